This is an optimization exercise on Yosys and OpenROAD, whose aim is small area, a short achievable clock period and few clock cycles per item, not a production implementation. At most, simulation tests tie the RTL to the original design; equivalence was not proved. The runs stand in the order in which they began. Some may have run side by side, so a run need not build on the results above it, and the first need not be the original design. The series may have gaps, and a smaller design here may also do less where the tests do not look. For runs 3, 4 and 13 to 16, only the layout was checked, not whether the RTL still works. Power is estimated from default activity; no workload was simulated.

File: flow/run.sh
#!/bin/bash
# synth_recipe.tcl (not shown) runs the flow's synth.tcl, then flattens the netlist and writes it again
# the make line also repeats each setting of config.mk as NAME=value (left out here)
make -C /OpenROAD-flow-scripts/flow DESIGN_CONFIG=/design/flow/config.mk WORK_HOME=/design/flow/orfs CLKGATE_MAP_FILE= SYNTH_SCRIPT=/design/flow/synth_recipe.tcl finish
File: flow/config.mk
export PLATFORM = sky130hd
export DESIGN_NAME = flash_sector_mapper
export DESIGN_NICKNAME = flash_sector_mapper
export VERILOG_FILES = /design/flow/design.v
export SDC_FILE = /design/flow/constraint.sdc
export NUM_CORES = 4
export LEC_CHECK = 0
export CAP_MARGIN = 20
export CORE_MARGIN = 2
export CORE_UTILIZATION = 40
export SLEW_MARGIN = 20
File: flow/constraint.sdc
create_clock -name core_clock -period 11.0 [get_ports {clk}]
set_input_delay 2.2000 -clock core_clock [delete_from_list [all_inputs] [get_ports {clk}]]
set_output_delay 2.2000 -clock core_clock [all_outputs]
set_load 0.01 [all_outputs]
File: flow/design.v
`timescale 1ns / 1ps
`default_nettype none
package fsmap_pkg;
    localparam int REGION_REGS  = 4;
    localparam int REGIONS      = 4;
    localparam int LIVE_REGIONS = (REGIONS < REGION_REGS) ? REGIONS : REGION_REGS;
    localparam int REG_IDX_W    = $clog2(REGION_REGS);
    localparam logic [REG_IDX_W-1:0] LAST_REGION = REG_IDX_W'(LIVE_REGIONS - 1);
    localparam int CNT_W    = 8;
    localparam int SIZE_W   = 16;
    localparam int REGION_W = CNT_W + SIZE_W;
    localparam int ADDR_W   = 32;
    localparam int ANS_W    = 32;
    localparam int OP_W     = 2;
    localparam int FIRST_W  = 8;
    localparam int SCALE_W  = 5;
    localparam int KB_SHIFT  = 10;
    localparam int KB_W      = ADDR_W - KB_SHIFT;
    localparam int RK_W      = KB_W + 1;
    localparam int SPAN_W    = CNT_W + SIZE_W;
    localparam int QUO_W     = CNT_W;
    localparam int DIV_STEPS = QUO_W;
    localparam int STEP_W    = $clog2(DIV_STEPS);
    localparam int IDX_W     = CNT_W + $clog2(LIVE_REGIONS + 2);
    localparam int SCALED_W  = IDX_W + SCALE_W;
    localparam int S_TDATA_W = 72;
    localparam int M_TDATA_W = 32;
    localparam int PADDR_W = 5;
    localparam int PDATA_W = 32;
    localparam int RIDX_W  = PADDR_W - 2;
    localparam logic [RIDX_W-1:0] REG_BASE  = 3'd4;
    localparam logic [RIDX_W-1:0] REG_FIRST = 3'd5;
    localparam logic [RIDX_W-1:0] REG_SCALE = 3'd6;
    localparam logic [REGION_REGS*REGION_W-1:0] REGION_RESET =
        {24'd0, 24'd32775, 24'd16385, 24'd4100};
    localparam logic [ADDR_W-1:0]  BASE_RESET  = 32'h0800_0000;
    localparam logic [FIRST_W-1:0] FIRST_RESET = 8'd0;
    localparam logic [SCALE_W-1:0] SCALE_RESET = 5'd1;
    typedef enum logic [OP_W-1:0] {
        OP_ADDR  = 2'd0,
        OP_SIZE  = 2'd1,
        OP_START = 2'd2,
        OP_END   = 2'd3
    } op_t;
    typedef struct packed {
        logic [REGION_REGS-1:0][REGION_W-1:0] region;
        logic [ADDR_W-1:0]                    base;
        logic [FIRST_W-1:0]                   first_index;
        logic [SCALE_W-1:0]                   scale;
    } cfg_t;
    typedef struct packed {
        logic start;
        logic walk;
        logic div_step;
        logic load_out;
    } cmd_t;
    typedef struct packed {
        logic walk_stop;
        logic walk_div;
        logic out_free;
    } status_t;
endpackage
`default_nettype wire
`timescale 1ns / 1ps
`default_nettype none
import fsmap_pkg::*;
module fsmap_regs
(
    input  wire                clk,
    input  wire                rst_n,
    input  wire                psel,
    input  wire                penable,
    input  wire                pwrite,
    input  wire  [PADDR_W-1:0] paddr,
    input  wire  [PDATA_W-1:0] pwdata,
    output logic [PDATA_W-1:0] prdata,
    output logic               pready,
    output fsmap_pkg::cfg_t     cfg
);
    fsmap_pkg::cfg_t              cfg_reg;
    fsmap_pkg::cfg_t              cfg_next;
    logic              wr_en;
    logic [RIDX_W-1:0] reg_idx;
    assign pready  = 1'b1;
    assign wr_en   = psel && penable && pwrite && pready;
    assign reg_idx = paddr[PADDR_W-1:2];
    assign cfg     = cfg_reg;
    always_comb
    begin
        cfg_next = cfg_reg;
        if (wr_en)
        begin
            priority if (reg_idx < RIDX_W'(REGION_REGS))
                cfg_next.region[reg_idx[REG_IDX_W-1:0]] = pwdata[REGION_W-1:0];
            else if (reg_idx == REG_BASE)
                cfg_next.base = pwdata[ADDR_W-1:0];
            else if (reg_idx == REG_FIRST)
                cfg_next.first_index = pwdata[FIRST_W-1:0];
            else if (reg_idx == REG_SCALE)
                cfg_next.scale = pwdata[SCALE_W-1:0];
            else
                cfg_next = cfg_reg;
        end
    end
    always_comb
    begin
        priority if (reg_idx < RIDX_W'(REGION_REGS))
            prdata = PDATA_W'(cfg_reg.region[reg_idx[REG_IDX_W-1:0]]);
        else if (reg_idx == REG_BASE)
            prdata = PDATA_W'(cfg_reg.base);
        else if (reg_idx == REG_FIRST)
            prdata = PDATA_W'(cfg_reg.first_index);
        else if (reg_idx == REG_SCALE)
            prdata = PDATA_W'(cfg_reg.scale);
        else
            prdata = '0;
    end
    always_ff @(posedge clk or negedge rst_n)
    begin
        if (!rst_n)
        begin
            cfg_reg.region      <= REGION_RESET;
            cfg_reg.base        <= BASE_RESET;
            cfg_reg.first_index <= FIRST_RESET;
            cfg_reg.scale       <= SCALE_RESET;
        end
        else
        begin
            cfg_reg <= cfg_next;
        end
    end
endmodule
`default_nettype wire
`timescale 1ns / 1ps
`default_nettype none
import fsmap_pkg::*;
module fsmap_ctrl
(
    input  wire          clk,
    input  wire          rst_n,
    input  wire          s_tvalid,
    output logic         s_tready,
    input  fsmap_pkg::status_t  status,
    output fsmap_pkg::cmd_t     cmd
);
    typedef enum logic [3:0] {
        ST_IDLE = 4'b0001,
        ST_WALK = 4'b0010,
        ST_DIV  = 4'b0100,
        ST_FIN  = 4'b1000
    } state_t;
    localparam logic [STEP_W-1:0] LAST_STEP = STEP_W'(DIV_STEPS - 1);
    state_t            state_reg;
    state_t            state_next;
    logic [STEP_W-1:0] step_reg;
    logic [STEP_W-1:0] step_next;
    assign s_tready     = (state_reg == ST_IDLE);
    assign cmd.start    = s_tvalid && s_tready;
    assign cmd.walk     = (state_reg == ST_WALK);
    assign cmd.div_step = (state_reg == ST_DIV);
    assign cmd.load_out = (state_reg == ST_FIN) && status.out_free;
    always_comb
    begin
        state_next = state_reg;
        unique case (state_reg)
            ST_IDLE:
            begin
                if (cmd.start)
                    state_next = ST_WALK;
            end
            ST_WALK:
            begin
                priority if (status.walk_stop)
                    state_next = ST_FIN;
                else if (status.walk_div)
                    state_next = ST_DIV;
                else
                    state_next = ST_WALK;
            end
            ST_DIV:
            begin
                if (step_reg == LAST_STEP)
                    state_next = ST_FIN;
            end
            ST_FIN:
            begin
                if (status.out_free)
                    state_next = ST_IDLE;
            end
            default:
                state_next = ST_IDLE;
        endcase
    end
    always_comb
    begin
        if (state_reg == ST_DIV)
            step_next = step_reg + 1'b1;
        else
            step_next = '0;
    end
    always_ff @(posedge clk or negedge rst_n)
    begin
        if (!rst_n)
        begin
            state_reg <= ST_IDLE;
            step_reg  <= '0;
        end
        else
        begin
            state_reg <= state_next;
            step_reg  <= step_next;
        end
    end
endmodule
`default_nettype wire
`timescale 1ns / 1ps
`default_nettype none
import fsmap_pkg::*;
module fsmap_dp
(
    input  wire                 clk,
    input  wire                 rst_n,
    input  fsmap_pkg::cfg_t      cfg,
    input  fsmap_pkg::cmd_t      cmd,
    output fsmap_pkg::status_t   status,
    input  wire  [OP_W-1:0]     opcode,
    input  wire  [ADDR_W-1:0]   address,
    input  wire  [CNT_W-1:0]    sector_number,
    input  wire  [ADDR_W-1:0]   byte_size,
    input  wire                 m_tready,
    output logic                out_valid,
    output logic [ANS_W-1:0]    answer,
    output logic                valid_res
);
    fsmap_pkg::op_t                  op_reg,    op_next;
    logic [KB_W-1:0]      kb_reg,    kb_next;
    logic                 lowok_reg, lowok_next;
    logic [CNT_W-1:0]     j_reg,     j_next;
    logic [CNT_W-1:0]     first_reg, first_next;
    logic [RK_W-1:0]      rk_reg,    rk_next;
    logic [IDX_W-1:0]     cnt_reg,   cnt_next;
    logic [KB_W-1:0]      acc_reg,   acc_next;
    logic [REG_IDX_W-1:0] r_reg,     r_next;
    logic                 fail_reg,  fail_next;
    logic [SIZE_W-1:0]    rem_reg,   rem_next;
    logic [QUO_W-1:0]     dq_reg,    dq_next;
    logic                 out_valid_reg, out_valid_next;
    logic [ANS_W-1:0]     answer_reg,    answer_next;
    logic                 valid_res_reg, valid_res_next;
    logic [ADDR_W-1:0]    offset;
    logic [CNT_W-1:0]     n;
    logic [SIZE_W-1:0]    sz;
    logic                 kb_walk;
    logic                 in_region;
    logic [CNT_W-1:0]     m;
    logic [CNT_W-1:0]     mul_a;
    logic [SPAN_W-1:0]    prod;
    logic [KB_W-1:0]      rest;
    logic [RK_W-1:0]      rk_less;
    logic [KB_W-1:0]      dividend;
    logic                 kb_hit;
    logic                 end_hit;
    logic                 last;
    logic                 walk_fail;
    logic                 walk_done;
    logic                 walk_div;
    logic [SIZE_W:0]      trial;
    logic [SIZE_W:0]      diff;
    logic                 ge;
    logic [IDX_W-1:0]     idx_sum;
    logic [SCALED_W-1:0]  scaled;
    logic [ANS_W-1:0]     res_ans;
    logic                 res_vr;
    assign offset = address - cfg.base;
    assign n         = cfg.region[r_reg][CNT_W-1:0];
    assign sz        = cfg.region[r_reg][REGION_W-1:CNT_W];
    assign kb_walk   = (op_reg == OP_ADDR) || (op_reg == OP_START);
    assign in_region = (j_reg < n);
    assign m         = n - j_reg;
    assign mul_a     = kb_walk ? n : m;
    assign prod      = SPAN_W'(mul_a) * SPAN_W'(sz);
    assign rest      = kb_reg - acc_reg;
    assign rk_less   = rk_reg - 1'b1;
    assign dividend  = kb_walk ? rest : rk_less[KB_W-1:0];
    assign kb_hit    = (prod > SPAN_W'(rest));
    assign end_hit   = (prod >= SPAN_W'(rk_reg));
    assign last      = (r_reg == LAST_REGION);
    always_comb
    begin
        walk_fail = 1'b0;
        walk_done = 1'b0;
        walk_div  = 1'b0;
        priority if ((op_reg == OP_END) && (rk_reg == '0))
            walk_fail = 1'b1;
        else if (n == '0)
            walk_fail = 1'b1;
        else if (kb_walk)
        begin
            if (kb_hit)
                walk_div = 1'b1;
            else
                walk_fail = last;
        end
        else if (in_region)
        begin
            priority if (op_reg == OP_SIZE)
                walk_done = 1'b1;
            else if (end_hit)
                walk_div = 1'b1;
            else
                walk_fail = last;
        end
        else
            walk_fail = last;
    end
    assign status.walk_stop = walk_fail || walk_done;
    assign status.walk_div  = walk_div;
    assign status.out_free  = !out_valid_reg || m_tready;
    assign trial = {rem_reg, dq_reg[QUO_W-1]};
    assign diff  = trial - {1'b0, sz};
    assign ge    = (trial >= {1'b0, sz});
    always_comb
    begin
        op_next    = op_reg;
        kb_next    = kb_reg;
        lowok_next = lowok_reg;
        j_next     = j_reg;
        first_next = first_reg;
        rk_next    = rk_reg;
        cnt_next   = cnt_reg;
        acc_next   = acc_reg;
        r_next     = r_reg;
        fail_next  = fail_reg;
        rem_next   = rem_reg;
        dq_next    = dq_reg;
        priority if (cmd.start)
        begin
            op_next    = fsmap_pkg::op_t'(opcode);
            kb_next    = offset[ADDR_W-1:KB_SHIFT];
            lowok_next = (address >= cfg.base) && (offset[KB_SHIFT-1:0] == '0);
            j_next     = sector_number;
            first_next = sector_number;
            rk_next    = RK_W'(byte_size[ADDR_W-1:KB_SHIFT])
                       + RK_W'(|byte_size[KB_SHIFT-1:0]);
            cnt_next   = '0;
            acc_next   = '0;
            r_next     = '0;
            fail_next  = 1'b0;
        end
        else if (cmd.walk)
        begin
            priority if (walk_fail)
                fail_next = 1'b1;
            else if (walk_done)
                rem_next = sz;
            else if (walk_div)
            begin
                rem_next = SIZE_W'(dividend[KB_W-1:QUO_W]);
                dq_next  = dividend[QUO_W-1:0];
            end
            else if (kb_walk)
            begin
                acc_next = acc_reg + KB_W'(prod);
                cnt_next = cnt_reg + IDX_W'(n);
                r_next   = r_reg + 1'b1;
            end
            else if (in_region)
            begin
                rk_next  = rk_reg - RK_W'(prod);
                cnt_next = cnt_reg + IDX_W'(m);
                j_next   = '0;
                r_next   = r_reg + 1'b1;
            end
            else
            begin
                j_next = j_reg - n;
                r_next = r_reg + 1'b1;
            end
        end
        else if (cmd.div_step)
        begin
            rem_next = ge ? diff[SIZE_W-1:0] : trial[SIZE_W-1:0];
            dq_next  = {dq_reg[QUO_W-2:0], ge};
        end
        else
        begin
            op_next = op_reg;
        end
    end
    assign idx_sum = IDX_W'((op_reg == OP_ADDR) ? cfg.first_index : first_reg)
                   + cnt_reg + IDX_W'(dq_reg);
    assign scaled  = SCALED_W'(idx_sum) * SCALED_W'(cfg.scale);
    always_comb
    begin
        unique case (op_reg)
            OP_ADDR:
            begin
                res_ans = fail_reg ? '0 : ANS_W'(scaled);
                res_vr  = !fail_reg;
            end
            OP_SIZE:
            begin
                res_ans = fail_reg ? '0 : ANS_W'(rem_reg);
                res_vr  = !fail_reg;
            end
            OP_START:
            begin
                res_ans = ANS_W'(!fail_reg && lowok_reg && (rem_reg == '0));
                res_vr  = 1'b1;
            end
            OP_END:
            begin
                res_ans = fail_reg ? '0 : ANS_W'(idx_sum);
                res_vr  = !fail_reg;
            end
            default:
            begin
                res_ans = '0;
                res_vr  = 1'b0;
            end
        endcase
    end
    always_comb
    begin
        answer_next    = answer_reg;
        valid_res_next = valid_res_reg;
        out_valid_next = out_valid_reg;
        if (cmd.load_out)
        begin
            answer_next    = res_ans;
            valid_res_next = res_vr;
            out_valid_next = 1'b1;
        end
        else if (m_tready)
            out_valid_next = 1'b0;
    end
    assign out_valid = out_valid_reg;
    assign answer    = answer_reg;
    assign valid_res = valid_res_reg;
    always_ff @(posedge clk or negedge rst_n)
    begin
        if (!rst_n)
            out_valid_reg <= 1'b0;
        else
            out_valid_reg <= out_valid_next;
    end
    always_ff @(posedge clk)
    begin
        op_reg        <= op_next;
        kb_reg        <= kb_next;
        lowok_reg     <= lowok_next;
        j_reg         <= j_next;
        first_reg     <= first_next;
        rk_reg        <= rk_next;
        cnt_reg       <= cnt_next;
        acc_reg       <= acc_next;
        r_reg         <= r_next;
        fail_reg      <= fail_next;
        rem_reg       <= rem_next;
        dq_reg        <= dq_next;
        answer_reg    <= answer_next;
        valid_res_reg <= valid_res_next;
    end
endmodule
`default_nettype wire
`timescale 1ns / 1ps
`default_nettype none
import fsmap_pkg::*;
module flash_sector_mapper
(
    input  wire                  clk,
    input  wire                  rst_n,
    input  wire                  s_tvalid,
    output logic                 s_tready,
    input  wire  [S_TDATA_W-1:0] s_tdata,    
    input  wire  [OP_W-1:0]      s_tuser,    
    output logic                 m_tvalid,
    input  wire                  m_tready,
    output logic [M_TDATA_W-1:0] m_tdata,    
    output logic                 m_tuser,    
    input  wire                  psel,
    input  wire                  penable,
    input  wire                  pwrite,
    input  wire  [PADDR_W-1:0]   paddr,
    input  wire  [PDATA_W-1:0]   pwdata,
    output logic [PDATA_W-1:0]   prdata,
    output logic                 pready
);
    fsmap_pkg::cfg_t    cfg;
    fsmap_pkg::cmd_t    cmd;
    fsmap_pkg::status_t status;
    fsmap_regs u_regs (
        .clk     (clk),
        .rst_n   (rst_n),
        .psel    (psel),
        .penable (penable),
        .pwrite  (pwrite),
        .paddr   (paddr),
        .pwdata  (pwdata),
        .prdata  (prdata),
        .pready  (pready),
        .cfg     (cfg)
    );
    fsmap_ctrl u_ctrl (
        .clk      (clk),
        .rst_n    (rst_n),
        .s_tvalid (s_tvalid),
        .s_tready (s_tready),
        .status   (status),
        .cmd      (cmd)
    );
    fsmap_dp u_dp (
        .clk           (clk),
        .rst_n         (rst_n),
        .cfg           (cfg),
        .cmd           (cmd),
        .status        (status),
        .opcode        (s_tuser),
        .address       (s_tdata[31:0]),
        .sector_number (s_tdata[39:32]),
        .byte_size     (s_tdata[71:40]),
        .m_tready      (m_tready),
        .out_valid     (m_tvalid),
        .answer        (m_tdata),
        .valid_res     (m_tuser)
    );
endmodule
`default_nettype wire
==> results of run 1 <==
## logic make-up (layout without fill, tap and decap cells)
kind of cell | after synthesis | in the layout
buffers and inverters | 522 | 711
xor gates and xnor gates | 183 | 183
DFF | 290 | 290
adders and majority gates | 401 | 401
AOI/OAI and AO/OA | 778 | 778
other | 2 | 19
muxes | 121 | 121
and+or+nand+nor | 1013 | 1013
## power by group through the flow
stage	Sequential, W	Combinational [W]	Clock [W]
2_1_floorplan	0.00161	0.00463	0
3_3_place_gp	0.00171	0.00667	0
3_5_place_dp	0.00171	0.00672	0
4_1_cts	0.00169	0.00675	0.00143
5_1_grt	0.00172	0.00753	0.00147
6_report	0.00169	0.00682	0.00141
## area by class of cell
| cell class | count | area, um^2 |
|---|---|---|
| tap | 950 | 1190 |
| fill | 6964 | 38000 |
| timing repair buffer | 279 | 2530 |
| multi-input combinational | 2513 | 19100 |
| clock buffer | 51 | 1130 |
| inverter | 362 | 1360 |
| antenna | 2 | 5.00 |
| clock inverter | 19 | 298 |
| sequential | 290 | 7620 |
## placed cells by master (no fill, tap or decap), drive strengths merged, types with 28 or more instances in the layout
cell type and count:
a21o 56, a21oi 270, a22o 73, and2 36, and3 33, buf 114
clkbuf 52, clkdlybuf4s50 164, dfrtp 138, dfxtp 36, edfxtp 105, fa 128
ha 273, inv 363, mux2i 56, mux4 40, nand2 332, nand3 144
nor2 289, nor2b 28, nor3 30, o21ai 163, o21bai 33, xnor2 127
xor2 56
## per-stage QoR
| stage | hold WS [ns] | TNS, ns | total power (W) |
|---|---|---|---|
| after floorplan | 0.410 | 0 | 0.00624 |
| after global placement | 0.424 | 0 | 0.00837 |
| after detailed placement | 0.429 | 0 | 0.00842 |
| after CTS | 0.441 | 0 | 0.00987 |
| after global routing | 0.462 | -0.856 | 0.0107 |
| final | 0.435 | 0 | 0.00993 |
## worst max path at each step
stage | endpoint | slack [ns] | cells past startpoint
after CTS | u_dp.acc_reg[19] | 0.20 | 41
after detailed placement | u_dp.acc_reg[5] | 0.29 | 41
after global placement | u_dp.acc_reg[5] | 0.34 | 39
final | u_dp.rk_reg[6] | 0.53 | 39
after floorplan | u_dp.rk_reg[0] | 0.40 | 35
after global routing | u_dp.acc_reg[0] | -0.07 | 41
## worst reg2reg max path, delay by kind of cell, from the launching register on
kind	cells	cell delay (ns)
AOI/OAI and AO/OA	13	2.83
xor gates and xnor gates	2	0.27
adders and majority gates	8	3.38
buffers and inverters	7	0.77
DFF	1	0.46
muxes	2	0.72
and+or+nand+nor	7	1.67
## routing by layer
metal / share of wire [%] / vias to the layer above / global-route usage (%)
li1: - / 11900 / -
met1: 44 / 12200 / 35.1
met5: 0.055 / - / 0
met2: 43 / 939 / 38.8
met4: 3.8 / 8 / 9.11
met3: 9.0 / 150 / 6.44
## repair_timing
action / CTS / global route
hold endpoints to repair: 0 / 0
endpoints found under the setup margin: 0 / 86
hold buffers: 0 / 0
setup buffers: 0 / 2
resized for setup: 0 / 6
==> flow_summary.json, run 1 <==
{
  "cts_buffer_depth": 3,
  "worst-slew-pin-transition_ns": 1.19,
  "crit_path_end_kind": "flop",
  "maxCapViolCount": 0,
  "r2r_start": "u_dp.r_reg[0]",
  "placement.io_buffers": 166,
  "synth-simple-area-share_pct": 16.3,
  "fmax_mhz": 95.5,
  "core_area_mm2": 0.0712,
  "hold_depth": 1,
  "cp_slowest_cell": "or4_4",
  "startpoint": "u_dp.r_reg[0]",
  "cp_data_arrival_time_ns": 10.74,
  "path_clk_slew_ns": 0.06,
  "intPower_w": 0.00508,
  "syn_avg_cell_area_um2": 8.66,
  "gp_congestion": 0.935,
  "synth_edf_count": 105,
  "grt_overflow_total": 0,
  "clock_skew_ns": 0.0553,
  "crit_path_max_fanout": 23,
  "vias": 25100,
  "hold_violations": 0,
  "reg2regPathDepth": 39,
  "detail_route.iter0.violations": 2248,
  "synthFlopType": "dfrtp_1",
  "cp.buffers_inverters": 7,
  "place_area_mm2": 0.0318,
  "die_w_um": 272,
  "timing.rr.end": "u_dp.rk_reg[6]",
  "relSlewSlack_pct": 20.4,
  "max_stage_delay_ns": 0.67,
  "synth_xor_xnor_area_share_pct": 5.59,
  "seq_power_share_pct": 17.1,
  "min_to": "u_ctrl.step_reg[0]",
  "clock_latency_ns": 0.62,
  "initial_core_util_pct": 40.2,
  "crit_path_start_kind": "flop",
  "muxShareOfSynthArea_pct": 6.08,
  "fp-row-count": 98,
  "first_pass_iters": 6,
  "cts_root_buf": "clkbuf_16",
  "final_util_pct": 46.7,
  "dp_slack_ns": 0.286,
  "grt_pass1_vias": 24200,
  "ys_seq_area_share_pct": 26.6,
  "period_share_pct": 95.2,
  "period_needed_ns": 10.47,
  "clkPwrFrac_pct": 14.2,
  "netSwitchingFraction_pct": 48.9,
  "maxSlewViolCount": 0,
  "setup_violations": 0,
  "syn_to_final_growth_pct": 16.0,
  "cp_data_required_time_ns": 11.27,
  "via_per_inst": 5.63,
  "min_from": "u_ctrl.step_reg[0]",
  "synthAdderAreaFrac_pct": 20.9,
  "power_density_mw_per_mm2": 299,
  "p_sw_w": 0.00485,
  "grt_pass1_wl_um": 145000,
  "ir_drop_mv": 0.202,
  "synth_compound_area_share_pct": 17.4,
  "status": "finished clean",
  "grtUsageTotal_pct": 25.5,
  "die-area_mm2": 0.0738,
  "drc": 0,
  "die_h_um": 272,
  "synthCells": 3310,
  "placed_cells_incl_taps": 4392,
  "synthArstFlopShare_pct": 51.4,
  "drive_gt1_share_pct": 8.51,
  "nets": 4003,
  "grt_max_degree": 108,
  "power_leakage_nw": 14.9,
  "synth_top_area_share_pct": 12.1,
  "crit_type": "flop to flop",
  "regToRegSetupSlack_ns": 0.53,
  "path_delay_family": "adder cells",
  "ys_types": 91,
  "hp-class": "flop to flop",
  "ys_seq_elements": 290,
  "synth_area_leaders": "dfrtp_1 (12%), ha_1 (12%), edfxtp_1 (11%)",
  "synth_top_cell_by_area": "dfrtp_1",
  "syn_area_mm2": 0.0287,
  "ios": 186,
  "timing.final.ws_setup_ns": 0.528,
  "grt_antenna_before_repair": 6,
  "routed_wl_um": 94800,
  "synth_common_cells": "inv_1 (356), nand2_1 (332), nor2_1 (287)",
  "cts.sinks": 290,
  "antenna_left": 0,
  "final_cells": 4466,
  "yosys_warnings": 3,
  "cts-buffers-inserted": 38,
  "avgRoutedWirePerCell_um": 21.2,
  "largest_register_ffs": 141,
  "stdcell_area_mm2": 0.0332,
  "cts_tree": "built",
  "synth_comb_area_leader": "adder cells",
  "crit_top_cell": "inv_1",
  "place_hpwl_um": 73600,
  "synth.most_common_cell": "inv_1",
  "comb_power_share_pct": 68.7,
  "cts-htree-levels": 2
}
Testbench counts, summed over its fixed seeds: cycles 40,041, queries 4,800.
==> run 2, diff against run 1 <==
==> flow/design.v (replaced) <==
`timescale 1ns / 1ps
`default_nettype none
package fsmap_pkg;
    localparam int S_TDATA_W = 72;
    localparam int M_TDATA_W = 32;
    localparam int OP_W      = 2;
    localparam int PADDR_W   = 5;
    localparam int PDATA_W   = 32;
    localparam logic [23:0] REGION0_RESET = 24'h001004;
    localparam logic [23:0] REGION1_RESET = 24'h004001;
    localparam logic [23:0] REGION2_RESET = 24'h008007;
    localparam logic [23:0] REGION3_RESET = 24'h000000;
    localparam logic [31:0] BASE_RESET    = 32'h0800_0000;
    localparam logic [7:0]  FIRST_RESET   = 8'd0;
    localparam logic [4:0]  SCALE_RESET   = 5'd1;
    localparam logic [25:0] END0_RESET = 26'd64;
    localparam logic [25:0] END1_RESET = 26'd128;
    localparam logic [25:0] END2_RESET = 26'd1024;
    localparam logic [25:0] END3_RESET = 26'd1024;
    localparam logic [1:0] OP_ADDR  = 2'd0;
    localparam logic [1:0] OP_SIZE  = 2'd1;
    localparam logic [1:0] OP_START = 2'd2;
    localparam logic [1:0] OP_END   = 2'd3;
endpackage
`default_nettype wire
`timescale 1ns / 1ps
`default_nettype none
import fsmap_pkg::*;
module fsmap_regs
(
    input  wire                clk,
    input  wire                rst_n,
    input  wire                psel,
    input  wire                penable,
    input  wire                pwrite,
    input  wire  [PADDR_W-1:0] paddr,
    input  wire  [PDATA_W-1:0] pwdata,
    output logic [PDATA_W-1:0] prdata,
    output logic               pready,
    output logic [23:0]        region0,
    output logic [23:0]        region1,
    output logic [23:0]        region2,
    output logic [23:0]        region3,
    output logic [31:0]        base,
    output logic [7:0]         first_index,
    output logic [4:0]         scale,
    output logic               region_wr
);
    logic       wr_en;
    logic [2:0] ridx;
    assign pready    = 1'b1;
    assign wr_en     = psel && penable && pwrite;
    assign ridx      = paddr[4:2];
    assign region_wr = wr_en && !ridx[2];
    always_comb
    begin
        case (ridx)
            3'd0:    prdata = {8'd0, region0};
            3'd1:    prdata = {8'd0, region1};
            3'd2:    prdata = {8'd0, region2};
            3'd3:    prdata = {8'd0, region3};
            3'd4:    prdata = base;
            3'd5:    prdata = {24'd0, first_index};
            3'd6:    prdata = {27'd0, scale};
            default: prdata = '0;
        endcase
    end
    always_ff @(posedge clk or negedge rst_n)
    begin
        if (!rst_n)
        begin
            region0     <= REGION0_RESET;
            region1     <= REGION1_RESET;
            region2     <= REGION2_RESET;
            region3     <= REGION3_RESET;
            base        <= BASE_RESET;
            first_index <= FIRST_RESET;
            scale       <= SCALE_RESET;
        end
        else if (wr_en)
        begin
            case (ridx)
                3'd0: region0     <= pwdata[23:0];
                3'd1: region1     <= pwdata[23:0];
                3'd2: region2     <= pwdata[23:0];
                3'd3: region3     <= pwdata[23:0];
                3'd4: base        <= pwdata;
                3'd5: first_index <= pwdata[7:0];
                3'd6: scale       <= pwdata[4:0];
                default: ;
            endcase
        end
    end
endmodule
`default_nettype wire
`timescale 1ns / 1ps
`default_nettype none
import fsmap_pkg::*;
module fsmap_ctrl
(
    input  wire          clk,
    input  wire          rst_n,
    input  wire          region_wr,
    input  wire          fast,
    input  wire          s_tvalid,
    input  wire          accept,
    input  wire          adv,
    input  wire          pipe_empty,
    input  wire  [7:0]   cnt0,
    input  wire  [7:0]   cnt1,
    input  wire  [7:0]   cnt2,
    input  wire  [7:0]   cnt3,
    input  wire  [15:0]  size0,
    input  wire  [15:0]  size1,
    input  wire  [15:0]  size2,
    input  wire  [15:0]  size3,
    input  wire  [7:0]   q_mul,
    input  wire  [15:0]  q_size,
    input  wire          r2_valid,
    input  wire  [23:0]  r2_dividend,
    input  wire  [15:0]  r2_size,
    output logic         idle,
    output logic         mul_ready,
    output logic         div_done,
    output logic [23:0]  acc,
    output logic [25:0]  end0,
    output logic [25:0]  end1,
    output logic [25:0]  end2,
    output logic [25:0]  end3
);
    typedef enum logic [2:0] {
        E_IDLE = 3'd0,
        E_PMUL = 3'd1,
        E_PADD = 3'd2,
        E_QMUL = 3'd3,
        E_QRDY = 3'd4,
        E_QWAIT = 3'd5,
        E_QDIV = 3'd6,
        E_QDONE = 3'd7
    } est_t;
    est_t        st;
    logic [2:0]  step;
    logic [1:0]  reg_r;
    logic [7:0]  p_cnt;
    logic [15:0] p_size;
    logic [7:0]  m_bits;
    logic [15:0] m_size;
    logic        m_bit;
    logic [23:0] m_prod;
    logic [23:0] d_in;
    logic [16:0] d_top;
    logic        d_ge;
    logic [23:0] d_next;
    logic [25:0] e_prev;
    logic [25:0] e_sum;
    assign idle      = (st == E_IDLE);
    assign mul_ready = (st == E_QRDY);
    assign div_done  = (st == E_QDONE);
    always_comb
    begin
        case (reg_r)
            2'd0:    begin p_cnt = cnt0; p_size = size0; e_prev = '0;   end
            2'd1:    begin p_cnt = cnt1; p_size = size1; e_prev = end0; end
            2'd2:    begin p_cnt = cnt2; p_size = size2; e_prev = end1; end
            default: begin p_cnt = cnt3; p_size = size3; e_prev = end2; end
        endcase
    end
    assign m_bits = (st == E_PMUL) ? p_cnt : q_mul;
    assign m_size = (st == E_PMUL) ? p_size : q_size;
    assign m_bit  = m_bits[3'd7 - step];
    assign m_prod = ((step == 3'd0) ? 24'd0 : {acc[22:0], 1'b0}) + (m_bit ? 24'(m_size) : 24'd0);
    assign d_in   = (step == 3'd0) ? r2_dividend : acc;
    assign d_top  = d_in[23:7];
    assign d_ge   = (d_top >= {1'b0, r2_size});
    assign d_next = {d_ge ? 16'(d_top - {1'b0, r2_size}) : d_top[15:0], d_in[6:0], d_ge};
    assign e_sum = e_prev + 26'(acc);
    always_ff @(posedge clk or negedge rst_n)
    begin
        if (!rst_n)
        begin
            st    <= E_IDLE;
            step  <= '0;
            reg_r <= '0;
            end0  <= END0_RESET;
            end1  <= END1_RESET;
            end2  <= END2_RESET;
            end3  <= END3_RESET;
        end
        else if (region_wr)
        begin
            st    <= E_PMUL;
            step  <= '0;
            reg_r <= '0;
        end
        else
        begin
            case (st)
                E_IDLE:
                begin
                    step <= '0;
                    if (!fast && s_tvalid && pipe_empty)
                        st <= E_QMUL;
                end
                E_PMUL, E_QMUL:
                begin
                    step <= step + 1'b1;
                    if (step == 3'd7)
                        st <= (st == E_PMUL) ? E_PADD : E_QRDY;
                end
                E_PADD:
                begin
                    case (reg_r)
                        2'd0:    end0 <= e_sum;
                        2'd1:    end1 <= e_sum;
                        2'd2:    end2 <= e_sum;
                        default: end3 <= e_sum;
                    endcase
                    reg_r <= reg_r + 1'b1;
                    st    <= (reg_r == 2'd3) ? E_IDLE : E_PMUL;
                end
                E_QRDY:
                begin
                    if (accept)
                        st <= E_QWAIT;
                end
                E_QWAIT:
                begin
                    step <= '0;
                    if (r2_valid)
                        st <= E_QDIV;
                end
                E_QDIV:
                begin
                    step <= step + 1'b1;
                    if (step == 3'd7)
                        st <= E_QDONE;
                end
                default:
                begin
                    if (adv)
                        st <= E_IDLE;
                end
            endcase
        end
    end
    always_ff @(posedge clk)
    begin
        if (st == E_PMUL || st == E_QMUL)
            acc <= m_prod;
        else if (st == E_QDIV)
            acc <= d_next;
    end
endmodule
`default_nettype wire
`timescale 1ns / 1ps
`default_nettype none
import fsmap_pkg::*;
module fsmap_dp
(
    input  wire          clk,
    input  wire          rst_n,
    input  wire  [23:0]  region0,
    input  wire  [23:0]  region1,
    input  wire  [23:0]  region2,
    input  wire  [23:0]  region3,
    input  wire  [31:0]  base,
    input  wire  [7:0]   first_index,
    input  wire  [4:0]   scale,
    input  wire          s_tvalid,
    output logic         s_tready,
    input  wire  [71:0]  s_tdata,
    input  wire  [1:0]   s_tuser,
    output logic         m_tvalid,
    input  wire          m_tready,
    output logic [31:0]  m_tdata,
    output logic         m_tuser,
    output logic         fast,
    output logic         accept,
    output logic         adv,
    output logic         pipe_empty,
    output logic [7:0]   cnt0,
    output logic [7:0]   cnt1,
    output logic [7:0]   cnt2,
    output logic [7:0]   cnt3,
    output logic [7:0]   q_mul,
    output logic [15:0]  q_size,
    output logic         r2_valid,
    output logic [23:0]  r2_dividend,
    output logic [15:0]  r2_size,
    input  wire          eng_idle,
    input  wire          eng_mul_ready,
    input  wire          eng_div_done,
    input  wire  [23:0]  eng_acc,
    input  wire  [25:0]  end0,
    input  wire  [25:0]  end1,
    input  wire  [25:0]  end2,
    input  wire  [25:0]  end3
);
    logic [15:0] size [4];
    logic [3:0]  shf  [4];
    logic [3:0]  pow2;
    logic [3:0]  live;
    logic [9:0]  cum1, cum2, cum3, cum4;     
    assign size[0] = region0[23:8];
    assign size[1] = region1[23:8];
    assign size[2] = region2[23:8];
    assign size[3] = region3[23:8];
    assign live[0] = |region0[7:0];
    assign live[1] = live[0] && |region1[7:0];
    assign live[2] = live[1] && |region2[7:0];
    assign live[3] = live[2] && |region3[7:0];
    assign cnt0 = live[0] ? region0[7:0] : 8'd0;
    assign cnt1 = live[1] ? region1[7:0] : 8'd0;
    assign cnt2 = live[2] ? region2[7:0] : 8'd0;
    assign cnt3 = live[3] ? region3[7:0] : 8'd0;
    assign cum1 = 10'(cnt0);
    assign cum2 = cum1 + 10'(cnt1);
    assign cum3 = cum2 + 10'(cnt2);
    assign cum4 = cum3 + 10'(cnt3);
    always_comb
    begin
        for (int r = 0; r < 4; r++)
        begin
            shf[r] = '0;
            for (int b = 0; b < 16; b++)
                if (size[r][b])
                    shf[r] = 4'(b);
            pow2[r] = ((size[r] & (size[r] - 16'd1)) == 16'd0);
        end
    end
    assign fast = &(pow2 | ~live);
    logic [31:0] addr;
    logic [7:0]  sec;
    logic [31:0] nbytes;
    logic [32:0] off;
    logic        low_ok;
    logic [21:0] bytes_m1;
    logic [3:0]  sin;
    logic [1:0]  s_reg;
    logic [9:0]  s_before;
    logic [7:0]  s_j;
    logic [21:0] x0;
    logic        ok0;
    assign addr   = s_tdata[31:0];
    assign sec    = s_tdata[39:32];
    assign nbytes = s_tdata[71:40];
    assign off      = {1'b0, addr} - {1'b0, base};
    assign low_ok   = !off[32] && (off[9:0] == 10'd0);
    assign bytes_m1 = 22'((nbytes - 32'd1) >> 10);
    assign sin[0] = (10'(sec) < cum1);
    assign sin[1] = (10'(sec) < cum2);
    assign sin[2] = (10'(sec) < cum3);
    assign sin[3] = (10'(sec) < cum4);
    always_comb
    begin
        if (sin[0])      begin s_reg = 2'd0; s_before = 10'd0; end
        else if (sin[1]) begin s_reg = 2'd1; s_before = cum1;  end
        else if (sin[2]) begin s_reg = 2'd2; s_before = cum2;  end
        else             begin s_reg = 2'd3; s_before = cum3;  end
    end
    assign s_j    = 8'(10'(sec) - s_before);
    assign q_mul  = s_j;
    assign q_size = size[s_reg];
    assign x0 = (s_tuser == OP_END) ? bytes_m1 : off[31:10];
    always_comb
    begin
        case (s_tuser)
            OP_ADDR:  ok0 = 1'b1;
            OP_SIZE:  ok0 = sin[3];
            OP_START: ok0 = low_ok;
            default:  ok0 = sin[3] && (nbytes != 32'd0);
        endcase
    end
    logic        r1_v, r2_v;
    logic        out_free;
    logic        stall_div;
    assign out_free   = !m_tvalid || m_tready;
    assign stall_div  = r2_v && !fast && !eng_div_done;
    assign adv        = out_free && !stall_div;
    assign s_tready   = adv && (fast ? eng_idle : eng_mul_ready);
    assign accept     = s_tvalid && s_tready;
    assign pipe_empty = !r1_v && !r2_v;
    assign r2_valid   = r2_v;
    logic [1:0]  r1_op;
    logic [21:0] r1_x;
    logic [7:0]  r1_j;
    logic [1:0]  r1_reg;
    logic        r1_ok;
    logic        is_end;
    logic [25:0] e_before;
    logic [23:0] prod;
    logic [26:0] pos;
    logic [27:0] dm0, dm1, dm2;
    logic        lt0, lt1, lt2, found;
    logic [1:0]  p_reg;
    logic [23:0] p_off;
    logic        ok1;
    assign is_end = (r1_op == OP_END);
    always_comb
    begin
        case (r1_reg)
            2'd0:    e_before = '0;
            2'd1:    e_before = end0;
            2'd2:    e_before = end1;
            default: e_before = end2;
        endcase
    end
    assign prod = fast ? ((size[r1_reg] == 16'd0) ? 24'd0 : 24'({15'd0, r1_j} << shf[r1_reg])) : eng_acc;
    assign pos  = (is_end ? 27'(e_before) + 27'(prod) : 27'd0) + 27'(r1_x);
    assign dm0   = {1'b0, pos} - 28'(end0);
    assign dm1   = {1'b0, pos} - 28'(end1);
    assign dm2   = {1'b0, pos} - 28'(end2);
    assign lt0   = dm0[27];
    assign lt1   = dm1[27];
    assign lt2   = dm2[27];
    assign found = (pos < 27'(end3));
    always_comb
    begin
        if (lt0)      begin p_reg = 2'd0; p_off = pos[23:0]; end
        else if (lt1) begin p_reg = 2'd1; p_off = dm0[23:0]; end
        else if (lt2) begin p_reg = 2'd2; p_off = dm1[23:0]; end
        else          begin p_reg = 2'd3; p_off = dm2[23:0]; end
    end
    assign ok1 = (r1_op == OP_SIZE) ? r1_ok : (r1_ok && found);
    logic [1:0]  r2_op;
    logic        r2_ok;
    logic [23:0] r2_off;
    logic [1:0]  r2_reg;
    logic [3:0]  sh2;
    logic [7:0]  quo;
    logic        rem_zero;
    logic [9:0]  before2;
    logic [10:0] idx;
    logic [15:0] scaled;
    logic [15:0] ans;
    logic        vres;
    assign r2_dividend = r2_off;
    assign r2_size     = size[r2_reg];
    assign sh2         = shf[r2_reg];
    always_comb
    begin
        case (r2_reg)
            2'd0:    before2 = 10'd0;
            2'd1:    before2 = cum1;
            2'd2:    before2 = cum2;
            default: before2 = cum3;
        endcase
    end
    assign quo      = fast ? 8'(r2_off >> sh2) : eng_acc[7:0];
    assign rem_zero = fast ? ((r2_off & ~(24'hFF_FFFF << sh2)) == 24'd0)
                           : (eng_acc[23:8] == 16'd0);
    assign idx      = ((r2_op == OP_ADDR) ? 11'(first_index) : 11'd0) + 11'(before2) + 11'(quo);
    assign scaled   = 16'(idx) * 16'(scale);
    always_comb
    begin
        case (r2_op)
            OP_ADDR:  begin ans = r2_ok ? scaled : 16'd0;        vres = r2_ok; end
            OP_SIZE:  begin ans = r2_ok ? r2_size : 16'd0;       vres = r2_ok; end
            OP_START: begin ans = 16'(r2_ok && rem_zero);        vres = 1'b1;  end
            default:  begin ans = r2_ok ? 16'(idx) : 16'd0;      vres = r2_ok; end
        endcase
    end
    logic [15:0] ans_q;
    assign m_tdata = {16'd0, ans_q};
    always_ff @(posedge clk or negedge rst_n)
    begin
        if (!rst_n)
        begin
            r1_v     <= 1'b0;
            r2_v     <= 1'b0;
            m_tvalid <= 1'b0;
        end
        else if (adv)
        begin
            r1_v     <= accept;
            r2_v     <= r1_v;
            m_tvalid <= r2_v;
        end
        else if (m_tready)
        begin
            m_tvalid <= 1'b0;
        end
    end
    always_ff @(posedge clk)
    begin
        if (adv)
        begin
            r1_op  <= s_tuser;
            r1_x   <= x0;
            r1_j   <= s_j;
            r1_reg <= s_reg;
            r1_ok  <= ok0;
            r2_op  <= r1_op;
            r2_ok  <= ok1;
            r2_off <= p_off;
            r2_reg <= (r1_op == OP_SIZE) ? r1_reg : p_reg;
            if (r2_v)
            begin
                ans_q   <= ans;
                m_tuser <= vres;
            end
        end
    end
endmodule
`default_nettype wire
`timescale 1ns / 1ps
`default_nettype none
import fsmap_pkg::*;
module flash_sector_mapper
(
    input  wire                  clk,
    input  wire                  rst_n,
    input  wire                  s_tvalid,
    output logic                 s_tready,
    input  wire  [S_TDATA_W-1:0] s_tdata,    
    input  wire  [OP_W-1:0]      s_tuser,    
    output logic                 m_tvalid,
    input  wire                  m_tready,
    output logic [M_TDATA_W-1:0] m_tdata,    
    output logic                 m_tuser,    
    input  wire                  psel,
    input  wire                  penable,
    input  wire                  pwrite,
    input  wire  [PADDR_W-1:0]   paddr,
    input  wire  [PDATA_W-1:0]   pwdata,
    output logic [PDATA_W-1:0]   prdata,
    output logic                 pready
);
    logic [23:0] region0, region1, region2, region3;
    logic [31:0] base;
    logic [7:0]  first_index;
    logic [4:0]  scale;
    logic        region_wr;
    logic        fast, accept, adv, pipe_empty;
    logic [7:0]  cnt0, cnt1, cnt2, cnt3;
    logic [7:0]  q_mul;
    logic [15:0] q_size;
    logic        r2_valid;
    logic [23:0] r2_dividend;
    logic [15:0] r2_size;
    logic        eng_idle, eng_mul_ready, eng_div_done;
    logic [23:0] eng_acc;
    logic [25:0] end0, end1, end2, end3;
    fsmap_regs u_regs (
        .clk         (clk),
        .rst_n       (rst_n),
        .psel        (psel),
        .penable     (penable),
        .pwrite      (pwrite),
        .paddr       (paddr),
        .pwdata      (pwdata),
        .prdata      (prdata),
        .pready      (pready),
        .region0     (region0),
        .region1     (region1),
        .region2     (region2),
        .region3     (region3),
        .base        (base),
        .first_index (first_index),
        .scale       (scale),
        .region_wr   (region_wr)
    );
    fsmap_ctrl u_ctrl (
        .clk         (clk),
        .rst_n       (rst_n),
        .region_wr   (region_wr),
        .fast        (fast),
        .s_tvalid    (s_tvalid),
        .accept      (accept),
        .adv         (adv),
        .pipe_empty  (pipe_empty),
        .cnt0        (cnt0),
        .cnt1        (cnt1),
        .cnt2        (cnt2),
        .cnt3        (cnt3),
        .size0       (region0[23:8]),
        .size1       (region1[23:8]),
        .size2       (region2[23:8]),
        .size3       (region3[23:8]),
        .q_mul       (q_mul),
        .q_size      (q_size),
        .r2_valid    (r2_valid),
        .r2_dividend (r2_dividend),
        .r2_size     (r2_size),
        .idle        (eng_idle),
        .mul_ready   (eng_mul_ready),
        .div_done    (eng_div_done),
        .acc         (eng_acc),
        .end0        (end0),
        .end1        (end1),
        .end2        (end2),
        .end3        (end3)
    );
    fsmap_dp u_dp (
        .clk           (clk),
        .rst_n         (rst_n),
        .region0       (region0),
        .region1       (region1),
        .region2       (region2),
        .region3       (region3),
        .base          (base),
        .first_index   (first_index),
        .scale         (scale),
        .s_tvalid      (s_tvalid),
        .s_tready      (s_tready),
        .s_tdata       (s_tdata),
        .s_tuser       (s_tuser),
        .m_tvalid      (m_tvalid),
        .m_tready      (m_tready),
        .m_tdata       (m_tdata),
        .m_tuser       (m_tuser),
        .fast          (fast),
        .accept        (accept),
        .adv           (adv),
        .pipe_empty    (pipe_empty),
        .cnt0          (cnt0),
        .cnt1          (cnt1),
        .cnt2          (cnt2),
        .cnt3          (cnt3),
        .q_mul         (q_mul),
        .q_size        (q_size),
        .r2_valid      (r2_valid),
        .r2_dividend   (r2_dividend),
        .r2_size       (r2_size),
        .eng_idle      (eng_idle),
        .eng_mul_ready (eng_mul_ready),
        .eng_div_done  (eng_div_done),
        .eng_acc       (eng_acc),
        .end0          (end0),
        .end1          (end1),
        .end2          (end2),
        .end3          (end3)
    );
endmodule
`default_nettype wire
==> flow_summary.json, run 2 <==
{
  "cp_data_required_time_ns": 11.50,
  "ys_seq_area_share_pct": 25.7,
  "synth_top_cell_by_area": "dfrtp_1",
  "clock_skew_ns": 0.0187,
  "synth_edf_count": 105,
  "cp_slowest_cell": "or3_1",
  "mostFrequentLayoutCells": "nand2_1 (393), o21ai_0 (338), ha_1 (332)",
  "crit_type": "flop to flop",
  "vias": 34400,
  "grt_pass1_vias": 32400,
  "drive_gt1_share_pct": 12.1,
  "die_h_um": 309,
  "die-area_mm2": 0.0955,
  "largest_register_ffs": 32,
  "setup-tns-final_ns": 0,
  "grt_overflow_total": 0,
  "max_stage_delay_ns": 0.48,
  "die_w_um": 309,
  "insertedDiodeCount": 0,
  "yosys_warnings": 5,
  "crit_path_end_kind": "flop",
  "cp.buffers_inverters": 5,
  "crit_path_start_kind": "flop",
  "place_hpwl_um": 102000,
  "fmax_mhz": 96.3,
  "grtUsageTotal_pct": 27.1,
  "worst-slew-pin-transition_ns": 1.04,
  "clock_latency_ns": 0.64,
  "cts_tree": "built",
  "cts_buffer_depth": 3,
  "rsz0062_at_grt": "no",
  "detail_route.iter0.violations": 3248,
  "synthFlopType": "dfrtp_1",
  "setup_violations": 0,
  "ys_seq_elements": 361,
  "ys_types": 86,
  "synth_area_leaders": "dfrtp_1 (16%), ha_1 (11%), edfxtp_1 (8.5%)",
  "via_per_inst": 5.93,
  "initial_core_util_pct": 40.5,
  "timing.hold.ws_ns": 0.481,
  "cp_data_arrival_time_ns": 10.89,
  "cts-buffers-inserted": 47,
  "nets": 5032,
  "ios": 186,
  "path_delay_family": "compound AO/OA/AOI/OAI gates",
  "syn_avg_cell_area_um2": 8.45,
  "first_pass_iters": 8,
  "relSlewSlack_pct": 29.4,
  "synthArstFlopShare_pct": 70.9,
  "postCtsHoldBufs": 0,
  "cts-htree-levels": 2,
  "cts.sinks": 361,
  "period_share_pct": 94.4,
  "hp-class": "flop to flop",
  "grt_max_degree": 96,
  "maxSlewViolCount": 0,
  "synth_top_area_share_pct": 16.3,
  "maxCapViolCount": 0,
  "gp_congestion": 0.981,
  "hold_violations": 0,
  "grt_pass1_wl_um": 199000,
  "synth_common_cells": "nand2_1 (393), o21ai_0 (340), ha_1 (335)",
  "drc": 0,
  "cts_root_buf": "clkbuf_16",
  "synthCells": 4403,
  "grt_antenna_before_repair": 2,
  "syn_area_mm2": 0.0372,
  "path_clk_slew_ns": 0.06,
  "synth.most_common_cell": "nand2_1",
  "antenna_left": 0,
  "final_common_cell": "nand2_1",
  "core_area_mm2": 0.0919,
  "syn_to_final_growth_pct": 14.1,
  "avgRoutedWirePerCell_um": 22.7,
  "routed_wl_um": 132000,
  "fp-row-count": 111,
  "period_needed_ns": 10.39,
  "placement.io_buffers": 166,
  "status": "finished clean",
  "crit_path_max_fanout": 46
}
==> run 2: cell count changes in the layout (fill, tap and decap cells not counted), sizes merged, moves of 42 or more <==
cell | before | now
a21o | 56 | 117
o22ai | 4 | 46
and2 | 36 | 87
a22o | 73 | 9
o21ai | 163 | 344
fa | 128 | 49
mux2 | 25 | 198
nand3 | 144 | 81
a221oi | 2 | 57
a211oi | 19 | 64
nand2 | 332 | 394
ha | 273 | 335
dfrtp | 138 | 242
==> run 2: area by class of cell <==
cell class | instances | area, um^2
Multi-Input combinational cell | 3480 | 25700
Clock buffer | 60 | 1290
Tap cell | 1243 | 1560
Timing Repair Buffer | 312 | 2780
Sequential cell | 361 | 9580
Fill cell | 9097 | 49500
Inverter | 328 | 1230
Clock inverter | 28 | 354
==> run 2: layer usage <==
metal | track usage, % | up-vias | wire, um
li1 | - | 16200 | -
met1 | 38.1 | 16600 | 58800
met2 | 42.2 | 1386 | 58000
met3 | 4.12 | 227 | 10300
met4 | 9.89 | 2 | 5170
met5 | 0 | - | 10
==> run 2: cells by family after synthesis <==
family                   share of synthesized area [%]
AO/OA/AOI/OAI                                     22.5
AND/OR/NAND/NOR                                   15.6
buffers and inverters                             6.02
adder cells (fa/ha/maj)                           14.0
flip-flops                                        25.7
multiplexers                                      11.0
XOR/XNOR                                          5.11
other                                           0.0202
==> run 2: path summary, 6_finish.rpt <==
kind | start | end | slack [ns] | cells past startpoint
max reg2reg | u_regs.region0[11] | u_dp.r2_off[18] | 0.61 | 43
max | u_regs.region0[11] | u_dp.r2_off[18] | 0.61 | 43
min reg2reg | u_ctrl.end3[24] | u_ctrl.end3[24] | 0.48 | 2
min | u_ctrl.end3[24] | u_ctrl.end3[24] | 0.48 | 2
min in group asynchronous | rst_n | u_ctrl.end0[19] | 1.63 | 1
max in group asynchronous | rst_n | u_regs.region0[13] | 7.11 | 3
==> run 2: worst register-to-register path: cells and delay by family, from the launching register on <==
family / cells / cell delay, ns
multiplexers: 1 / 0.16
XOR/XNOR: 2 / 0.36
buffers and inverters: 5 / 0.95
AO/OA/AOI/OAI: 20 / 4.85
flip-flops: 1 / 0.46
adder cells (fa/ha/maj): 5 / 1.47
AND/OR/NAND/NOR: 10 / 2.00
==> run 2: through the flow <==
stage / instance area (um^2) / utilization, % / worst slack [ns] / std cells
floorplan: 37300 / - / 0.939 / 4418
CTS: 42300 / 46.0 / 0.00416 / 5810
detailed placement: 40700 / 44.2 / 0.0698 / 5722
global placement: 40700 / 44.2 / 0.174 / 5722
finish: 42500 / 46.2 / 0.613 / 5812
global route: 42500 / 46.2 / 0.0109 / 5812
==> run 2: what timing repair did <==
item | in CTS | in global routing
resized for setup | 0 | 27
setup buffers | 0 | 1
endpoints found under the setup margin | 0 | 37
Testbench counts for the RTL of run 2, summed over its fixed seeds: cycles 5,136, queries 4,800.
Power of run 2 is left out: the tool's default activity adds up to more than one toggle a clock period on the data nets, which glitch-free logic cannot reach.
==> run 3, diff against run 2 <==
==> flow/design.v (replaced) <==
`timescale 1ns / 1ps
`default_nettype none
package fsmap_pkg;
    localparam int S_TDATA_W = 72;
    localparam int M_TDATA_W = 32;
    localparam int OP_W      = 2;
    localparam int PADDR_W   = 5;
    localparam int PDATA_W   = 32;
    localparam logic [23:0] REGION0_RESET = 24'h001004;
    localparam logic [23:0] REGION1_RESET = 24'h004001;
    localparam logic [23:0] REGION2_RESET = 24'h008007;
    localparam logic [23:0] REGION3_RESET = 24'h000000;
    localparam logic [31:0] BASE_RESET    = 32'h0800_0000;
    localparam logic [7:0]  FIRST_RESET   = 8'd0;
    localparam logic [4:0]  SCALE_RESET   = 5'd1;
    localparam logic [1:0] OP_ADDR  = 2'd0;
    localparam logic [1:0] OP_SIZE  = 2'd1;
    localparam logic [1:0] OP_START = 2'd2;
    localparam logic [1:0] OP_END   = 2'd3;
endpackage
`default_nettype wire
`timescale 1ns / 1ps
`default_nettype none
import fsmap_pkg::*;
module fsmap_regs
(
    input  wire                clk,
    input  wire                rst_n,
    input  wire                psel,
    input  wire                penable,
    input  wire                pwrite,
    input  wire  [PADDR_W-1:0] paddr,
    input  wire  [PDATA_W-1:0] pwdata,
    output logic [PDATA_W-1:0] prdata,
    output logic               pready,
    output logic [23:0]        region0,
    output logic [23:0]        region1,
    output logic [23:0]        region2,
    output logic [23:0]        region3,
    output logic [31:0]        base,
    output logic [7:0]         first_index,
    output logic [4:0]         scale,
    output logic               region_wr
);
    logic       wr_en;
    logic [2:0] ridx;
    assign pready    = 1'b1;
    assign wr_en     = psel && penable && pwrite;
    assign ridx      = paddr[4:2];
    assign region_wr = wr_en && !ridx[2];
    always_comb
    begin
        case (ridx)
            3'd0:    prdata = {8'd0, region0};
            3'd1:    prdata = {8'd0, region1};
            3'd2:    prdata = {8'd0, region2};
            3'd3:    prdata = {8'd0, region3};
            3'd4:    prdata = base;
            3'd5:    prdata = {24'd0, first_index};
            3'd6:    prdata = {27'd0, scale};
            default: prdata = '0;
        endcase
    end
    always_ff @(posedge clk or negedge rst_n)
    begin
        if (!rst_n)
        begin
            region0     <= REGION0_RESET;
            region1     <= REGION1_RESET;
            region2     <= REGION2_RESET;
            region3     <= REGION3_RESET;
            base        <= BASE_RESET;
            first_index <= FIRST_RESET;
            scale       <= SCALE_RESET;
        end
        else if (wr_en)
        begin
            case (ridx)
                3'd0: region0     <= pwdata[23:0];
                3'd1: region1     <= pwdata[23:0];
                3'd2: region2     <= pwdata[23:0];
                3'd3: region3     <= pwdata[23:0];
                3'd4: base        <= pwdata;
                3'd5: first_index <= pwdata[7:0];
                3'd6: scale       <= pwdata[4:0];
                default: ;
            endcase
        end
    end
endmodule
`default_nettype wire
`timescale 1ns / 1ps
`default_nettype none
import fsmap_pkg::*;
module fsmap_ctrl
(
    input  wire          clk,
    input  wire          rst_n,
    input  wire  [23:0]  region0,
    input  wire  [23:0]  region1,
    input  wire  [23:0]  region2,
    input  wire  [23:0]  region3,
    input  wire          region_wr,
    input  wire          adv,
    input  wire          r1_v,
    input  wire          r1_end,
    input  wire          r1_size_op,
    input  wire  [7:0]   r1_j,
    input  wire  [15:0]  r1_size,
    input  wire          r2_v,
    input  wire  [23:0]  r2_off,
    input  wire  [15:0]  r2_size,
    input  wire  [26:0]  pos,
    output logic         fast,
    output logic [3:0]   shf0,
    output logic [3:0]   shf1,
    output logic [3:0]   shf2,
    output logic [3:0]   shf3,
    output logic [3:0]   szero,
    output logic [9:0]   cum1,
    output logic [9:0]   cum2,
    output logic [9:0]   cum3,
    output logic [9:0]   cum4,
    output logic [25:0]  end0,
    output logic [25:0]  end1,
    output logic [25:0]  end2,
    output logic [25:0]  end3,
    output logic         pre_inject,
    output logic [7:0]   pre_cnt,
    output logic [1:0]   pre_reg,
    output logic         busy,
    output logic         eng_idle,
    output logic         stall,
    output logic [23:0]  acc
);
    logic [7:0]  cnt  [4];
    logic [15:0] size [4];
    logic [3:0]  live;
    logic [3:0]  pow2;
    logic [3:0]  shf_c [4];
    logic [9:0]  c1, c2, c3, c4;
    assign size[0] = region0[23:8];
    assign size[1] = region1[23:8];
    assign size[2] = region2[23:8];
    assign size[3] = region3[23:8];
    assign live[0] = |region0[7:0];
    assign live[1] = live[0] && |region1[7:0];
    assign live[2] = live[1] && |region2[7:0];
    assign live[3] = live[2] && |region3[7:0];
    assign cnt[0] = live[0] ? region0[7:0] : 8'd0;
    assign cnt[1] = live[1] ? region1[7:0] : 8'd0;
    assign cnt[2] = live[2] ? region2[7:0] : 8'd0;
    assign cnt[3] = live[3] ? region3[7:0] : 8'd0;
    assign c1 = 10'(cnt[0]);
    assign c2 = c1 + 10'(cnt[1]);
    assign c3 = c2 + 10'(cnt[2]);
    assign c4 = c3 + 10'(cnt[3]);
    always_comb
    begin
        for (int r = 0; r < 4; r++)
        begin
            shf_c[r] = '0;
            for (int b = 0; b < 16; b++)
                if (size[r][b])
                    shf_c[r] = 4'(b);
            pow2[r] = ((size[r] & (size[r] - 16'd1)) == 16'd0);
        end
    end
    always_ff @(posedge clk)
    begin
        fast  <= &(pow2 | ~live);
        shf0  <= shf_c[0];
        shf1  <= shf_c[1];
        shf2  <= shf_c[2];
        shf3  <= shf_c[3];
        szero <= {size[3] == 16'd0, size[2] == 16'd0, size[1] == 16'd0, size[0] == 16'd0};
        cum1  <= c1;
        cum2  <= c2;
        cum3  <= c3;
        cum4  <= c4;
    end
    typedef enum logic [2:0] {
        S_START = 3'd0,      
        S_PMUL  = 3'd1,      
        S_PINJ  = 3'd2,      
        S_PEND  = 3'd3,      
        S_IDLE  = 3'd4,
        S_QMUL  = 3'd5,      
        S_QDIV  = 3'd6,      
        S_QDONE = 3'd7       
    } st_t;
    st_t        st;
    logic [2:0] step;
    logic [1:0] r;
    logic       wr_end;
    logic [1:0] wr_r;
    logic       mul;
    logic [7:0] m_bits;
    logic [15:0] m_size;
    logic       m_bit;
    logic [24:0] a_in;
    logic [24:0] b_in;
    logic [25:0] sum;
    logic        d_ge;
    assign busy       = (st == S_START) || (st == S_PMUL) || (st == S_PINJ) || (st == S_PEND);
    assign eng_idle   = (st == S_IDLE);
    assign pre_inject = (st == S_PINJ);
    assign pre_cnt    = cnt[r];
    assign pre_reg    = r;
    assign stall = !fast && ((r1_v && !(st == S_QDONE)) || (r2_v && !(st == S_QDONE)));
    assign mul    = (st == S_PMUL) || (st == S_QMUL);
    assign m_bits = (st == S_PMUL) ? cnt[r] : r1_j;
    assign m_size = (st == S_PMUL) ? size[r] : r1_size;
    assign m_bit  = m_bits[3'd7 - step];
    assign a_in   = (step == 3'd0) ? (mul ? 25'd0 : {r2_off, 1'b0}) : {acc, 1'b0};
    assign b_in   = mul ? (m_bit ? 25'(m_size) : 25'd0) : ~{1'b0, r2_size, 8'd0};
    assign sum    = {1'b0, a_in} + {1'b0, b_in} + 26'(!mul);
    assign d_ge   = sum[25];
    always_ff @(posedge clk)
    begin
        if (mul)
            acc <= sum[23:0];
        else if (st == S_QDIV)
            acc <= d_ge ? {sum[23:8], a_in[7:1], 1'b1} : {a_in[23:1], 1'b0};
    end
    always_ff @(posedge clk)
    begin
        wr_end <= pre_inject;
        wr_r   <= r;
        if (wr_end)
        begin
            case (wr_r)
                2'd0:    end0 <= pos[25:0];
                2'd1:    end1 <= pos[25:0];
                2'd2:    end2 <= pos[25:0];
                default: end3 <= pos[25:0];
            endcase
        end
    end
    always_ff @(posedge clk or negedge rst_n)
    begin
        if (!rst_n)
        begin
            st   <= S_START;
            step <= '0;
            r    <= '0;
        end
        else if (region_wr)
        begin
            st   <= S_START;
            step <= '0;
            r    <= '0;
        end
        else
        begin
            case (st)
                S_START:
                begin
                    r    <= '0;
                    step <= step + 1'b1;
                    if (step[0])
                    begin
                        step <= '0;
                        st   <= fast ? S_PINJ : S_PMUL;
                    end
                end
                S_PMUL, S_QMUL:
                begin
                    step <= step + 1'b1;
                    if (step == 3'd7)
                        st <= (st == S_PMUL) ? S_PINJ : S_QDONE;
                end
                S_PINJ:
                begin
                    r <= r + 1'b1;
                    if (r == 2'd3)
                        st <= S_PEND;
                    else
                        st <= fast ? S_PINJ : S_PMUL;
                end
                S_PEND:
                begin
                    st <= S_IDLE;
                end
                S_IDLE:
                begin
                    step <= '0;
                    if (r1_v && !fast)
                        st <= r1_end ? S_QMUL : S_QDONE;
                end
                S_QDIV:
                begin
                    step <= step + 1'b1;
                    if (step == 3'd7)
                        st <= S_QDONE;
                end
                default:     
                begin
                    step <= '0;
                    if (adv)
                    begin
                        if (r1_v && !r1_size_op)
                            st <= S_QDIV;
                        else if (r1_v)
                            st <= S_QDONE;
                        else
                            st <= S_IDLE;
                    end
                end
            endcase
        end
    end
endmodule
`default_nettype wire
`timescale 1ns / 1ps
`default_nettype none
import fsmap_pkg::*;
module fsmap_dp
(
    input  wire          clk,
    input  wire          rst_n,
    input  wire  [23:0]  region0,
    input  wire  [23:0]  region1,
    input  wire  [23:0]  region2,
    input  wire  [23:0]  region3,
    input  wire  [31:0]  base,
    input  wire  [7:0]   first_index,
    input  wire  [4:0]   scale,
    input  wire          s_tvalid,
    output logic         s_tready,
    input  wire  [71:0]  s_tdata,
    input  wire  [1:0]   s_tuser,
    output logic         m_tvalid,
    input  wire          m_tready,
    output logic [31:0]  m_tdata,
    output logic         m_tuser,
    input  wire          fast,
    input  wire  [3:0]   shf0,
    input  wire  [3:0]   shf1,
    input  wire  [3:0]   shf2,
    input  wire  [3:0]   shf3,
    input  wire  [3:0]   szero,
    input  wire  [9:0]   cum1,
    input  wire  [9:0]   cum2,
    input  wire  [9:0]   cum3,
    input  wire  [9:0]   cum4,
    input  wire  [25:0]  end0,
    input  wire  [25:0]  end1,
    input  wire  [25:0]  end2,
    input  wire  [25:0]  end3,
    input  wire          pre_inject,
    input  wire  [7:0]   pre_cnt,
    input  wire  [1:0]   pre_reg,
    input  wire          busy,
    input  wire          eng_idle,
    input  wire          stall,
    input  wire  [23:0]  acc,
    output logic         adv,
    output logic         r1_v,
    output logic         r1_end,
    output logic         r1_size_op,
    output logic [7:0]   r1_j,
    output logic [15:0]  r1_size,
    output logic         r2_v,
    output logic [23:0]  r2_off,
    output logic [15:0]  r2_size,
    output logic [26:0]  pos
);
    logic [15:0] size [4];
    logic [3:0]  shf  [4];
    assign size[0] = region0[23:8];
    assign size[1] = region1[23:8];
    assign size[2] = region2[23:8];
    assign size[3] = region3[23:8];
    assign shf[0]  = shf0;
    assign shf[1]  = shf1;
    assign shf[2]  = shf2;
    assign shf[3]  = shf3;
    logic [31:0] addr;
    logic [7:0]  sec;
    logic [31:0] nbytes;
    logic [32:0] off;
    logic        low_ok;
    logic [21:0] bytes_m1;
    logic [3:0]  sin;
    logic [1:0]  s_reg;
    logic [9:0]  s_before;
    logic [7:0]  s_j;
    logic [21:0] x0;
    logic        ok0;
    assign addr   = s_tdata[31:0];
    assign sec    = s_tdata[39:32];
    assign nbytes = s_tdata[71:40];
    assign off      = {1'b0, addr} - {1'b0, base};
    assign low_ok   = !off[32] && (off[9:0] == 10'd0);
    assign bytes_m1 = 22'((nbytes - 32'd1) >> 10);
    assign sin[0] = (10'(sec) < cum1);
    assign sin[1] = (10'(sec) < cum2);
    assign sin[2] = (10'(sec) < cum3);
    assign sin[3] = (10'(sec) < cum4);
    always_comb
    begin
        if (sin[0])      begin s_reg = 2'd0; s_before = 10'd0; end
        else if (sin[1]) begin s_reg = 2'd1; s_before = cum1;  end
        else if (sin[2]) begin s_reg = 2'd2; s_before = cum2;  end
        else             begin s_reg = 2'd3; s_before = cum3;  end
    end
    assign s_j = 8'(10'(sec) - s_before);
    assign x0  = (s_tuser == OP_END) ? bytes_m1 : off[31:10];
    always_comb
    begin
        case (s_tuser)
            OP_ADDR:  ok0 = 1'b1;
            OP_SIZE:  ok0 = sin[3];
            OP_START: ok0 = low_ok;
            default:  ok0 = sin[3] && (nbytes != 32'd0);
        endcase
    end
    logic out_free;
    logic accept;
    assign out_free = !m_tvalid || m_tready;
    assign adv      = out_free && !stall;
    assign s_tready = adv && !busy && (fast || (eng_idle && !r1_v && !r2_v));
    assign accept   = s_tvalid && s_tready;
    logic [1:0]  r1_op;
    logic [21:0] r1_x;
    logic [1:0]  r1_reg;
    logic        r1_ok;
    logic [25:0] e_before;
    logic [23:0] prod;
    logic [27:0] dm0, dm1, dm2;
    logic        lt0, lt1, lt2, found;
    logic [1:0]  p_reg;
    logic [23:0] p_off;
    logic        ok1;
    assign r1_end     = (r1_op == OP_END);
    assign r1_size_op = (r1_op == OP_SIZE);
    assign r1_size    = size[r1_reg];
    always_comb
    begin
        case (r1_reg)
            2'd0:    e_before = '0;
            2'd1:    e_before = end0;
            2'd2:    e_before = end1;
            default: e_before = end2;
        endcase
    end
    assign prod = !fast ? acc
                : szero[r1_reg] ? 24'd0
                : 24'({15'd0, r1_j} << shf[r1_reg]);
    assign pos  = (r1_end ? 27'(e_before) + 27'(prod) : 27'd0) + 27'(r1_x);
    assign dm0   = {1'b0, pos} - 28'(end0);
    assign dm1   = {1'b0, pos} - 28'(end1);
    assign dm2   = {1'b0, pos} - 28'(end2);
    assign lt0   = dm0[27];
    assign lt1   = dm1[27];
    assign lt2   = dm2[27];
    assign found = (pos < 27'(end3));
    always_comb
    begin
        if (lt0)      begin p_reg = 2'd0; p_off = pos[23:0]; end
        else if (lt1) begin p_reg = 2'd1; p_off = dm0[23:0]; end
        else if (lt2) begin p_reg = 2'd2; p_off = dm1[23:0]; end
        else          begin p_reg = 2'd3; p_off = dm2[23:0]; end
    end
    assign ok1 = r1_size_op ? r1_ok : (r1_ok && found);
    logic [1:0]  r2_op;
    logic        r2_ok;
    logic [1:0]  r2_reg;
    logic [3:0]  sh2;
    logic [7:0]  quo;
    logic        rem_zero;
    logic [9:0]  before2;
    logic [10:0] idx;
    logic [15:0] scaled;
    logic [15:0] ans;
    logic        vres;
    assign r2_size = size[r2_reg];
    assign sh2     = shf[r2_reg];
    always_comb
    begin
        case (r2_reg)
            2'd0:    before2 = 10'd0;
            2'd1:    before2 = cum1;
            2'd2:    before2 = cum2;
            default: before2 = cum3;
        endcase
    end
    assign quo      = fast ? 8'(r2_off >> sh2) : acc[7:0];
    assign rem_zero = fast ? ((r2_off & ~(24'hFF_FFFF << sh2)) == 24'd0)
                           : (acc[23:8] == 16'd0);
    assign idx      = ((r2_op == OP_ADDR) ? 11'(first_index) : 11'd0) + 11'(before2) + 11'(quo);
    assign scaled   = 16'(idx) * 16'(scale);
    always_comb
    begin
        case (r2_op)
            OP_ADDR:  begin ans = r2_ok ? scaled : 16'd0;   vres = r2_ok; end
            OP_SIZE:  begin ans = r2_ok ? r2_size : 16'd0;  vres = r2_ok; end
            OP_START: begin ans = 16'(r2_ok && rem_zero);   vres = 1'b1;  end
            default:  begin ans = r2_ok ? 16'(idx) : 16'd0; vres = r2_ok; end
        endcase
    end
    logic [15:0] ans_q;
    assign m_tdata = {16'd0, ans_q};
    always_ff @(posedge clk or negedge rst_n)
    begin
        if (!rst_n)
        begin
            r1_v     <= 1'b0;
            r2_v     <= 1'b0;
            m_tvalid <= 1'b0;
        end
        else if (adv)
        begin
            r1_v     <= accept;
            r2_v     <= r1_v;
            m_tvalid <= r2_v;
        end
        else if (m_tready)
        begin
            m_tvalid <= 1'b0;
        end
    end
    always_ff @(posedge clk)
    begin
        if (pre_inject)
        begin
            r1_op  <= OP_END;
            r1_x   <= '0;
            r1_j   <= pre_cnt;
            r1_reg <= pre_reg;
        end
        else if (adv)
        begin
            r1_op  <= s_tuser;
            r1_x   <= x0;
            r1_j   <= s_j;
            r1_reg <= s_reg;
        end
        if (adv)
        begin
            r1_ok  <= ok0;
            r2_op  <= r1_op;
            r2_ok  <= ok1;
            r2_off <= p_off;
            r2_reg <= r1_size_op ? r1_reg : p_reg;
            if (r2_v)
            begin
                ans_q   <= ans;
                m_tuser <= vres;
            end
        end
    end
endmodule
`default_nettype wire
`timescale 1ns / 1ps
`default_nettype none
import fsmap_pkg::*;
module flash_sector_mapper
(
    input  wire                  clk,
    input  wire                  rst_n,
    input  wire                  s_tvalid,
    output logic                 s_tready,
    input  wire  [S_TDATA_W-1:0] s_tdata,    
    input  wire  [OP_W-1:0]      s_tuser,    
    output logic                 m_tvalid,
    input  wire                  m_tready,
    output logic [M_TDATA_W-1:0] m_tdata,    
    output logic                 m_tuser,    
    input  wire                  psel,
    input  wire                  penable,
    input  wire                  pwrite,
    input  wire  [PADDR_W-1:0]   paddr,
    input  wire  [PDATA_W-1:0]   pwdata,
    output logic [PDATA_W-1:0]   prdata,
    output logic                 pready
);
    logic [23:0] region0, region1, region2, region3;
    logic [31:0] base;
    logic [7:0]  first_index;
    logic [4:0]  scale;
    logic        region_wr;
    logic        fast;
    logic [3:0]  shf0, shf1, shf2, shf3, szero;
    logic [9:0]  cum1, cum2, cum3, cum4;
    logic [25:0] end0, end1, end2, end3;
    logic        pre_inject;
    logic [7:0]  pre_cnt;
    logic [1:0]  pre_reg;
    logic        busy, eng_idle, stall;
    logic [23:0] acc;
    logic        adv, r1_v, r1_end, r1_size_op, r2_v;
    logic [7:0]  r1_j;
    logic [15:0] r1_size, r2_size;
    logic [23:0] r2_off;
    logic [26:0] pos;
    fsmap_regs u_regs (
        .clk         (clk),
        .rst_n       (rst_n),
        .psel        (psel),
        .penable     (penable),
        .pwrite      (pwrite),
        .paddr       (paddr),
        .pwdata      (pwdata),
        .prdata      (prdata),
        .pready      (pready),
        .region0     (region0),
        .region1     (region1),
        .region2     (region2),
        .region3     (region3),
        .base        (base),
        .first_index (first_index),
        .scale       (scale),
        .region_wr   (region_wr)
    );
    fsmap_ctrl u_ctrl (
        .clk        (clk),
        .rst_n      (rst_n),
        .region0    (region0),
        .region1    (region1),
        .region2    (region2),
        .region3    (region3),
        .region_wr  (region_wr),
        .adv        (adv),
        .r1_v       (r1_v),
        .r1_end     (r1_end),
        .r1_size_op (r1_size_op),
        .r1_j       (r1_j),
        .r1_size    (r1_size),
        .r2_v       (r2_v),
        .r2_off     (r2_off),
        .r2_size    (r2_size),
        .pos        (pos),
        .fast       (fast),
        .shf0       (shf0),
        .shf1       (shf1),
        .shf2       (shf2),
        .shf3       (shf3),
        .szero      (szero),
        .cum1       (cum1),
        .cum2       (cum2),
        .cum3       (cum3),
        .cum4       (cum4),
        .end0       (end0),
        .end1       (end1),
        .end2       (end2),
        .end3       (end3),
        .pre_inject (pre_inject),
        .pre_cnt    (pre_cnt),
        .pre_reg    (pre_reg),
        .busy       (busy),
        .eng_idle   (eng_idle),
        .stall      (stall),
        .acc        (acc)
    );
    fsmap_dp u_dp (
        .clk         (clk),
        .rst_n       (rst_n),
        .region0     (region0),
        .region1     (region1),
        .region2     (region2),
        .region3     (region3),
        .base        (base),
        .first_index (first_index),
        .scale       (scale),
        .s_tvalid    (s_tvalid),
        .s_tready    (s_tready),
        .s_tdata     (s_tdata),
        .s_tuser     (s_tuser),
        .m_tvalid    (m_tvalid),
        .m_tready    (m_tready),
        .m_tdata     (m_tdata),
        .m_tuser     (m_tuser),
        .fast        (fast),
        .shf0        (shf0),
        .shf1        (shf1),
        .shf2        (shf2),
        .shf3        (shf3),
        .szero       (szero),
        .cum1        (cum1),
        .cum2        (cum2),
        .cum3        (cum3),
        .cum4        (cum4),
        .end0        (end0),
        .end1        (end1),
        .end2        (end2),
        .end3        (end3),
        .pre_inject  (pre_inject),
        .pre_cnt     (pre_cnt),
        .pre_reg     (pre_reg),
        .busy        (busy),
        .eng_idle    (eng_idle),
        .stall       (stall),
        .acc         (acc),
        .adv         (adv),
        .r1_v        (r1_v),
        .r1_end      (r1_end),
        .r1_size_op  (r1_size_op),
        .r1_j        (r1_j),
        .r1_size     (r1_size),
        .r2_v        (r2_v),
        .r2_off      (r2_off),
        .r2_size     (r2_size),
        .pos         (pos)
    );
endmodule
`default_nettype wire
--- a/flow/config.mk
+++ b/flow/config.mk
@@ -10,2 +10,3 @@
 export CORE_UTILIZATION = 40
+export SETUP_SLACK_MARGIN = 5
 export SLEW_MARGIN = 20
==> flow_summary.json, run 3 <==
{
  "grtUsageTotal_pct": 26.8,
  "placement.io_buffers": 166,
  "final_common_cell": "nor2_1",
  "cp.buffers_inverters": 4,
  "cp_data_required_time_ns": 11.36,
  "synth.most_common_cell": "nor2_1",
  "grt_overflow_total": 0,
  "crit_path_start_kind": "flop",
  "maxSlewViolCount": 0,
  "gp_congestion": 0.928,
  "detail_route.iter0.violations": 3104,
  "drc": 0,
  "core_area_mm2": 0.0884,
  "synthFlopType": "edfxtp_1",
  "fmax_mhz": 124,
  "period_needed_ns": 8.09,
  "synth_top_cell_by_area": "edfxtp_1",
  "cts-buffers-inserted": 50,
  "maxCapViolCount": 0,
  "worst-slew-pin-transition_ns": 1.01,
  "cts_tree": "built",
  "synthCells": 3983,
  "clock_skew_ns": 0.0280,
  "syn_to_final_growth_pct": 27.2,
  "synth_top_area_share_pct": 15.6,
  "nets": 4746,
  "hp-class": "flop to flop",
  "die_w_um": 303,
  "antenna_left": 0,
  "cts-htree-levels": 2,
  "path_clk_slew_ns": 0.06,
  "fp-row-count": 109,
  "first_pass_iters": 6,
  "place_hpwl_um": 89300,
  "crit_type": "flop to flop",
  "status": "finished clean",
  "grt_max_degree": 81,
  "synth_area_leaders": "edfxtp_1 (16%), ha_1 (11%), dfrtp_1 (10%)",
  "via_per_inst": 5.92,
  "vias": 32400,
  "max_stage_delay_ns": 0.59,
  "setup-tns-final_ns": 0,
  "routed_wl_um": 128000,
  "clock_latency_ns": 0.64,
  "synth_edf_count": 185,
  "synth_common_cells": "nor2_1 (336), a21oi_1 (329), inv_1 (320)",
  "grt_antenna_before_repair": 2,
  "period_share_pct": 73.5,
  "mostFrequentLayoutCells": "nor2_1 (313), inv_1 (311), nand2_1 (281)",
  "setup_violations": 0,
  "grt_pass1_wl_um": 188000,
  "cts_root_buf": "clkbuf_16",
  "cp_data_arrival_time_ns": 8.45,
  "hold_violations": 0,
  "fill_cells": 8064,
  "syn_avg_cell_area_um2": 8.97,
  "crit_top_cell": "a21o_1",
  "crit_path_end_kind": "flop",
  "initial_core_util_pct": 40.4,
  "ys_types": 95,
  "grt_pass1_vias": 30600,
  "avgRoutedWirePerCell_um": 23.3,
  "crit_path_max_fanout": 6,
  "die_h_um": 303,
  "synthArstFlopShare_pct": 36.0,
  "relSlewSlack_pct": 32.3,
  "cts_buffer_depth": 3,
  "drive_gt1_share_pct": 22.7,
  "largest_register_ffs": 32,
  "ys_seq_area_share_pct": 31.0,
  "cts.sinks": 422,
  "ios": 186,
  "cp_slowest_cell": "mux4_2",
  "syn_area_mm2": 0.0357,
  "ys_seq_elements": 422,
  "rsz0062_at_grt": "yes",
  "insertedDiodeCount": 0,
  "path_delay_family": "compound AO/OA/AOI/OAI gates",
  "die-area_mm2": 0.0917,
  "yosys_warnings": 8
}
run 3: cell types whose count changed in the layout (fill, tap and decap cells not counted), sizes merged, moves of 35 or more:
cell    previous run  this run
a221oi            57        12
dfrtp            242       142
mux2             198       138
dfxtp              0        85
a22o               9        68
nand2            394       301
o21ai            344       263
buf              148       264
edfxtp           105       185
nand3             81        46
run 3: final timing paths:
kind / startpoint / to / slack [ns] / depth (start not counted)
worst min register to register: u_regs.region0[4] / u_ctrl.cum1[4] / 0.48 / 0
min in group asynchronous: rst_n / u_regs.base[26] / 1.63 / 1
worst max-delay path: u_dp.r1_reg[0] / u_dp.r2_off[13] / 2.91 / 36
worst min-delay path: u_regs.region0[4] / u_ctrl.cum1[4] / 0.48 / 0
max in group asynchronous: rst_n / u_regs.region0[6] / 7.81 / 2
worst max register to register: u_dp.r1_reg[0] / u_dp.r2_off[13] / 2.91 / 36
run 3: cell families (layout without fill, tap and decap cells):
| family | after synthesis | in the layout | share of synthesized area, % |
|---|---|---|---|
| and+or+nand+nor | 1044 | 1047 | 13.8 |
| muxes | 279 | 284 | 10.5 |
| xor gates and xnor gates | 193 | 193 | 4.73 |
| adders and majority gates | 355 | 355 | 13.4 |
| DFF | 422 | 422 | 31.0 |
| buffers and inverters | 541 | 854 | 5.97 |
| AOI/OAI and AO/OA | 1147 | 1147 | 20.6 |
| other | 2 | 17 | 0.0210 |
run 3: metal layers:
metal	vias to the layer above	track usage, %	routed length (um)
met3	240	4.15	10000
li1	15100	-	-
met2	1306	41.9	56900
met4	0	10.1	5320
met1	15900	37.5	55500
met5	-	0	0
run 3: final cells by class:
cell class | count | area (um^2) | share of cell area [%]
Tap cell | 1165 | 1460 | 3.21
Clock inverter | 30 | 298 | 0.655
Clock buffer | 64 | 1490 | 3.29
Timing Repair Buffer | 437 | 4510 | 9.93
Sequential cell | 422 | 11100 | 24.4
Timing Repair inverter | 1 | 16.3 | 0.0358
Multi-Input combinational cell | 3043 | 25400 | 55.8
Inverter | 322 | 1220 | 2.69
run 3: what timing repair did:
| action | 4_1_cts | 5_1_grt |
|---|---|---|
| setup buffers | 148 | 52 |
| resized for setup | 373 | 146 |
| hold buffers | 0 | 0 |
| setup endpoints to repair | 142 | 97 |
| pin swaps | 105 | 94 |
| cloned | 24 | 4 |
run 3: stage by stage:
step / utilization [%] / std cells / hold slack [ns] / worst slack (ns) / cell area [um^2]
after global routing: 51.4 / 5484 / 0.476 / 2.72 / 45400
after floorplan: - / 3998 / 0.408 / 3.74 / 36400
final: 51.4 / 5484 / 0.478 / 2.91 / 45400
after CTS: 50.0 / 5428 / 0.462 / 3.22 / 44200
after global placement: 44.0 / 5162 / 0.449 / 1.87 / 38900
after detailed placement: 44.0 / 5162 / 0.451 / 1.77 / 38900
Power of run 3 is left out for the same reason.
==> run 4, diff against run 3 <==
--- a/flow/config.mk
+++ b/flow/config.mk
@@ -10,3 +10,2 @@
 export CORE_UTILIZATION = 40
-export SETUP_SLACK_MARGIN = 5
 export SLEW_MARGIN = 20
==> flow_summary.json, run 4 <==
{
  "status": "finished clean",
  "synth.most_common_cell": "nor2_1",
  "synthArstFlopShare_pct": 36.0,
  "ios": 186,
  "crit_path_start_kind": "flop",
  "cts_buffer_depth": 3,
  "nets": 4526,
  "timing.hold.ws_ns": 0.463,
  "synth_common_cells": "nor2_1 (336), a21oi_1 (329), inv_1 (320)",
  "grt_pass1_wl_um": 180000,
  "syn_to_final_growth_pct": 12.7,
  "worst-slew-pin-transition_ns": 1.07,
  "crit_type": "flop to flop",
  "ys_types": 95,
  "cp_data_arrival_time_ns": 10.55,
  "cts-buffers-inserted": 52,
  "mostFrequentLayoutCells": "nor2_1 (334), a21oi_1 (329), inv_1 (319)",
  "yosys_warnings": 8,
  "cp_data_required_time_ns": 11.34,
  "postCtsHoldBufs": 0,
  "die_w_um": 303,
  "clock_latency_ns": 0.63,
  "ys_seq_area_share_pct": 31.0,
  "cts_setup_buffers": 0,
  "hp-class": "flop to flop",
  "cts_tree": "built",
  "setup_violations": 0,
  "crit_path_max_fanout": 28,
  "cts-htree-levels": 2,
  "synthFlopType": "edfxtp_1",
  "largest_register_ffs": 32,
  "syn_area_mm2": 0.0357,
  "regToRegSetupSlack_ns": 0.79,
  "period_needed_ns": 10.21,
  "cp_slowest_cell": "mux4_2",
  "syn_avg_cell_area_um2": 8.97,
  "cts_root_buf": "clkbuf_16",
  "cts_resized": 0,
  "placement.io_buffers": 166,
  "final_cells": 5268,
  "crit_path_end_kind": "flop",
  "path_clk_slew_ns": 0.06,
  "grt_max_degree": 64,
  "period_share_pct": 92.8,
  "synth_top_area_share_pct": 15.6,
  "synth_area_leaders": "edfxtp_1 (16%), ha_1 (11%), dfrtp_1 (10%)",
  "hold_violations": 0,
  "synth_top_cell_by_area": "edfxtp_1",
  "via_per_inst": 5.79,
  "grt_antenna_before_repair": 5,
  "initial_core_util_pct": 40.4,
  "die_h_um": 303,
  "drive_gt1_share_pct": 9.70,
  "synth_edf_count": 185,
  "grt_pass1_vias": 29300,
  "min_to": "u_ctrl.cum1[2]",
  "fmax_mhz": 97.9,
  "grtUsageTotal_pct": 25.6,
  "r2r_start": "u_dp.r1_reg[0]",
  "vias": 30500,
  "fp-row-count": 109,
  "clock_skew_ns": 0.0333,
  "max_stage_delay_ns": 0.77,
  "maxCapViolCount": 0,
  "cts.sinks": 422,
  "die-area_mm2": 0.0917,
  "antenna_left": 0,
  "hold_depth": 0,
  "setup-tns-final_ns": 0,
  "maxSlewViolCount": 0,
  "relSlewSlack_pct": 28.1,
  "rsz0062_at_grt": "no",
  "core_area_mm2": 0.0884,
  "synthCells": 3983,
  "place_hpwl_um": 93100,
  "detail_route.iter0.violations": 2812,
  "routed_wl_um": 118000,
  "grt_overflow_total": 0,
  "gp_congestion": 0.938,
  "min_from": "u_regs.region0[2]",
  "placed_cells_incl_taps": 5168,
  "first_pass_iters": 8,
  "final_common_cell": "nor2_1",
  "reg2regPathDepth": 33,
  "drc": 0,
  "ys_seq_elements": 422,
  "avgRoutedWirePerCell_um": 22.5,
  "timing.rr.end": "u_dp.r2_off[15]"
}
## run 4: cell types whose count changed in the layout (fill, tap and decap cells not counted), moves of 19 or more
| cell | delta |
|---|---|
| buf_6 | -26 |
| a21oi_2 | -59 |
| clkdlybuf4s50_1 | +24 |
| o21ai_2 | -20 |
| ha_1 | +40 |
| mux2i_1 | +24 |
| a21oi_1 | +70 |
| o21ai_0 | +43 |
| buf_4 | -140 |
| dlygate4sd2_1 | -19 |
| buf_12 | -25 |
| ha_4 | -36 |
| nor2_1 | +21 |
## run 4: per-stage QoR
step	utilization (%)	area, um^2	setup slack [ns]
floorplan	-	35800	2.34
finish	45.5	40200	0.790
global route	45.5	40200	0.165
global placement	43.5	38400	0.988
CTS	45.5	40200	0.887
detailed placement	43.5	38400	0.943
## run 4: worst max path at each step
stage                         startpoint         endpoint  cells after the start
after floorplan           u_dp.r1_reg[0]   u_dp.r2_off[0]                     37
after global placement    u_dp.r1_reg[0]  u_dp.r2_off[21]                     33
after CTS                 u_dp.r1_reg[0]  u_dp.r2_off[15]                     33
after detailed placement  u_dp.r1_reg[0]  u_dp.r2_off[19]                     33
final                     u_dp.r1_reg[0]  u_dp.r2_off[15]                     33
after global routing      u_dp.r1_reg[0]  u_dp.r2_off[20]                     34
## run 4: metal layers
metal | part of all wire, % | GRT usage, % | vias up
li1 | - | - | 14600
met2 | 45 | 40.3 | 969
met1 | 44 | 35.3 | 14800
met5 | 0.011 | 0 | -
met4 | 3.1 | 7.87 | 2
met3 | 7.8 | 5.53 | 173
## run 4: critical path, delay by kind of cell (launching register included)
family	cells	cell delay, ns
compound gates	15	3.63
xor+xnor	1	0.61
fa+ha+maj	4	1.30
buf+inv	3	0.77
flops	1	0.55
mux	1	0.77
simple gates	9	2.31
## run 4: cell families after synthesis
kind of cell,share of synthesized area (%)
adder cells (fa/ha/maj),13.4
XOR/XNOR,4.73
AO/OA/AOI/OAI,20.6
AND/OR/NAND/NOR,13.8
other,0.0210
multiplexers,10.5
buffers and inverters,5.97
flip-flops,31.0
## run 4: area by class of cell
class / count / area, um^2
Antenna cell: 2 / 5.00
Clock buffer: 66 / 1400
Clock inverter: 32 / 399
Fill cell: 8584 / 48100
Inverter: 322 / 1210
Multi-Input combinational cell: 3035 / 22600
Sequential cell: 422 / 11100
Tap cell: 1165 / 1460
Timing Repair Buffer: 224 / 2080
Power of run 4 is left out for the same reason.
==> run 5, diff against run 4 <==
--- a/flow/design.v
+++ b/flow/design.v
@@ -44,4 +44,5 @@
 );
-    logic       wr_en;
-    logic [2:0] ridx;
+    logic        wr_en;
+    logic [2:0]  ridx;
+    logic [31:0] rd_mux;
     assign pready    = 1'b1;
@@ -53,12 +54,16 @@
         case (ridx)
-            3'd0:    prdata = {8'd0, region0};
-            3'd1:    prdata = {8'd0, region1};
-            3'd2:    prdata = {8'd0, region2};
-            3'd3:    prdata = {8'd0, region3};
-            3'd4:    prdata = base;
-            3'd5:    prdata = {24'd0, first_index};
-            3'd6:    prdata = {27'd0, scale};
-            default: prdata = '0;
+            3'd0:    rd_mux = {8'd0, region0};
+            3'd1:    rd_mux = {8'd0, region1};
+            3'd2:    rd_mux = {8'd0, region2};
+            3'd3:    rd_mux = {8'd0, region3};
+            3'd4:    rd_mux = base;
+            3'd5:    rd_mux = {24'd0, first_index};
+            3'd6:    rd_mux = {27'd0, scale};
+            default: rd_mux = '0;
         endcase
     end
+    always_ff @(posedge clk)
+    begin
+        prdata <= rd_mux;
+    end
     always_ff @(posedge clk or negedge rst_n)
@@ -104,10 +109,10 @@
     input  wire          adv,
-    input  wire          r1_v,
-    input  wire          r1_end,
-    input  wire          r1_size_op,
-    input  wire  [7:0]   r1_j,
-    input  wire  [15:0]  r1_size,
     input  wire          r2_v,
-    input  wire  [23:0]  r2_off,
+    input  wire          r2_end,
+    input  wire  [7:0]   r2_j,
     input  wire  [15:0]  r2_size,
+    input  wire          r4_v,
+    input  wire          r4_div,
+    input  wire  [23:0]  r4_off,
+    input  wire  [15:0]  r4_size,
     input  wire  [26:0]  pos,
@@ -131,3 +136,4 @@
     output logic         busy,
-    output logic         eng_idle,
+    output logic         busy_next,
+    output logic         idle_next,
     output logic         stall,
@@ -157,2 +163,34 @@
     assign c4 = c3 + 10'(cnt[3]);
+    function automatic logic onehot0_16(input logic [15:0] v);
+        logic [7:0] a1, m1;
+        logic [3:0] a2, m2;
+        logic [1:0] a3, m3;
+        for (int i = 0; i < 8; i++)
+        begin
+            a1[i] = v[2*i] | v[2*i+1];
+            m1[i] = v[2*i] & v[2*i+1];
+        end
+        for (int i = 0; i < 4; i++)
+        begin
+            a2[i] = a1[2*i] | a1[2*i+1];
+            m2[i] = m1[2*i] | m1[2*i+1] | (a1[2*i] & a1[2*i+1]);
+        end
+        for (int i = 0; i < 2; i++)
+        begin
+            a3[i] = a2[2*i] | a2[2*i+1];
+            m3[i] = m2[2*i] | m2[2*i+1] | (a2[2*i] & a2[2*i+1]);
+        end
+        onehot0_16 = !(m3[0] | m3[1] | (a3[0] & a3[1]));
+    endfunction
+    function automatic logic [3:0] bitpos_16(input logic [15:0] v);
+        logic [3:0] p;
+        for (int k = 0; k < 4; k++)
+        begin
+            p[k] = 1'b0;
+            for (int b = 0; b < 16; b++)
+                if ((b >> k) & 1)
+                    p[k] = p[k] | v[b];
+        end
+        bitpos_16 = p;
+    endfunction
     always_comb
@@ -161,7 +199,4 @@
         begin
-            shf_c[r] = '0;
-            for (int b = 0; b < 16; b++)
-                if (size[r][b])
-                    shf_c[r] = 4'(b);
-            pow2[r] = ((size[r] & (size[r] - 16'd1)) == 16'd0);
+            shf_c[r] = bitpos_16(size[r]);
+            pow2[r]  = onehot0_16(size[r]);
         end
@@ -183,5 +218,5 @@
         S_START = 3'd0,      
-        S_PMUL  = 3'd1,      
-        S_PINJ  = 3'd2,      
-        S_PEND  = 3'd3,      
+        S_PINJ  = 3'd1,      
+        S_PMUL  = 3'd2,      
+        S_PWR   = 3'd3,      
         S_IDLE  = 3'd4,
@@ -191,11 +226,10 @@
     } st_t;
-    st_t        st;
-    logic [2:0] step;
-    logic [1:0] r;
-    logic       wr_end;
+    st_t        st, st_n;
+    logic [2:0] step, step_n;
+    logic [1:0] r, r_n;
+    logic       inj_q;
     logic [1:0] wr_r;
-    logic       mul;
-    logic [7:0] m_bits;
-    logic [15:0] m_size;
-    logic       m_bit;
+    logic       wr_end;
+    logic        mul;
+    logic        m_bit;
     logic [24:0] a_in;
@@ -204,4 +238,5 @@
     logic        d_ge;
-    assign busy       = (st == S_START) || (st == S_PMUL) || (st == S_PINJ) || (st == S_PEND);
-    assign eng_idle   = (st == S_IDLE);
+    assign busy       = (st == S_START) || (st == S_PINJ) || (st == S_PMUL) || (st == S_PWR);
+    assign busy_next  = (st_n == S_START) || (st_n == S_PINJ) || (st_n == S_PMUL) || (st_n == S_PWR);
+    assign idle_next  = (st_n == S_IDLE);
     assign pre_inject = (st == S_PINJ);
@@ -209,9 +244,7 @@
     assign pre_reg    = r;
-    assign stall = !fast && ((r1_v && !(st == S_QDONE)) || (r2_v && !(st == S_QDONE)));
+    assign stall = !fast && ((r2_v && r2_end) || (r4_v && r4_div)) && (st != S_QDONE);
     assign mul    = (st == S_PMUL) || (st == S_QMUL);
-    assign m_bits = (st == S_PMUL) ? cnt[r] : r1_j;
-    assign m_size = (st == S_PMUL) ? size[r] : r1_size;
-    assign m_bit  = m_bits[3'd7 - step];
-    assign a_in   = (step == 3'd0) ? (mul ? 25'd0 : {r2_off, 1'b0}) : {acc, 1'b0};
-    assign b_in   = mul ? (m_bit ? 25'(m_size) : 25'd0) : ~{1'b0, r2_size, 8'd0};
+    assign m_bit  = r2_j[3'd7 - step];
+    assign a_in   = (step == 3'd0) ? (mul ? 25'd0 : {r4_off, 1'b0}) : {acc, 1'b0};
+    assign b_in   = mul ? (m_bit ? 25'(r2_size) : 25'd0) : ~{1'b0, r4_size, 8'd0};
     assign sum    = {1'b0, a_in} + {1'b0, b_in} + 26'(!mul);
@@ -225,9 +258,10 @@
     end
+    assign wr_end = fast ? inj_q : (st == S_PWR);
     always_ff @(posedge clk)
     begin
-        wr_end <= pre_inject;
-        wr_r   <= r;
+        inj_q <= pre_inject;
+        wr_r  <= r;
         if (wr_end)
         begin
-            case (wr_r)
+            case (fast ? wr_r : r)
                 2'd0:    end0 <= pos[25:0];
@@ -239,15 +273,12 @@
     end
-    always_ff @(posedge clk or negedge rst_n)
+    always_comb
     begin
-        if (!rst_n)
-        begin
-            st   <= S_START;
-            step <= '0;
-            r    <= '0;
-        end
-        else if (region_wr)
-        begin
-            st   <= S_START;
-            step <= '0;
-            r    <= '0;
+        st_n   = st;
+        step_n = step;
+        r_n    = r;
+        if (region_wr)
+        begin
+            st_n   = S_START;
+            step_n = '0;
+            r_n    = '0;
         end
@@ -258,39 +289,43 @@
                 begin
-                    r    <= '0;
-                    step <= step + 1'b1;
+                    r_n    = '0;
+                    step_n = step + 1'b1;
                     if (step[0])
                     begin
-                        step <= '0;
-                        st   <= fast ? S_PINJ : S_PMUL;
+                        step_n = '0;
+                        st_n   = S_PINJ;
                     end
                 end
-                S_PMUL, S_QMUL:
-                begin
-                    step <= step + 1'b1;
-                    if (step == 3'd7)
-                        st <= (st == S_PMUL) ? S_PINJ : S_QDONE;
-                end
                 S_PINJ:
                 begin
-                    r <= r + 1'b1;
-                    if (r == 2'd3)
-                        st <= S_PEND;
+                    step_n = '0;
+                    if (!fast)
+                        st_n = S_PMUL;
                     else
-                        st <= fast ? S_PINJ : S_PMUL;
+                    begin
+                        r_n = r + 1'b1;
+                        if (r == 2'd3)
+                            st_n = S_PWR;
+                    end
                 end
-                S_PEND:
+                S_PMUL, S_QMUL, S_QDIV:
                 begin
-                    st <= S_IDLE;
+                    step_n = step + 1'b1;
+                    if (step == 3'd7)
+                        st_n = (st == S_PMUL) ? S_PWR : S_QDONE;
                 end
-                S_IDLE:
+                S_PWR:
                 begin
-                    step <= '0;
-                    if (r1_v && !fast)
-                        st <= r1_end ? S_QMUL : S_QDONE;
+                    r_n = r + 1'b1;
+                    if (fast || r == 2'd3)
+                        st_n = S_IDLE;
+                    else
+                        st_n = S_PINJ;
                 end
-                S_QDIV:
+                S_IDLE:
                 begin
-                    step <= step + 1'b1;
-                    if (step == 3'd7)
-                        st <= S_QDONE;
+                    step_n = '0;
+                    if (!fast && r2_v && r2_end)
+                        st_n = S_QMUL;
+                    else if (!fast && r4_v && r4_div)
+                        st_n = S_QDIV;
                 end
@@ -298,12 +333,5 @@
                 begin
-                    step <= '0;
+                    step_n = '0;
                     if (adv)
-                    begin
-                        if (r1_v && !r1_size_op)
-                            st <= S_QDIV;
-                        else if (r1_v)
-                            st <= S_QDONE;
-                        else
-                            st <= S_IDLE;
-                    end
+                        st_n = S_IDLE;
                 end
@@ -312,2 +340,17 @@
     end
+    always_ff @(posedge clk or negedge rst_n)
+    begin
+        if (!rst_n)
+        begin
+            st   <= S_START;
+            step <= '0;
+            r    <= '0;
+        end
+        else
+        begin
+            st   <= st_n;
+            step <= step_n;
+            r    <= r_n;
+        end
+    end
 endmodule
@@ -354,3 +397,4 @@
     input  wire          busy,
-    input  wire          eng_idle,
+    input  wire          busy_next,
+    input  wire          idle_next,
     input  wire          stall,
@@ -358,10 +402,10 @@
     output logic         adv,
-    output logic         r1_v,
-    output logic         r1_end,
-    output logic         r1_size_op,
-    output logic [7:0]   r1_j,
-    output logic [15:0]  r1_size,
     output logic         r2_v,
-    output logic [23:0]  r2_off,
+    output logic         r2_end,
+    output logic [7:0]   r2_j,
     output logic [15:0]  r2_size,
+    output logic         r4_v,
+    output logic         r4_div,
+    output logic [23:0]  r4_off,
+    output logic [15:0]  r4_size,
     output logic [26:0]  pos
@@ -378,2 +422,4 @@
     assign shf[3]  = shf3;
+    logic accept;
+    logic r1_v, r3_v, r5_v;
     logic [31:0] addr;
@@ -381,62 +427,69 @@
     logic [31:0] nbytes;
-    logic [32:0] off;
-    logic        low_ok;
-    logic [21:0] bytes_m1;
-    logic [3:0]  sin;
+    logic        is_end0;
+    logic [21:0] x0;
+    logic        dec0;
+    logic        eq0;
+    assign addr    = s_tdata[31:0];
+    assign sec     = s_tdata[39:32];
+    assign nbytes  = s_tdata[71:40];
+    assign is_end0 = (s_tuser == OP_END);
+    assign x0   = is_end0 ? nbytes[31:10] : addr[31:10];
+    assign dec0 = is_end0 ? (nbytes[9:0] == 10'd0) : (addr[9:0] < base[9:0]);
+    assign eq0  = is_end0 ? (nbytes[9:0] == 10'd0) : (addr[9:0] == base[9:0]);
+    logic [1:0]  r1_op;
+    logic [21:0] r1_x;
+    logic        r1_dec;
+    logic        r1_eq;
+    logic [7:0]  r1_sec;
+    logic        r1_is_end;
+    logic [22:0] kdiff;
+    logic [10:0] t1, t2, t3, t4;
+    logic        sfound;
     logic [1:0]  s_reg;
-    logic [9:0]  s_before;
     logic [7:0]  s_j;
-    logic [21:0] x0;
-    logic        ok0;
-    assign addr   = s_tdata[31:0];
-    assign sec    = s_tdata[39:32];
-    assign nbytes = s_tdata[71:40];
-    assign off      = {1'b0, addr} - {1'b0, base};
-    assign low_ok   = !off[32] && (off[9:0] == 10'd0);
-    assign bytes_m1 = 22'((nbytes - 32'd1) >> 10);
-    assign sin[0] = (10'(sec) < cum1);
-    assign sin[1] = (10'(sec) < cum2);
-    assign sin[2] = (10'(sec) < cum3);
-    assign sin[3] = (10'(sec) < cum4);
+    logic [7:0]  sh_in;
+    logic [1:0]  sh_reg;
+    logic [22:0] prod1;
+    logic        ok1;
+    assign r1_is_end = (r1_op == OP_END);
+    assign kdiff     = {1'b0, r1_x} - {1'b0, (r1_is_end ? 22'd0 : base[31:10])} - 23'(r1_dec);
+    assign t1 = {3'd0, r1_sec} - {1'b0, cum1};
+    assign t2 = {3'd0, r1_sec} - {1'b0, cum2};
+    assign t3 = {3'd0, r1_sec} - {1'b0, cum3};
+    assign t4 = {3'd0, r1_sec} - {1'b0, cum4};
+    assign sfound = t4[10];
     always_comb
     begin
-        if (sin[0])      begin s_reg = 2'd0; s_before = 10'd0; end
-        else if (sin[1]) begin s_reg = 2'd1; s_before = cum1;  end
-        else if (sin[2]) begin s_reg = 2'd2; s_before = cum2;  end
-        else             begin s_reg = 2'd3; s_before = cum3;  end
-    end
-    assign s_j = 8'(10'(sec) - s_before);
-    assign x0  = (s_tuser == OP_END) ? bytes_m1 : off[31:10];
+        if (t1[10])      begin s_reg = 2'd0; s_j = r1_sec;  end
+        else if (t2[10]) begin s_reg = 2'd1; s_j = t1[7:0]; end
+        else if (t3[10]) begin s_reg = 2'd2; s_j = t2[7:0]; end
+        else             begin s_reg = 2'd3; s_j = t3[7:0]; end
+    end
+    assign sh_in  = busy ? pre_cnt : s_j;
+    assign sh_reg = busy ? pre_reg : s_reg;
+    assign prod1  = !fast ? 23'(sh_in)
+                  : szero[sh_reg] ? 23'd0
+                  : 23'({15'd0, sh_in} << shf[sh_reg]);
     always_comb
     begin
-        case (s_tuser)
-            OP_ADDR:  ok0 = 1'b1;
-            OP_SIZE:  ok0 = sin[3];
-            OP_START: ok0 = low_ok;
-            default:  ok0 = sin[3] && (nbytes != 32'd0);
+        case (r1_op)
+            OP_ADDR:  ok1 = 1'b1;
+            OP_SIZE:  ok1 = sfound;
+            OP_START: ok1 = !kdiff[22] && r1_eq;
+            default:  ok1 = sfound && !((r1_x == 22'd0) && r1_eq);
         endcase
     end
-    logic out_free;
-    logic accept;
-    assign out_free = !m_tvalid || m_tready;
-    assign adv      = out_free && !stall;
-    assign s_tready = adv && !busy && (fast || (eng_idle && !r1_v && !r2_v));
-    assign accept   = s_tvalid && s_tready;
-    logic [1:0]  r1_op;
-    logic [21:0] r1_x;
-    logic [1:0]  r1_reg;
-    logic        r1_ok;
+    logic [1:0]  r2_op;
+    logic [21:0] r2_k;
+    logic [22:0] r2_prod;
+    logic [1:0]  r2_reg;
+    logic        r2_ok;
     logic [25:0] e_before;
-    logic [23:0] prod;
-    logic [27:0] dm0, dm1, dm2;
-    logic        lt0, lt1, lt2, found;
-    logic [1:0]  p_reg;
-    logic [23:0] p_off;
-    logic        ok1;
-    assign r1_end     = (r1_op == OP_END);
-    assign r1_size_op = (r1_op == OP_SIZE);
-    assign r1_size    = size[r1_reg];
+    logic [23:0] prod2;
+    assign r2_end  = (r2_op == OP_END);
+    assign r2_j    = r2_prod[7:0];
+    assign r2_size = size[r2_reg];
     always_comb
     begin
-        case (r1_reg)
+        case (r2_reg)
             2'd0:    e_before = '0;
@@ -447,29 +500,54 @@
     end
-    assign prod = !fast ? acc
-                : szero[r1_reg] ? 24'd0
-                : 24'({15'd0, r1_j} << shf[r1_reg]);
-    assign pos  = (r1_end ? 27'(e_before) + 27'(prod) : 27'd0) + 27'(r1_x);
-    assign dm0   = {1'b0, pos} - 28'(end0);
-    assign dm1   = {1'b0, pos} - 28'(end1);
-    assign dm2   = {1'b0, pos} - 28'(end2);
-    assign lt0   = dm0[27];
-    assign lt1   = dm1[27];
-    assign lt2   = dm2[27];
-    assign found = (pos < 27'(end3));
+    assign prod2 = fast ? 24'(r2_prod) : acc;
+    assign pos   = (r2_end ? 27'(e_before) + 27'(prod2) : 27'd0) + 27'(r2_k);
+    logic [1:0]  r3_op;
+    logic [26:0] r3_pos;
+    logic [1:0]  r3_reg;
+    logic        r3_ok;
+    logic [27:0] dm0, dm1, dm2;
+    logic        found;
+    logic [1:0]  p_reg;
+    logic [23:0] p_off;
+    logic        ok3;
+    assign dm0   = {1'b0, r3_pos} - 28'(end0);
+    assign dm1   = {1'b0, r3_pos} - 28'(end1);
+    assign dm2   = {1'b0, r3_pos} - 28'(end2);
+    assign found = (r3_pos < 27'(end3));
     always_comb
     begin
-        if (lt0)      begin p_reg = 2'd0; p_off = pos[23:0]; end
-        else if (lt1) begin p_reg = 2'd1; p_off = dm0[23:0]; end
-        else if (lt2) begin p_reg = 2'd2; p_off = dm1[23:0]; end
-        else          begin p_reg = 2'd3; p_off = dm2[23:0]; end
-    end
-    assign ok1 = r1_size_op ? r1_ok : (r1_ok && found);
-    logic [1:0]  r2_op;
-    logic        r2_ok;
-    logic [1:0]  r2_reg;
-    logic [3:0]  sh2;
+        if (dm0[27])      begin p_reg = 2'd0; p_off = r3_pos[23:0]; end
+        else if (dm1[27]) begin p_reg = 2'd1; p_off = dm0[23:0];    end
+        else if (dm2[27]) begin p_reg = 2'd2; p_off = dm1[23:0];    end
+        else              begin p_reg = 2'd3; p_off = dm2[23:0];    end
+    end
+    assign ok3 = (r3_op == OP_SIZE) ? r3_ok : (r3_ok && found);
+    logic [1:0]  r4_op;
+    logic [1:0]  r4_reg;
+    logic        r4_ok;
+    logic [3:0]  sh4;
     logic [7:0]  quo;
     logic        rem_zero;
-    logic [9:0]  before2;
+    logic [9:0]  before4;
     logic [10:0] idx;
+    assign r4_div  = (r4_op != OP_SIZE);
+    assign r4_size = size[r4_reg];
+    assign sh4     = shf[r4_reg];
+    always_comb
+    begin
+        case (r4_reg)
+            2'd0:    before4 = 10'd0;
+            2'd1:    before4 = cum1;
+            2'd2:    before4 = cum2;
+            default: before4 = cum3;
+        endcase
+    end
+    assign quo      = fast ? 8'(r4_off >> sh4) : acc[7:0];
+    assign rem_zero = fast ? ((r4_off & ~(24'hFF_FFFF << sh4)) == 24'd0)
+                           : (acc[23:8] == 16'd0);
+    assign idx      = ((r4_op == OP_ADDR) ? 11'(first_index) : 11'd0) + 11'(before4) + 11'(quo);
+    logic [1:0]  r5_op;
+    logic [10:0] r5_idx;
+    logic [1:0]  r5_reg;
+    logic        r5_ok;
+    logic        r5_rz;
     logic [15:0] scaled;
@@ -477,29 +555,61 @@
     logic        vres;
-    assign r2_size = size[r2_reg];
-    assign sh2     = shf[r2_reg];
+    assign scaled = 16'(r5_idx) * 16'(scale);
     always_comb
     begin
-        case (r2_reg)
-            2'd0:    before2 = 10'd0;
-            2'd1:    before2 = cum1;
-            2'd2:    before2 = cum2;
-            default: before2 = cum3;
+        case (r5_op)
+            OP_ADDR:  begin ans = r5_ok ? scaled : 16'd0;         vres = r5_ok; end
+            OP_SIZE:  begin ans = r5_ok ? size[r5_reg] : 16'd0;   vres = r5_ok; end
+            OP_START: begin ans = 16'(r5_ok && r5_rz);            vres = 1'b1;  end
+            default:  begin ans = r5_ok ? 16'(r5_idx) : 16'd0;    vres = r5_ok; end
         endcase
     end
-    assign quo      = fast ? 8'(r2_off >> sh2) : acc[7:0];
-    assign rem_zero = fast ? ((r2_off & ~(24'hFF_FFFF << sh2)) == 24'd0)
-                           : (acc[23:8] == 16'd0);
-    assign idx      = ((r2_op == OP_ADDR) ? 11'(first_index) : 11'd0) + 11'(before2) + 11'(quo);
-    assign scaled   = 16'(idx) * 16'(scale);
+    logic        hv, kv;
+    logic [15:0] h_ans, k_ans;
+    logic        h_vr, k_vr;
+    logic        pop, push;
+    logic        hv_n, kv_n;
+    assign pop  = hv && m_tready;
+    assign push = adv && r5_v;
     always_comb
     begin
-        case (r2_op)
-            OP_ADDR:  begin ans = r2_ok ? scaled : 16'd0;   vres = r2_ok; end
-            OP_SIZE:  begin ans = r2_ok ? r2_size : 16'd0;  vres = r2_ok; end
-            OP_START: begin ans = 16'(r2_ok && rem_zero);   vres = 1'b1;  end
-            default:  begin ans = r2_ok ? 16'(idx) : 16'd0; vres = r2_ok; end
-        endcase
+        hv_n = hv;
+        kv_n = kv;
+        if (pop)
+        begin
+            hv_n = kv || push;
+            kv_n = kv && push;
+        end
+        else if (push)
+        begin
+            hv_n = 1'b1;
+            kv_n = hv;
+        end
     end
-    logic [15:0] ans_q;
-    assign m_tdata = {16'd0, ans_q};
+    always_ff @(posedge clk)
+    begin
+        if (pop ? (kv || push) : (push && !hv))
+        begin
+            h_ans <= (pop && kv) ? k_ans : ans;
+            h_vr  <= (pop && kv) ? k_vr  : vres;
+        end
+        if (push && (pop ? kv : hv))
+        begin
+            k_ans <= ans;
+            k_vr  <= vres;
+        end
+    end
+    assign m_tvalid = hv;
+    assign m_tdata  = {16'd0, h_ans};
+    assign m_tuser  = h_vr;
+    logic r1_v_n, r2_v_n, r3_v_n, r4_v_n, r5_v_n;
+    logic s_tready_n;
+    assign adv    = !kv && !stall;
+    assign accept = s_tvalid && s_tready;
+    assign r1_v_n = adv ? accept : r1_v;
+    assign r2_v_n = adv ? r1_v   : r2_v;
+    assign r3_v_n = adv ? r2_v   : r3_v;
+    assign r4_v_n = adv ? r3_v   : r4_v;
+    assign r5_v_n = adv ? r4_v   : r5_v;
+    assign s_tready_n = !kv_n && !busy_next
+                     && (fast || (idle_next && !r1_v_n && !r2_v_n && !r3_v_n && !r4_v_n && !r5_v_n));
     always_ff @(posedge clk or negedge rst_n)
@@ -510,13 +620,19 @@
             r2_v     <= 1'b0;
-            m_tvalid <= 1'b0;
+            r3_v     <= 1'b0;
+            r4_v     <= 1'b0;
+            r5_v     <= 1'b0;
+            hv       <= 1'b0;
+            kv       <= 1'b0;
+            s_tready <= 1'b0;
         end
-        else if (adv)
-        begin
-            r1_v     <= accept;
-            r2_v     <= r1_v;
-            m_tvalid <= r2_v;
-        end
-        else if (m_tready)
+        else
         begin
-            m_tvalid <= 1'b0;
+            r1_v     <= r1_v_n;
+            r2_v     <= r2_v_n;
+            r3_v     <= r3_v_n;
+            r4_v     <= r4_v_n;
+            r5_v     <= r5_v_n;
+            hv       <= hv_n;
+            kv       <= kv_n;
+            s_tready <= s_tready_n;
         end
@@ -525,10 +641,3 @@
     begin
-        if (pre_inject)
-        begin
-            r1_op  <= OP_END;
-            r1_x   <= '0;
-            r1_j   <= pre_cnt;
-            r1_reg <= pre_reg;
-        end
-        else if (adv)
+        if (adv)
         begin
@@ -536,4 +645,13 @@
             r1_x   <= x0;
-            r1_j   <= s_j;
-            r1_reg <= s_reg;
+            r1_dec <= dec0;
+            r1_eq  <= eq0;
+            r1_sec <= sec;
+        end
+        if (pre_inject || (adv && !busy))
+        begin
+            r2_op   <= pre_inject ? OP_END : r1_op;
+            r2_k    <= pre_inject ? 22'd0 : kdiff[21:0];
+            r2_prod <= prod1;
+            r2_reg  <= pre_inject ? pre_reg : s_reg;
+            r2_ok   <= ok1;
         end
@@ -541,12 +659,15 @@
         begin
-            r1_ok  <= ok0;
-            r2_op  <= r1_op;
-            r2_ok  <= ok1;
-            r2_off <= p_off;
-            r2_reg <= r1_size_op ? r1_reg : p_reg;
-            if (r2_v)
-            begin
-                ans_q   <= ans;
-                m_tuser <= vres;
-            end
+            r3_op  <= r2_op;
+            r3_pos <= pos;
+            r3_reg <= r2_reg;
+            r3_ok  <= r2_ok;
+            r4_op  <= r3_op;
+            r4_off <= p_off;
+            r4_reg <= (r3_op == OP_SIZE) ? r3_reg : p_reg;
+            r4_ok  <= ok3;
+            r5_op  <= r4_op;
+            r5_idx <= idx;
+            r5_reg <= r4_reg;
+            r5_ok  <= r4_ok;
+            r5_rz  <= rem_zero;
         end
@@ -590,8 +711,8 @@
     logic [1:0]  pre_reg;
-    logic        busy, eng_idle, stall;
+    logic        busy, busy_next, idle_next, stall;
     logic [23:0] acc;
-    logic        adv, r1_v, r1_end, r1_size_op, r2_v;
-    logic [7:0]  r1_j;
-    logic [15:0] r1_size, r2_size;
-    logic [23:0] r2_off;
+    logic        adv, r2_v, r2_end, r4_v, r4_div;
+    logic [7:0]  r2_j;
+    logic [15:0] r2_size, r4_size;
+    logic [23:0] r4_off;
     logic [26:0] pos;
@@ -625,10 +746,10 @@
         .adv        (adv),
-        .r1_v       (r1_v),
-        .r1_end     (r1_end),
-        .r1_size_op (r1_size_op),
-        .r1_j       (r1_j),
-        .r1_size    (r1_size),
         .r2_v       (r2_v),
-        .r2_off     (r2_off),
+        .r2_end     (r2_end),
+        .r2_j       (r2_j),
         .r2_size    (r2_size),
+        .r4_v       (r4_v),
+        .r4_div     (r4_div),
+        .r4_off     (r4_off),
+        .r4_size    (r4_size),
         .pos        (pos),
@@ -652,3 +773,4 @@
         .busy       (busy),
-        .eng_idle   (eng_idle),
+        .busy_next  (busy_next),
+        .idle_next  (idle_next),
         .stall      (stall),
@@ -692,3 +814,4 @@
         .busy        (busy),
-        .eng_idle    (eng_idle),
+        .busy_next   (busy_next),
+        .idle_next   (idle_next),
         .stall       (stall),
@@ -696,10 +819,10 @@
         .adv         (adv),
-        .r1_v        (r1_v),
-        .r1_end      (r1_end),
-        .r1_size_op  (r1_size_op),
-        .r1_j        (r1_j),
-        .r1_size     (r1_size),
         .r2_v        (r2_v),
-        .r2_off      (r2_off),
+        .r2_end      (r2_end),
+        .r2_j        (r2_j),
         .r2_size     (r2_size),
+        .r4_v        (r4_v),
+        .r4_div      (r4_div),
+        .r4_off      (r4_off),
+        .r4_size     (r4_size),
         .pos         (pos)
==> flow_summary.json, run 5 <==
{
  "status": "finished clean",
  "yosys_warnings": 8,
  "synth_top_cell_by_area": "edfxtp_1",
  "regArea_mm2": 0.0155,
  "synthArstFlopShare_pct": 27.4,
  "path_clk_slew_ns": 0.06,
  "synth_common_cells": "inv_1 (333), edfxtp_1 (324), ha_1 (320)",
  "cts_root_buf": "clkbuf_16",
  "grt_overflow_total": 0,
  "regToRegSetupSlack_ns": 4.29,
  "synth_top_area_share_pct": 23.9,
  "antenna_left": 0,
  "place_hpwl_um": 93800,
  "grt_antenna_before_repair": 3,
  "syn_area_mm2": 0.0406,
  "fmax_mhz": 149,
  "ys_types": 96,
  "hp-class": "flop to flop",
  "cts.sinks": 574,
  "die_w_um": 323,
  "cp_data_arrival_time_ns": 7.00,
  "insertedDiodeCount": 0,
  "detail_route.iter0.violations": 2735,
  "fp-row-count": 116,
  "fill_cells": 9583,
  "path_cells": "buf_4, buf_4, nor2b_2, buf_4, a22o_1, ha_1, fa_1, a21o_1, a21oi_1, nor3_1, nor3_1, nor2_1, a21oi_1, nor2b_1, nor2_1, xor2_1, nor2_1, ha_1, nand2_1, nor4_1, o221ai_1, o21bai_1, a21oi_1, xnor2_1",
  "crit_path_end_kind": "flop",
  "r2r_start": "u_dp.r2_reg[0]",
  "vias": 31200,
  "crit_type": "flop to flop",
  "multi_input_area_mm2": 0.0232,
  "grt_pass1_vias": 29800,
  "avgRoutedWirePerCell_um": 22.4,
  "setup_violations": 0,
  "ys_seq_area_share_pct": 38.2,
  "ys_seq_elements": 574,
  "synth.most_common_cell": "inv_1",
  "worst-slew-pin-transition_ns": 1.02,
  "reg2regPathDepth": 24,
  "cts_tree": "built",
  "core_area_mm2": 0.100,
  "maxCapViolCount": 0,
  "clock_latency_ns": 0.63,
  "grt_pass1_wl_um": 185000,
  "synth_area_leaders": "edfxtp_1 (24%), ha_1 (9.9%), dfrtp_1 (9.1%)",
  "maxSlewViolCount": 0,
  "nets": 4607,
  "syn_to_final_growth_pct": 13.1,
  "cp_data_required_time_ns": 11.29,
  "grtUsageTotal_pct": 23.4,
  "die_h_um": 323,
  "synthFlopType": "edfxtp_1",
  "postCtsHoldBufs": 0,
  "syn_avg_cell_area_um2": 10.1,
  "synthCells": 4008,
  "via_per_inst": 5.64,
  "final_common_cell": "inv_1",
  "period_needed_ns": 6.71,
  "drive_gt1_share_pct": 12.9,
  "timing.rr.end": "u_dp.r3_pos[19]",
  "setup-tns-final_ns": 0,
  "clock_skew_ns": 0.0359,
  "placement.io_buffers": 166,
  "routed_wl_um": 124000,
  "mostFrequentLayoutCells": "inv_1 (333), edfxtp_1 (324), ha_1 (320)",
  "rsz0062_at_grt": "no",
  "cp_slowest_cell": "xnor2_1",
  "synth_edf_count": 324,
  "max_stage_delay_ns": 0.71,
  "drc": 0,
  "cts_resized": 0,
  "hold_depth": 0,
  "relSlewSlack_pct": 31.2,
  "period_share_pct": 61.0,
  "first_pass_iters": 8,
  "cts-buffers-inserted": 68,
  "die-area_mm2": 0.104,
  "cts_buffer_depth": 3,
  "ios": 186,
  "cts-htree-levels": 3,
  "grt_max_degree": 92,
  "crit_path_max_fanout": 53,
  "min_from": "u_dp.r2_ok",
  "crit_path_start_kind": "flop",
  "cts_setup_buffers": 0,
  "gp_congestion": 0.933,
  "hold_violations": 0,
  "min_to": "u_dp.r3_ok",
  "initial_core_util_pct": 40.5
}
## run 5: changes by cell type after synthesis, moves of 19 or more
cell	delta
clkbuf_1	-35
mux2_2	+96
a21oi_1	-102
o21ai_0	-48
nor4_1	+19
edfxtp_1	+139
nor2_1	-89
nor3_1	-27
and2_1	+32
## run 5: area by class of cell
cell class	count	share of cell area, %
sequential	574	33.8
multi-input combinational	2934	50.5
clock buffer	87	4.29
clock inverter	34	0.703
tap	1357	3.70
timing repair buffer	205	4.23
inverter	336	2.74
## run 5: cell families after synthesis
group                    count (synthesis)  synth area share (%)
XOR/XNOR                               185                  3.99
other                                    2                0.0185
AO/OA/AOI/OAI                          955                  15.5
buffers and inverters                  515                  4.98
AND/OR/NAND/NOR                       1009                  11.9
adder cells (fa/ha/maj)                372                  12.4
flip-flops                             574                  38.2
multiplexers                           396                  13.0
## run 5: critical path: cells and delay by family (launching register included)
family          cells  cell delay, ns
fa+ha+maj           3            1.10
simple gates        9            1.63
buf+inv             3            0.84
compound gates      7            1.47
flops               1            0.35
xor+xnor            2            0.92
## run 5: worst max-delay path by stage
stage                     depth (start not counted)              end           start
after floorplan                                   6    u_dp.h_ans[0]    u_ctrl.st[2]
after global placement                           23  u_dp.r3_pos[19]  u_dp.r2_reg[0]
after detailed placement                         23  u_ctrl.end3[19]  u_dp.r2_reg[0]
after CTS                                        23  u_dp.r3_pos[19]  u_dp.r2_reg[0]
after global routing                             23  u_ctrl.end3[19]  u_dp.r2_reg[0]
final                                            24  u_dp.r3_pos[19]  u_dp.r2_reg[0]
## run 5: metal layers
metal,track usage (%),vias up,routed length (um)
li1,-,14800,-
met2,37.3,1014,56400
met1,31.6,15100,54300
met5,0,-,23
met3,3.67,189,7410
met4,10.1,4,5450
## run 5: metrics by stage
stage	instance area [um^2]	std cells	utilization, %	worst slack (ns)	hold slack, ns
final	45900	5527	45.7	4.29	0.421
after global routing	45900	5527	45.7	3.91	0.441
after CTS	45900	5527	45.7	4.34	0.424
after detailed placement	43600	5406	43.5	4.39	0.411
after global placement	43600	5406	43.5	4.39	0.409
after floorplan	40700	4023	-	2.05	0.400
Testbench counts for the RTL of run 5, summed over its fixed seeds: cycles 4,992, queries 4,800.
Power of run 5 is not shown: the default activity estimate is doubtful for this run.
==> run 6, diff against run 5 <==
--- a/flow/config.mk
+++ b/flow/config.mk
@@ -10,2 +10,3 @@
 export CORE_UTILIZATION = 40
+export SETUP_SLACK_MARGIN = 5
 export SLEW_MARGIN = 20
==> flow_summary.json, run 6 <==
{
  "cts-htree-levels": 3,
  "drc": 0,
  "path_cells": "buf_4, mux4_2, mux2i_1, nor2b_1, a211oi_1, a21oi_1, nand2_1, o21ai_0, o21ai_1, fa_1, ha_1, inv_1, fa_1, inv_1, a21oi_1, o21bai_1, a21oi_1, o21bai_1, a21o_1, a21oi_1, xor2_1",
  "clock_skew_ns": 0.0428,
  "rsz0062_at_grt": "no",
  "cts-buffers-inserted": 69,
  "placement.io_buffers": 166,
  "reg2regPathDepth": 21,
  "setup-tns-final_ns": 0,
  "postCtsHoldBufs": 0,
  "startpoint": "u_dp.r4_reg[1]",
  "yosys_warnings": 8,
  "timing.rr.end": "u_dp.r5_idx[9]",
  "syn_to_final_growth_pct": 13.9,
  "antenna_left": 0,
  "crit_top_cell": "a21oi_1",
  "crit_path_max_fanout": 32,
  "dr.max_layer_used": "met5",
  "cts_buffer_depth": 3,
  "hp-class": "flop to flop",
  "cts_root_buf": "clkbuf_16",
  "grt_antenna_before_repair": 7,
  "cts.sinks": 574,
  "first_pass_iters": 7,
  "fill_cells": 9528,
  "core_area_mm2": 0.100,
  "crit_path_end_kind": "flop",
  "synthCells": 4008,
  "setup_violations": 0,
  "dr_wl_met2_um": 56800,
  "place_area_mm2": 0.0436,
  "grtUsageTotal_pct": 23.9,
  "drive_gt1_share_pct": 13.4,
  "period_share_pct": 52.2,
  "synth_area_leaders": "edfxtp_1 (24%), ha_1 (9.9%), dfrtp_1 (9.1%)",
  "detail_route.iter0.violations": 2865,
  "path_clk_slew_ns": 0.06,
  "cp_data_required_time_ns": 11.37,
  "mostFrequentLayoutCells": "inv_1 (333), edfxtp_1 (324), ha_1 (318)",
  "met1_length_um": 55300,
  "ys_seq_elements": 574,
  "cp_slowest_cell": "mux4_2",
  "stdcell_area_mm2": 0.0463,
  "synth_top_area_share_pct": 23.9,
  "gp_congestion": 0.934,
  "cp-endpoint": "u_dp.r5_idx[9]",
  "syn_avg_cell_area_um2": 10.1,
  "fmax_mhz": 174,
  "synth_common_cells": "inv_1 (333), edfxtp_1 (324), ha_1 (320)",
  "die-area_mm2": 0.104,
  "synth.most_common_cell": "inv_1",
  "regToRegSetupSlack_ns": 5.26,
  "ys_types": 96,
  "avgRoutedWirePerCell_um": 22.7,
  "maxCapViolCount": 0,
  "maxSlewViolCount": 0,
  "crit_type": "flop to flop",
  "final_common_cell": "inv_1",
  "routed_wl_um": 126000,
  "worst-slew-pin-transition_ns": 1.11,
  "die_h_um": 323,
  "synthFlopType": "edfxtp_1",
  "grt_pass1_vias": 30100,
  "nets": 4616,
  "cts_tree": "built",
  "syn_area_mm2": 0.0406,
  "synth_top_cell_by_area": "edfxtp_1",
  "synthArstFlopShare_pct": 27.4,
  "vias": 31500,
  "cp_data_arrival_time_ns": 6.12,
  "r2r_start": "u_dp.r4_reg[1]",
  "fp-row-count": 116,
  "initial_core_util_pct": 40.5,
  "hold_violations": 0,
  "grt_overflow_total": 0,
  "status": "finished clean",
  "max_stage_delay_ns": 0.96,
  "place_hpwl_um": 94800,
  "period_needed_ns": 5.74,
  "synth_edf_count": 324,
  "grt_max_degree": 96,
  "relSlewSlack_pct": 24.8,
  "via_per_inst": 5.68,
  "ios": 186,
  "clock_latency_ns": 0.65,
  "crit_path_start_kind": "flop",
  "die_w_um": 323,
  "routed-wl-met3_um": 7750,
  "ys_seq_area_share_pct": 38.2,
  "grt_pass1_wl_um": 188000
}
-- run 6: how the worst min path moves through the flow --
stage               cells after the start             to  slack (ns)           from
floorplan                               0     u_dp.r3_ok        0.40     u_dp.r2_ok
global placement                        0     u_dp.r3_ok        0.43     u_dp.r2_ok
detailed placement                      0     u_dp.r3_ok        0.42     u_dp.r2_ok
CTS                                     0     u_dp.r3_ok        0.44     u_dp.r2_ok
global route                            0  u_dp.r4_op[1]        0.46  u_dp.r3_op[1]
finish                                  0     u_dp.r3_ok        0.43     u_dp.r2_ok
-- run 6: logic make-up (layout without fill, tap and decap cells) --
group | after synthesis | count (layout) | synth area share [%]
xor gates and xnor gates | 185 | 185 | 3.99
muxes | 396 | 396 | 13.0
and+or+nand+nor | 1009 | 1009 | 11.9
adders and majority gates | 372 | 372 | 12.4
AOI/OAI and AO/OA | 955 | 955 | 15.5
DFF | 574 | 574 | 38.2
other | 2 | 19 | 0.0185
buffers and inverters | 515 | 675 | 4.98
-- run 6: through the flow --
stage,hold slack [ns],setup slack [ns],instances,utilization (%)
3_5_place_dp,0.422,4.26,5403,43.4
2_1_floorplan,0.400,5.52,4023,-
3_3_place_gp,0.425,4.38,5403,43.4
6_report,0.430,5.26,5542,46.1
4_1_cts,0.438,5.02,5530,45.9
5_1_grt,0.457,5.01,5540,46.1
-- run 6: layout make-up --
cell class              instances  area (um^2)  area share, %
clock inverters                34          394          0.851
flip-flops and latches        574        15500           33.6
diodes                          2         5.00         0.0108
clock buffers                  92         2000           4.32
multi-input cells            2934        23300           50.3
repair buffers                213         2100           4.54
inverters                     336         1260           2.72
well taps                    1357         1700           3.67
-- run 6: critical path, delay by kind of cell, from the launching register on --
kind	cells	cell delay, ns
xor gates and xnor gates	1	0.15
buffers and inverters	3	0.64
DFF	1	0.32
muxes	2	1.27
AOI/OAI and AO/OA	10	1.58
adders and majority gates	3	1.22
and+or+nand+nor	2	0.24
-- run 6: per-layer routing --
metal / track usage (%) / vias up
met4: 10.5 / 4
met1: 32.6 / 15300
li1: - / 14800
met5: 0 / -
met2: 37.8 / 1108
met3: 3.16 / 225
-- run 6: what timing repair did --
item | CTS | global route
setup buffers | 1 | 7
setup endpoints to repair | 56 | 56
cloned | 0 | 2
pin swaps | 0 | 2
resized for setup | 13 | 15
Power of run 6 is not shown: the default activity estimate is doubtful for this run.
==> run 7, diff against run 6 <==
==> flow/flow/run.sh (new file) <==
#!/bin/bash
set -euo pipefail
export SETUP_SLACK_MARGIN=7
bash standard.sh > run.log 2>&1
==> flow/standard.sh (new file) <==
#!/bin/bash
# synth_recipe.tcl (not shown) runs the flow's synth.tcl, then flattens the netlist and writes it again
# the make line also repeats each setting of config.mk as NAME=value (left out here)
make -C /OpenROAD-flow-scripts/flow DESIGN_CONFIG=/design/flow/config.mk WORK_HOME=/design/flow/orfs CLKGATE_MAP_FILE= SYNTH_SCRIPT=/design/flow/synth_recipe.tcl "${@:-finish}"
--- a/flow/config.mk
+++ b/flow/config.mk
@@ -10,3 +10,2 @@
 export CORE_UTILIZATION = 40
-export SETUP_SLACK_MARGIN = 5
 export SLEW_MARGIN = 20
removed: flow/run.sh
==> flow_summary.json, run 7 <==
{
  "placement.io_buffers": 166,
  "synth_top_area_share_pct": 23.9,
  "crit_path_end_kind": "flop",
  "initial_core_util_pct": 40.5,
  "placed_cells_incl_taps": 5399,
  "routed_wl_um": 134000,
  "worst-slew-pin-transition_ns": 1.08,
  "yosys_warnings": 8,
  "place_hpwl_um": 95900,
  "crit_path_start_kind": "flop",
  "drive_gt1_share_pct": 23.5,
  "cts_buffer_depth": 3,
  "syn_avg_cell_area_um2": 10.1,
  "grt_max_degree": 93,
  "clock_latency_ns": 0.64,
  "first_pass_iters": 6,
  "cp_data_required_time_ns": 11.33,
  "crit_type": "flop to flop",
  "regToRegSetupSlack_ns": 5.70,
  "cp_data_arrival_time_ns": 5.64,
  "setup-tns-final_ns": 0,
  "grt_antenna_before_repair": 8,
  "postCtsHoldBufs": 0,
  "period_needed_ns": 5.30,
  "detail_route.iter0.violations": 2965,
  "cts_tree": "built",
  "die-area_mm2": 0.104,
  "hp-class": "flop to flop",
  "synth.most_common_cell": "inv_1",
  "syn_area_mm2": 0.0406,
  "min_to": "u_dp.r4_op[1]",
  "antenna_left": 0,
  "final_cells": 5712,
  "fill_cells": 9177,
  "gp_congestion": 0.940,
  "ys_seq_area_share_pct": 38.2,
  "avgRoutedWirePerCell_um": 23.5,
  "ios": 186,
  "fp-row-count": 116,
  "grt_pass1_vias": 31300,
  "multi_input_area_mm2": 0.0254,
  "path_clk_slew_ns": 0.06,
  "die_w_um": 323,
  "reg2regPathDepth": 26,
  "timing.rr.end": "u_ctrl.end0[23]",
  "rsz0062_at_grt": "yes",
  "synth_top_cell_by_area": "edfxtp_1",
  "cts-htree-levels": 3,
  "vias": 32900,
  "synthArstFlopShare_pct": 27.4,
  "min_from": "u_dp.r3_op[1]",
  "synth_edf_count": 324,
  "hold_violations": 0,
  "final_common_cell": "edfxtp_1",
  "maxSlewViolCount": 0,
  "drc": 0,
  "maxCapViolCount": 0,
  "core_area_mm2": 0.100,
  "synthCells": 4008,
  "ys_seq_elements": 574,
  "fmax_mhz": 189,
  "syn_to_final_growth_pct": 22.8,
  "clock_skew_ns": 0.0274,
  "nets": 4788,
  "die_h_um": 323,
  "period_share_pct": 48.2,
  "setup_violations": 0,
  "ys_types": 96,
  "cts-buffers-inserted": 67,
  "synth_common_cells": "inv_1 (333), edfxtp_1 (324), ha_1 (320)",
  "via_per_inst": 5.76,
  "cts_root_buf": "clkbuf_16",
  "status": "finished clean",
  "mostFrequentLayoutCells": "edfxtp_1 (324), inv_1 (323), nand2_1 (296)",
  "synthFlopType": "edfxtp_1",
  "regArea_mm2": 0.0155,
  "r2r_start": "u_dp.r2_reg[0]",
  "grt_overflow_total": 0,
  "relSlewSlack_pct": 27.1,
  "grtUsageTotal_pct": 25.2,
  "cts.sinks": 574,
  "grt_pass1_wl_um": 198000,
  "hold_depth": 0,
  "synth_area_leaders": "edfxtp_1 (24%), ha_1 (9.9%), dfrtp_1 (9.1%)",
  "crit_path_max_fanout": 7
}
## run 7: changes by cell type in the layout (fill, tap and decap cells not counted), moves of 17 or more
| cell | previous run | this run |
|---|---|---|
| ha_4 | 2 | 22 |
| xnor2_1 | 116 | 91 |
| ha_1 | 318 | 290 |
| mux2_4 | 13 | 30 |
| a21oi_1 | 224 | 175 |
| xnor2_2 | 0 | 20 |
| buf_4 | 40 | 160 |
| a21oi_2 | 2 | 37 |
| o21ai_0 | 204 | 175 |
| nor2_1 | 241 | 220 |
| buf_6 | 3 | 28 |
## run 7: worst max path at each step
stage / start / cells after the start / slack, ns / to
3_5_place_dp: u_dp.r2_reg[0] / 22 / 4.54 / u_ctrl.end2[19]
2_1_floorplan: u_dp.r2_reg[0] / 24 / 6.14 / u_ctrl.end0[25]
5_1_grt: u_ctrl.fast / 26 / 5.55 / u_ctrl.end0[23]
3_3_place_gp: u_dp.r2_reg[0] / 22 / 4.61 / u_ctrl.end1[19]
4_1_cts: u_dp.r2_reg[0] / 25 / 5.71 / u_ctrl.end3[25]
6_report: u_dp.r2_reg[0] / 26 / 5.70 / u_ctrl.end0[23]
## run 7: repair_timing
action                     CTS  global route
setup buffers               84            87
cloned                      16             2
pin swaps                   68           110
gates resized for setup    191           248
setup endpoints to repair  438           246
## run 7: final cells by class
class,instances,share of cell area [%]
antenna,3,0.0150
clock buffer,90,3.83
clock inverter,31,0.569
inverter,336,2.56
multi-input combinational,2941,50.9
sequential,574,31.1
tap,1357,3.40
timing repair buffer,379,7.54
timing repair inverter,1,0.0100
## run 7: layer usage
| layer | up-vias | track usage, % | part of all wire (%) |
|---|---|---|---|
| met1 | 16100 | 34.0 | 42 |
| met2 | 1322 | 39.2 | 45 |
| met3 | 299 | 4.14 | 7.0 |
| li1 | 15200 | - | - |
| met4 | 4 | 12.5 | 5.5 |
| met5 | - | 0 | 0.019 |
## run 7: logic make-up (layout without fill, tap and decap cells)
group                    after synthesis  after routing  synth area share [%]
AND/OR/NAND/NOR                     1009           1011                  11.9
XOR/XNOR                             185            185                  3.99
adder cells (fa/ha/maj)              372            372                  12.4
multiplexers                         396            399                  13.0
flip-flops                           574            574                  38.2
buffers and inverters                515            837                  4.98
other                                  2             20                0.0185
AO/OA/AOI/OAI                        955            957                  15.5
## run 7: critical path, cell delays in order, from the launching register on
cell and delay (ns):
edfxtp_1 0.48, buf_12 0.19, nor2b_4 0.15, buf_12 0.15
a22o_4 0.28, ha_1 0.30, a21o_1 0.16, a21o_1 0.19
a211oi_4 0.32, nor2_1 0.09, a21oi_1 0.16, o21bai_1 0.09
xnor2_1 0.13, and2_1 0.18, ha_4 0.17, a21o_1 0.15
a21o_1 0.17, a21o_1 0.16, a21o_1 0.17, a2111o_1 0.37
o221ai_2 0.19, o21ai_2 0.10, and2_4 0.19, buf_4 0.14
nor2_4 0.08, nor2_2 0.05, xor2_2 0.18
## run 7: stage by stage
step           cell area (um^2)  hold WS [ns]  utilization, %  worst slack, ns
2_1_floorplan             41300         0.400               -             6.14
3_3_place_gp              44000         0.427            43.8             4.61
3_5_place_dp              44000         0.433            43.8             4.54
4_1_cts                   48000         0.439            47.8             5.71
5_1_grt                   49900         0.452            49.7             5.55
6_report                  49900         0.444            49.7             5.70
Power of run 7 is not shown: the default activity estimate is doubtful for this run.
==> run 8, diff against run 7 <==
--- a/flow/design.v
+++ b/flow/design.v
@@ -110,3 +110,5 @@
     input  wire          r2_v,
+    input  wire          r2_v_n,
     input  wire          r2_end,
+    input  wire          r2_end_n,
     input  wire  [7:0]   r2_j,
@@ -114,3 +116,5 @@
     input  wire          r4_v,
+    input  wire          r4_v_n,
     input  wire          r4_div,
+    input  wire          r4_div_n,
     input  wire  [23:0]  r4_off,
@@ -160,5 +164,5 @@
     assign c1 = 10'(cnt[0]);
-    assign c2 = c1 + 10'(cnt[1]);
+    assign c2 = 10'(cnt[0]) + 10'(cnt[1]);
     assign c3 = c2 + 10'(cnt[2]);
-    assign c4 = c3 + 10'(cnt[3]);
+    assign c4 = c2 + (10'(cnt[2]) + 10'(cnt[3]));
     function automatic logic onehot0_16(input logic [15:0] v);
@@ -244,3 +248,9 @@
     assign pre_reg    = r;
-    assign stall = !fast && ((r2_v && r2_end) || (r4_v && r4_div)) && (st != S_QDONE);
+    always_ff @(posedge clk or negedge rst_n)
+    begin
+        if (!rst_n)
+            stall <= 1'b0;
+        else
+            stall <= !fast && ((r2_v_n && r2_end_n) || (r4_v_n && r4_div_n)) && (st_n != S_QDONE);
+    end
     assign mul    = (st == S_PMUL) || (st == S_QMUL);
@@ -403,3 +413,5 @@
     output logic         r2_v,
+    output logic         r2_v_n,
     output logic         r2_end,
+    output logic         r2_end_n,
     output logic [7:0]   r2_j,
@@ -407,3 +419,5 @@
     output logic         r4_v,
+    output logic         r4_v_n,
     output logic         r4_div,
+    output logic         r4_div_n,
     output logic [23:0]  r4_off,
@@ -454,3 +468,3 @@
     assign r1_is_end = (r1_op == OP_END);
-    assign kdiff     = {1'b0, r1_x} - {1'b0, (r1_is_end ? 22'd0 : base[31:10])} - 23'(r1_dec);
+    assign kdiff     = {1'b0, r1_x} + {1'b1, ~(r1_is_end ? 22'd0 : base[31:10])} + 23'(!r1_dec);
     assign t1 = {3'd0, r1_sec} - {1'b0, cum1};
@@ -470,3 +484,3 @@
     assign prod1  = !fast ? 23'(sh_in)
-                  : szero[sh_reg] ? 23'd0
+                  : (szero[sh_reg] || !(r1_is_end || busy)) ? 23'd0
                   : 23'({15'd0, sh_in} << shf[sh_reg]);
@@ -485,2 +499,3 @@
     logic [1:0]  r2_reg;
+    logic [3:0]  r2_oh;
     logic        r2_ok;
@@ -491,13 +506,7 @@
     assign r2_size = size[r2_reg];
-    always_comb
-    begin
-        case (r2_reg)
-            2'd0:    e_before = '0;
-            2'd1:    e_before = end0;
-            2'd2:    e_before = end1;
-            default: e_before = end2;
-        endcase
-    end
-    assign prod2 = fast ? 24'(r2_prod) : acc;
-    assign pos   = (r2_end ? 27'(e_before) + 27'(prod2) : 27'd0) + 27'(r2_k);
+    assign e_before = ({26{r2_oh[1] && r2_end}} & end0)
+                    | ({26{r2_oh[2] && r2_end}} & end1)
+                    | ({26{r2_oh[3] && r2_end}} & end2);
+    assign prod2 = fast ? 24'(r2_prod) : (r2_end ? acc : 24'd0);
+    assign pos   = 27'(e_before) + 27'(prod2) + 27'(r2_k);
     logic [1:0]  r3_op;
@@ -525,2 +534,3 @@
     logic [1:0]  r4_reg;
+    logic [3:0]  r4_oh;
     logic        r4_ok;
@@ -533,12 +543,5 @@
     assign r4_size = size[r4_reg];
-    assign sh4     = shf[r4_reg];
-    always_comb
-    begin
-        case (r4_reg)
-            2'd0:    before4 = 10'd0;
-            2'd1:    before4 = cum1;
-            2'd2:    before4 = cum2;
-            default: before4 = cum3;
-        endcase
-    end
+    assign sh4     = ({4{r4_oh[0]}} & shf0) | ({4{r4_oh[1]}} & shf1)
+                   | ({4{r4_oh[2]}} & shf2) | ({4{r4_oh[3]}} & shf3);
+    assign before4 = ({10{r4_oh[1]}} & cum1) | ({10{r4_oh[2]}} & cum2) | ({10{r4_oh[3]}} & cum3);
     assign quo      = fast ? 8'(r4_off >> sh4) : acc[7:0];
@@ -603,5 +606,7 @@
     assign m_tuser  = h_vr;
-    logic r1_v_n, r2_v_n, r3_v_n, r4_v_n, r5_v_n;
+    logic r1_v_n, r3_v_n, r5_v_n;
     logic s_tready_n;
     assign adv    = !kv && !stall;
+    assign r2_end_n = pre_inject ? 1'b1 : ((adv && !busy) ? (r1_op == OP_END) : r2_end);
+    assign r4_div_n = adv ? (r3_op != OP_SIZE) : r4_div;
     assign accept = s_tvalid && s_tready;
@@ -655,2 +660,3 @@
             r2_reg  <= pre_inject ? pre_reg : s_reg;
+            r2_oh   <= 4'd1 << (pre_inject ? pre_reg : s_reg);
             r2_ok   <= ok1;
@@ -666,2 +672,3 @@
             r4_reg <= (r3_op == OP_SIZE) ? r3_reg : p_reg;
+            r4_oh  <= 4'd1 << ((r3_op == OP_SIZE) ? r3_reg : p_reg);
             r4_ok  <= ok3;
@@ -713,3 +720,3 @@
     logic [23:0] acc;
-    logic        adv, r2_v, r2_end, r4_v, r4_div;
+    logic        adv, r2_v, r2_v_n, r2_end, r2_end_n, r4_v, r4_v_n, r4_div, r4_div_n;
     logic [7:0]  r2_j;
@@ -747,3 +754,5 @@
         .r2_v       (r2_v),
+        .r2_v_n     (r2_v_n),
         .r2_end     (r2_end),
+        .r2_end_n   (r2_end_n),
         .r2_j       (r2_j),
@@ -751,3 +760,5 @@
         .r4_v       (r4_v),
+        .r4_v_n     (r4_v_n),
         .r4_div     (r4_div),
+        .r4_div_n   (r4_div_n),
         .r4_off     (r4_off),
@@ -820,3 +831,5 @@
         .r2_v        (r2_v),
+        .r2_v_n      (r2_v_n),
         .r2_end      (r2_end),
+        .r2_end_n    (r2_end_n),
         .r2_j        (r2_j),
@@ -824,3 +837,5 @@
         .r4_v        (r4_v),
+        .r4_v_n      (r4_v_n),
         .r4_div      (r4_div),
+        .r4_div_n    (r4_div_n),
         .r4_off      (r4_off),
==> flow/run.sh (new file) <==
#!/bin/bash
# synth_recipe.tcl (not shown) runs the flow's synth.tcl, then flattens the netlist and writes it again
# the make line also repeats each setting of config.mk as NAME=value (left out here)
make -C /OpenROAD-flow-scripts/flow DESIGN_CONFIG=/design/flow/config.mk WORK_HOME=/design/flow/orfs CLKGATE_MAP_FILE= SYNTH_SCRIPT=/design/flow/synth_recipe.tcl finish
--- a/flow/config.mk
+++ b/flow/config.mk
@@ -10,2 +10,3 @@
 export CORE_UTILIZATION = 40
+export SETUP_SLACK_MARGIN = 5
 export SLEW_MARGIN = 20
removed: flow/flow/run.sh
removed: flow/standard.sh
==> flow_summary.json, run 8 <==
{
  "status": "finished clean",
  "synth_top_area_share_pct": 24.4,
  "synth_edf_count": 331,
  "cp_data_arrival_time_ns": 6.05,
  "ys_seq_area_share_pct": 38.8,
  "syn_to_final_growth_pct": 12.7,
  "die_h_um": 323,
  "detail_route.iter0.violations": 2604,
  "maxSlewViolCount": 0,
  "core_area_mm2": 0.100,
  "first_pass_iters": 6,
  "crit_path_start_kind": "flop",
  "clock_latency_ns": 0.62,
  "synthFlopType": "edfxtp_1",
  "drive_gt1_share_pct": 12.4,
  "synthCells": 4027,
  "grt_overflow_total": 0,
  "fp-row-count": 116,
  "cp_data_required_time_ns": 11.36,
  "cts-buffers-inserted": 68,
  "synth_top_cell_by_area": "edfxtp_1",
  "grt_max_degree": 102,
  "die-area_mm2": 0.104,
  "vias": 31500,
  "hp-class": "flop to flop",
  "cts-htree-levels": 3,
  "path_cells": "buf_6, clkinvlp_4, and3_1, a21oi_1, fa_1, inv_1, ha_1, inv_1, fa_1, nor2b_1, o21ai_0, a21oi_1, o21ai_0, a21oi_1, a221oi_1, o21ai_1, nor3_1, o21bai_1, a21oi_1, xnor2_1",
  "ys_seq_elements": 582,
  "synth.most_common_cell": "inv_1",
  "syn_area_mm2": 0.0407,
  "syn_avg_cell_area_um2": 10.1,
  "setup-tns-final_ns": 0,
  "routed_wl_um": 126000,
  "place_hpwl_um": 95400,
  "setup_violations": 0,
  "ios": 186,
  "grt_pass1_wl_um": 188000,
  "synth_common_cells": "inv_1 (366), edfxtp_1 (331), nand2_1 (319)",
  "cp.buffers_inverters": 4,
  "grt_antenna_before_repair": 5,
  "crit_path_max_fanout": 61,
  "final_common_cell": "inv_1",
  "cts_buffer_depth": 3,
  "initial_core_util_pct": 40.5,
  "nets": 4608,
  "period_share_pct": 51.7,
  "path_clk_slew_ns": 0.06,
  "grt_pass1_vias": 30300,
  "placement.io_buffers": 166,
  "max_stage_delay_ns": 0.49,
  "die_w_um": 323,
  "cts_root_buf": "clkbuf_16",
  "crit_path_end_kind": "flop",
  "via_per_inst": 5.68,
  "clock_skew_ns": 0.0295,
  "worst-slew-pin-transition_ns": 0.996,
  "hold_violations": 0,
  "cp_slowest_cell": "fa_1",
  "path_delay_family": "compound AO/OA/AOI/OAI gates",
  "crit_top_cell": "a21oi_1",
  "yosys_warnings": 8,
  "grtUsageTotal_pct": 23.7,
  "avgRoutedWirePerCell_um": 22.7,
  "ys_types": 108,
  "rsz0062_at_grt": "no",
  "period_needed_ns": 5.69,
  "synthArstFlopShare_pct": 27.1,
  "maxCapViolCount": 0,
  "antenna_left": 0,
  "relSlewSlack_pct": 33.4,
  "gp_congestion": 0.953,
  "mostFrequentLayoutCells": "inv_1 (365), edfxtp_1 (331), nand2_1 (318)",
  "cts.sinks": 582,
  "synth_area_leaders": "edfxtp_1 (24%), dfrtp_1 (9.1%), ha_1 (8.9%)",
  "drc": 0,
  "postCtsHoldBufs": 0,
  "cts_tree": "built",
  "crit_type": "flop to flop",
  "fmax_mhz": 176,
  "cts_setup_buffers": 0
}
==> run 8: kinds of logic (layout without fill, tap and decap cells) <==
family,Yosys count,count (layout),share of synthesized area (%)
AND/OR/NAND/NOR,1059,1059,12.8
AO/OA/AOI/OAI,959,959,15.5
flip-flops,582,582,38.8
buffers and inverters,560,703,5.51
adder cells (fa/ha/maj),362,362,12.5
multiplexers,344,344,11.5
XOR/XNOR,159,159,3.43
other,2,19,0.0185
==> run 8: worst reg2reg max path, stage by stage, from the launching register on <==
cell and delay [ns]:
dfxtp_2 0.33, buf_6 0.39, clkinvlp_4 0.48, and3_1 0.26, a21oi_1 0.32, fa_1 0.49
inv_1 0.07, ha_1 0.18, inv_1 0.07, fa_1 0.46, nor2b_1 0.12, o21ai_0 0.15
a21oi_1 0.25, o21ai_0 0.22, a21oi_1 0.25, a221oi_1 0.17, o21ai_1 0.41, nor3_1 0.12
o21bai_1 0.21, a21oi_1 0.11, xnor2_1 0.36
==> run 8: cell type report <==
| class | instances | area (um^2) |
|---|---|---|
| Fill cell | 9577 | 54600 |
| Multi-Input combinational cell | 2900 | 22800 |
| Sequential cell | 582 | 15800 |
| Timing Repair Buffer | 209 | 1990 |
| Clock buffer | 89 | 1900 |
| Tap cell | 1357 | 1700 |
| Inverter | 368 | 1390 |
| Clock inverter | 36 | 318 |
| Timing Repair inverter | 1 | 5.00 |
| Antenna cell | 2 | 5.00 |
==> run 8: final timing paths <==
path | startpoint | to | slack (ns) | cells after the start
min in group asynchronous | rst_n | u_regs.base[31] | 1.58 | 1
hold reg to reg | u_dp.r4_ok | u_dp.r5_ok | 0.43 | 0
setup / recovery | u_ctrl.fast | u_ctrl.end1[25] | 5.31 | 20
setup reg to reg | u_ctrl.fast | u_ctrl.end1[25] | 5.31 | 20
hold / removal | u_dp.r4_ok | u_dp.r5_ok | 0.43 | 0
max in group asynchronous | rst_n | u_regs.region0[2] | 7.61 | 3
==> run 8: per-stage QoR <==
step                cell area [um^2]  hold slack, ns  utilization (%)  setup WS [ns]  cells
floorplan                      40700           0.400                -           5.06   4042
global placement               43600           0.415             43.4           4.94   5415
detailed placement             43600           0.417             43.4           4.89   5415
CTS                            45800           0.432             45.6           5.00   5541
global route                   45800           0.442             45.6           5.01   5542
finish                         45800           0.428             45.6           5.31   5544
==> run 8: layer usage <==
metal | up-vias | share of wire [%] | track usage [%]
li1 | 14800 | - | -
met1 | 15300 | 44 | 32.6
met2 | 1114 | 45 | 37.4
met3 | 264 | 6.3 | 3.64
met4 | 4 | 4.4 | 9.84
met5 | - | 0.029 | 0
==> run 8: timing repair <==
item                                   in CTS  in global routing
gates cloned                                1                  0
endpoints found under the hold margin       0                  0
resized for setup                           1                  2
setup endpoints to repair                   5                 10
pin swaps                                   0                  0
Testbench counts for the RTL of run 8, summed over its fixed seeds: cycles 4,992, queries 4,800.
Power of run 8 is not shown: the default activity estimate is doubtful for this run.
==> run 9, diff against run 8 <==
--- a/flow/config.mk
+++ b/flow/config.mk
@@ -10,3 +10,2 @@
 export CORE_UTILIZATION = 40
-export SETUP_SLACK_MARGIN = 5
 export SLEW_MARGIN = 20
==> flow_summary.json, run 9 <==
{
  "die_w_um": 323,
  "crit_type": "flop to flop",
  "crit_path_max_fanout": 60,
  "synth_common_cells": "inv_1 (366), edfxtp_1 (331), nand2_1 (319)",
  "avgRoutedWirePerCell_um": 22.8,
  "gp_congestion": 0.968,
  "detail_route.iter0.violations": 2756,
  "synthArstFlopShare_pct": 27.1,
  "synthCells": 4027,
  "ys_types": 108,
  "via_per_inst": 5.71,
  "setup_violations": 0,
  "grt_pass1_vias": 30400,
  "grt_max_degree": 65,
  "antenna_left": 0,
  "min_to": "u_dp.r5_ok",
  "mostFrequentLayoutCells": "inv_1 (366), edfxtp_1 (331), nand2_1 (318)",
  "rsz0062_at_grt": "no",
  "crit_path_end_kind": "flop",
  "synth_edf_count": 331,
  "cts_buffer_depth": 3,
  "initial_core_util_pct": 40.5,
  "ys_seq_elements": 582,
  "yosys_warnings": 8,
  "vias": 31600,
  "hold_violations": 0,
  "fp-row-count": 116,
  "hp-class": "flop to flop",
  "grt_antenna_before_repair": 5,
  "max_stage_delay_ns": 0.74,
  "fmax_mhz": 160,
  "drive_gt1_share_pct": 12.4,
  "cts_tree": "built",
  "timing.rr.end": "u_dp.r3_pos[25]",
  "crit_path_start_kind": "flop",
  "synth_comb_area_leader": "compound AO/OA/AOI/OAI gates",
  "cts.sinks": 582,
  "min_from": "u_dp.r4_ok",
  "clock_latency_ns": 0.62,
  "period_needed_ns": 6.26,
  "synthFlopType": "edfxtp_1",
  "ys_seq_area_share_pct": 38.8,
  "place_hpwl_um": 95800,
  "nets": 4605,
  "setup-tns-final_ns": 0,
  "placement.io_buffers": 166,
  "syn_area_mm2": 0.0407,
  "core_area_mm2": 0.100,
  "clock_skew_ns": 0.0286,
  "hold_depth": 0,
  "fill_cells": 9599,
  "grt_overflow_total": 0,
  "routed_wl_um": 126000,
  "dp_slack_ns": 4.86,
  "grt_pass1_wl_um": 190000,
  "cts-htree-levels": 3,
  "path_clk_slew_ns": 0.06,
  "syn_to_final_growth_pct": 13.0,
  "synthAdderAreaFrac_pct": 12.5,
  "status": "finished clean",
  "first_pass_iters": 6,
  "regToRegSetupSlack_ns": 4.74,
  "maxCapViolCount": 0,
  "cp_data_arrival_time_ns": 6.64,
  "synth.most_common_cell": "inv_1",
  "worst-slew-pin-transition_ns": 1.02,
  "drc": 0,
  "cp_slowest_cell": "o21ai_0",
  "cts_setup_buffers": 0,
  "synth_top_area_share_pct": 24.4,
  "startpoint": "u_ctrl.fast",
  "path_cells": "buf_4, inv_1, and3_1, a21oi_1, fa_1, inv_1, ha_1, inv_1, fa_1, nor2b_1, o21ai_0, a21oi_1, o21ai_0, a21oi_1, a221oi_1, o21ai_0, nor3_1, o21bai_1, a21oi_1, xnor2_1",
  "cts_resized": 0,
  "maxSlewViolCount": 0,
  "synth_area_leaders": "edfxtp_1 (24%), dfrtp_1 (9.1%), ha_1 (8.9%)",
  "synth-simple-area-share_pct": 12.8,
  "timing.final.ws_setup_ns": 4.74,
  "ios": 186,
  "reg2regPathDepth": 20,
  "synth_top_cell_by_area": "edfxtp_1",
  "period_share_pct": 56.9,
  "cts-buffers-inserted": 67,
  "syn_avg_cell_area_um2": 10.1,
  "muxShareOfSynthArea_pct": 11.5,
  "grtUsageTotal_pct": 24.1,
  "postCtsHoldBufs": 0,
  "crit_top_cell": "a21oi_1",
  "cts_root_buf": "clkbuf_16",
  "synth_xor_xnor_area_share_pct": 3.43,
  "relSlewSlack_pct": 31.0,
  "die_h_um": 323,
  "cp_data_required_time_ns": 11.38,
  "die-area_mm2": 0.104,
  "final_common_cell": "inv_1",
  "r2r_start": "u_ctrl.fast",
  "synth_compound_area_share_pct": 15.5
}
[run 9: cell families (layout without fill, tap and decap cells)]
family | after synthesis | after routing
AOI/OAI and AO/OA | 959 | 959
xor gates and xnor gates | 159 | 159
adders and majority gates | 362 | 362
buffers and inverters | 560 | 696
DFF | 582 | 582
muxes | 344 | 344
other | 2 | 19
and+or+nand+nor | 1059 | 1059
[run 9: worst max path at each step]
| stage | end | slack (ns) | depth (start not counted) |
|---|---|---|---|
| 6_report | u_dp.r3_pos[25] | 4.74 | 20 |
| 5_1_grt | u_dp.r3_pos[25] | 4.31 | 20 |
| 4_1_cts | u_dp.r3_pos[25] | 4.81 | 20 |
| 3_5_place_dp | u_ctrl.end0[25] | 4.86 | 20 |
| 3_3_place_gp | u_ctrl.end0[25] | 4.87 | 20 |
| 2_1_floorplan | u_dp.r2_k[0] | 2.78 | 4 |
[run 9: cell type report]
type                       count  area [um^2]  area share (%)
antenna                        2         5.00          0.0109
clock buffer                  88         1890            4.11
clock inverter                32          447           0.973
inverter                     368         1380            3.01
multi-input combinational   2900        22800            49.6
sequential                   582        15800            34.3
tap                         1357         1700            3.70
timing repair buffer         208         1980            4.30
[run 9: metal layers]
layer / vias up / GRT usage (%) / wire length [um]
met4: 4 / 9.33 / 5110
met3: 238 / 3.50 / 7710
li1: 14800 / - / -
met1: 15500 / 33.1 / 55700
met2: 1076 / 38.2 / 57700
met5: - / 0 / 27
[run 9: per-stage QoR]
step | cell area [um^2] | std cells | hold WS, ns | utilization, %
floorplan | 40700 | 4042 | 0.400 | -
global placement | 43600 | 5414 | 0.410 | 43.4
detailed placement | 43600 | 5414 | 0.426 | 43.4
CTS | 45900 | 5534 | 0.432 | 45.7
global route | 45900 | 5535 | 0.433 | 45.7
finish | 45900 | 5537 | 0.430 | 45.7
[run 9: worst max-delay path: cells and delay by family (launching register included)]
family	cells	cell delay, ns
adder cells (fa/ha/maj)	3	1.07
buffers and inverters	4	1.25
AND/OR/NAND/NOR	3	0.62
XOR/XNOR	1	0.31
flip-flops	1	0.31
AO/OA/AOI/OAI	9	2.40
Power of run 9 is not shown: the default activity estimate is doubtful for this run.
==> run 10, diff against run 9 <==
--- a/flow/design.v
+++ b/flow/design.v
@@ -128,2 +128,3 @@
     output logic [3:0]   szero,
+    output logic [3:0]   last_live,
     output logic [9:0]   cum1,
@@ -132,4 +133,4 @@
     output logic [9:0]   cum4,
-    output logic [25:0]  end0,
-    output logic [25:0]  end1,
+    output logic [23:0]  end0,
+    output logic [24:0]  end1,
     output logic [25:0]  end2,
@@ -143,2 +144,4 @@
     output logic         stall,
+    output logic         mul_wr,
+    output logic [23:0]  mul_val,
     output logic [23:0]  acc
@@ -150,3 +153,3 @@
     logic [3:0]  shf_c [4];
-    logic [9:0]  c1, c2, c3, c4;
+    logic [9:0]  c2;
     assign size[0] = region0[23:8];
@@ -163,6 +166,3 @@
     assign cnt[3] = live[3] ? region3[7:0] : 8'd0;
-    assign c1 = 10'(cnt[0]);
-    assign c2 = 10'(cnt[0]) + 10'(cnt[1]);
-    assign c3 = c2 + 10'(cnt[2]);
-    assign c4 = c2 + (10'(cnt[2]) + 10'(cnt[3]));
+    assign c2 = 10'(region0[7:0]) + 10'(region1[7:0]);
     function automatic logic onehot0_16(input logic [15:0] v);
@@ -209,12 +209,13 @@
     begin
-        fast  <= &(pow2 | ~live);
-        shf0  <= shf_c[0];
-        shf1  <= shf_c[1];
-        shf2  <= shf_c[2];
-        shf3  <= shf_c[3];
-        szero <= {size[3] == 16'd0, size[2] == 16'd0, size[1] == 16'd0, size[0] == 16'd0};
-        cum1  <= c1;
-        cum2  <= c2;
-        cum3  <= c3;
-        cum4  <= c4;
+        fast      <= &(pow2 | ~live);
+        shf0      <= shf_c[0];
+        shf1      <= shf_c[1];
+        shf2      <= shf_c[2];
+        shf3      <= shf_c[3];
+        szero     <= {size[3] == 16'd0, size[2] == 16'd0, size[1] == 16'd0, size[0] == 16'd0};
+        last_live <= {live[3], live[2] && !live[3], live[1] && !live[2], live[0] && !live[1]};
+        cum1      <= 10'(region0[7:0]);
+        cum2      <= c2;
+        cum3      <= c2 + 10'(region2[7:0]);
+        cum4      <= c2 + (10'(region2[7:0]) + 10'(region3[7:0]));
     end
@@ -236,5 +237,4 @@
     logic       wr_end;
-    logic        mul;
+    logic        mul, div;
     logic        m_bit;
-    logic [24:0] a_in;
     logic [24:0] b_in;
@@ -242,2 +242,3 @@
     logic        d_ge;
+    logic        div_start;
     assign busy       = (st == S_START) || (st == S_PINJ) || (st == S_PMUL) || (st == S_PWR);
@@ -255,8 +256,11 @@
     end
-    assign mul    = (st == S_PMUL) || (st == S_QMUL);
-    assign m_bit  = r2_j[3'd7 - step];
-    assign a_in   = (step == 3'd0) ? (mul ? 25'd0 : {r4_off, 1'b0}) : {acc, 1'b0};
-    assign b_in   = mul ? (m_bit ? 25'(r2_size) : 25'd0) : ~{1'b0, r4_size, 8'd0};
-    assign sum    = {1'b0, a_in} + {1'b0, b_in} + 26'(!mul);
-    assign d_ge   = sum[25];
+    assign mul       = (st == S_PMUL) || (st == S_QMUL);
+    assign div       = (st == S_QDIV);
+    assign m_bit     = r2_j[3'd7 - step];
+    assign b_in      = mul ? (m_bit ? 25'(r2_size) : 25'd0) : ~{1'b0, r4_size, 8'd0};
+    assign sum       = {1'b0, acc, 1'b0} + {1'b0, b_in} + 26'(!mul);
+    assign d_ge      = sum[25];
+    assign div_start = (st == S_IDLE) && !fast && !(r2_v && r2_end) && r4_v && r4_div;
+    assign mul_wr    = mul && (step == 3'd7);
+    assign mul_val   = sum[23:0];
     always_ff @(posedge clk)
@@ -265,4 +269,8 @@
             acc <= sum[23:0];
-        else if (st == S_QDIV)
-            acc <= d_ge ? {sum[23:8], a_in[7:1], 1'b1} : {a_in[23:1], 1'b0};
+        else if (div)
+            acc <= d_ge ? {sum[23:8], acc[6:0], 1'b1} : {acc[22:0], 1'b0};
+        else if (div_start)
+            acc <= r4_off;
+        else if (st != S_QDONE)
+            acc <= '0;
     end
@@ -276,4 +284,4 @@
             case (fast ? wr_r : r)
-                2'd0:    end0 <= pos[25:0];
-                2'd1:    end1 <= pos[25:0];
+                2'd0:    end0 <= pos[23:0];
+                2'd1:    end1 <= pos[24:0];
                 2'd2:    end2 <= pos[25:0];
@@ -338,3 +346,3 @@
                         st_n = S_QMUL;
-                    else if (!fast && r4_v && r4_div)
+                    else if (div_start)
                         st_n = S_QDIV;
@@ -395,2 +403,3 @@
     input  wire  [3:0]   szero,
+    input  wire  [3:0]   last_live,
     input  wire  [9:0]   cum1,
@@ -399,4 +408,4 @@
     input  wire  [9:0]   cum4,
-    input  wire  [25:0]  end0,
-    input  wire  [25:0]  end1,
+    input  wire  [23:0]  end0,
+    input  wire  [24:0]  end1,
     input  wire  [25:0]  end2,
@@ -410,2 +419,4 @@
     input  wire          stall,
+    input  wire          mul_wr,
+    input  wire  [23:0]  mul_val,
     input  wire  [23:0]  acc,
@@ -436,4 +447,9 @@
     assign shf[3]  = shf3;
+    function automatic logic [15:0] size_of(input logic [3:0] oh, input logic [15:0] s0,
+                                            input logic [15:0] s1, input logic [15:0] s2,
+                                            input logic [15:0] s3);
+        size_of = ({16{oh[0]}} & s0) | ({16{oh[1]}} & s1) | ({16{oh[2]}} & s2) | ({16{oh[3]}} & s3);
+    endfunction
     logic accept;
-    logic r1_v, r3_v, r5_v;
+    logic r1_v, r3_v, r5_v, r6_v, r7_v;
     logic [31:0] addr;
@@ -460,2 +476,3 @@
     logic [10:0] t1, t2, t3, t4;
+    logic [3:0]  sin;
     logic        sfound;
@@ -465,6 +482,6 @@
     logic [1:0]  sh_reg;
-    logic [22:0] prod1;
+    logic [23:0] prod1;
     logic        ok1;
     assign r1_is_end = (r1_op == OP_END);
-    assign kdiff     = {1'b0, r1_x} + {1'b1, ~(r1_is_end ? 22'd0 : base[31:10])} + 23'(!r1_dec);
+    assign kdiff = {1'b0, r1_x} + {1'b1, ~(r1_is_end ? 22'd0 : base[31:10])} + 23'(!r1_dec);
     assign t1 = {3'd0, r1_sec} - {1'b0, cum1};
@@ -473,8 +490,9 @@
     assign t4 = {3'd0, r1_sec} - {1'b0, cum4};
-    assign sfound = t4[10];
+    assign sin    = {t4[10], t3[10], t2[10], t1[10]};
+    assign sfound = |(sin & last_live);
     always_comb
     begin
-        if (t1[10])      begin s_reg = 2'd0; s_j = r1_sec;  end
-        else if (t2[10]) begin s_reg = 2'd1; s_j = t1[7:0]; end
-        else if (t3[10]) begin s_reg = 2'd2; s_j = t2[7:0]; end
+        if (sin[0])      begin s_reg = 2'd0; s_j = r1_sec;  end
+        else if (sin[1]) begin s_reg = 2'd1; s_j = t1[7:0]; end
+        else if (sin[2]) begin s_reg = 2'd2; s_j = t2[7:0]; end
         else             begin s_reg = 2'd3; s_j = t3[7:0]; end
@@ -483,5 +501,6 @@
     assign sh_reg = busy ? pre_reg : s_reg;
-    assign prod1  = !fast ? 23'(sh_in)
-                  : (szero[sh_reg] || !(r1_is_end || busy)) ? 23'd0
-                  : 23'({15'd0, sh_in} << shf[sh_reg]);
+    assign prod1  = !(r1_is_end || busy) ? 24'd0
+                  : !fast ? 24'(sh_in)
+                  : szero[sh_reg] ? 24'd0
+                  : 24'({16'd0, sh_in} << shf[sh_reg]);
     always_comb
@@ -497,4 +516,3 @@
     logic [21:0] r2_k;
-    logic [22:0] r2_prod;
-    logic [1:0]  r2_reg;
+    logic [23:0] r2_prod;
     logic [3:0]  r2_oh;
@@ -502,14 +520,12 @@
     logic [25:0] e_before;
-    logic [23:0] prod2;
     assign r2_end  = (r2_op == OP_END);
     assign r2_j    = r2_prod[7:0];
-    assign r2_size = size[r2_reg];
-    assign e_before = ({26{r2_oh[1] && r2_end}} & end0)
-                    | ({26{r2_oh[2] && r2_end}} & end1)
+    assign r2_size = size_of(r2_oh, size[0], size[1], size[2], size[3]);
+    assign e_before = ({26{r2_oh[1] && r2_end}} & 26'(end0))
+                    | ({26{r2_oh[2] && r2_end}} & 26'(end1))
                     | ({26{r2_oh[3] && r2_end}} & end2);
-    assign prod2 = fast ? 24'(r2_prod) : (r2_end ? acc : 24'd0);
-    assign pos   = 27'(e_before) + 27'(prod2) + 27'(r2_k);
+    assign pos = 27'(e_before) + 27'(r2_prod) + 27'(r2_k);
     logic [1:0]  r3_op;
     logic [26:0] r3_pos;
-    logic [1:0]  r3_reg;
+    logic [3:0]  r3_oh;
     logic        r3_ok;
@@ -517,3 +533,3 @@
     logic        found;
-    logic [1:0]  p_reg;
+    logic [3:0]  p_oh;
     logic [23:0] p_off;
@@ -526,6 +542,6 @@
     begin
-        if (dm0[27])      begin p_reg = 2'd0; p_off = r3_pos[23:0]; end
-        else if (dm1[27]) begin p_reg = 2'd1; p_off = dm0[23:0];    end
-        else if (dm2[27]) begin p_reg = 2'd2; p_off = dm1[23:0];    end
-        else              begin p_reg = 2'd3; p_off = dm2[23:0];    end
+        if (dm0[27])      begin p_oh = 4'b0001; p_off = r3_pos[23:0]; end
+        else if (dm1[27]) begin p_oh = 4'b0010; p_off = dm0[23:0];    end
+        else if (dm2[27]) begin p_oh = 4'b0100; p_off = dm1[23:0];    end
+        else              begin p_oh = 4'b1000; p_off = dm2[23:0];    end
     end
@@ -533,3 +549,2 @@
     logic [1:0]  r4_op;
-    logic [1:0]  r4_reg;
     logic [3:0]  r4_oh;
@@ -539,9 +554,6 @@
     logic        rem_zero;
-    logic [9:0]  before4;
-    logic [10:0] idx;
     assign r4_div  = (r4_op != OP_SIZE);
-    assign r4_size = size[r4_reg];
+    assign r4_size = size_of(r4_oh, size[0], size[1], size[2], size[3]);
     assign sh4     = ({4{r4_oh[0]}} & shf0) | ({4{r4_oh[1]}} & shf1)
                    | ({4{r4_oh[2]}} & shf2) | ({4{r4_oh[3]}} & shf3);
-    assign before4 = ({10{r4_oh[1]}} & cum1) | ({10{r4_oh[2]}} & cum2) | ({10{r4_oh[3]}} & cum3);
     assign quo      = fast ? 8'(r4_off >> sh4) : acc[7:0];
@@ -549,8 +561,16 @@
                            : (acc[23:8] == 16'd0);
-    assign idx      = ((r4_op == OP_ADDR) ? 11'(first_index) : 11'd0) + 11'(before4) + 11'(quo);
     logic [1:0]  r5_op;
-    logic [10:0] r5_idx;
-    logic [1:0]  r5_reg;
+    logic [7:0]  r5_quo;
+    logic [3:0]  r5_oh;
     logic        r5_ok;
     logic        r5_rz;
+    logic [9:0]  before5;
+    logic [10:0] idx;
+    assign before5 = ({10{r5_oh[1]}} & cum1) | ({10{r5_oh[2]}} & cum2) | ({10{r5_oh[3]}} & cum3);
+    assign idx     = ((r5_op == OP_ADDR) ? 11'(first_index) : 11'd0) + 11'(before5) + 11'(r5_quo);
+    logic [1:0]  r6_op;
+    logic [10:0] r6_idx;
+    logic [3:0]  r6_oh;
+    logic        r6_ok;
+    logic        r6_rz;
     logic [15:0] scaled;
@@ -558,12 +578,15 @@
     logic        vres;
-    assign scaled = 16'(r5_idx) * 16'(scale);
+    assign scaled = 16'(r6_idx) * 16'(scale);
     always_comb
     begin
-        case (r5_op)
-            OP_ADDR:  begin ans = r5_ok ? scaled : 16'd0;         vres = r5_ok; end
-            OP_SIZE:  begin ans = r5_ok ? size[r5_reg] : 16'd0;   vres = r5_ok; end
-            OP_START: begin ans = 16'(r5_ok && r5_rz);            vres = 1'b1;  end
-            default:  begin ans = r5_ok ? 16'(r5_idx) : 16'd0;    vres = r5_ok; end
+        case (r6_op)
+            OP_ADDR:  begin ans = r6_ok ? scaled : 16'd0;   vres = r6_ok; end
+            OP_SIZE:  begin ans = r6_ok ? size_of(r6_oh, size[0], size[1], size[2], size[3]) : 16'd0;
+                            vres = r6_ok; end
+            OP_START: begin ans = 16'(r6_ok && r6_rz);      vres = 1'b1;  end
+            default:  begin ans = r6_ok ? 16'(r6_idx) : 16'd0; vres = r6_ok; end
         endcase
     end
+    logic [15:0] r7_ans;
+    logic        r7_vr;
     logic        hv, kv;
@@ -574,3 +597,3 @@
     assign pop  = hv && m_tready;
-    assign push = adv && r5_v;
+    assign push = adv && r7_v;
     always_comb
@@ -594,4 +617,4 @@
         begin
-            h_ans <= (pop && kv) ? k_ans : ans;
-            h_vr  <= (pop && kv) ? k_vr  : vres;
+            h_ans <= (pop && kv) ? k_ans : r7_ans;
+            h_vr  <= (pop && kv) ? k_vr  : r7_vr;
         end
@@ -599,4 +622,4 @@
         begin
-            k_ans <= ans;
-            k_vr  <= vres;
+            k_ans <= r7_ans;
+            k_vr  <= r7_vr;
         end
@@ -606,7 +629,5 @@
     assign m_tuser  = h_vr;
-    logic r1_v_n, r3_v_n, r5_v_n;
+    logic r1_v_n, r3_v_n, r5_v_n, r6_v_n, r7_v_n;
     logic s_tready_n;
     assign adv    = !kv && !stall;
-    assign r2_end_n = pre_inject ? 1'b1 : ((adv && !busy) ? (r1_op == OP_END) : r2_end);
-    assign r4_div_n = adv ? (r3_op != OP_SIZE) : r4_div;
     assign accept = s_tvalid && s_tready;
@@ -617,4 +638,9 @@
     assign r5_v_n = adv ? r4_v   : r5_v;
+    assign r6_v_n = adv ? r5_v   : r6_v;
+    assign r7_v_n = adv ? r6_v   : r7_v;
+    assign r2_end_n = pre_inject ? 1'b1 : ((adv && !busy) ? (r1_op == OP_END) : r2_end);
+    assign r4_div_n = adv ? (r3_op != OP_SIZE) : r4_div;
     assign s_tready_n = !kv_n && !busy_next
-                     && (fast || (idle_next && !r1_v_n && !r2_v_n && !r3_v_n && !r4_v_n && !r5_v_n));
+                     && (fast || (idle_next && !r1_v_n && !r2_v_n && !r3_v_n && !r4_v_n
+                                  && !r5_v_n && !r6_v_n && !r7_v_n));
     always_ff @(posedge clk or negedge rst_n)
@@ -628,2 +654,4 @@
             r5_v     <= 1'b0;
+            r6_v     <= 1'b0;
+            r7_v     <= 1'b0;
             hv       <= 1'b0;
@@ -639,2 +667,4 @@
             r5_v     <= r5_v_n;
+            r6_v     <= r6_v_n;
+            r7_v     <= r7_v_n;
             hv       <= hv_n;
@@ -656,9 +686,11 @@
         begin
-            r2_op   <= pre_inject ? OP_END : r1_op;
-            r2_k    <= pre_inject ? 22'd0 : kdiff[21:0];
+            r2_op  <= pre_inject ? OP_END : r1_op;
+            r2_k   <= pre_inject ? 22'd0 : kdiff[21:0];
+            r2_oh  <= 4'd1 << (pre_inject ? pre_reg : s_reg);
+            r2_ok  <= ok1;
+        end
+        if (mul_wr)
+            r2_prod <= mul_val;
+        else if (pre_inject || (adv && !busy))
             r2_prod <= prod1;
-            r2_reg  <= pre_inject ? pre_reg : s_reg;
-            r2_oh   <= 4'd1 << (pre_inject ? pre_reg : s_reg);
-            r2_ok   <= ok1;
-        end
         if (adv)
@@ -667,3 +699,3 @@
             r3_pos <= pos;
-            r3_reg <= r2_reg;
+            r3_oh  <= r2_oh;
             r3_ok  <= r2_ok;
@@ -671,10 +703,16 @@
             r4_off <= p_off;
-            r4_reg <= (r3_op == OP_SIZE) ? r3_reg : p_reg;
-            r4_oh  <= 4'd1 << ((r3_op == OP_SIZE) ? r3_reg : p_reg);
+            r4_oh  <= (r3_op == OP_SIZE) ? r3_oh : p_oh;
             r4_ok  <= ok3;
             r5_op  <= r4_op;
-            r5_idx <= idx;
-            r5_reg <= r4_reg;
+            r5_quo <= quo;
+            r5_oh  <= r4_oh;
             r5_ok  <= r4_ok;
             r5_rz  <= rem_zero;
+            r6_op  <= r5_op;
+            r6_idx <= idx;
+            r6_oh  <= r5_oh;
+            r6_ok  <= r5_ok;
+            r6_rz  <= r5_rz;
+            r7_ans <= ans;
+            r7_vr  <= vres;
         end
@@ -712,5 +750,7 @@
     logic        fast;
-    logic [3:0]  shf0, shf1, shf2, shf3, szero;
+    logic [3:0]  shf0, shf1, shf2, shf3, szero, last_live;
     logic [9:0]  cum1, cum2, cum3, cum4;
-    logic [25:0] end0, end1, end2, end3;
+    logic [23:0] end0;
+    logic [24:0] end1;
+    logic [25:0] end2, end3;
     logic        pre_inject;
@@ -718,3 +758,4 @@
     logic [1:0]  pre_reg;
-    logic        busy, busy_next, idle_next, stall;
+    logic        busy, busy_next, idle_next, stall, mul_wr;
+    logic [23:0] mul_val;
     logic [23:0] acc;
@@ -772,2 +813,3 @@
         .szero      (szero),
+        .last_live  (last_live),
         .cum1       (cum1),
@@ -787,2 +829,4 @@
         .stall      (stall),
+        .mul_wr     (mul_wr),
+        .mul_val    (mul_val),
         .acc        (acc)
@@ -813,2 +857,3 @@
         .szero       (szero),
+        .last_live   (last_live),
         .cum1        (cum1),
@@ -828,2 +873,4 @@
         .stall       (stall),
+        .mul_wr      (mul_wr),
+        .mul_val     (mul_val),
         .acc         (acc),
--- a/flow/config.mk
+++ b/flow/config.mk
@@ -10,2 +10,3 @@
 export CORE_UTILIZATION = 40
+export SETUP_SLACK_MARGIN = 5
 export SLEW_MARGIN = 20
==> flow_summary.json, run 10 <==
{
  "via_per_inst": 5.85,
  "routed_wl_um": 133000,
  "final_util_pct": 45.3,
  "synth_top_cell_by_area": "edfxtp_1",
  "placement.io_buffers": 166,
  "period_share_pct": 49.6,
  "maxSlewViolCount": 0,
  "crit_type": "flop to flop",
  "ys_seq_area_share_pct": 41.2,
  "crit_path_end_kind": "flop",
  "use_met2_pct": 39.9,
  "synth_top_area_share_pct": 26.7,
  "timing.hold.ws_ns": 0.413,
  "ys_seq_elements": 620,
  "syn_avg_cell_area_um2": 10.2,
  "drc": 0,
  "gp_congestion": 0.962,
  "cts_resized": 0,
  "die-area_mm2": 0.105,
  "min_to": "u_dp.r5_ok",
  "grt_overflow_total": 0,
  "synth_edf_count": 363,
  "nets": 4575,
  "timing.rr.end": "u_dp.r3_pos[23]",
  "worst-slew-pin-transition_ns": 1.21,
  "first_pass_iters": 8,
  "synthArstFlopShare_pct": 25.8,
  "hp-class": "flop to flop",
  "yosys_warnings": 8,
  "placed_cells_incl_taps": 5398,
  "fp-row-count": 117,
  "relSlewSlack_pct": 19.6,
  "grtUsageTotal_pct": 25.0,
  "postCtsHoldBufs": 0,
  "cts-htree-levels": 3,
  "antenna_left": 0,
  "clock_skew_ns": 0.0198,
  "synth_area_leaders": "edfxtp_1 (27%), dfrtp_1 (9.2%), ha_1 (8.7%)",
  "ys_types": 103,
  "final_common_cell": "inv_1",
  "synth_common_cells": "inv_1 (391), edfxtp_1 (363), ha_1 (284)",
  "ios": 186,
  "grt_pass1_wl_um": 197000,
  "synth.most_common_cell": "inv_1",
  "fill_cells": 9620,
  "regToRegSetupSlack_ns": 5.54,
  "grt_max_degree": 97,
  "reg2regPathDepth": 19,
  "grt-busiest-layer": "met2",
  "r2r_start": "u_dp.r2_oh[2]",
  "setup_violations": 0,
  "die_w_um": 324,
  "cts-buffers-inserted": 69,
  "fmax_mhz": 183,
  "cts.sinks": 620,
  "rsz0062_at_grt": "no",
  "final_cells": 5528,
  "clock_latency_ns": 0.62,
  "hold_violations": 0,
  "place_hpwl_um": 99800,
  "mostFrequentLayoutCells": "inv_1 (390), edfxtp_1 (363), ha_1 (284)",
  "syn_to_final_growth_pct": 12.6,
  "drive_gt1_share_pct": 10.4,
  "cts_tree": "built",
  "cts_setup_buffers": 0,
  "crit_path_max_fanout": 25,
  "vias": 32400,
  "grt_antenna_before_repair": 5,
  "core_area_mm2": 0.102,
  "hold_depth": 0,
  "grt_pass1_vias": 31200,
  "min_from": "u_dp.r4_ok",
  "setup-tns-final_ns": 0,
  "synthFlopType": "edfxtp_1",
  "synthCells": 4021,
  "avgRoutedWirePerCell_um": 24.0,
  "cts_buffer_depth": 3,
  "path_clk_slew_ns": 0.06,
  "crit_path_start_kind": "flop",
  "period_needed_ns": 5.46,
  "maxCapViolCount": 0,
  "status": "finished clean",
  "die_h_um": 324,
  "cts_root_buf": "clkbuf_16",
  "globalRouteMet1Util_pct": 33.9,
  "syn_area_mm2": 0.0409,
  "cp_data_arrival_time_ns": 5.82,
  "detail_route.iter0.violations": 3495,
  "gr-usage-met3_pct": 3.35,
  "initial_core_util_pct": 40.2,
  "cp_data_required_time_ns": 11.37
}
[run 10: cell type report]
type	count	area, um^2	share of cell area, %
clock buffers	93	1930	4.19
multi-input cells	2809	21700	47.2
flip-flops and latches	620	16900	36.6
inverters	393	1480	3.21
well taps	1368	1710	3.72
repair buffers	208	1980	4.29
repair inverters	1	5.00	0.0109
diodes	4	10.0	0.0217
clock inverters	32	330	0.717
[run 10: cells by family after synthesis]
group                    Yosys count  synth area share (%)
AO/OA/AOI/OAI                   1066                  18.2
flip-flops                       620                  41.2
XOR/XNOR                         159                  3.41
adder cells (fa/ha/maj)          356                  12.2
buffers and inverters            607                  5.86
AND/OR/NAND/NOR                  950                  11.3
other                              2                0.0184
multiplexers                     261                  7.82
[run 10: worst max-delay path: stages (launching register included)]
cell	delay [ns]
edfxtp_1	0.71
and3_1	0.33
buf_4	0.23
a222oi_1	0.44
fa_1	0.49
inv_1	0.07
ha_1	0.18
inv_1	0.07
fa_1	0.47
nor2b_1	0.12
o21ai_0	0.13
a21boi_0	0.32
o21a_1	0.18
o41ai_1	0.09
buf_4	0.18
a31oi_1	0.25
nand2b_1	0.13
a31oi_1	0.32
o21a_1	0.21
xnor2_1	0.24
[run 10: through the flow]
step | area [um^2] | worst slack, ns
final | 46000 | 5.54
after floorplan | 40900 | 6.57
after global placement | 43700 | 5.42
after detailed placement | 43800 | 5.31
after global routing | 46000 | 5.20
after CTS | 46000 | 5.28
[run 10: worst max path at each step]
stage                   from  cells after the start  slack [ns]         endpoint
2_1_floorplan        u_dp.kv                      7        6.57    u_dp.s_tready
3_3_place_gp    u_ctrl.st[1]                     15        5.42    u_ctrl.acc[9]
3_5_place_dp    u_ctrl.st[1]                     15        5.31   u_ctrl.acc[10]
4_1_cts         u_ctrl.st[1]                     15        5.28   u_ctrl.acc[21]
5_1_grt        u_dp.r2_oh[3]                     16        5.20  u_dp.r3_pos[24]
6_report       u_dp.r2_oh[2]                     19        5.54  u_dp.r3_pos[23]
[run 10: layer usage]
layer | routed length (um) | share of wire (%) | vias up
met5 | 23 | 0.017 | -
met4 | 6270 | 4.7 | 4
met3 | 9270 | 7.0 | 296
met2 | 60000 | 45 | 1321
met1 | 57000 | 43 | 15800
li1 | - | - | 14900
Testbench counts for the RTL of run 10, summed over its fixed seeds: cycles 5,056, queries 4,800.
Power of run 10 is not shown: the default activity estimate is doubtful for this run.
==> run 11, diff against run 10 <==
--- a/flow/config.mk
+++ b/flow/config.mk
@@ -10,3 +10,2 @@
 export CORE_UTILIZATION = 40
-export SETUP_SLACK_MARGIN = 5
 export SLEW_MARGIN = 20
==> flow_summary.json, run 11 <==
{
  "gr-usage-met3_pct": 3.25,
  "path_clk_slew_ns": 0.07,
  "synth_top_area_share_pct": 26.7,
  "ios": 186,
  "maxSlewViolCount": 0,
  "regArea_mm2": 0.0169,
  "placement.io_buffers": 166,
  "path_delay_family": "compound AO/OA/AOI/OAI gates",
  "globalRouteMet1Util_pct": 33.5,
  "ys_types": 103,
  "grt-busiest-layer": "met2",
  "final_common_cell": "inv_1",
  "fmax_mhz": 172,
  "routed_wl_um": 131000,
  "gp_congestion": 0.959,
  "yosys_warnings": 8,
  "grtUsageTotal_pct": 24.8,
  "hp-class": "flop to flop",
  "synth_area_leaders": "edfxtp_1 (27%), dfrtp_1 (9.2%), ha_1 (8.7%)",
  "timing.rr.end": "u_ctrl.end3[23]",
  "grt_max_degree": 128,
  "clock_skew_ns": 0.0252,
  "crit_type": "flop to flop",
  "ys_seq_elements": 620,
  "die-area_mm2": 0.105,
  "reg2regPathDepth": 18,
  "synth_compound_area_share_pct": 18.2,
  "synth-simple-area-share_pct": 11.3,
  "synth_top_cell_by_area": "edfxtp_1",
  "regToRegSetupSlack_ns": 5.20,
  "drc": 0,
  "worst-slew-pin-transition_ns": 1.08,
  "grt_antenna_before_repair": 6,
  "cts-htree-levels": 3,
  "synthAdderAreaFrac_pct": 12.2,
  "die_w_um": 324,
  "maxCapViolCount": 0,
  "nets": 4566,
  "cts.sinks": 620,
  "setup_violations": 0,
  "min_from": "u_dp.r4_ok",
  "cts_setup_buffers": 0,
  "vias": 32100,
  "synthArstFlopShare_pct": 25.8,
  "synth_edf_count": 363,
  "cp_slowest_cell": "edfxtp_1",
  "syn_area_mm2": 0.0409,
  "cp.buffers_inverters": 3,
  "mostFrequentLayoutCells": "inv_1 (391), edfxtp_1 (363), ha_1 (284)",
  "grt_pass1_wl_um": 196000,
  "startpoint": "u_dp.r2_oh[2]",
  "muxShareOfSynthArea_pct": 7.82,
  "use_met2_pct": 39.9,
  "path_cells": "and3_1, buf_4, a222oi_1, fa_1, inv_1, ha_1, inv_1, fa_1, nor2b_1, o21ai_0, a21boi_0, o21a_1, o41ai_1, a31oi_1, nand2b_1, a31oi_1, o21a_1, xnor2_1",
  "hold_violations": 0,
  "ys_seq_area_share_pct": 41.2,
  "synthCells": 4021,
  "synth_xor_xnor_area_share_pct": 3.41,
  "grt_pass1_vias": 30900,
  "cts_root_buf": "clkbuf_16",
  "detail_route.iter0.violations": 3505,
  "fill_cells": 9701,
  "avgRoutedWirePerCell_um": 23.8,
  "crit_path_start_kind": "flop",
  "cts_buffer_depth": 3,
  "cp-endpoint": "u_ctrl.end3[23]",
  "syn_avg_cell_area_um2": 10.2,
  "first_pass_iters": 7,
  "period_needed_ns": 5.80,
  "grt_overflow_total": 0,
  "crit_path_max_fanout": 25,
  "final_util_pct": 45.3,
  "via_per_inst": 5.81,
  "synth.most_common_cell": "inv_1",
  "antenna_left": 0,
  "place_hpwl_um": 99500,
  "cts_resized": 0,
  "synth_comb_area_leader": "compound AO/OA/AOI/OAI gates",
  "syn_to_final_growth_pct": 12.5,
  "rsz0062_at_grt": "no",
  "die_h_um": 324,
  "initial_core_util_pct": 40.2,
  "drive_gt1_share_pct": 10.3,
  "core_area_mm2": 0.102,
  "timing.hold.ws_ns": 0.424,
  "place_area_mm2": 0.0437,
  "stdcell_area_mm2": 0.0460,
  "relSlewSlack_pct": 27.9,
  "cts-buffers-inserted": 66,
  "synth_common_cells": "inv_1 (391), edfxtp_1 (363), ha_1 (284)",
  "crit_path_end_kind": "flop",
  "clock_latency_ns": 0.62,
  "max_stage_delay_ns": 0.89,
  "fp-row-count": 117,
  "multi_input_area_mm2": 0.0217,
  "worst-path-stages": 18,
  "period_share_pct": 52.7,
  "cp_data_required_time_ns": 11.36,
  "cp_data_arrival_time_ns": 6.16,
  "status": "finished clean",
  "postCtsHoldBufs": 0,
  "synthFlopType": "edfxtp_1",
  "cts_tree": "built",
  "setup-tns-final_ns": 0,
  "r2r_start": "u_dp.r2_oh[2]"
}
[run 11: cell counts after synthesis]
No cell type changed its count.
[run 11: layer usage]
metal,vias up,routed length [um]
met5,-,45
met1,15600,56200
met3,306,8700
met4,6,6380
met2,1279,60100
li1,14900,-
[run 11: worst min path at each step]
stage / endpoint / slack [ns] / cells past startpoint
floorplan: u_ctrl.wr_r[0] / 0.40 / 0
global placement: u_dp.r5_ok / 0.40 / 0
detailed placement: u_dp.r5_ok / 0.41 / 0
CTS: u_dp.r5_ok / 0.42 / 0
global route: u_dp.r6_oh[0] / 0.43 / 0
finish: u_dp.r5_ok / 0.42 / 0
[run 11: worst register-to-register path, cell delays in order, from the launching register on]
cell	delay, ns
edfxtp_1	0.89
and3_1	0.25
buf_4	0.37
a222oi_1	0.24
fa_1	0.52
inv_1	0.04
ha_1	0.20
inv_1	0.10
fa_1	0.23
nor2b_1	0.06
o21ai_0	0.23
a21boi_0	0.20
o21a_1	0.22
o41ai_1	0.78
a31oi_1	0.26
nand2b_1	0.16
a31oi_1	0.16
o21a_1	0.25
xnor2_1	0.40
[run 11: metrics by stage]
stage | std cells | setup slack, ns
finish | 5515 | 5.20
global route | 5513 | 4.74
global placement | 5393 | 5.29
detailed placement | 5393 | 5.20
floorplan | 4036 | 4.00
CTS | 5513 | 5.15
[run 11: cells by family (layout without fill, tap and decap cells)]
group,Yosys count,count (layout)
DFF,620,620
adders and majority gates,356,356
muxes,261,261
buffers and inverters,607,716
and+or+nand+nor,950,950
xor gates and xnor gates,159,159
other,2,19
AOI/OAI and AO/OA,1066,1066
[run 11: final cells by class]
| cell class | instances | area share, % |
|---|---|---|
| clock buffer | 83 | 4.04 |
| multi-input combinational | 2809 | 47.3 |
| timing repair buffer | 203 | 4.24 |
| antenna | 2 | 0.0109 |
| sequential | 620 | 36.7 |
| tap | 1368 | 3.72 |
| clock inverter | 37 | 0.846 |
| inverter | 393 | 3.21 |
Power of run 11 is not shown: the default activity estimate is doubtful for this run.
==> run 12, diff against run 11 <==
==> flow/design.v: back to that of run 8 <==
==> flow/flow/run.sh (new file) <==
#!/bin/bash
set -euo pipefail
export SETUP_SLACK_MARGIN=7
bash standard.sh > run.log 2>&1
==> flow/standard.sh (new file) <==
#!/bin/bash
# synth_recipe.tcl (not shown) runs the flow's synth.tcl, then flattens the netlist and writes it again
# the make line also repeats each setting of config.mk as NAME=value (left out here)
make -C /OpenROAD-flow-scripts/flow DESIGN_CONFIG=/design/flow/config.mk WORK_HOME=/design/flow/orfs CLKGATE_MAP_FILE= SYNTH_SCRIPT=/design/flow/synth_recipe.tcl "${@:-finish}"
removed: flow/run.sh
==> flow_summary.json, run 12 <==
{
  "status": "finished clean",
  "cp_data_arrival_time_ns": 5.03,
  "setup-tns-final_ns": 0,
  "final_common_cell": "inv_1",
  "hold_violations": 0,
  "synth_top_cell_by_area": "edfxtp_1",
  "placed_cells_incl_taps": 5414,
  "drive_gt1_share_pct": 23.2,
  "fill_cells": 9214,
  "synthArstFlopShare_pct": 27.1,
  "path_clk_slew_ns": 0.07,
  "grt_antenna_before_repair": 8,
  "final_cells": 5743,
  "synth_area_leaders": "edfxtp_1 (24%), dfrtp_1 (9.1%), ha_1 (8.9%)",
  "cts.sinks": 582,
  "period_share_pct": 42.0,
  "rsz0062_at_grt": "yes",
  "syn_to_final_growth_pct": 22.0,
  "ys_seq_elements": 582,
  "first_pass_iters": 8,
  "ys_seq_area_share_pct": 38.8,
  "cts-buffers-inserted": 61,
  "regToRegSetupSlack_ns": 6.38,
  "relSlewSlack_pct": 28.3,
  "hp-class": "flop to flop",
  "die_w_um": 323,
  "clock_skew_ns": 0.0292,
  "ys_types": 108,
  "yosys_warnings": 8,
  "synthFlopType": "edfxtp_1",
  "worst-slew-pin-transition_ns": 1.06,
  "grt_max_degree": 88,
  "nets": 4808,
  "cts_tree": "built",
  "grt_pass1_wl_um": 197000,
  "crit_path_max_fanout": 7,
  "grt_pass1_vias": 31800,
  "die-area_mm2": 0.104,
  "via_per_inst": 5.70,
  "synth_edf_count": 331,
  "crit_path_start_kind": "flop",
  "gp_congestion": 0.955,
  "grt_overflow_total": 0,
  "fmax_mhz": 217,
  "cp_data_required_time_ns": 11.41,
  "syn_area_mm2": 0.0407,
  "period_needed_ns": 4.62,
  "maxSlewViolCount": 0,
  "crit_type": "flop to flop",
  "synth_common_cells": "inv_1 (366), edfxtp_1 (331), nand2_1 (319)",
  "clock_latency_ns": 0.67,
  "routed_wl_um": 133000,
  "drc": 0,
  "die_h_um": 323,
  "synth_top_area_share_pct": 24.4,
  "syn_avg_cell_area_um2": 10.1,
  "final_util_pct": 49.4,
  "mostFrequentLayoutCells": "inv_1 (348), edfxtp_1 (331), nand2_1 (298)",
  "ios": 186,
  "detail_route.iter0.violations": 2902,
  "synth.most_common_cell": "inv_1",
  "initial_core_util_pct": 40.5,
  "cts_root_buf": "clkbuf_16",
  "avgRoutedWirePerCell_um": 23.1,
  "grtUsageTotal_pct": 24.9,
  "fp-row-count": 116,
  "placement.io_buffers": 166,
  "maxCapViolCount": 0,
  "timing.final.ws_setup_ns": 6.38,
  "setup_violations": 0,
  "core_area_mm2": 0.100,
  "place_hpwl_um": 93700,
  "postCtsHoldBufs": 0,
  "cts_buffer_depth": 3,
  "dp_slack_ns": 5.14,
  "crit_path_end_kind": "flop",
  "vias": 32700,
  "antenna_left": 0,
  "cts-htree-levels": 2,
  "synthCells": 4027
}
==> run 12: cell count changes in the layout (fill, tap and decap cells not counted), moves of 28 or more <==
cell / previous run / this run
a21oi_2: 2 / 54
inv_1: 391 / 348
edfxtp_1: 363 / 331
mux4_2: 23 / 75
buf_4: 36 / 183
ha_1: 284 / 254
and2_1: 56 / 84
a22oi_1: 113 / 32
buf_6: 1 / 37
==> run 12: layout make-up <==
type | count | area, um^2 | area share (%)
Multi-Input combinational cell | 2907 | 24600 | 49.6
Antenna cell | 4 | 10.0 | 0.0202
Tap cell | 1357 | 1700 | 3.42
Timing Repair Buffer | 410 | 4010 | 8.08
Inverter | 368 | 1390 | 2.80
Sequential cell | 582 | 15800 | 31.8
Clock buffer | 74 | 1650 | 3.32
Clock inverter | 41 | 458 | 0.923
==> run 12: kinds of logic (layout without fill, tap and decap cells) <==
kind of cell | Yosys count | in the layout | synth area share (%)
DFF | 582 | 582 | 38.8
other | 2 | 21 | 0.0185
AOI/OAI and AO/OA | 959 | 959 | 15.5
adders and majority gates | 362 | 362 | 12.5
xor gates and xnor gates | 159 | 159 | 3.43
muxes | 344 | 344 | 11.5
and+or+nand+nor | 1059 | 1066 | 12.8
buffers and inverters | 560 | 893 | 5.51
==> run 12: timing repair <==
item                                    CTS  global route
endpoints found under the setup margin  218           229
gates cloned                             18             1
resized for setup                       284           188
pin swaps                                90           110
setup buffers                           142            47
==> run 12: per-stage QoR <==
step	hold slack, ns	cell area [um^2]
final	0.418	49600
after global routing	0.422	49600
after CTS	0.420	48400
after detailed placement	0.405	43800
after global placement	0.405	43800
after floorplan	0.400	41100
==> run 12: worst paths after layout <==
check                           startpoint               to  cells after the start
max                        u_regs.scale[2]   u_dp.h_ans[13]                     16
max reg2reg                u_regs.scale[2]   u_dp.h_ans[13]                     16
min                             u_dp.r4_ok       u_dp.r5_ok                      0
min reg2reg                     u_dp.r4_ok       u_dp.r5_ok                      0
min in group asynchronous            rst_n   u_regs.base[7]                      1
max in group asynchronous            rst_n  u_regs.base[28]                      2
==> run 12: routing by layer <==
layer	GRT usage, %	routed length, um	vias up	share of wire, %
li1	-	-	15200	-
met1	33.7	56200	15900	42
met2	39.6	59700	1283	45
met3	4.35	10100	292	7.6
met4	10.2	6380	10	4.8
met5	0	73	-	0.055
==> run 12: worst max-delay path, stage by stage (launching register included) <==
cell and delay [ns]:
dfrtp_4 0.58, and2_4 0.18, fa_1 0.46, fa_1 0.49, inv_1 0.05, fa_1 0.54
inv_2 0.04, ha_4 0.24, a2111oi_4 0.36, nor3_2 0.09, a41o_1 0.23, o41ai_4 0.25
buf_4 0.17, xor2_1 0.14, o21ai_1 0.09, and2_1 0.19, mux2_2 0.25
Testbench counts for the RTL of run 12, summed over its fixed seeds: cycles 4,992, queries 4,800.
Power of run 12 is not shown: the default activity estimate is doubtful for this run.
==> run 13, diff against run 12 <==
--- a/flow/design.v
+++ b/flow/design.v
@@ -46,3 +46,3 @@
     logic [2:0]  ridx;
-    logic [31:0] rd_mux;
+    logic [2:0]  rd_idx;
     assign pready    = 1'b1;
@@ -51,18 +51,18 @@
     assign region_wr = wr_en && !ridx[2];
-    always_comb
+    always_ff @(posedge clk)
     begin
-        case (ridx)
-            3'd0:    rd_mux = {8'd0, region0};
-            3'd1:    rd_mux = {8'd0, region1};
-            3'd2:    rd_mux = {8'd0, region2};
-            3'd3:    rd_mux = {8'd0, region3};
-            3'd4:    rd_mux = base;
-            3'd5:    rd_mux = {24'd0, first_index};
-            3'd6:    rd_mux = {27'd0, scale};
-            default: rd_mux = '0;
-        endcase
+        rd_idx <= ridx;
     end
-    always_ff @(posedge clk)
+    always_comb
     begin
-        prdata <= rd_mux;
+        case (rd_idx)
+            3'd0:    prdata = {8'd0, region0};
+            3'd1:    prdata = {8'd0, region1};
+            3'd2:    prdata = {8'd0, region2};
+            3'd3:    prdata = {8'd0, region3};
+            3'd4:    prdata = base;
+            3'd5:    prdata = {24'd0, first_index};
+            3'd6:    prdata = {27'd0, scale};
+            default: prdata = '0;
+        endcase
     end
@@ -128,3 +128,4 @@
     output logic [3:0]   szero,
-    output logic [9:0]   cum1,
+    output logic [3:0]   last_live,
+    output logic [9:0]   cum1,     
     output logic [9:0]   cum2,
@@ -132,4 +133,4 @@
     output logic [9:0]   cum4,
-    output logic [25:0]  end0,
-    output logic [25:0]  end1,
+    output logic [23:0]  end0,
+    output logic [24:0]  end1,
     output logic [25:0]  end2,
@@ -143,2 +144,4 @@
     output logic         stall,
+    output logic         mul_wr,
+    output logic [23:0]  mul_val,
     output logic [23:0]  acc
@@ -150,3 +153,3 @@
     logic [3:0]  shf_c [4];
-    logic [9:0]  c1, c2, c3, c4;
+    logic [9:0]  c2;
     assign size[0] = region0[23:8];
@@ -163,6 +166,4 @@
     assign cnt[3] = live[3] ? region3[7:0] : 8'd0;
-    assign c1 = 10'(cnt[0]);
-    assign c2 = 10'(cnt[0]) + 10'(cnt[1]);
-    assign c3 = c2 + 10'(cnt[2]);
-    assign c4 = c2 + (10'(cnt[2]) + 10'(cnt[3]));
+    assign c2   = 10'(region0[7:0]) + 10'(region1[7:0]);
+    assign cum1 = 10'(region0[7:0]);
     function automatic logic onehot0_16(input logic [15:0] v);
@@ -209,12 +210,12 @@
     begin
-        fast  <= &(pow2 | ~live);
-        shf0  <= shf_c[0];
-        shf1  <= shf_c[1];
-        shf2  <= shf_c[2];
-        shf3  <= shf_c[3];
-        szero <= {size[3] == 16'd0, size[2] == 16'd0, size[1] == 16'd0, size[0] == 16'd0};
-        cum1  <= c1;
-        cum2  <= c2;
-        cum3  <= c3;
-        cum4  <= c4;
+        fast      <= &(pow2 | ~live);
+        shf0      <= shf_c[0];
+        shf1      <= shf_c[1];
+        shf2      <= shf_c[2];
+        shf3      <= shf_c[3];
+        szero     <= {size[3] == 16'd0, size[2] == 16'd0, size[1] == 16'd0, size[0] == 16'd0};
+        last_live <= {live[3], live[2] && !live[3], live[1] && !live[2], live[0] && !live[1]};
+        cum2      <= c2;
+        cum3      <= c2 + 10'(region2[7:0]);
+        cum4      <= c2 + (10'(region2[7:0]) + 10'(region3[7:0]));
     end
@@ -236,5 +237,4 @@
     logic       wr_end;
-    logic        mul;
+    logic        mul, div;
     logic        m_bit;
-    logic [24:0] a_in;
     logic [24:0] b_in;
@@ -242,2 +242,3 @@
     logic        d_ge;
+    logic        div_start;
     assign busy       = (st == S_START) || (st == S_PINJ) || (st == S_PMUL) || (st == S_PWR);
@@ -255,8 +256,11 @@
     end
-    assign mul    = (st == S_PMUL) || (st == S_QMUL);
-    assign m_bit  = r2_j[3'd7 - step];
-    assign a_in   = (step == 3'd0) ? (mul ? 25'd0 : {r4_off, 1'b0}) : {acc, 1'b0};
-    assign b_in   = mul ? (m_bit ? 25'(r2_size) : 25'd0) : ~{1'b0, r4_size, 8'd0};
-    assign sum    = {1'b0, a_in} + {1'b0, b_in} + 26'(!mul);
-    assign d_ge   = sum[25];
+    assign mul       = (st == S_PMUL) || (st == S_QMUL);
+    assign div       = (st == S_QDIV);
+    assign m_bit     = r2_j[3'd7 - step];
+    assign b_in      = mul ? (m_bit ? 25'(r2_size) : 25'd0) : ~{1'b0, r4_size, 8'd0};
+    assign sum       = {1'b0, acc, 1'b0} + {1'b0, b_in} + 26'(!mul);
+    assign d_ge      = sum[25];
+    assign div_start = (st == S_IDLE) && !fast && !(r2_v && r2_end) && r4_v && r4_div;
+    assign mul_wr    = mul && (step == 3'd7);
+    assign mul_val   = sum[23:0];
     always_ff @(posedge clk)
@@ -265,4 +269,8 @@
             acc <= sum[23:0];
-        else if (st == S_QDIV)
-            acc <= d_ge ? {sum[23:8], a_in[7:1], 1'b1} : {a_in[23:1], 1'b0};
+        else if (div)
+            acc <= d_ge ? {sum[23:8], acc[6:0], 1'b1} : {acc[22:0], 1'b0};
+        else if (div_start)
+            acc <= r4_off;
+        else if (st != S_QDONE)
+            acc <= '0;
     end
@@ -276,4 +284,4 @@
             case (fast ? wr_r : r)
-                2'd0:    end0 <= pos[25:0];
-                2'd1:    end1 <= pos[25:0];
+                2'd0:    end0 <= pos[23:0];
+                2'd1:    end1 <= pos[24:0];
                 2'd2:    end2 <= pos[25:0];
@@ -338,3 +346,3 @@
                         st_n = S_QMUL;
-                    else if (!fast && r4_v && r4_div)
+                    else if (div_start)
                         st_n = S_QDIV;
@@ -395,2 +403,3 @@
     input  wire  [3:0]   szero,
+    input  wire  [3:0]   last_live,
     input  wire  [9:0]   cum1,
@@ -399,4 +408,4 @@
     input  wire  [9:0]   cum4,
-    input  wire  [25:0]  end0,
-    input  wire  [25:0]  end1,
+    input  wire  [23:0]  end0,
+    input  wire  [24:0]  end1,
     input  wire  [25:0]  end2,
@@ -410,2 +419,4 @@
     input  wire          stall,
+    input  wire          mul_wr,
+    input  wire  [23:0]  mul_val,
     input  wire  [23:0]  acc,
@@ -436,4 +447,9 @@
     assign shf[3]  = shf3;
+    function automatic logic [15:0] size_of(input logic [3:0] oh, input logic [15:0] s0,
+                                            input logic [15:0] s1, input logic [15:0] s2,
+                                            input logic [15:0] s3);
+        size_of = ({16{oh[0]}} & s0) | ({16{oh[1]}} & s1) | ({16{oh[2]}} & s2) | ({16{oh[3]}} & s3);
+    endfunction
     logic accept;
-    logic r1_v, r3_v, r5_v;
+    logic r1_v, r3_v, r5_v, r6_v, r7_v;
     logic [31:0] addr;
@@ -460,2 +476,3 @@
     logic [10:0] t1, t2, t3, t4;
+    logic [3:0]  sin;
     logic        sfound;
@@ -465,6 +482,6 @@
     logic [1:0]  sh_reg;
-    logic [22:0] prod1;
+    logic [23:0] prod1;
     logic        ok1;
     assign r1_is_end = (r1_op == OP_END);
-    assign kdiff     = {1'b0, r1_x} + {1'b1, ~(r1_is_end ? 22'd0 : base[31:10])} + 23'(!r1_dec);
+    assign kdiff = {1'b0, r1_x} + {1'b1, ~(r1_is_end ? 22'd0 : base[31:10])} + 23'(!r1_dec);
     assign t1 = {3'd0, r1_sec} - {1'b0, cum1};
@@ -473,8 +490,9 @@
     assign t4 = {3'd0, r1_sec} - {1'b0, cum4};
-    assign sfound = t4[10];
+    assign sin    = {t4[10], t3[10], t2[10], t1[10]};
+    assign sfound = |(sin & last_live);
     always_comb
     begin
-        if (t1[10])      begin s_reg = 2'd0; s_j = r1_sec;  end
-        else if (t2[10]) begin s_reg = 2'd1; s_j = t1[7:0]; end
-        else if (t3[10]) begin s_reg = 2'd2; s_j = t2[7:0]; end
+        if (sin[0])      begin s_reg = 2'd0; s_j = r1_sec;  end
+        else if (sin[1]) begin s_reg = 2'd1; s_j = t1[7:0]; end
+        else if (sin[2]) begin s_reg = 2'd2; s_j = t2[7:0]; end
         else             begin s_reg = 2'd3; s_j = t3[7:0]; end
@@ -483,5 +501,6 @@
     assign sh_reg = busy ? pre_reg : s_reg;
-    assign prod1  = !fast ? 23'(sh_in)
-                  : (szero[sh_reg] || !(r1_is_end || busy)) ? 23'd0
-                  : 23'({15'd0, sh_in} << shf[sh_reg]);
+    assign prod1  = !(r1_is_end || busy) ? 24'd0
+                  : !fast ? 24'(sh_in)
+                  : szero[sh_reg] ? 24'd0
+                  : 24'({16'd0, sh_in} << shf[sh_reg]);
     always_comb
@@ -497,4 +516,3 @@
     logic [21:0] r2_k;
-    logic [22:0] r2_prod;
-    logic [1:0]  r2_reg;
+    logic [23:0] r2_prod;
     logic [3:0]  r2_oh;
@@ -502,14 +520,12 @@
     logic [25:0] e_before;
-    logic [23:0] prod2;
     assign r2_end  = (r2_op == OP_END);
     assign r2_j    = r2_prod[7:0];
-    assign r2_size = size[r2_reg];
-    assign e_before = ({26{r2_oh[1] && r2_end}} & end0)
-                    | ({26{r2_oh[2] && r2_end}} & end1)
+    assign r2_size = size_of(r2_oh, size[0], size[1], size[2], size[3]);
+    assign e_before = ({26{r2_oh[1] && r2_end}} & 26'(end0))
+                    | ({26{r2_oh[2] && r2_end}} & 26'(end1))
                     | ({26{r2_oh[3] && r2_end}} & end2);
-    assign prod2 = fast ? 24'(r2_prod) : (r2_end ? acc : 24'd0);
-    assign pos   = 27'(e_before) + 27'(prod2) + 27'(r2_k);
+    assign pos = 27'(e_before) + 27'(r2_prod) + 27'(r2_k);
     logic [1:0]  r3_op;
     logic [26:0] r3_pos;
-    logic [1:0]  r3_reg;
+    logic [3:0]  r3_oh;
     logic        r3_ok;
@@ -517,3 +533,3 @@
     logic        found;
-    logic [1:0]  p_reg;
+    logic [3:0]  p_oh;
     logic [23:0] p_off;
@@ -526,6 +542,6 @@
     begin
-        if (dm0[27])      begin p_reg = 2'd0; p_off = r3_pos[23:0]; end
-        else if (dm1[27]) begin p_reg = 2'd1; p_off = dm0[23:0];    end
-        else if (dm2[27]) begin p_reg = 2'd2; p_off = dm1[23:0];    end
-        else              begin p_reg = 2'd3; p_off = dm2[23:0];    end
+        if (dm0[27])      begin p_oh = 4'b0001; p_off = r3_pos[23:0]; end
+        else if (dm1[27]) begin p_oh = 4'b0010; p_off = dm0[23:0];    end
+        else if (dm2[27]) begin p_oh = 4'b0100; p_off = dm1[23:0];    end
+        else              begin p_oh = 4'b1000; p_off = dm2[23:0];    end
     end
@@ -533,3 +549,2 @@
     logic [1:0]  r4_op;
-    logic [1:0]  r4_reg;
     logic [3:0]  r4_oh;
@@ -539,9 +554,6 @@
     logic        rem_zero;
-    logic [9:0]  before4;
-    logic [10:0] idx;
     assign r4_div  = (r4_op != OP_SIZE);
-    assign r4_size = size[r4_reg];
+    assign r4_size = size_of(r4_oh, size[0], size[1], size[2], size[3]);
     assign sh4     = ({4{r4_oh[0]}} & shf0) | ({4{r4_oh[1]}} & shf1)
                    | ({4{r4_oh[2]}} & shf2) | ({4{r4_oh[3]}} & shf3);
-    assign before4 = ({10{r4_oh[1]}} & cum1) | ({10{r4_oh[2]}} & cum2) | ({10{r4_oh[3]}} & cum3);
     assign quo      = fast ? 8'(r4_off >> sh4) : acc[7:0];
@@ -549,8 +561,16 @@
                            : (acc[23:8] == 16'd0);
-    assign idx      = ((r4_op == OP_ADDR) ? 11'(first_index) : 11'd0) + 11'(before4) + 11'(quo);
     logic [1:0]  r5_op;
-    logic [10:0] r5_idx;
-    logic [1:0]  r5_reg;
+    logic [7:0]  r5_quo;
+    logic [3:0]  r5_oh;
     logic        r5_ok;
     logic        r5_rz;
+    logic [9:0]  before5;
+    logic [10:0] idx;
+    assign before5 = ({10{r5_oh[1]}} & cum1) | ({10{r5_oh[2]}} & cum2) | ({10{r5_oh[3]}} & cum3);
+    assign idx     = ((r5_op == OP_ADDR) ? 11'(first_index) : 11'd0) + 11'(before5) + 11'(r5_quo);
+    logic [1:0]  r6_op;
+    logic [10:0] r6_idx;
+    logic [3:0]  r6_oh;
+    logic        r6_ok;
+    logic        r6_rz;
     logic [15:0] scaled;
@@ -558,12 +578,15 @@
     logic        vres;
-    assign scaled = 16'(r5_idx) * 16'(scale);
+    assign scaled = 16'(r6_idx) * 16'(scale);
     always_comb
     begin
-        case (r5_op)
-            OP_ADDR:  begin ans = r5_ok ? scaled : 16'd0;         vres = r5_ok; end
-            OP_SIZE:  begin ans = r5_ok ? size[r5_reg] : 16'd0;   vres = r5_ok; end
-            OP_START: begin ans = 16'(r5_ok && r5_rz);            vres = 1'b1;  end
-            default:  begin ans = r5_ok ? 16'(r5_idx) : 16'd0;    vres = r5_ok; end
+        case (r6_op)
+            OP_ADDR:  begin ans = r6_ok ? scaled : 16'd0;   vres = r6_ok; end
+            OP_SIZE:  begin ans = r6_ok ? size_of(r6_oh, size[0], size[1], size[2], size[3]) : 16'd0;
+                            vres = r6_ok; end
+            OP_START: begin ans = 16'(r6_ok && r6_rz);      vres = 1'b1;  end
+            default:  begin ans = r6_ok ? 16'(r6_idx) : 16'd0; vres = r6_ok; end
         endcase
     end
+    logic [15:0] r7_ans;
+    logic        r7_vr;
     logic        hv, kv;
@@ -574,3 +597,3 @@
     assign pop  = hv && m_tready;
-    assign push = adv && r5_v;
+    assign push = adv && r7_v;
     always_comb
@@ -594,4 +617,4 @@
         begin
-            h_ans <= (pop && kv) ? k_ans : ans;
-            h_vr  <= (pop && kv) ? k_vr  : vres;
+            h_ans <= (pop && kv) ? k_ans : r7_ans;
+            h_vr  <= (pop && kv) ? k_vr  : r7_vr;
         end
@@ -599,4 +622,4 @@
         begin
-            k_ans <= ans;
-            k_vr  <= vres;
+            k_ans <= r7_ans;
+            k_vr  <= r7_vr;
         end
@@ -606,7 +629,5 @@
     assign m_tuser  = h_vr;
-    logic r1_v_n, r3_v_n, r5_v_n;
+    logic r1_v_n, r3_v_n, r5_v_n, r6_v_n, r7_v_n;
     logic s_tready_n;
     assign adv    = !kv && !stall;
-    assign r2_end_n = pre_inject ? 1'b1 : ((adv && !busy) ? (r1_op == OP_END) : r2_end);
-    assign r4_div_n = adv ? (r3_op != OP_SIZE) : r4_div;
     assign accept = s_tvalid && s_tready;
@@ -617,4 +638,9 @@
     assign r5_v_n = adv ? r4_v   : r5_v;
+    assign r6_v_n = adv ? r5_v   : r6_v;
+    assign r7_v_n = adv ? r6_v   : r7_v;
+    assign r2_end_n = pre_inject ? 1'b1 : ((adv && !busy) ? (r1_op == OP_END) : r2_end);
+    assign r4_div_n = adv ? (r3_op != OP_SIZE) : r4_div;
     assign s_tready_n = !kv_n && !busy_next
-                     && (fast || (idle_next && !r1_v_n && !r2_v_n && !r3_v_n && !r4_v_n && !r5_v_n));
+                     && (fast || (idle_next && !r1_v_n && !r2_v_n && !r3_v_n && !r4_v_n
+                                  && !r5_v_n && !r6_v_n && !r7_v_n));
     always_ff @(posedge clk or negedge rst_n)
@@ -628,2 +654,4 @@
             r5_v     <= 1'b0;
+            r6_v     <= 1'b0;
+            r7_v     <= 1'b0;
             hv       <= 1'b0;
@@ -639,2 +667,4 @@
             r5_v     <= r5_v_n;
+            r6_v     <= r6_v_n;
+            r7_v     <= r7_v_n;
             hv       <= hv_n;
@@ -656,9 +686,11 @@
         begin
-            r2_op   <= pre_inject ? OP_END : r1_op;
-            r2_k    <= pre_inject ? 22'd0 : kdiff[21:0];
+            r2_op  <= pre_inject ? OP_END : r1_op;
+            r2_k   <= pre_inject ? 22'd0 : kdiff[21:0];
+            r2_oh  <= 4'd1 << (pre_inject ? pre_reg : s_reg);
+            r2_ok  <= ok1;
+        end
+        if (mul_wr)
+            r2_prod <= mul_val;
+        else if (pre_inject || (adv && !busy))
             r2_prod <= prod1;
-            r2_reg  <= pre_inject ? pre_reg : s_reg;
-            r2_oh   <= 4'd1 << (pre_inject ? pre_reg : s_reg);
-            r2_ok   <= ok1;
-        end
         if (adv)
@@ -667,3 +699,3 @@
             r3_pos <= pos;
-            r3_reg <= r2_reg;
+            r3_oh  <= r2_oh;
             r3_ok  <= r2_ok;
@@ -671,10 +703,16 @@
             r4_off <= p_off;
-            r4_reg <= (r3_op == OP_SIZE) ? r3_reg : p_reg;
-            r4_oh  <= 4'd1 << ((r3_op == OP_SIZE) ? r3_reg : p_reg);
+            r4_oh  <= (r3_op == OP_SIZE) ? r3_oh : p_oh;
             r4_ok  <= ok3;
             r5_op  <= r4_op;
-            r5_idx <= idx;
-            r5_reg <= r4_reg;
+            r5_quo <= quo;
+            r5_oh  <= r4_oh;
             r5_ok  <= r4_ok;
             r5_rz  <= rem_zero;
+            r6_op  <= r5_op;
+            r6_idx <= idx;
+            r6_oh  <= r5_oh;
+            r6_ok  <= r5_ok;
+            r6_rz  <= r5_rz;
+            r7_ans <= ans;
+            r7_vr  <= vres;
         end
@@ -712,5 +750,7 @@
     logic        fast;
-    logic [3:0]  shf0, shf1, shf2, shf3, szero;
+    logic [3:0]  shf0, shf1, shf2, shf3, szero, last_live;
     logic [9:0]  cum1, cum2, cum3, cum4;
-    logic [25:0] end0, end1, end2, end3;
+    logic [23:0] end0;
+    logic [24:0] end1;
+    logic [25:0] end2, end3;
     logic        pre_inject;
@@ -718,3 +758,4 @@
     logic [1:0]  pre_reg;
-    logic        busy, busy_next, idle_next, stall;
+    logic        busy, busy_next, idle_next, stall, mul_wr;
+    logic [23:0] mul_val;
     logic [23:0] acc;
@@ -772,2 +813,3 @@
         .szero      (szero),
+        .last_live  (last_live),
         .cum1       (cum1),
@@ -787,2 +829,4 @@
         .stall      (stall),
+        .mul_wr     (mul_wr),
+        .mul_val    (mul_val),
         .acc        (acc)
@@ -813,2 +857,3 @@
         .szero       (szero),
+        .last_live   (last_live),
         .cum1        (cum1),
@@ -828,2 +873,4 @@
         .stall       (stall),
+        .mul_wr      (mul_wr),
+        .mul_val     (mul_val),
         .acc         (acc),
==> flow/flow/run.sh (replaced) <==
#!/bin/bash
set -euo pipefail
export SETUP_SLACK_MARGIN=8
bash standard.sh > run.log 2>&1
==> flow_summary.json, run 13 <==
{
  "status": "finished clean",
  "synthFlopType": "edfxtp_1",
  "placed_cells_incl_taps": 5204,
  "rsz0062_at_grt": "yes",
  "antenna_left": 0,
  "nets": 4916,
  "placement.io_buffers": 166,
  "largest_register_ffs": 32,
  "crit_path_end_kind": "flop",
  "cts_tree": "built",
  "routed-wl-met3_um": 13300,
  "grt_max_degree": 84,
  "setup_violations": 0,
  "cp_data_arrival_time_ns": 5.15,
  "die-area_mm2": 0.102,
  "cts.sinks": 583,
  "maxCapViolCount": 0,
  "final_cells": 5783,
  "regToRegSetupSlack_ns": 6.22,
  "die_w_um": 320,
  "synth.most_common_cell": "inv_1",
  "dr.max_layer_used": "met5",
  "clock_latency_ns": 0.64,
  "grt_overflow_total": 0,
  "gp_congestion": 0.988,
  "ys_seq_area_share_pct": 40.4,
  "initial_core_util_pct": 40.4,
  "cts_root_buf": "clkbuf_16",
  "mostFrequentLayoutCells": "inv_1 (366), edfxtp_1 (363), buf_4 (268)",
  "vias": 35100,
  "path_clk_slew_ns": 0.06,
  "met1_length_um": 60700,
  "cts-buffers-inserted": 66,
  "syn_to_final_growth_pct": 36.9,
  "dr_wl_met2_um": 69200,
  "crit_path_max_fanout": 6,
  "core_area_mm2": 0.0986,
  "cts-htree-levels": 3,
  "cp_data_required_time_ns": 11.37,
  "synth_edf_count": 363,
  "reg2regPathDepth": 17,
  "crit_path_start_kind": "flop",
  "drc": 0,
  "period_needed_ns": 4.78,
  "grt_pass1_vias": 33700,
  "grt_antenna_before_repair": 2,
  "drive_gt1_share_pct": 34.2,
  "die_h_um": 320,
  "synth_common_cells": "inv_1 (402), edfxtp_1 (363), ha_1 (284)",
  "synthCells": 3915,
  "hold_depth": 0,
  "synth_top_cell_by_area": "edfxtp_1",
  "clock_skew_ns": 0.0300,
  "first_pass_iters": 6,
  "routed_wl_um": 154000,
  "place_hpwl_um": 101000,
  "synth_area_leaders": "edfxtp_1 (27%), dfrtp_1 (9.4%), ha_1 (8.9%)",
  "worst-slew-pin-transition_ns": 1.22,
  "maxSlewViolCount": 0,
  "yosys_warnings": 8,
  "ys_types": 96,
  "cts_buffer_depth": 3,
  "timing.hold.ws_ns": 0.424,
  "avgRoutedWirePerCell_um": 26.6,
  "final_common_cell": "inv_1",
  "fmax_mhz": 209,
  "hp-class": "flop to flop",
  "grtUsageTotal_pct": 28.7,
  "syn_area_mm2": 0.0398,
  "grt_pass1_wl_um": 220000,
  "setup-tns-final_ns": 0,
  "detail_route.iter0.violations": 4186,
  "period_share_pct": 43.5,
  "ios": 186,
  "synth_top_area_share_pct": 27.4,
  "syn_avg_cell_area_um2": 10.2,
  "crit_type": "flop to flop",
  "via_per_inst": 6.08,
  "fp-row-count": 115,
  "hold_violations": 0,
  "synthArstFlopShare_pct": 27.4,
  "relSlewSlack_pct": 18.8,
  "ys_seq_elements": 583
}
[run 13: worst paths after layout]
kind,from,endpoint
min in group asynchronous,rst_n,u_regs.base[1]
setup reg to reg,u_dp.r2_op[0],u_ctrl.end2[24]
max in group asynchronous,rst_n,u_ctrl.st[0]
hold / removal,u_dp.r5_rz,u_dp.r6_rz
setup / recovery,u_dp.r2_op[0],u_ctrl.end2[24]
hold reg to reg,u_dp.r5_rz,u_dp.r6_rz
[run 13: stage by stage]
step | setup slack [ns] | util, % | area [um^2]
2_1_floorplan | 6.74 | - | 41400
3_3_place_gp | 5.82 | 44.3 | 43700
3_5_place_dp | 5.75 | 44.3 | 43700
4_1_cts | 6.43 | 52.7 | 51900
5_1_grt | 6.21 | 55.3 | 54500
6_report | 6.22 | 55.3 | 54500
[run 13: logic make-up after synthesis]
| group | after synthesis | synth area share [%] |
|---|---|---|
| AO/OA/AOI/OAI | 1029 | 18.0 |
| AND/OR/NAND/NOR | 887 | 11.0 |
| buffers and inverters | 614 | 5.97 |
| flip-flops | 583 | 40.4 |
| adder cells (fa/ha/maj) | 356 | 12.5 |
| multiplexers | 278 | 8.41 |
| XOR/XNOR | 166 | 3.65 |
| other | 2 | 0.0188 |
[run 13: what timing repair did]
| item | in CTS | in global routing |
|---|---|---|
| pin swaps | 293 | 245 |
| setup buffers | 310 | 107 |
| endpoints found under the hold margin | 0 | 0 |
| hold buffers | 0 | 0 |
| gates resized for setup | 876 | 342 |
| setup endpoints to repair | 605 | 413 |
| gates cloned | 34 | 7 |
[run 13: per-layer routing]
metal / global-route usage, % / vias up
met1: 37.4 / 17300
met5: 0 / -
li1: - / 15500
met4: 16.6 / 2
met3: 4.57 / 489
met2: 45.5 / 1898
[run 13: critical path, stage by stage (launching register included)]
cell      delay [ns]
edfxtp_1        0.55
and3_4          0.28
buf_12          0.14
a222oi_1        0.90
fa_1            0.59
inv_2           0.09
ha_4            0.20
a21o_1          0.18
a21oi_2         0.16
a21boi_2        0.20
o211ai_1        0.11
buf_4           0.17
a31oi_4         0.18
o21a_1          0.19
nand2b_4        0.17
nand3_4         0.10
a31oi_4         0.18
xnor2_2         0.14
[run 13: layout make-up]
cell class	count	area, um^2
clock inverters	41	538
well taps	1287	1610
clock buffers	78	1730
diodes	2	5.00
fillers	8171	44000
multi-input cells	2745	26300
flip-flops and latches	583	16100
inverters	402	1530
repair inverters	2	13.8
repair buffers	643	6700
Power of run 13 is not shown: the default activity estimate is doubtful for this run.
==> run 14, diff against run 13 <==
--- a/flow/config.mk
+++ b/flow/config.mk
@@ -9,3 +9,3 @@
 export CORE_MARGIN = 2
-export CORE_UTILIZATION = 40
+export CORE_UTILIZATION = 60
 export SLEW_MARGIN = 20
==> flow_summary.json, run 14 <==
{
  "r2r_start": "u_dp.r2_op[1]",
  "synth_edf_count": 363,
  "first_pass_iters": 13,
  "crit_type": "flop to flop",
  "hold_depth": 0,
  "grt_max_degree": 74,
  "final_common_cell": "edfxtp_1",
  "crit_path_end_kind": "flop",
  "final_util_pct": 82.3,
  "status": "finished clean",
  "nets": 4923,
  "grt_pass1_vias": 36000,
  "synth_top_cell_by_area": "edfxtp_1",
  "vias": 38800,
  "relSlewSlack_pct": 17.4,
  "clock_latency_ns": 0.65,
  "syn_to_final_growth_pct": 35.8,
  "cts_tree": "built",
  "min_to": "u_dp.r6_rz",
  "cts_root_buf": "clkbuf_16",
  "die-area_mm2": 0.0685,
  "yosys_warnings": 8,
  "die_h_um": 262,
  "timing.final.ws_setup_ns": 6.17,
  "crit_path_max_fanout": 5,
  "synth.most_common_cell": "inv_1",
  "worst-slew-pin-transition_ns": 1.23,
  "drc": 0,
  "grt_antenna_before_repair": 15,
  "synthFlopType": "edfxtp_1",
  "min_from": "u_dp.r5_rz",
  "period_share_pct": 43.9,
  "synth_area_leaders": "edfxtp_1 (27%), dfrtp_1 (9.4%), ha_1 (8.9%)",
  "via_per_inst": 7.22,
  "cts_buffer_depth": 3,
  "timing.rr.end": "u_ctrl.end1[20]",
  "ios": 186,
  "maxCapViolCount": 0,
  "period_needed_ns": 4.83,
  "clock_skew_ns": 0.0379,
  "gp_congestion": 1.04,
  "syn_avg_cell_area_um2": 10.2,
  "regToRegSetupSlack_ns": 6.17,
  "setup-tns-final_ns": 0,
  "hold_violations": 0,
  "largest_register_ffs": 32,
  "synth_common_cells": "inv_1 (402), edfxtp_1 (363), ha_1 (284)",
  "ys_seq_area_share_pct": 40.4,
  "ys_seq_elements": 583,
  "cts-buffers-inserted": 67,
  "hp-class": "flop to flop",
  "avgRoutedWirePerCell_um": 32.4,
  "grt_pass1_wl_um": 229000,
  "path_clk_slew_ns": 0.06,
  "cts.sinks": 583,
  "fmax_mhz": 207,
  "ys_types": 96,
  "cts-htree-levels": 3,
  "rsz0062_at_grt": "yes",
  "place_hpwl_um": 99300,
  "routed_wl_um": 174000,
  "synthCells": 3915,
  "detail_route.iter0.violations": 6122,
  "grt_overflow_total": 0,
  "initial_core_util_pct": 60.6,
  "drive_gt1_share_pct": 34.7,
  "fp-row-count": 94,
  "grtUsageTotal_pct": 45.3,
  "mostFrequentLayoutCells": "edfxtp_1 (363), inv_1 (361), buf_4 (286)",
  "cp_data_required_time_ns": 11.41,
  "cp_data_arrival_time_ns": 5.24,
  "dp_slack_ns": 5.77,
  "setup_violations": 0,
  "synth_top_area_share_pct": 27.4,
  "die_w_um": 262,
  "syn_area_mm2": 0.0398,
  "placement.io_buffers": 166,
  "maxSlewViolCount": 0,
  "core_area_mm2": 0.0657,
  "reg2regPathDepth": 17,
  "antenna_left": 0,
  "crit_path_start_kind": "flop",
  "synthArstFlopShare_pct": 27.4
}
run 14: cell types whose count changed in the layout (fill, tap and decap cells not counted), moves of 7 or more:
| cell | change |
|---|---|
| xnor2_1 | +8 |
| buf_4 | +18 |
| nand2_1 | +8 |
| buf_12 | +9 |
| clkbuf_16 | +9 |
| mux2i_4 | +7 |
| xnor2_2 | -8 |
| buf_6 | -40 |
| o21ai_2 | +24 |
| o21ai_4 | -18 |
| buf_2 | +11 |
run 14: worst max-delay path: stages, from the launching register on:
cell and delay [ns]:
edfxtp_1 0.47, buf_4 0.19, and3_4 0.20, buf_12 0.15, buf_4 0.14, a222oi_1 0.80, fa_2 0.60, inv_1 0.09
ha_1 0.31, o2111ai_4 0.19, o211ai_1 0.24, buf_4 0.18, a31oi_4 0.11, o21a_1 0.22, buf_4 0.14, buf_6 0.12
o21bai_4 0.14, xor2_2 0.32
run 14: cells by family (layout without fill, tap and decap cells):
kind of cell             Yosys count  count (layout)  synth area share, %
XOR/XNOR                         166             166                 3.65
flip-flops                       583             583                 40.4
buffers and inverters            614            1172                 5.97
AND/OR/NAND/NOR                  887             899                 11.0
other                              2              25               0.0188
multiplexers                     278             279                 8.41
AO/OA/AOI/OAI                   1029            1030                 18.0
adder cells (fa/ha/maj)          356             356                 12.5
run 14: layout make-up:
| type | instances | area [um^2] |
|---|---|---|
| antenna | 8 | 20.0 |
| clock buffer | 88 | 1900 |
| clock inverter | 33 | 398 |
| fill | 3397 | 11600 |
| inverter | 402 | 1530 |
| multi-input combinational | 2747 | 26300 |
| sequential | 583 | 16200 |
| tap | 864 | 1080 |
| timing repair buffer | 648 | 6690 |
| timing repair inverter | 1 | 7.51 |
run 14: worst max path at each step:
stage | start | end | slack (ns) | depth (start not counted)
finish | u_dp.r2_op[1] | u_ctrl.end1[20] | 6.17 | 17
global route | u_dp.r2_op[1] | u_ctrl.end1[24] | 6.17 | 18
CTS | u_dp.r2_op[0] | u_ctrl.end1[24] | 6.47 | 16
detailed placement | u_ctrl.st[0] | u_ctrl.acc[11] | 5.77 | 15
global placement | pwrite | u_dp.s_tready | 5.78 | 7
floorplan | u_ctrl.step[0] | u_ctrl.acc[10] | 6.74 | 17
run 14: through the flow:
stage                     cell area [um^2]  hold WS (ns)  instances
final                                54100         0.423       5374
after global routing                 54100         0.441       5367
after CTS                            51200         0.425       5227
after detailed placement             43200         0.415       4780
after global placement               43100         0.405       4778
after floorplan                      41400         0.397       3930
run 14: repair_timing:
item | CTS | global route
hold buffers | 0 | 0
gates resized for setup | 824 | 383
gates cloned | 33 | 9
pin swaps | 253 | 253
setup buffers | 293 | 130
hold endpoints to repair | 0 | 0
setup endpoints to repair | 560 | 465
run 14: metal layers:
| layer | track usage (%) | up-vias | share of wire, % |
|---|---|---|---|
| li1 | - | 15500 | - |
| met1 | 57.0 | 18600 | 34 |
| met2 | 68.0 | 3487 | 42 |
| met3 | 16.0 | 1159 | 15 |
| met4 | 26.0 | 14 | 8.7 |
| met5 | 0 | - | 0.11 |
Power of run 14 is not shown: the default activity estimate is doubtful for this run.
==> run 15, diff against run 14 <==
--- a/flow/design.v
+++ b/flow/design.v
@@ -453,23 +453,18 @@
     logic accept;
-    logic r1_v, r3_v, r5_v, r6_v, r7_v;
+    logic r3_v, r5_v, r6_v, r7_v;
     logic [31:0] addr;
-    logic [7:0]  sec;
     logic [31:0] nbytes;
-    logic        is_end0;
-    logic [21:0] x0;
-    logic        dec0;
-    logic        eq0;
-    assign addr    = s_tdata[31:0];
-    assign sec     = s_tdata[39:32];
-    assign nbytes  = s_tdata[71:40];
-    assign is_end0 = (s_tuser == OP_END);
-    assign x0   = is_end0 ? nbytes[31:10] : addr[31:10];
-    assign dec0 = is_end0 ? (nbytes[9:0] == 10'd0) : (addr[9:0] < base[9:0]);
-    assign eq0  = is_end0 ? (nbytes[9:0] == 10'd0) : (addr[9:0] == base[9:0]);
-    logic [1:0]  r1_op;
-    logic [21:0] r1_x;
-    logic        r1_dec;
-    logic        r1_eq;
-    logic [7:0]  r1_sec;
-    logic        r1_is_end;
+    logic [1:0]  q_op;
+    logic [21:0] q_x;
+    logic        q_dec;
+    logic        q_eq;
+    logic [7:0]  q_sec;
+    assign addr   = s_tdata[31:0];
+    assign nbytes = s_tdata[71:40];
+    assign q_op  = s_tuser;
+    assign q_sec = s_tdata[39:32];
+    assign q_x   = (s_tuser == OP_END) ? nbytes[31:10] : addr[31:10];
+    assign q_dec = (s_tuser == OP_END) ? (nbytes[9:0] == 10'd0) : (addr[9:0] < base[9:0]);
+    assign q_eq  = (s_tuser == OP_END) ? (nbytes[9:0] == 10'd0) : (addr[9:0] == base[9:0]);
+    logic        q_end;
     logic [22:0] kdiff;
@@ -484,8 +479,8 @@
     logic        ok1;
-    assign r1_is_end = (r1_op == OP_END);
-    assign kdiff = {1'b0, r1_x} + {1'b1, ~(r1_is_end ? 22'd0 : base[31:10])} + 23'(!r1_dec);
-    assign t1 = {3'd0, r1_sec} - {1'b0, cum1};
-    assign t2 = {3'd0, r1_sec} - {1'b0, cum2};
-    assign t3 = {3'd0, r1_sec} - {1'b0, cum3};
-    assign t4 = {3'd0, r1_sec} - {1'b0, cum4};
+    assign q_end = (q_op == OP_END);
+    assign kdiff = {1'b0, q_x} + {1'b1, ~(q_end ? 22'd0 : base[31:10])} + 23'(!q_dec);
+    assign t1 = {3'd0, q_sec} - {1'b0, cum1};
+    assign t2 = {3'd0, q_sec} - {1'b0, cum2};
+    assign t3 = {3'd0, q_sec} - {1'b0, cum3};
+    assign t4 = {3'd0, q_sec} - {1'b0, cum4};
     assign sin    = {t4[10], t3[10], t2[10], t1[10]};
@@ -494,3 +489,3 @@
     begin
-        if (sin[0])      begin s_reg = 2'd0; s_j = r1_sec;  end
+        if (sin[0])      begin s_reg = 2'd0; s_j = q_sec;  end
         else if (sin[1]) begin s_reg = 2'd1; s_j = t1[7:0]; end
@@ -501,3 +496,3 @@
     assign sh_reg = busy ? pre_reg : s_reg;
-    assign prod1  = !(r1_is_end || busy) ? 24'd0
+    assign prod1  = !(q_end || busy) ? 24'd0
                   : !fast ? 24'(sh_in)
@@ -507,7 +502,7 @@
     begin
-        case (r1_op)
+        case (q_op)
             OP_ADDR:  ok1 = 1'b1;
             OP_SIZE:  ok1 = sfound;
-            OP_START: ok1 = !kdiff[22] && r1_eq;
-            default:  ok1 = sfound && !((r1_x == 22'd0) && r1_eq);
+            OP_START: ok1 = !kdiff[22] && q_eq;
+            default:  ok1 = sfound && !((q_x == 22'd0) && q_eq);
         endcase
@@ -629,3 +624,3 @@
     assign m_tuser  = h_vr;
-    logic r1_v_n, r3_v_n, r5_v_n, r6_v_n, r7_v_n;
+    logic r3_v_n, r5_v_n, r6_v_n, r7_v_n;
     logic s_tready_n;
@@ -633,4 +628,3 @@
     assign accept = s_tvalid && s_tready;
-    assign r1_v_n = adv ? accept : r1_v;
-    assign r2_v_n = adv ? r1_v   : r2_v;
+    assign r2_v_n = adv ? accept : r2_v;
     assign r3_v_n = adv ? r2_v   : r3_v;
@@ -640,6 +634,6 @@
     assign r7_v_n = adv ? r6_v   : r7_v;
-    assign r2_end_n = pre_inject ? 1'b1 : ((adv && !busy) ? (r1_op == OP_END) : r2_end);
+    assign r2_end_n = pre_inject ? 1'b1 : ((adv && !busy) ? q_end : r2_end);
     assign r4_div_n = adv ? (r3_op != OP_SIZE) : r4_div;
     assign s_tready_n = !kv_n && !busy_next
-                     && (fast || (idle_next && !r1_v_n && !r2_v_n && !r3_v_n && !r4_v_n
+                     && (fast || (idle_next && !r2_v_n && !r3_v_n && !r4_v_n
                                   && !r5_v_n && !r6_v_n && !r7_v_n));
@@ -649,3 +643,2 @@
         begin
-            r1_v     <= 1'b0;
             r2_v     <= 1'b0;
@@ -662,3 +655,2 @@
         begin
-            r1_v     <= r1_v_n;
             r2_v     <= r2_v_n;
@@ -676,13 +668,5 @@
     begin
-        if (adv)
-        begin
-            r1_op  <= s_tuser;
-            r1_x   <= x0;
-            r1_dec <= dec0;
-            r1_eq  <= eq0;
-            r1_sec <= sec;
-        end
         if (pre_inject || (adv && !busy))
         begin
-            r2_op  <= pre_inject ? OP_END : r1_op;
+            r2_op  <= pre_inject ? OP_END : q_op;
             r2_k   <= pre_inject ? 22'd0 : kdiff[21:0];
==> flow/flow/run.sh (replaced) <==
#!/bin/bash
set -euo pipefail
export SETUP_SLACK_MARGIN=7
bash standard.sh > run.log 2>&1
--- a/flow/config.mk
+++ b/flow/config.mk
@@ -9,3 +9,3 @@
 export CORE_MARGIN = 2
-export CORE_UTILIZATION = 60
+export CORE_UTILIZATION = 40
 export SLEW_MARGIN = 20
==> flow_summary.json, run 15 <==
{
  "status": "finished clean",
  "die_w_um": 314,
  "via_per_inst": 5.91,
  "crit_type": "input pin to flop",
  "setup-tns-final_ns": 0,
  "ys_seq_elements": 548,
  "crit_path_start_kind": "input pin",
  "regToRegSetupSlack_ns": 6.42,
  "vias": 32400,
  "max_stage_delay_ns": 0.38,
  "cp_data_required_time_ns": 11.36,
  "routed_wl_um": 136000,
  "worst-slew-pin-transition_ns": 1.06,
  "cp_slowest_cell": "fa_2",
  "grtUsageTotal_pct": 26.9,
  "largest_register_ffs": 32,
  "syn_area_mm2": 0.0384,
  "hold_violations": 0,
  "detail_route.iter0.violations": 3281,
  "cts-htree-levels": 2,
  "cts_tree": "built",
  "hp-class": "flop to flop",
  "insertedDiodeCount": 0,
  "placement.io_buffers": 166,
  "crit_path_end_kind": "flop",
  "cts-buffers-inserted": 60,
  "fmax_mhz": 187,
  "placed_cells_incl_taps": 5112,
  "postCtsHoldBufs": 0,
  "grt-busiest-layer": "met2",
  "rsz0062_at_grt": "yes",
  "initial_core_util_pct": 40.4,
  "syn_avg_cell_area_um2": 10.0,
  "clock_latency_ns": 0.68,
  "ios": 186,
  "final_cells": 5494,
  "place_area_mm2": 0.0416,
  "clock_skew_ns": 0.0457,
  "cp_data_arrival_time_ns": 5.69,
  "use_met2_pct": 43.9,
  "synthArstFlopShare_pct": 29.0,
  "synth_edf_count": 329,
  "synthCells": 3841,
  "antenna_left": 0,
  "crit_path_max_fanout": 2,
  "path_delay_family": "compound AO/OA/AOI/OAI gates",
  "grt_pass1_vias": 31500,
  "grt_overflow_total": 0,
  "fp-row-count": 113,
  "cts_buffer_depth": 3,
  "globalRouteMet1Util_pct": 34.6,
  "path_cells": "buf_6, ha_4, nand4_1, nor2_2, o21ai_1, o2111ai_2, o21a_1, fa_2, a21o_1, a21o_1, a211o_1, a41oi_2, a21oi_2, a41o_1, o41ai_4, o21ai_2, a31oi_1, xor2_1, nor2_1",
  "syn_to_final_growth_pct": 25.9,
  "core_area_mm2": 0.0952,
  "maxCapViolCount": 0,
  "setup_violations": 0,
  "maxSlewViolCount": 0,
  "relSlewSlack_pct": 29.0,
  "ys_seq_area_share_pct": 39.2,
  "synth_top_cell_by_area": "edfxtp_1",
  "cts_root_buf": "clkbuf_16",
  "drive_gt1_share_pct": 26.1,
  "period_needed_ns": 5.33,
  "synth_common_cells": "inv_1 (392), edfxtp_1 (329), ha_1 (284)",
  "gp_congestion": 0.976,
  "grt_antenna_before_repair": 3,
  "gr-usage-met3_pct": 4.89,
  "avgRoutedWirePerCell_um": 24.8,
  "final_common_cell": "inv_1",
  "synthFlopType": "edfxtp_1",
  "synth_top_area_share_pct": 25.7,
  "stdcell_area_mm2": 0.0484,
  "mostFrequentLayoutCells": "inv_1 (361), edfxtp_1 (329), ha_1 (242)",
  "first_pass_iters": 9,
  "synth.most_common_cell": "inv_1",
  "cts.sinks": 548,
  "die-area_mm2": 0.0986,
  "crit_top_cell": "a21o_1",
  "cp.buffers_inverters": 1,
  "synth_area_leaders": "edfxtp_1 (26%), dfrtp_1 (9.7%), ha_1 (9.2%)",
  "place_hpwl_um": 96400,
  "drc": 0,
  "grt_max_degree": 128,
  "period_share_pct": 48.5,
  "path_clk_slew_ns": 0.06,
  "ys_types": 97,
  "grt_pass1_wl_um": 201000,
  "fill_cells": 8471,
  "die_h_um": 314,
  "timing.hold.ws_ns": 0.428,
  "yosys_warnings": 8,
  "nets": 4650
}
-- run 15: cell types whose count changed in the layout (fill, tap and decap cells not counted), moves of 37 or more --
cell / delta
buf_6: -39
mux2_4: -89
mux2_2: +98
a21oi_1: +37
buf_4: -82
nor2_1: +45
-- run 15: what timing repair did --
action,CTS,global route
cloned,11,2
setup buffers,174,81
pin swaps,181,132
gates resized for setup,578,242
setup endpoints to repair,264,228
-- run 15: cell families after synthesis --
logic type | Yosys count | synth area share (%)
AOI/OAI and AO/OA | 1015 | 18.2
and+or+nand+nor | 872 | 10.9
buffers and inverters | 605 | 6.08
DFF | 548 | 39.2
adders and majority gates | 356 | 13.0
muxes | 278 | 8.79
xor gates and xnor gates | 165 | 3.76
other | 2 | 0.0195
-- run 15: metrics by stage --
stage	setup slack [ns]	util [%]
floorplan	5.38	-
global placement	4.04	43.7
detailed placement	4.02	43.7
CTS	5.65	49.0
global route	5.53	50.9
finish	5.67	50.9
-- run 15: path summary, 6_finish.rpt --
kind / from / to / cells past startpoint
max: s_tdata[5] / u_dp.r2_k[21] / 19
min: u_dp.r5_rz / u_dp.r6_rz / 0
max reg2reg: u_dp.r2_op[1] / u_ctrl.end3[22] / 19
min reg2reg: u_dp.r5_rz / u_dp.r6_rz / 0
max in group asynchronous: rst_n / u_regs.base[25] / 2
min in group asynchronous: rst_n / u_regs.region0[8] / 1
-- run 15: area by class of cell --
type / instances / area [um^2] / area share [%]
Inverter: 394 / 1510 / 3.12
Clock inverter: 24 / 240 / 0.496
Clock buffer: 90 / 1750 / 3.61
Multi-Input combinational cell: 2704 / 23600 / 48.8
Sequential cell: 548 / 15100 / 31.2
Timing Repair Buffer: 468 / 4620 / 9.56
Tap cell: 1265 / 1580 / 3.27
Timing Repair inverter: 1 / 8.76 / 0.0181
-- run 15: layer usage --
| metal | wire length (um) | share of wire (%) |
|---|---|---|
| met1 | 55100 | 40 |
| met2 | 63500 | 47 |
| met3 | 10600 | 7.8 |
| met4 | 7200 | 5.3 |
| met5 | 33 | 0.024 |
Power of run 15 is not shown: the default activity estimate is doubtful for this run.
==> run 16, diff against run 15 <==
==> flow/design.v: back to that of run 13 <==
==> flow_summary.json, run 16 <==
{
  "status": "complete, but fails checks",
  "so_faults": "max-capacitance violations, max-slew violations",
  "setup-tns-final_ns": 0,
  "fill_cells": 8729,
  "regToRegSetupSlack_ns": 6.44,
  "fp-row-count": 115,
  "grt_max_degree": 89,
  "setup_violations": 0,
  "final_cells": 5540,
  "crit_path_end_kind": "flop",
  "hp-class": "flop to flop",
  "period_share_pct": 41.5,
  "rsz0062_at_grt": "yes",
  "final_common_cell": "inv_1",
  "syn_area_mm2": 0.0398,
  "timing.final.ws_setup_ns": 6.44,
  "ys_types": 96,
  "reg2regPathDepth": 16,
  "synth_edf_count": 363,
  "dp_slack_ns": 5.51,
  "path_delay_family": "compound AO/OA/AOI/OAI gates",
  "clock_skew_ns": 0.0286,
  "clock_latency_ns": 0.65,
  "mostFrequentLayoutCells": "inv_1 (376), edfxtp_1 (363), ha_1 (264)",
  "cts.sinks": 583,
  "grt_pass1_wl_um": 205000,
  "drc": 0,
  "first_pass_iters": 10,
  "cts_tree": "built",
  "synth_common_cells": "inv_1 (402), edfxtp_1 (363), ha_1 (284)",
  "drive_gt1_share_pct": 23.1,
  "cts_root_buf": "clkbuf_16",
  "vias": 33200,
  "period_needed_ns": 4.56,
  "synthFlopType": "edfxtp_1",
  "crit_path_start_kind": "flop",
  "worst-slew-pin-transition_ns": 1.57,
  "hold_violations": 0,
  "die-area_mm2": 0.102,
  "grtUsageTotal_pct": 26.5,
  "cp_data_arrival_time_ns": 4.92,
  "avgRoutedWirePerCell_um": 25.5,
  "crit_type": "flop to flop",
  "grt_overflow_total": 0,
  "maxSlewViolCount": 4,
  "syn_to_final_growth_pct": 23.6,
  "crit_path_max_fanout": 5,
  "placed_cells_incl_taps": 5214,
  "path_cells": "and3_4, buf_4, clkbuf_16, a222oi_1, fa_2, inv_2, ha_4, and3_4, o2111ai_2, o211ai_1, a31oi_2, o21a_2, nand2b_4, nand3_4, a31oi_4, xnor2_2",
  "cts_buffer_depth": 3,
  "path_clk_slew_ns": 0.06,
  "timing.rr.end": "u_ctrl.end1[24]",
  "die_w_um": 320,
  "ys_seq_area_share_pct": 40.4,
  "ios": 186,
  "fmax_mhz": 219,
  "cp_slowest_cell": "a222oi_1",
  "min_from": "u_dp.r5_oh[0]",
  "synthArstFlopShare_pct": 27.4,
  "cts-buffers-inserted": 68,
  "cp_data_required_time_ns": 11.36,
  "placement.io_buffers": 166,
  "detail_route.iter0.violations": 3997,
  "synth_top_area_share_pct": 27.4,
  "cts-htree-levels": 3,
  "die_h_um": 320,
  "grt_pass1_vias": 31900,
  "synthCells": 3915,
  "core_area_mm2": 0.0986,
  "gp_congestion": 0.993,
  "synth.most_common_cell": "inv_1",
  "r2r_start": "u_dp.r2_op[0]",
  "relSlewSlack_pct": -7.58,
  "maxCapViolCount": 1,
  "largest_register_ffs": 32,
  "cp.buffers_inverters": 3,
  "antenna_left": 0,
  "crit_top_cell": "and3_4",
  "initial_core_util_pct": 40.4,
  "routed_wl_um": 141000,
  "via_per_inst": 5.99,
  "min_to": "u_dp.r6_oh[0]",
  "synth_top_cell_by_area": "edfxtp_1",
  "synth_area_leaders": "edfxtp_1 (27%), dfrtp_1 (9.4%), ha_1 (8.9%)",
  "place_hpwl_um": 99600,
  "grt_antenna_before_repair": 3,
  "ys_seq_elements": 583,
  "nets": 4671,
  "yosys_warnings": 8,
  "timing.hold.ws_ns": 0.421,
  "max_stage_delay_ns": 0.61,
  "hold_depth": 0,
  "syn_avg_cell_area_um2": 10.2
}
## run 16: changes by cell type after synthesis, sizes merged, moves of 13 or more
cell / change
edfxtp: +34
nor2: -24
a221oi: -16
a222oi: +14
a21o: +13
a22o: -13
a31oi: -13
## run 16: worst max path at each step
stage	start	to	slack [ns]	cells after the start
4_1_cts	u_dp.r2_op[0]	u_ctrl.end1[24]	6.47	16
2_1_floorplan	u_ctrl.step[0]	u_ctrl.acc[11]	6.71	17
6_report	u_dp.r2_op[0]	u_ctrl.end1[24]	6.44	16
3_3_place_gp	u_ctrl.st[0]	u_ctrl.acc[11]	5.59	17
5_1_grt	u_dp.r2_op[0]	u_ctrl.end2[25]	6.32	18
3_5_place_dp	u_ctrl.st[0]	u_ctrl.acc[19]	5.51	17
## run 16: timing repair
| item | CTS | global route |
|---|---|---|
| setup buffers | 117 | 68 |
| pin swaps | 99 | 139 |
| hold endpoints to repair | 0 | 0 |
| hold buffers | 0 | 0 |
| resized for setup | 443 | 244 |
| endpoints found under the setup margin | 206 | 186 |
| gates cloned | 11 | 5 |
## run 16: cells by family after synthesis
| group | Yosys count | synth area share, % |
|---|---|---|
| AOI/OAI and AO/OA | 1029 | 18.0 |
| other | 2 | 0.0188 |
| buffers and inverters | 614 | 5.97 |
| and+or+nand+nor | 887 | 11.0 |
| adders and majority gates | 356 | 12.5 |
| xor gates and xnor gates | 166 | 3.65 |
| muxes | 278 | 8.41 |
| DFF | 583 | 40.4 |
## run 16: worst register-to-register path, cell delays in order, from the launching register on
cell	delay [ns]
edfxtp_1	0.49
and3_4	0.25
buf_4	0.16
clkbuf_16	0.15
a222oi_1	0.61
fa_2	0.58
inv_2	0.09
ha_4	0.15
and3_4	0.22
o2111ai_2	0.15
o211ai_1	0.39
a31oi_2	0.21
o21a_2	0.28
nand2b_4	0.16
nand3_4	0.11
a31oi_4	0.10
xnor2_2	0.18
## run 16: final cells by class
cell class	instances	area [um^2]	share of cell area, %
Multi-Input combinational cell	2736	23600	47.9
Sequential cell	583	16200	32.8
Timing Repair Buffer	407	4150	8.42
Clock buffer	91	1940	3.93
Tap cell	1287	1610	3.27
Inverter	402	1520	3.08
Clock inverter	33	303	0.615
Antenna cell	1	2.50	0.00508
## run 16: metrics by stage
| stage | instance area (um^2) | utilization (%) |
|---|---|---|
| floorplan | 40200 | - |
| global placement | 42900 | 43.5 |
| detailed placement | 42900 | 43.5 |
| CTS | 47500 | 48.2 |
| global route | 49200 | 50.0 |
| finish | 49200 | 50.0 |
## run 16: routing by layer
layer,vias up,part of all wire (%),track usage (%),wire length [um]
met5,-,0.016,0,23
met4,4,5.9,14.4,8260
met3,381,8.0,4.22,11200
met2,1585,46,42.3,64300
met1,16300,41,34.6,57300
li1,15000,-,-,-
Power of run 16 is not shown: the default activity estimate is doubtful for this run.
==> run 17, diff against run 16 <==
--- a/flow/design.v
+++ b/flow/design.v
@@ -46,3 +46,3 @@
     logic [2:0]  ridx;
-    logic [2:0]  rd_idx;
+    logic [31:0] rd_mux;
     assign pready    = 1'b1;
@@ -51,19 +51,19 @@
     assign region_wr = wr_en && !ridx[2];
-    always_ff @(posedge clk)
-    begin
-        rd_idx <= ridx;
-    end
     always_comb
     begin
-        case (rd_idx)
-            3'd0:    prdata = {8'd0, region0};
-            3'd1:    prdata = {8'd0, region1};
-            3'd2:    prdata = {8'd0, region2};
-            3'd3:    prdata = {8'd0, region3};
-            3'd4:    prdata = base;
-            3'd5:    prdata = {24'd0, first_index};
-            3'd6:    prdata = {27'd0, scale};
-            default: prdata = '0;
+        case (ridx)
+            3'd0:    rd_mux = {8'd0, region0};
+            3'd1:    rd_mux = {8'd0, region1};
+            3'd2:    rd_mux = {8'd0, region2};
+            3'd3:    rd_mux = {8'd0, region3};
+            3'd4:    rd_mux = base;
+            3'd5:    rd_mux = {24'd0, first_index};
+            3'd6:    rd_mux = {27'd0, scale};
+            default: rd_mux = '0;
         endcase
     end
+    always_ff @(posedge clk)
+    begin
+        prdata <= rd_mux;
+    end
     always_ff @(posedge clk or negedge rst_n)
@@ -129,3 +129,3 @@
     output logic [3:0]   last_live,
-    output logic [9:0]   cum1,     
+    output logic [9:0]   cum1,
     output logic [9:0]   cum2,
@@ -166,4 +166,3 @@
     assign cnt[3] = live[3] ? region3[7:0] : 8'd0;
-    assign c2   = 10'(region0[7:0]) + 10'(region1[7:0]);
-    assign cum1 = 10'(region0[7:0]);
+    assign c2 = 10'(region0[7:0]) + 10'(region1[7:0]);
     function automatic logic onehot0_16(input logic [15:0] v);
@@ -217,2 +216,3 @@
         last_live <= {live[3], live[2] && !live[3], live[1] && !live[2], live[0] && !live[1]};
+        cum1      <= 10'(region0[7:0]);
         cum2      <= c2;
==> flow_summary.json, run 17 <==
{
  "status": "finished clean",
  "synthAdderAreaFrac_pct": 12.2,
  "crit_path_start_kind": "flop",
  "antenna_left": 0,
  "gr-usage-met3_pct": 4.36,
  "r2r_start": "u_dp.r2_op[0]",
  "path_clk_slew_ns": 0.06,
  "synth_common_cells": "inv_1 (391), edfxtp_1 (363), ha_1 (284)",
  "synth_top_cell_by_area": "edfxtp_1",
  "grt-busiest-layer": "met2",
  "synth_compound_area_share_pct": 18.2,
  "cp_data_arrival_time_ns": 4.83,
  "cp_data_required_time_ns": 11.34,
  "mostFrequentLayoutCells": "inv_1 (376), edfxtp_1 (363), nand2_1 (262)",
  "initial_core_util_pct": 40.2,
  "syn_avg_cell_area_um2": 10.2,
  "hp-class": "flop to flop",
  "cts.sinks": 620,
  "fp-row-count": 117,
  "grt_antenna_before_repair": 5,
  "synth-simple-area-share_pct": 11.3,
  "synth_edf_count": 363,
  "maxSlewViolCount": 0,
  "synthArstFlopShare_pct": 25.8,
  "first_pass_iters": 6,
  "reg2regPathDepth": 18,
  "nets": 4752,
  "final_cells": 5704,
  "clock_skew_ns": 0.0329,
  "synth_area_leaders": "edfxtp_1 (27%), dfrtp_1 (9.2%), ha_1 (8.7%)",
  "grt_overflow_total": 0,
  "ys_seq_elements": 620,
  "worst-slew-pin-transition_ns": 1.13,
  "cts-htree-levels": 3,
  "crit_path_end_kind": "flop",
  "grt_max_degree": 106,
  "syn_area_mm2": 0.0409,
  "ios": 186,
  "synthFlopType": "edfxtp_1",
  "cts_tree": "built",
  "syn_to_final_growth_pct": 21.4,
  "fmax_mhz": 223,
  "setup-tns-final_ns": 0,
  "maxCapViolCount": 0,
  "die_h_um": 324,
  "ys_seq_area_share_pct": 41.2,
  "final_common_cell": "inv_1",
  "grt_pass1_wl_um": 201000,
  "via_per_inst": 5.86,
  "ys_types": 103,
  "clock_latency_ns": 0.63,
  "synth_xor_xnor_area_share_pct": 3.41,
  "avgRoutedWirePerCell_um": 23.9,
  "cp-endpoint": "u_ctrl.end3[25]",
  "relSlewSlack_pct": 24.9,
  "period_share_pct": 40.8,
  "synth.most_common_cell": "inv_1",
  "fill_cells": 9316,
  "vias": 33400,
  "placed_cells_incl_taps": 5398,
  "timing.rr.end": "u_ctrl.end3[25]",
  "muxShareOfSynthArea_pct": 7.82,
  "regToRegSetupSlack_ns": 6.51,
  "grtUsageTotal_pct": 25.4,
  "rsz0062_at_grt": "yes",
  "die-area_mm2": 0.105,
  "crit_path_max_fanout": 4,
  "gp_congestion": 0.991,
  "cts_buffer_depth": 3,
  "startpoint": "u_dp.r2_op[0]",
  "die_w_um": 324,
  "hold_violations": 0,
  "detail_route.iter0.violations": 3664,
  "cts_root_buf": "clkbuf_16",
  "use_met2_pct": 41.2,
  "synth_comb_area_leader": "compound AO/OA/AOI/OAI gates",
  "globalRouteMet1Util_pct": 33.4,
  "synthCells": 4021,
  "place_hpwl_um": 99300,
  "routed_wl_um": 136000,
  "drc": 0,
  "placement.io_buffers": 166,
  "cts-buffers-inserted": 70,
  "yosys_warnings": 8,
  "grt_pass1_vias": 31900,
  "period_needed_ns": 4.49,
  "core_area_mm2": 0.102,
  "setup_violations": 0,
  "drive_gt1_share_pct": 20.3,
  "synth_top_area_share_pct": 26.7,
  "crit_type": "flop to flop"
}
==> run 17: logic make-up (layout without fill, tap and decap cells) <==
group,Yosys count,count (layout)
flip-flops,620,620
adder cells (fa/ha/maj),356,356
AND/OR/NAND/NOR,950,951
other,2,19
multiplexers,261,261
XOR/XNOR,159,159
buffers and inverters,607,904
AO/OA/AOI/OAI,1066,1066
==> run 17: per-stage QoR <==
step	util [%]	hold slack, ns	cell area [um^2]	worst slack, ns
6_report	48.8	0.394	49600	6.51
5_1_grt	48.8	0.409	49600	6.39
4_1_cts	47.4	0.393	48100	6.58
3_5_place_dp	43.2	0.405	43900	5.57
3_3_place_gp	43.2	0.407	43900	5.57
2_1_floorplan	-	0.397	41200	6.98
==> run 17: area by class of cell <==
cell class	count	area [um^2]	share of cell area [%]
multi-input combinational	2810	23500	47.3
sequential	620	16900	34.0
timing repair buffer	383	3700	7.46
clock buffer	84	1960	3.95
tap	1368	1710	3.45
inverter	393	1480	2.99
clock inverter	43	394	0.794
timing repair inverter	1	5.00	0.0101
antenna	2	5.00	0.0101
==> run 17: routing by layer <==
layer	wire [um]	vias to the layer above
met4	6440	2
met2	63600	1410
met5	16	-
met3	9910	311
li1	-	15300
met1	56400	16400
==> run 17: timing repair <==
action                     4_1_cts  5_1_grt
pin swaps                       94      114
setup endpoints to repair      296      250
setup buffers                  111       58
resized for setup              207      195
cloned                           5        2
hold buffers                     0        0
==> run 17: worst max-delay path, stage by stage (launching register included) <==
cell      delay [ns]
edfxtp_1        0.49
and3_4          0.24
buf_12          0.13
a222oi_1        0.48
fa_1            0.52
inv_2           0.08
ha_4            0.14
inv_2           0.04
fa_2            0.37
nor2b_4         0.13
o21ai_2         0.08
a21boi_2        0.18
o21a_1          0.23
o41ai_4         0.14
a31oi_2         0.25
nand2b_1        0.15
a31oi_4         0.20
o21a_1          0.21
o211ai_1        0.14
==> run 17: how the worst min path moves through the flow <==
stage | startpoint | to | slack, ns | depth (start not counted)
6_report | u_dp.r4_ok | u_dp.r5_ok | 0.39 | 0
5_1_grt | u_dp.r4_ok | u_dp.r5_ok | 0.41 | 0
4_1_cts | u_dp.r4_ok | u_dp.r5_ok | 0.39 | 0
3_5_place_dp | u_dp.r4_ok | u_dp.r5_ok | 0.41 | 0
3_3_place_gp | u_dp.r5_ok | u_dp.r6_ok | 0.41 | 0
2_1_floorplan | u_ctrl.r[0] | u_ctrl.wr_r[0] | 0.40 | 0
Testbench counts for the RTL of run 17, summed over its fixed seeds: cycles 5,056, queries 4,800.
Power of run 17 is not shown: the default activity estimate is doubtful for this run.
==> run 18, diff against run 17 <==
==> flow/flow/run.sh (replaced) <==
#!/bin/bash
set -euo pipefail
export SETUP_SLACK_MARGIN=6.5
bash standard.sh > run.log 2>&1
==> flow_summary.json, run 18 <==
{
  "crit_path_max_fanout": 5,
  "ys_seq_area_share_pct": 41.2,
  "period_share_pct": 40.1,
  "fmax_mhz": 227,
  "yosys_warnings": 8,
  "mostFrequentLayoutCells": "inv_1 (387), edfxtp_1 (363), ha_1 (281)",
  "ys_types": 103,
  "status": "finished clean",
  "syn_area_mm2": 0.0409,
  "core_area_mm2": 0.102,
  "placement.io_buffers": 166,
  "nets": 4662,
  "synth_common_cells": "inv_1 (391), edfxtp_1 (363), ha_1 (284)",
  "path_clk_slew_ns": 0.06,
  "setup_violations": 0,
  "cts.sinks": 620,
  "timing.hold.ws_ns": 0.416,
  "ios": 186,
  "period_needed_ns": 4.41,
  "placed_cells_incl_taps": 5398,
  "grt_pass1_vias": 31400,
  "drc": 0,
  "detail_route.iter0.violations": 3492,
  "crit_path_start_kind": "flop",
  "gp_congestion": 0.962,
  "cts-buffers-inserted": 69,
  "hp-class": "flop to flop",
  "initial_core_util_pct": 40.2,
  "synthFlopType": "edfxtp_1",
  "synth.most_common_cell": "inv_1",
  "cts-htree-levels": 3,
  "synthCells": 4021,
  "stdcell_area_mm2": 0.0472,
  "place_hpwl_um": 99800,
  "gr-usage-met3_pct": 3.53,
  "ys_seq_elements": 620,
  "rsz0062_at_grt": "yes",
  "avgRoutedWirePerCell_um": 24.0,
  "grt_max_degree": 97,
  "grt_overflow_total": 0,
  "cts_root_buf": "clkbuf_16",
  "grt-busiest-layer": "met2",
  "hold_violations": 0,
  "cts_tree": "built",
  "setup-tns-final_ns": 0,
  "synth_top_area_share_pct": 26.7,
  "worst-slew-pin-transition_ns": 1.21,
  "globalRouteMet1Util_pct": 34.2,
  "antenna_left": 0,
  "relSlewSlack_pct": 19.5,
  "cp_data_required_time_ns": 11.35,
  "first_pass_iters": 10,
  "synth_top_cell_by_area": "edfxtp_1",
  "final_common_cell": "inv_1",
  "die_h_um": 324,
  "die_w_um": 324,
  "vias": 32800,
  "via_per_inst": 5.85,
  "crit_type": "flop to flop",
  "syn_avg_cell_area_um2": 10.2,
  "clock_skew_ns": 0.0184,
  "die-area_mm2": 0.105,
  "maxSlewViolCount": 0,
  "fp-row-count": 117,
  "cp_data_arrival_time_ns": 4.76,
  "cts_buffer_depth": 3,
  "maxCapViolCount": 0,
  "use_met2_pct": 40.1,
  "synthArstFlopShare_pct": 25.8,
  "final_cells": 5616,
  "routed_wl_um": 135000,
  "place_area_mm2": 0.0438,
  "grt_pass1_wl_um": 199000,
  "grtUsageTotal_pct": 25.2,
  "synth_area_leaders": "edfxtp_1 (27%), dfrtp_1 (9.2%), ha_1 (8.7%)",
  "synth_edf_count": 363,
  "fill_cells": 9541,
  "clock_latency_ns": 0.63,
  "grt_antenna_before_repair": 6,
  "syn_to_final_growth_pct": 15.4,
  "drive_gt1_share_pct": 13.8,
  "crit_path_end_kind": "flop"
}
[run 18: final cells by class]
class / count / area [um^2] / area share (%)
antenna: 5 / 12.5 / 0.0265
clock buffer: 93 / 1930 / 4.09
clock inverter: 32 / 330 / 0.700
inverter: 393 / 1480 / 3.14
multi-input combinational: 2810 / 22100 / 46.9
sequential: 620 / 16900 / 35.8
tap: 1368 / 1710 / 3.63
timing repair buffer: 293 / 2730 / 5.79
timing repair inverter: 2 / 12.5 / 0.0265
[run 18: what timing repair did]
| item | in CTS | in global routing |
|---|---|---|
| gates resized for setup | 56 | 55 |
| hold buffers | 0 | 0 |
| cloned | 2 | 3 |
| setup endpoints to repair | 171 | 104 |
| setup buffers | 44 | 39 |
| pin swaps | 19 | 37 |
[run 18: cell families (layout without fill, tap and decap cells)]
family	Yosys count	count (layout)	synth area share, %
AO/OA/AOI/OAI	1066	1066	18.2
AND/OR/NAND/NOR	950	951	11.3
flip-flops	620	620	41.2
buffers and inverters	607	813	5.86
adder cells (fa/ha/maj)	356	356	12.2
multiplexers	261	261	7.82
XOR/XNOR	159	159	3.41
other	2	22	0.0184
[run 18: worst paths after layout]
path | start | endpoint | slack, ns | depth (start not counted)
setup / recovery | u_regs.scale[3] | u_dp.r7_ans[14] | 6.59 | 16
hold / removal | u_dp.r4_ok | u_dp.r5_ok | 0.42 | 0
setup reg to reg | u_regs.scale[3] | u_dp.r7_ans[14] | 6.59 | 16
hold reg to reg | u_dp.r4_ok | u_dp.r5_ok | 0.42 | 0
max in group asynchronous | rst_n | u_regs.region2[8] | 7.86 | 2
min in group asynchronous | rst_n | u_regs.base[9] | 1.70 | 1
[run 18: critical path, stage by stage, from the launching register on]
cell and delay [ns]:
dfrtp_2 0.45, buf_4 0.15, and2_1 0.14, fa_1 0.48, fa_1 0.54, inv_1 0.05, fa_1 0.52, inv_1 0.04
ha_1 0.31, a21boi_1 0.20, o21ai_0 0.11, a21oi_1 0.19, o21ai_1 0.10, a21oi_1 0.19, a21oi_1 0.09, a2111oi_1 0.46
a2111oi_2 0.09
[run 18: layer usage]
| metal | part of all wire, % | vias to the layer above |
|---|---|---|
| met3 | 7.5 | 293 |
| li1 | - | 15100 |
| met5 | 0.016 | - |
| met4 | 4.7 | 4 |
| met2 | 45 | 1474 |
| met1 | 42 | 15900 |
[run 18: stage by stage]
step | utilization [%] | setup slack (ns)
3_3_place_gp | 43.1 | 5.42
2_1_floorplan | - | 6.57
3_5_place_dp | 43.1 | 5.31
6_report | 46.4 | 6.59
5_1_grt | 46.4 | 6.34
4_1_cts | 45.9 | 6.50
Power of run 18 is not shown: the default activity estimate is doubtful for this run.
==> run 19, diff against run 18 <==
==> flow/flow/run.sh (replaced) <==
#!/bin/bash
set -euo pipefail
export SETUP_SLACK_MARGIN=6
bash standard.sh > run.log 2>&1
==> flow_summary.json, run 19 <==
{
  "final_common_cell": "inv_1",
  "cp_data_arrival_time_ns": 5.34,
  "grt-busiest-layer": "met2",
  "cp_data_required_time_ns": 11.49,
  "crit_path_end_kind": "flop",
  "cts_tree": "built",
  "synth_top_cell_by_area": "edfxtp_1",
  "timing.rr.end": "u_dp.r7_ans[14]",
  "maxCapViolCount": 0,
  "ys_types": 103,
  "relSlewSlack_pct": 19.3,
  "ys_seq_area_share_pct": 41.2,
  "gr-usage-met3_pct": 3.45,
  "status": "finished clean",
  "cts-htree-levels": 3,
  "synth_top_area_share_pct": 26.7,
  "crit_path_start_kind": "input pin",
  "synthArstFlopShare_pct": 25.8,
  "syn_avg_cell_area_um2": 10.2,
  "maxSlewViolCount": 0,
  "startpoint": "paddr[4]",
  "synth_area_leaders": "edfxtp_1 (27%), dfrtp_1 (9.2%), ha_1 (8.7%)",
  "cts-buffers-inserted": 69,
  "initial_core_util_pct": 40.2,
  "grt_pass1_wl_um": 198000,
  "rsz0062_at_grt": "yes",
  "place_hpwl_um": 99800,
  "routed_wl_um": 133000,
  "avgRoutedWirePerCell_um": 23.9,
  "nets": 4597,
  "period_needed_ns": 4.85,
  "crit_type": "input pin to flop",
  "grt_max_degree": 97,
  "core_area_mm2": 0.102,
  "clock_skew_ns": 0.0206,
  "synth.most_common_cell": "inv_1",
  "globalRouteMet1Util_pct": 33.9,
  "worst-slew-pin-transition_ns": 1.21,
  "syn_area_mm2": 0.0409,
  "detail_route.iter0.violations": 3766,
  "grt_overflow_total": 0,
  "synth_edf_count": 363,
  "synthFlopType": "edfxtp_1",
  "first_pass_iters": 7,
  "grt_antenna_before_repair": 5,
  "synth_common_cells": "inv_1 (391), edfxtp_1 (363), ha_1 (284)",
  "die_w_um": 324,
  "regToRegSetupSlack_ns": 6.19,
  "setup_violations": 0,
  "grt_pass1_vias": 31200,
  "clock_latency_ns": 0.62,
  "fmax_mhz": 206,
  "crit_path_max_fanout": 27,
  "drive_gt1_share_pct": 11.2,
  "ios": 186,
  "period_share_pct": 44.1,
  "gp_congestion": 0.962,
  "cts_root_buf": "clkbuf_16",
  "mostFrequentLayoutCells": "inv_1 (390), edfxtp_1 (363), ha_1 (284)",
  "synthCells": 4021,
  "cp-endpoint": "u_regs.region1[19]",
  "ys_seq_elements": 620,
  "cts_buffer_depth": 3,
  "r2r_start": "u_regs.scale[4]",
  "setup-tns-final_ns": 0,
  "antenna_left": 0,
  "hp-class": "flop to flop",
  "grtUsageTotal_pct": 25.1,
  "placement.io_buffers": 166,
  "via_per_inst": 5.84,
  "path_clk_slew_ns": 0.06,
  "vias": 32400,
  "cts.sinks": 620,
  "hold_violations": 0,
  "syn_to_final_growth_pct": 13.3,
  "use_met2_pct": 39.8,
  "die-area_mm2": 0.105,
  "fp-row-count": 117,
  "die_h_um": 324,
  "reg2regPathDepth": 16,
  "yosys_warnings": 8,
  "drc": 0
}
[run 19: cell count changes in the layout (fill, tap and decap cells not counted), sizes merged]
| cell | previous run | this run |
|---|---|---|
| inv | 392 | 393 |
| clkbuf | 94 | 93 |
| and2 | 58 | 57 |
| clkinvlp | 8 | 6 |
| buf | 128 | 66 |
[run 19: worst min path at each step]
stage	startpoint	to	depth (start not counted)	slack [ns]
after floorplan	u_ctrl.r[0]	u_ctrl.wr_r[0]	0	0.40
after global placement	u_dp.r4_ok	u_dp.r5_ok	0	0.41
after detailed placement	u_dp.r5_ok	u_dp.r6_ok	0	0.40
after CTS	u_dp.r4_ok	u_dp.r5_ok	0	0.42
after global routing	u_dp.r4_ok	u_dp.r5_ok	0	0.43
final	u_dp.r4_ok	u_dp.r5_ok	0	0.41
[run 19: kinds of logic after synthesis]
| family | synth area share (%) |
|---|---|
| and+or+nand+nor | 11.3 |
| DFF | 41.2 |
| muxes | 7.82 |
| buffers and inverters | 5.86 |
| adders and majority gates | 12.2 |
| AOI/OAI and AO/OA | 18.2 |
| other | 0.0184 |
| xor gates and xnor gates | 3.41 |
[run 19: stage by stage]
step	worst slack (ns)	util (%)	hold slack (ns)	cells	instance area, um^2
3_5_place_dp	5.31	43.1	0.405	5398	43800
5_1_grt	5.85	45.6	0.430	5546	46300
2_1_floorplan	6.57	-	0.397	4036	40900
6_report	6.15	45.6	0.414	5551	46300
4_1_cts	6.01	45.4	0.418	5533	46200
3_3_place_gp	5.42	43.1	0.407	5397	43700
[run 19: per-layer routing]
metal	vias up	wire, um
li1	15000	-
met1	15800	57000
met2	1370	59900
met3	282	9480
met4	4	6260
met5	-	23
[run 19: layout make-up]
cell class              instances  area [um^2]
clock inverters                32          330
flip-flops and latches        620        16900
inverters                     393         1480
clock buffers                  93         1930
multi-input cells            2809        21800
repair buffers                230         2160
repair inverters                1         7.51
fillers                      9609        55300
well taps                    1368         1710
diodes                          5         12.5
[run 19: critical path, stage by stage]
cell	delay (ns)
clkdlybuf4s50_1	0.39
buf_4	0.24
inv_1	0.77
nand2b_1	0.45
nor2_4	0.84
mux2_2	0.42
[run 19: timing repair]
action,in CTS,in global routing
gates cloned,1,0
pin swaps,2,6
setup endpoints to repair,82,68
setup buffers,9,13
gates resized for setup,12,15
hold buffers,0,0
endpoints found under the hold margin,0,0
Power of run 19 is not shown: the default activity estimate is doubtful for this run.

static timing again, ports no longer ideal:
In the flow no input, the clock included, has a driving cell. The finished layouts below were timed again as built, in two steps.
Step 1 (the two cells are an assumption about what drives the block):
set clk [get_ports {clk}]
set_driving_cell -lib_cell sky130_fd_sc_hd__clkbuf_16 $clk
set_driving_cell -lib_cell sky130_fd_sc_hd__buf_2 [delete_from_list [all_inputs] $clk]
Step 2, shift: input delay + t, output delay - t, t = (earliest + latest rising clock arrival at the registers) / 2. This alone moves slack from input paths to output paths.
Slacks: ideal ports / drivers / drivers and shift; pairs: ideal ports / drivers.
run | t (ns) | setup WS [ns] | worst hold slack (ns) | worst slew at a driven data input, ns
run 1 | 0.660 | 0.528 / 0.528 / 0.528 | 0.435 / 0.435 / 0.435 | 0.10
run 2 | 0.697 | 0.613 / 0.613 / 0.595 | 0.481 / 0.481 / 0.481 | 0.08
run 3 | 0.697 | 2.912 / 2.912 / 2.912 | 0.478 / 0.478 / 0.478 | 0.07
run 4 | 0.685 | 0.790 / 0.790 / 0.790 | 0.463 / 0.463 / 0.463 | 0.07
run 5 | 0.679 | 4.289 / 4.289 / 4.289 | 0.421 / 0.421 / 0.421 | 0.10
run 6 | 0.693 | 5.256 / 5.256 / 5.256 | 0.430 / 0.430 / 0.430 | 0.12
run 7 | 0.696 | 5.696 / 5.696 / 5.696 | 0.444 / 0.444 / 0.444 | 0.10
run 8 | 0.679 | 5.311 / 5.311 / 5.311 | 0.428 / 0.428 / 0.428 | 0.09
run 9 | 0.675 | 4.743 / 4.743 / 4.743 | 0.430 / 0.430 / 0.430 | 0.07
run 10 | 0.690 | 5.544 / 5.544 / 5.536 | 0.413 / 0.413 / 0.413 | 0.08
run 11 | 0.683 | 5.200 / 5.200 / 5.200 | 0.424 / 0.424 / 0.424 | 0.09
run 12 | 0.726 | 6.384 / 6.384 / 6.384 | 0.418 / 0.418 / 0.418 | 0.06
run 13 | 0.700 | 6.219 / 6.219 / 6.219 | 0.424 / 0.424 / 0.424 | 0.09
run 14 | 0.693 | 6.171 / 6.171 / 6.171 | 0.423 / 0.423 / 0.423 | 0.07
run 15 | 0.721 | 5.667 / 5.705 / 4.984 | 0.428 / 0.428 / 0.428 | 0.08
run 16 | 0.703 | 6.437 / 6.437 / 6.375 | 0.421 / 0.421 / 0.421 | 0.07
run 17 | 0.687 | 6.511 / 6.511 / 6.462 | 0.394 / 0.394 / 0.394 | 0.08
run 18 | 0.694 | 6.590 / 6.590 / 5.966 | 0.416 / 0.416 / 0.416 | 0.08
run 19 | 0.684 | 6.149 / 6.189 / 5.518 | 0.414 / 0.414 / 0.414 | 0.08
For run 15, which loses most, drivers alone change the setup slack by +0.038 ns; drivers and shift together by -0.683 ns.
